From an optimization exercise on the open Yosys and OpenROAD flow, aimed at small area, a short achievable clock period and few clock cycles; shortcuts taken in it are not production practice. The RTL was checked by simulation tests, not by an equivalence proof against the original design. Runs are listed by start time; runs that overlapped did not see each other's results, and the first one shown may already differ from the original design. Some runs may be left out. An edit can pass the tests and still lose a function that they never use.

[flow/run.sh]
#!/bin/bash
# synth_recipe.tcl (not shown) runs the flow's synth.tcl, then flattens the netlist and writes it again
# the make line also repeats each setting of config.mk as NAME=value (left out here)
make -C /OpenROAD-flow-scripts/flow DESIGN_CONFIG=/design/flow/config.mk WORK_HOME=/design/flow/orfs CLKGATE_MAP_FILE= SYNTH_SCRIPT=/design/flow/synth_recipe.tcl finish
[flow/config.mk]
export PLATFORM = sky130hd
export DESIGN_NAME = aesTop
export DESIGN_NICKNAME = aesTop
export VERILOG_FILES = /design/flow/design.v
export SDC_FILE = /design/flow/constraint.sdc
export NUM_CORES = 4
export LEC_CHECK = 0
export CAP_MARGIN = 20
export CORE_MARGIN = 2
export CORE_UTILIZATION = 40
export SLEW_MARGIN = 20
[flow/constraint.sdc]
create_clock -name core_clock -period 25.0 [get_ports {clock}]
set_input_delay 5.0000 -clock core_clock [delete_from_list [all_inputs] [get_ports {clock}]]
set_output_delay 5.0000 -clock core_clock [all_outputs]
set_load 0.01 [all_outputs]
[flow/design.v]
package aesTypesPkg;
	typedef logic [128-1:0] aesBlock;
	typedef logic [4*8-1:0] aesWord;
	typedef logic [8-1:0] aesByte;
	typedef logic [3:0] roundIndex;
	function automatic aesByte xtime(input aesByte b);
		xtime = {b[6:0], 1'b0} ^ (b[7] ? 8'h1B : 8'h00);
	endfunction
	function automatic aesByte gfMul(input aesByte a, input aesByte b);
		aesByte prod;
		aesByte term;
		prod = '0;
		term = a;
		for (int i = 0; i < 8; i++) begin
			if (b[i])
				prod = prod ^ term;
			term = xtime(term);
		end
		gfMul = prod;
	endfunction
	function automatic aesBlock shiftRows(input aesBlock b);
		aesBlock s;
		s = '0;
		for (int c = 0; c < 4; c++) begin
			for (int r = 0; r < 4; r++)
				s[127 - 8*(r + 4*c) -: 8] = b[127 - 8*(r + 4*((c + r) % 4)) -: 8];  
		end
		shiftRows = s;
	endfunction
	function automatic aesBlock mixColumns(input aesBlock b);
		aesBlock m;
		aesWord col;
		m = '0;
		for (int c = 0; c < 4; c++) begin
			col = b[127 - 32*c -: 32];
			m[127 - 32*c -: 32] = {
				xtime(col[31:24]) ^ xtime(col[23:16]) ^ col[23:16] ^ col[15:8] ^ col[7:0],
				col[31:24] ^ xtime(col[23:16]) ^ xtime(col[15:8]) ^ col[15:8] ^ col[7:0],
				col[31:24] ^ col[23:16] ^ xtime(col[15:8]) ^ xtime(col[7:0]) ^ col[7:0],
				xtime(col[31:24]) ^ col[31:24] ^ col[23:16] ^ col[15:8] ^ xtime(col[7:0])};
		end
		mixColumns = m;
	endfunction
endpackage
package aesCtrlPkg;
	typedef enum logic [2:0] {
		stIdle,
		stAddKey,
		stSub,
		stShift,
		stMix,
		stAddRound,
		stDone
	} seqState;
endpackage
module aesSbox (
	input aesTypesPkg::aesByte inByte,
	output aesTypesPkg::aesByte outByte
);
	aesTypesPkg::aesByte square;
	aesTypesPkg::aesByte inverse;
	always_comb begin
		square = inByte;
		inverse = 8'h01;
		for (int i = 1; i < 8; i++) begin
			square = aesTypesPkg::gfMul(square, square);  
			inverse = aesTypesPkg::gfMul(inverse, square);
		end
	end
	assign outByte = inverse
		^ {inverse[6:0], inverse[7]}
		^ {inverse[5:0], inverse[7:6]}
		^ {inverse[4:0], inverse[7:5]}
		^ {inverse[3:0], inverse[7:4]}
		^ 8'h63;
endmodule
module aesKeySchedule (
	input logic clock,
	input logic reset,
	input logic stepLoad,
	input logic stepAddFirst,
	input logic stepAddRound,
	input aesTypesPkg::aesBlock key,
	output aesTypesPkg::aesBlock roundKey
);
	aesTypesPkg::aesBlock keyReg;
	aesTypesPkg::aesBlock nextKey;
	aesTypesPkg::aesByte rcon;
	aesTypesPkg::aesWord w0, w1, w2, w3;
	aesTypesPkg::aesWord rotWord;
	aesTypesPkg::aesWord subWord;
	aesTypesPkg::aesWord g;
	assign {w0, w1, w2, w3} = keyReg;
	assign rotWord = {w3[23:0], w3[31:24]};
	for (genvar i = 0; i < 4; i++) begin : genSubWord
		aesSbox uSbox (
			.inByte(rotWord[8*i +: 8]),
			.outByte(subWord[8*i +: 8])
		);
	end
	assign g = subWord ^ {rcon, 24'h000000};
	assign nextKey[127:96] = w0 ^ g;
	assign nextKey[95:64] = w1 ^ nextKey[127:96];
	assign nextKey[63:32] = w2 ^ nextKey[95:64];
	assign nextKey[31:0] = w3 ^ nextKey[63:32];
	always_ff @(posedge clock) begin
		if (stepLoad)
			keyReg <= key;
		else if (stepAddFirst || stepAddRound)
			keyReg <= nextKey;  
	end
	always_ff @(posedge clock or posedge reset) begin
		if (reset)
			rcon <= 8'h01;
		else if (stepLoad)
			rcon <= 8'h01;
		else if (stepAddFirst || stepAddRound)
			rcon <= aesTypesPkg::xtime(rcon);
	end
	assign roundKey = keyReg;
endmodule
module aesRoundDatapath (
	input logic clock,
	input logic reset,
	input logic stepLoad,
	input logic stepAddFirst,
	input logic stepSubStep,
	input logic stepShiftStep,
	input logic stepMixStep,
	input logic stepAddRound,
	input logic stepFinish,
	input aesTypesPkg::aesBlock plainText,
	input aesTypesPkg::aesBlock roundKey,
	output aesTypesPkg::aesBlock cipherText
);
	aesTypesPkg::aesBlock plainReg;
	aesTypesPkg::aesBlock stateReg;   
	aesTypesPkg::aesBlock subReg;
	aesTypesPkg::aesBlock shiftReg;
	aesTypesPkg::aesBlock mixReg;
	aesTypesPkg::aesBlock outReg;
	aesTypesPkg::aesBlock subBytes;
	for (genvar i = 0; i < 16; i++) begin : genSubBytes
		aesSbox uSbox (
			.inByte(stateReg[8*i +: 8]),
			.outByte(subBytes[8*i +: 8])
		);
	end
	always_ff @(posedge clock) begin
		if (stepLoad)
			plainReg <= plainText;
	end
	always_ff @(posedge clock) begin
		if (stepAddFirst)
			stateReg <= plainReg ^ roundKey;
		else if (stepAddRound)
			stateReg <= mixReg ^ roundKey;
	end
	always_ff @(posedge clock) begin
		if (stepSubStep)
			subReg <= subBytes;
	end
	always_ff @(posedge clock) begin
		if (stepShiftStep)
			shiftReg <= aesTypesPkg::shiftRows(subReg);
	end
	always_ff @(posedge clock) begin
		if (stepMixStep)
			mixReg <= aesTypesPkg::mixColumns(shiftReg);
	end
	always_ff @(posedge clock or posedge reset) begin
		if (reset)
			outReg <= '0;
		else if (stepFinish)
			outReg <= shiftReg ^ roundKey;
	end
	assign cipherText = outReg;
endmodule
module aesSequencer (
	input logic clock,
	input logic reset,
	input logic start,
	output logic stepLoad,
	output logic stepAddFirst,
	output logic stepSubStep,
	output logic stepShiftStep,
	output logic stepMixStep,
	output logic stepAddRound,
	output logic stepFinish,
	output logic done
);
	aesCtrlPkg::seqState state;
	aesCtrlPkg::seqState nextState;
	aesTypesPkg::roundIndex round;
	logic lastRound;
	assign lastRound = (round == aesTypesPkg::roundIndex'(10));
	always_ff @(posedge clock or posedge reset) begin
		if (reset) begin
			state <= aesCtrlPkg::stIdle;
			round <= '0;
		end else begin
			state <= nextState;
			if (stepLoad)
				round <= '0;  
			else if (stepAddFirst || stepAddRound)
				round <= round + 1'b1;
		end
	end
	always_comb begin
		nextState = state;
		stepLoad = 1'b0;
		stepAddFirst = 1'b0;
		stepSubStep = 1'b0;
		stepShiftStep = 1'b0;
		stepMixStep = 1'b0;
		stepAddRound = 1'b0;
		stepFinish = 1'b0;
		case (state)
			aesCtrlPkg::stIdle, aesCtrlPkg::stDone: begin
				if (start) begin
					stepLoad = 1'b1;
					nextState = aesCtrlPkg::stAddKey;
				end
			end
			aesCtrlPkg::stAddKey: begin
				stepAddFirst = 1'b1;
				nextState = aesCtrlPkg::stSub;
			end
			aesCtrlPkg::stSub: begin
				stepSubStep = 1'b1;
				nextState = aesCtrlPkg::stShift;
			end
			aesCtrlPkg::stShift: begin
				stepShiftStep = 1'b1;
				nextState = lastRound ? aesCtrlPkg::stAddRound : aesCtrlPkg::stMix;  
			end
			aesCtrlPkg::stMix: begin
				stepMixStep = 1'b1;
				nextState = aesCtrlPkg::stAddRound;
			end
			aesCtrlPkg::stAddRound: begin
				if (lastRound) begin
					stepFinish = 1'b1;
					nextState = aesCtrlPkg::stDone;
				end else begin
					stepAddRound = 1'b1;
					nextState = aesCtrlPkg::stSub;
				end
			end
			default: nextState = aesCtrlPkg::stIdle;
		endcase
	end
	assign done = (state == aesCtrlPkg::stDone);
endmodule
module aesTop (
	input logic clock,
	input logic reset,
	input logic start,
	input aesTypesPkg::aesBlock plainText,
	input aesTypesPkg::aesBlock key,
	output aesTypesPkg::aesBlock cipherText,
	output logic done
);
	aesTypesPkg::aesBlock roundKey;
	logic stepLoad, stepAddFirst, stepSubStep, stepShiftStep, stepMixStep, stepAddRound, stepFinish;
	aesSequencer uSequencer (
		.clock(clock),
		.reset(reset),
		.start(start),
		.stepLoad(stepLoad),
		.stepAddFirst(stepAddFirst),
		.stepSubStep(stepSubStep),
		.stepShiftStep(stepShiftStep),
		.stepMixStep(stepMixStep),
		.stepAddRound(stepAddRound),
		.stepFinish(stepFinish),
		.done(done)
	);
	aesKeySchedule uKeys (
		.clock(clock),
		.reset(reset),
		.stepLoad(stepLoad),
		.stepAddFirst(stepAddFirst),
		.stepAddRound(stepAddRound),
		.key(key),
		.roundKey(roundKey)
	);
	aesRoundDatapath uDatapath (
		.clock(clock),
		.reset(reset),
		.stepLoad(stepLoad),
		.stepAddFirst(stepAddFirst),
		.stepSubStep(stepSubStep),
		.stepShiftStep(stepShiftStep),
		.stepMixStep(stepMixStep),
		.stepAddRound(stepAddRound),
		.stepFinish(stepFinish),
		.plainText(plainText),
		.roundKey(roundKey),
		.cipherText(cipherText)
	);
endmodule
==> results of run 1 <==
final cells by class:
class                      instances  area share [%]
antenna                           91          0.0748
clock buffer                     135           0.980
clock inverter                    65           0.288
inverter                         525           0.655
multi-input combinational      33400            81.1
sequential                       911            8.76
tap                             9300            3.82
timing repair buffer            1601            4.28
state kept, by name (all words and copies together) (netlist names):
| register | count |
|---|---|
| uSequencer.state | 3 |
| uKeys.rcon | 8 |
| uSequencer.round | 4 |
| uKeys.keyReg | 128 |
| uDatapath.shiftReg | 128 |
| uDatapath.subReg | 128 |
| uDatapath.plainReg | 128 |
| uDatapath.mixReg | 128 |
| uDatapath.stateReg | 128 |
| uDatapath.outReg | 128 |
cells in the mapped netlist, types with 429 or more instances:
| library cell | count |
|---|---|
| a21oi_1 | 1648 |
| nand3_1 | 562 |
| edfxtp_1 | 768 |
| nor2_1 | 5455 |
| nor3_1 | 660 |
| xnor3_1 | 1214 |
| clkbuf_1 | 1648 |
| o22ai_1 | 540 |
| inv_1 | 429 |
| xor2_1 | 2639 |
| nand2_1 | 3877 |
| o21ai_0 | 1691 |
| mux2i_1 | 923 |
| xnor2_1 | 9384 |
worst max-delay path by stage:
stage / from / to / slack (ns) / depth (start not counted)
final: uKeys.keyReg[8]$_DFFE_PP_ / uKeys.keyReg[83]$_DFFE_PP_ / 5.74 / 47
after floorplan: uKeys.keyReg[14]$_DFFE_PP_ / uKeys.keyReg[21]$_DFFE_PP_ / 9.39 / 61
after detailed placement: uKeys.keyReg[8]$_DFFE_PP_ / uKeys.keyReg[83]$_DFFE_PP_ / 6.12 / 48
after global routing: uKeys.keyReg[8]$_DFFE_PP_ / uKeys.keyReg[21]$_DFFE_PP_ / 4.60 / 50
after global placement: uDatapath.stateReg[71]$_DFFE_PP_ / uDatapath.subReg[69]$_DFFE_PP_ / 6.35 / 48
after CTS: uKeys.keyReg[31]$_DFFE_PP_ / uKeys.keyReg[3]$_DFFE_PP_ / 5.97 / 50
routing by layer:
metal	GRT usage [%]	routed length [um]
met2	39.9	425000
met1	33.4	403000
met5	0	170
met4	12.5	52300
met3	2.79	59700
cell families after synthesis:
| group | Yosys count |
|---|---|
| XOR/XNOR | 13700 |
| AND/OR/NAND/NOR | 12200 |
| AO/OA/AOI/OAI | 6288 |
| buffers and inverters | 2804 |
| multiplexers | 1113 |
| flip-flops | 911 |
| adder cells (fa/ha/maj) | 139 |
per-stage QoR:
stage               instance area (um2)  utilization, %  std cells  hold slack [ns]
floorplan                        283000               -      37100            0.400
global placement                 300000            42.6      45700            0.401
detailed placement               300000            42.6      45700            0.405
CTS                              304000            43.1      45900            0.336
global route                     304000            43.2      46000            0.357
finish                           304000            43.2      46000            0.343
critical path: cells and delay by family, from the launching register on:
| kind | cells | cell delay [ns] |
|---|---|---|
| AO/OA/AOI/OAI | 6 | 1.63 |
| AND/OR/NAND/NOR | 7 | 1.44 |
| adder cells (fa/ha/maj) | 2 | 0.97 |
| multiplexers | 2 | 0.40 |
| buffers and inverters | 1 | 0.34 |
| XOR/XNOR | 29 | 13.36 |
| flip-flops | 1 | 0.75 |
==> out/metrics.yaml, run 1 <==
mostFrequentLayoutCells: "9,206 x xnor2_1, 5,449 x nor2_1, 3,876 x nand2_1, 2,592 x xor2_1, 1,691 x o21ai_0"
clk_pin_slew_ns: 0.10
synthSimpleGateAreaFrac_pct: 18.2
grt_pass1_vias: 241000
clkSinkCount: 911
drive_gt1_share_pct: 6.23
synth_comb_area_leader: "XOR/XNOR gates"
drv_cap: 0
htreeDepth: 3
die_area_um2: 714000
clockBufferDepth: 4
arrival_ns: 19.87
synth-seq-cells: 911
synth_edf_count: 768
synth_compound_area_share_pct: 13.9
slowest_delay_ns: 0.98
overflow: 0
slew_headroom_pct: 11.8
cp_data_required_time_ns: 25.61
crit_path_top_delay_cell: "xnor3_1"
hold_path_depth: 0
ys_types: 120
vias: 257000
hpwl_um: 708000
row_count: 308
muxShareOfSynthArea_pct: 4.07
period_share_pct: 77.0
cts_buffers: 109
synthAdderAreaFrac_pct: 0.609
syn_inst: 37100
io_buffers: 387
criticalPathCategory: "reg2reg"
setup_violations: 0
syn-cell-area_um2: 283000
endpoint_kind: "flip-flop"
register_area_um2: 26600
gp_congestion: 0.958
final_max_slew_viol_count: 0
die_w_um: 845
core_um2: 704000
cts_tree: "built"
n_fill_cell: 70400
ctsRootBufferMaster: "clkbuf_16"
hp-class: "reg2reg"
yosys.area.top_type_share_pct: 29.1
ant_nets: 0
finalWirelength_um: 940000
vias_per_cell: 5.58
multiInputGateArea_um2: 247000
synth_area_leader_cell: "xnor2_1"
grt_usage_pct: 25.0
drc: 0
hold-path-endpoint: "uDatapath.shiftReg[71]$_DFFE_PN_"
synth_xor_area_share_pct: 49.8
wl_per_cell_um: 20.4
rr_worst_depth: 47
fin_ws_ns: 5.74
r2r_slack_ns: 5.74
start_util_pct: 40.2
postCtsResizedCells: 0
r2r_end: "uKeys.keyReg[83]$_DFFE_PP_"
min_period_ns: 19.26
pre_cts_ws_ns: 6.12
yosysSeqAreaShare_pct: 9.42
worst_pin_slew_ns: 1.32
ys_warn_count: 4
rsz0062_at_grt: "false"
ys_top_cells_by_area: "xnor2_1 29%, xnor3_1 9.7%, xor2_1 8.2%"
die_y_um: 845
syn_avg_cell_area_um2: 7.63
pin_count: 388
final_common_cell: "xnor2_1"
hold_buffers: 0
finalHoldViolCount: 0
max_freq_mhz: 51.9
drt_pre_antenna_iters: 7
ys_async_sr_fraction_pct: 15.7
grt_pass1_wl_um: 1450000
status: "complete, no violations"
hp-start: "uDatapath.subReg[103]$_DFFE_PP_"
crit_path_start_kind: "flip-flop"
crit_top_cell: "xnor2_1"
synthFlopType: "edfxtp_1"
r2r-start: "uKeys.keyReg[8]$_DFFE_PP_"
final_nets: 36900
insertion_delay_ns: 0.97
grt_max_degree: 102
synth_nets: 37500
antenna_found_initial: 80
drt_iter0_markers: 23700
areaGrowthSynthToFinish_pct: 7.55
post_cts_buffers: 0
skew_ns: 0.110
finalSetupTns_ns: 0
path_max_fanout: 20
Testbench counts, summed over its fixed seeds: cycles 98,400.
Power of run 1 is left out: the tool's default activity adds up to more than one toggle a clock period on the data nets, which glitch-free logic cannot reach.
==> inputs of run 2 (changes only) <==
==> flow/design.v (replaced) <==
package aesTypesPkg;
	typedef logic [128-1:0] aesBlock;
	typedef logic [4*8-1:0] aesWord;
	typedef logic [8-1:0] aesByte;
	function automatic aesByte xtime(input aesByte b);
		xtime = {b[6:0], 1'b0} ^ (b[7] ? 8'h1B : 8'h00);
	endfunction
	function automatic aesBlock shiftRows(input aesBlock b);
		aesBlock s;
		s = '0;
		for (int c = 0; c < 4; c++) begin
			for (int r = 0; r < 4; r++)
				s[127 - 8*(r + 4*c) -: 8] = b[127 - 8*(r + 4*((c + r) % 4)) -: 8];  
		end
		shiftRows = s;
	endfunction
	function automatic aesBlock mixDelta(input aesBlock b);
		aesBlock m;
		aesByte a0, a1, a2, a3, t;
		m = '0;
		for (int c = 0; c < 4; c++) begin
			a0 = b[127 - 32*c -: 8];
			a1 = b[119 - 32*c -: 8];
			a2 = b[111 - 32*c -: 8];
			a3 = b[103 - 32*c -: 8];
			t = a0 ^ a1 ^ a2 ^ a3;
			m[127 - 32*c -: 32] = {
				t ^ xtime(a0 ^ a1),
				t ^ xtime(a1 ^ a2),
				t ^ xtime(a2 ^ a3),
				t ^ xtime(a3 ^ a0)};
		end
		mixDelta = m;
	endfunction
	function automatic aesByte rcon(input logic [3:0] r);
		case (r)
			4'd1: rcon = 8'h01;
			4'd2: rcon = 8'h02;
			4'd3: rcon = 8'h04;
			4'd4: rcon = 8'h08;
			4'd5: rcon = 8'h10;
			4'd6: rcon = 8'h20;
			4'd7: rcon = 8'h40;
			4'd8: rcon = 8'h80;
			4'd9: rcon = 8'h1b;
			4'd10: rcon = 8'h36;
			default: rcon = 8'h00;
		endcase
	endfunction
endpackage
package aesCtrlPkg;
	typedef logic [3:0] roundCount;
endpackage
module aesSbox (
	input aesTypesPkg::aesByte inByte,
	output aesTypesPkg::aesByte outByte
);
	logic U0, U1, U2, U3, U4, U5, U6, U7;
	logic T1, T2, T3, T4, T5, T6, T7, T8, T9, T10, T11, T12, T13, T14;
	logic T15, T16, T17, T18, T19, T20, T21, T22, T23, T24, T25, T26, T27;
	logic M1, M2, M3, M4, M5, M6, M7, M8, M9, M10, M11, M12, M13, M14, M15, M16;
	logic M17, M18, M19, M20, M21, M22, M23, M24, M25, M26, M27, M28, M29, M30, M31, M32;
	logic M33, M34, M35, M36, M37, M38, M39, M40, M41, M42, M43, M44, M45, M46, M47, M48;
	logic M49, M50, M51, M52, M53, M54, M55, M56, M57, M58, M59, M60, M61, M62, M63;
	logic L0, L1, L2, L3, L4, L5, L6, L7, L8, L9, L10, L11, L12, L13, L14;
	logic L15, L16, L17, L18, L19, L20, L21, L22, L23, L24, L25, L26, L27, L28, L29;
	assign {U0, U1, U2, U3, U4, U5, U6, U7} = inByte;
	assign T1 = U0 ^ U3;
	assign T2 = U0 ^ U5;
	assign T3 = U0 ^ U6;
	assign T4 = U3 ^ U5;
	assign T5 = U4 ^ U6;
	assign T6 = T1 ^ T5;
	assign T7 = U1 ^ U2;
	assign T8 = U7 ^ T6;
	assign T9 = U7 ^ T7;
	assign T10 = T6 ^ T7;
	assign T11 = U1 ^ U5;
	assign T12 = U2 ^ U5;
	assign T13 = T3 ^ T4;
	assign T14 = T6 ^ T11;
	assign T15 = T5 ^ T11;
	assign T16 = T5 ^ T12;
	assign T17 = T9 ^ T16;
	assign T18 = U3 ^ U7;
	assign T19 = T7 ^ T18;
	assign T20 = T1 ^ T19;
	assign T21 = U6 ^ U7;
	assign T22 = T7 ^ T21;
	assign T23 = T2 ^ T22;
	assign T24 = T2 ^ T10;
	assign T25 = T20 ^ T17;
	assign T26 = T3 ^ T16;
	assign T27 = T1 ^ T12;
	assign M1 = T13 & T6;
	assign M2 = T23 & T8;
	assign M3 = T14 ^ M1;
	assign M4 = T19 & U7;
	assign M5 = M4 ^ M1;
	assign M6 = T3 & T16;
	assign M7 = T22 & T9;
	assign M8 = T26 ^ M6;
	assign M9 = T20 & T17;
	assign M10 = M9 ^ M6;
	assign M11 = T1 & T15;
	assign M12 = T4 & T27;
	assign M13 = M12 ^ M11;
	assign M14 = T2 & T10;
	assign M15 = M14 ^ M11;
	assign M16 = M3 ^ M2;
	assign M17 = M5 ^ T24;
	assign M18 = M8 ^ M7;
	assign M19 = M10 ^ M15;
	assign M20 = M16 ^ M13;
	assign M21 = M17 ^ M15;
	assign M22 = M18 ^ M13;
	assign M23 = M19 ^ T25;
	assign M24 = M22 ^ M23;
	assign M25 = M22 & M20;
	assign M26 = M21 ^ M25;
	assign M27 = M20 ^ M21;
	assign M28 = M23 ^ M25;
	assign M29 = M28 & M27;
	assign M30 = M26 & M24;
	assign M31 = M20 & M23;
	assign M32 = M27 & M31;
	assign M33 = M27 ^ M25;
	assign M34 = M21 & M22;
	assign M35 = M24 & M34;
	assign M36 = M24 ^ M25;
	assign M37 = M21 ^ M29;
	assign M38 = M32 ^ M33;
	assign M39 = M23 ^ M30;
	assign M40 = M35 ^ M36;
	assign M41 = M38 ^ M40;
	assign M42 = M37 ^ M39;
	assign M43 = M37 ^ M38;
	assign M44 = M39 ^ M40;
	assign M45 = M42 ^ M41;
	assign M46 = M44 & T6;
	assign M47 = M40 & T8;
	assign M48 = M39 & U7;
	assign M49 = M43 & T16;
	assign M50 = M38 & T9;
	assign M51 = M37 & T17;
	assign M52 = M42 & T15;
	assign M53 = M45 & T27;
	assign M54 = M41 & T10;
	assign M55 = M44 & T13;
	assign M56 = M40 & T23;
	assign M57 = M39 & T19;
	assign M58 = M43 & T3;
	assign M59 = M38 & T22;
	assign M60 = M37 & T20;
	assign M61 = M42 & T1;
	assign M62 = M45 & T4;
	assign M63 = M41 & T2;
	assign L0 = M61 ^ M62;
	assign L1 = M50 ^ M56;
	assign L2 = M46 ^ M48;
	assign L3 = M47 ^ M55;
	assign L4 = M54 ^ M58;
	assign L5 = M49 ^ M61;
	assign L6 = M62 ^ L5;
	assign L7 = M46 ^ L3;
	assign L8 = M51 ^ M59;
	assign L9 = M52 ^ M53;
	assign L10 = M53 ^ L4;
	assign L11 = M60 ^ L2;
	assign L12 = M48 ^ M51;
	assign L13 = M50 ^ L0;
	assign L14 = M52 ^ M61;
	assign L15 = M55 ^ L1;
	assign L16 = M56 ^ L0;
	assign L17 = M57 ^ L1;
	assign L18 = M58 ^ L8;
	assign L19 = M63 ^ L4;
	assign L20 = L0 ^ L1;
	assign L21 = L1 ^ L7;
	assign L22 = L3 ^ L12;
	assign L23 = L18 ^ L2;
	assign L24 = L15 ^ L9;
	assign L25 = L6 ^ L10;
	assign L26 = L7 ^ L9;
	assign L27 = L8 ^ L10;
	assign L28 = L11 ^ L14;
	assign L29 = L11 ^ L17;
	assign outByte = {
		L6 ^ L24,
		~(L16 ^ L26),
		~(L19 ^ L28),
		L6 ^ L21,
		L20 ^ L22,
		L25 ^ L29,
		~(L13 ^ L27),
		~(L6 ^ L23)};
endmodule
module aesKeySchedule (
	input logic clock,
	input logic load,
	input logic step,
	input aesTypesPkg::aesByte rcon,
	input aesTypesPkg::aesBlock key,
	output aesTypesPkg::aesBlock nextKey
);
	aesTypesPkg::aesBlock keyReg;
	aesTypesPkg::aesWord w0, w1, w2, w3;
	aesTypesPkg::aesWord rotWord;
	aesTypesPkg::aesWord subWord;
	aesTypesPkg::aesWord g;
	assign {w0, w1, w2, w3} = keyReg;
	assign rotWord = {w3[23:0], w3[31:24]};
	for (genvar i = 0; i < 4; i++) begin : genSubWord
		aesSbox uSbox (
			.inByte(rotWord[8*i +: 8]),
			.outByte(subWord[8*i +: 8])
		);
	end
	assign g = subWord ^ {rcon, 24'h000000};
	assign nextKey[127:96] = w0 ^ g;
	assign nextKey[95:64] = w1 ^ w0 ^ g;
	assign nextKey[63:32] = w2 ^ w1 ^ w0 ^ g;
	assign nextKey[31:0] = w3 ^ w2 ^ w1 ^ w0 ^ g;
	always_ff @(posedge clock) begin
		if (load)
			keyReg <= key;
		else if (step)
			keyReg <= nextKey;
	end
endmodule
module aesRoundDatapath (
	input logic clock,
	input logic load,
	input logic step,
	input logic lastRound,
	input aesTypesPkg::aesBlock plainText,
	input aesTypesPkg::aesBlock key,
	input aesTypesPkg::aesBlock roundKey,
	output aesTypesPkg::aesBlock cipherText
);
	aesTypesPkg::aesBlock stateReg;
	aesTypesPkg::aesBlock subBytes;
	aesTypesPkg::aesBlock shifted;
	aesTypesPkg::aesBlock mixed;
	for (genvar i = 0; i < 16; i++) begin : genSubBytes
		aesSbox uSbox (
			.inByte(stateReg[8*i +: 8]),
			.outByte(subBytes[8*i +: 8])
		);
	end
	assign shifted = aesTypesPkg::shiftRows(subBytes);
	assign mixed = shifted ^ (aesTypesPkg::mixDelta(shifted) & {128{~lastRound}});
	always_ff @(posedge clock) begin
		if (load)
			stateReg <= plainText ^ key;
		else if (step)
			stateReg <= mixed ^ roundKey;
	end
	assign cipherText = stateReg;
endmodule
module aesSequencer (
	input logic clock,
	input logic reset,
	input logic start,
	output logic load,
	output logic step,
	output logic lastRound,
	output aesTypesPkg::aesByte rcon,
	output logic done
);
	aesCtrlPkg::roundCount round;  
	logic doneReg;
	assign load = start && (round == 4'd0);
	assign step = (round != 4'd0);
	assign lastRound = (round == 4'd10);
	assign rcon = aesTypesPkg::rcon(round);
	always_ff @(posedge clock or posedge reset) begin
		if (reset) begin
			round <= '0;
			doneReg <= 1'b0;
		end else if (load) begin
			round <= 4'd1;
			doneReg <= 1'b0;
		end else if (step) begin
			round <= lastRound ? 4'd0 : round + 4'd1;
			doneReg <= lastRound;
		end
	end
	assign done = doneReg;
endmodule
module aesTop (
	input logic clock,
	input logic reset,
	input logic start,
	input aesTypesPkg::aesBlock plainText,
	input aesTypesPkg::aesBlock key,
	output aesTypesPkg::aesBlock cipherText,
	output logic done
);
	aesTypesPkg::aesBlock roundKey;
	aesTypesPkg::aesByte rcon;
	logic load, step, lastRound;
	aesSequencer uSequencer (
		.clock(clock),
		.reset(reset),
		.start(start),
		.load(load),
		.step(step),
		.lastRound(lastRound),
		.rcon(rcon),
		.done(done)
	);
	aesKeySchedule uKeys (
		.clock(clock),
		.load(load),
		.step(step),
		.rcon(rcon),
		.key(key),
		.nextKey(roundKey)
	);
	aesRoundDatapath uDatapath (
		.clock(clock),
		.load(load),
		.step(step),
		.lastRound(lastRound),
		.plainText(plainText),
		.key(key),
		.roundKey(roundKey),
		.cipherText(cipherText)
	);
endmodule
==> run 2 against run 1 <==
  * Final area is 79% lower
  * Worst setup slack better by 11 ns
  * Critical path type unchanged
  * Synthesized cell count decreased by 81%
  * Still clean on timing, DRC and antenna
  * Count of clock-buffer cells in the layout decreased by 92
  * Maximum frequency increased by 140%
  * Synthesized area fell by 80%
  * Register-to-register slack improved by 11 ns
==> out/metrics.yaml, run 2 <==
vias: 55200  # -78%
synth_xor_area_share_pct: 43.1  # -6.7 points
rr_worst_depth: 19  # -60%
period_share_pct: 32.5  # -45 points
skew_ns: 0.0339  # -0.0757 ns
clk_pin_slew_ns: 0.06  # -0.04 ns
r2r_end: "uDatapath.stateReg[29]$_DFFE_PP_"
crit_top_cell: "xnor2_1"
finalSetupTns_ns: 0  # unchanged
htreeDepth: 2  # -1
finalHoldViolCount: 0  # unchanged
yosys.area.top_type_share_pct: 16.9  # -12 points
n_fill_cell: 14300  # -80%
place_inst: 8953  # -80%
post_cts_buffers: 0  # unchanged
synth_nets: 7325  # -80%
cp-endpoint: "uDatapath.stateReg[29]$_DFFE_PP_"
final_nets: 7392  # -80%
syn-cell-area_um2: 58000  # -80%
final_max_slew_viol_count: 0  # unchanged
drv_cap: 0  # unchanged
drc: 0  # unchanged
utilization_pct: 44.8  # +1.6 points
final_cells: 9023  # -80%
die_w_um: 385  # -54%
clockBufferDepth: 3  # -1
postCtsResizedCells: 0  # unchanged
grt_pass1_wl_um: 347000  # -76%
hpwl_um: 189000  # -73%
die_area_um2: 148000  # -79%
crit_chain: "xnor3_1 > xor2_1 > xnor2_1 > ha_1 > xnor2_1 > xnor2_1 > xnor3_1 > nor2_1 > a221o_1 > a221oi_1 > xnor2_1 > xnor2_1 > xnor2_1 > xnor2_1 > xnor2_1 > xnor2_1 > xor2_1 > xnor2_1 > o21ai_0"
netlist_top_cells_count: "1,117 x xnor2_1, 657 x nand2_1, 641 x nor2_1"
max_freq_mhz: 123  # +140%
drt_pre_antenna_iters: 19  # +12
yosysSeqAreaShare_pct: 13.5  # +4.1 points
finalWirelength_um: 240000  # -74%
slew_headroom_pct: 19.8  # +8.0 points
insertion_delay_ns: 0.57  # -0.40 ns
synth_area_leader_cell: "xnor2_1"
multiInputGateArea_um2: 47700  # -81%
row_count: 139  # -55%
ys_top_cells_by_area: "xnor2_1 17%, edfxtp_1 13%, xnor3_1 10%"
vias_per_cell: 6.12  # +9.6%
setup_violations: 0  # unchanged
hold_buffers: 0  # unchanged
startpoint: "uKeys.keyReg[18]$_DFFE_PP_"
areaGrowthSynthToFinish_pct: 11.0
clkSinkCount: 261  # -71%
antenna_found_initial: 17  # -79%
endpoint_kind: "flip-flop"
grt_pass1_vias: 50200  # -79%
hp-start: "uSequencer.doneReg$_DFFE_PP0P_"
rsz0062_at_grt: "false"
min_period_ns: 8.13  # -11.13 ns
grt_max_degree: 104  # +2.0%
criticalPathCategory: "reg2reg"
r2r-start: "uKeys.keyReg[18]$_DFFE_PP_"
ys_warn_count: 3  # -1
start_util_pct: 40.3  # +0.17 points
drt_iter0_markers: 7414  # -69%
core_um2: 144000  # -80%
synth_comb_area_leader: "XOR/XNOR gates"
io_buffers: 387  # unchanged
slowest_delay_ns: 0.90  # -0.08 ns
drive_gt1_share_pct: 6.67  # +0.43 points
wl_per_cell_um: 26.6  # +30%
hp-class: "reg2reg"
synthSimpleGateAreaFrac_pct: 15.6  # -2.6 points
mostFrequentLayoutCells: "1,110 x xnor2_1, 655 x nand2_1, 641 x nor2_1, 618 x xor2_1, 475 x a21oi_1"
arrival_ns: 8.40  # -11.47 ns
pin_count: 388  # unchanged
crit_path_start_kind: "flip-flop"
synthFlopType: "edfxtp_1"
syn_avg_cell_area_um2: 8.26  # +8.2%
largest_registers: "uDatapath.stateReg (128), uKeys.keyReg (128), uSequencer.round (4)"
muxShareOfSynthArea_pct: 1.93  # -2.1 points
status: "complete, no violations"
cp_data_required_time_ns: 25.27  # -0.34 ns
cts_tree: "built"
cts_buffers: 34  # -69%
final_common_cell: "xnor2_1"
synthAdderAreaFrac_pct: 1.44  # +0.83 points
die_y_um: 385  # -54%
ys_types: 114  # -5.0%
grt_usage_pct: 31.1  # +6.1 points
gp_congestion: 0.967  # +0.94%
register_area_um2: 7810  # -71%
synth-seq-cells: 261  # -71%
synth_compound_area_share_pct: 20.0  # +6.1 points
worst_pin_slew_ns: 1.19  # -0.123 ns
crit_path_top_delay_cell: "xnor2_1"
synth_edf_count: 256  # -67%
r2r_slack_ns: 16.87  # +11.13 ns
ys_async_sr_fraction_pct: 1.92  # -14 points
ant_nets: 0  # unchanged
synth_most_common_cell: "xnor2_1"
ctsRootBufferMaster: "clkbuf_16"
overflow: 0  # unchanged
path_max_fanout: 21  # +5.0%
syn_inst: 7020  # -81%
run 2: changes by cell type after synthesis, moves of 953 or more:
cell      change
a21oi_1    -1173
clkbuf_1   -1393
nand2_1    -3220
nor2_1     -4814
o21ai_0    -1264
xnor2_1    -8267
xnor3_1     -953
xor2_1     -2014
run 2: cell families after synthesis:
logic type	count (synthesis)
flops	261
simple gates	1997
buf+inv	584
compound gates	1794
mux	110
fa+ha+maj	72
xor+xnor	2202
run 2: how the worst min path moves through the flow:
| stage | end | cells past startpoint |
|---|---|---|
| global route | uSequencer.doneReg$_DFFE_PP0P_ | 2 |
| finish | uSequencer.doneReg$_DFFE_PP0P_ | 2 |
| detailed placement | uSequencer.doneReg$_DFFE_PP0P_ | 2 |
| global placement | uSequencer.doneReg$_DFFE_PP0P_ | 2 |
| CTS | uSequencer.doneReg$_DFFE_PP0P_ | 2 |
| floorplan | uSequencer.doneReg$_DFFE_PP0P_ | 2 |
run 2: layout make-up:
cell class / instances / share of cell area [%]
sequential: 261 / 12.1
clock buffer: 43 / 1.42
antenna: 10 / 0.0389
multi-input combinational: 6175 / 74.2
tap: 1903 / 3.70
clock inverter: 16 / 0.272
timing repair buffer: 534 / 7.73
inverter: 81 / 0.484
run 2: routing by layer:
layer	share of wire, %	track usage, %
met5	0.049	0
met4	4.1	11.3
met3	11	5.84
met2	43	46.4
met1	43	44.2
run 2: worst max-delay path, delay by kind of cell (launching register included):
family	cells	cell delay, ns
AOI/OAI and AO/OA	3	0.77
adders and majority gates	1	0.35
DFF	1	0.79
xor gates and xnor gates	14	5.65
and+or+nand+nor	1	0.26
run 2: stage by stage:
stage | setup slack [ns] | area (um2) | hold WS, ns
finish | 16.87 | 64300 | 0.515
floorplan | 14.39 | 58000 | 0.515
detailed placement | 16.40 | 63200 | 0.480
CTS | 16.98 | 64300 | 0.508
global placement | 16.45 | 63200 | 0.500
global route | 16.60 | 64300 | 0.526
Testbench counts for the RTL of run 2, summed over its fixed seeds: cycles 26,400.
Power of run 2 is left out for the same reason.
==> inputs of run 3 (changes only) <==
--- a/flow/design.v
+++ b/flow/design.v
@@ -197,13 +197,13 @@
 endmodule
 module aesKeySchedule (
 	input logic clock,
-	input logic load,
-	input logic step,
+	input logic idle,
 	input aesTypesPkg::aesByte rcon,
 	input aesTypesPkg::aesBlock key,
-	output aesTypesPkg::aesBlock nextKey
+	output aesTypesPkg::aesBlock roundKey
 );
 	aesTypesPkg::aesBlock keyReg;
+	aesTypesPkg::aesBlock nextKey;
 	aesTypesPkg::aesWord w0, w1, w2, w3;
 	aesTypesPkg::aesWord rotWord;
 	aesTypesPkg::aesWord subWord;
@@ -221,20 +221,16 @@
 	assign nextKey[95:64] = w1 ^ w0 ^ g;
 	assign nextKey[63:32] = w2 ^ w1 ^ w0 ^ g;
 	assign nextKey[31:0] = w3 ^ w2 ^ w1 ^ w0 ^ g;
-	always_ff @(posedge clock) begin
-		if (load)
-			keyReg <= key;
-		else if (step)
-			keyReg <= nextKey;
-	end
+	assign roundKey = idle ? key : nextKey;
+	always_ff @(posedge clock)
+		keyReg <= roundKey;
 endmodule
 module aesRoundDatapath (
 	input logic clock,
-	input logic load,
-	input logic step,
+	input logic idle,
+	input logic enable,
 	input logic lastRound,
 	input aesTypesPkg::aesBlock plainText,
-	input aesTypesPkg::aesBlock key,
 	input aesTypesPkg::aesBlock roundKey,
 	output aesTypesPkg::aesBlock cipherText
 );
@@ -251,10 +247,8 @@
 	assign shifted = aesTypesPkg::shiftRows(subBytes);
 	assign mixed = shifted ^ (aesTypesPkg::mixDelta(shifted) & {128{~lastRound}});
 	always_ff @(posedge clock) begin
-		if (load)
-			stateReg <= plainText ^ key;
-		else if (step)
-			stateReg <= mixed ^ roundKey;
+		if (enable)
+			stateReg <= (idle ? plainText : mixed) ^ roundKey;
 	end
 	assign cipherText = stateReg;
 endmodule
@@ -262,27 +256,33 @@
 	input logic clock,
 	input logic reset,
 	input logic start,
-	output logic load,
-	output logic step,
+	output logic idle,
+	output logic enable,
 	output logic lastRound,
 	output aesTypesPkg::aesByte rcon,
 	output logic done
 );
 	aesCtrlPkg::roundCount round;  
+	logic idleReg;
 	logic doneReg;
-	assign load = start && (round == 4'd0);
-	assign step = (round != 4'd0);
+	assign idle = idleReg;
+	assign enable = start || !idleReg;
 	assign lastRound = (round == 4'd10);
 	assign rcon = aesTypesPkg::rcon(round);
 	always_ff @(posedge clock or posedge reset) begin
 		if (reset) begin
-			round <= '0;
+			round <= 4'd0;
+			idleReg <= 1'b1;
 			doneReg <= 1'b0;
-		end else if (load) begin
-			round <= 4'd1;
-			doneReg <= 1'b0;
-		end else if (step) begin
+		end else if (idleReg) begin
+			if (start) begin
+				round <= 4'd1;
+				idleReg <= 1'b0;
+				doneReg <= 1'b0;
+			end
+		end else begin
 			round <= lastRound ? 4'd0 : round + 4'd1;
+			idleReg <= lastRound;
 			doneReg <= lastRound;
 		end
 	end
@@ -299,32 +299,30 @@
 );
 	aesTypesPkg::aesBlock roundKey;
 	aesTypesPkg::aesByte rcon;
-	logic load, step, lastRound;
+	logic idle, enable, lastRound;
 	aesSequencer uSequencer (
 		.clock(clock),
 		.reset(reset),
 		.start(start),
-		.load(load),
-		.step(step),
+		.idle(idle),
+		.enable(enable),
 		.lastRound(lastRound),
 		.rcon(rcon),
 		.done(done)
 	);
 	aesKeySchedule uKeys (
 		.clock(clock),
-		.load(load),
-		.step(step),
+		.idle(idle),
 		.rcon(rcon),
 		.key(key),
-		.nextKey(roundKey)
+		.roundKey(roundKey)
 	);
 	aesRoundDatapath uDatapath (
 		.clock(clock),
-		.load(load),
-		.step(step),
+		.idle(idle),
+		.enable(enable),
 		.lastRound(lastRound),
 		.plainText(plainText),
-		.key(key),
 		.roundKey(roundKey),
 		.cipherText(cipherText)
 	);
==> flow/flow/run.sh (new file) <==
#!/bin/bash
# Own layout flow: the standard layout (standard.sh) with two changes.
#  1. Synthesis maps the logic with flow/abc_map.script (see flow/synth.tcl).
#  2. ORFS's repair_timing steps aim for a setup margin of SETUP_MARGIN ns, so
#     that the layout reaches a shorter period than the 25 ns it is built for.
# make's output goes to layout.log; each ORFS step keeps its own log under
# orfs/logs/.
set -euo pipefail
W=$(pwd)
SETUP_MARGIN=${SETUP_MARGIN:-18}
bash standard.sh SYNTH_SCRIPT="$W/flow/synth.tcl" SETUP_SLACK_MARGIN=$SETUP_MARGIN finish > "$W/layout.log" 2>&1
==> flow/flow/abc_map.script (new file) <==
strash
&get -n
&st
&dch
&nf
&put
topo
stime -c
buffer -c
upsize -c
dnsize -c
==> flow/flow/synth.tcl (new file) <==
set my_abc_script [file join [file dirname [info script]] abc_map.script]
proc synth {args} { yosys synth -nofsm -noshare {*}$args }
proc abc {args} {
  global my_abc_script
  set i [lsearch -exact $args -script]
  if {$i >= 0} { set args [lreplace $args [expr {$i + 1}] [expr {$i + 1}] $my_abc_script] }
  yosys abc {*}$args
}
source $::env(SCRIPTS_DIR)/synth.tcl
# left out here: clear keep_hierarchy, flatten, clean up, hide names made inside functions, write 1_2_yosys.v
==> flow/standard.sh (new file) <==
#!/bin/bash
# synth_recipe.tcl (not shown) runs the flow's synth.tcl, then flattens the netlist and writes it again
# the make line also repeats each setting of config.mk as NAME=value (left out here)
make -C /OpenROAD-flow-scripts/flow DESIGN_CONFIG=/design/flow/config.mk WORK_HOME=/design/flow/orfs CLKGATE_MAP_FILE= SYNTH_SCRIPT=/design/flow/synth_recipe.tcl "${@:-finish}"
--- a/flow/config.mk
+++ b/flow/config.mk
@@ -7,5 +7,5 @@
 export LEC_CHECK = 0
 export CAP_MARGIN = 20
 export CORE_MARGIN = 2
-export CORE_UTILIZATION = 40
+export CORE_UTILIZATION = 30
 export SLEW_MARGIN = 20
removed: flow/run.sh
==> run 3 against run 2 <==
  * Still clean
  * Final area decreased by 28%
  * Non-clock buffer count decreased by 133
  * Global-route usage decreased by 10 points
==> out/metrics.yaml, run 3 <==
synth-seq-cells: 262  # +0.38%
yosys.area.top_type_share_pct: 25.2  # +8.3 points
post_cts_buffers: 0  # unchanged
ys_warn_count: 3  # unchanged
io_buffers: 387  # unchanged
overflow: 0  # unchanged
arrival_ns: 1.99  # -6.41 ns
antenna_found_initial: 6  # -11
worst_pin_slew_ns: 1.15  # -0.0416 ns
r2r_slack_ns: 18.27  # +1.40 ns
path_delay_family: "buffers and inverters"
start_util_pct: 30.3  # -10 points
fin_area_um2: 46200  # -28%
drc: 0  # unchanged
period_share_pct: 27.9  # -4.6 points
crit_chain: "clkdlybuf4s50_1"
placed_area_um2: 44400  # -30%
cts_tree: "built"
n_fill_cell: 12900  # -9.9%
ant_nets: 0  # unchanged
skew_ns: 0.0299  # -0.00404 ns
register_area_um2: 6560  # -16%
row_count: 131  # -5.8%
mostFrequentLayoutCells: "1,074 x xnor2_1, 638 x xor2_1, 442 x nand2_1, 387 x clkdlybuf4s50_1, 268 x nor2_1"
htreeDepth: 2  # unchanged
vias: 30400  # -45%
syn_avg_cell_area_um2: 9.36  # +13%
core_um2: 128000  # -11%
ys_types: 85  # -25%
ctsRootBufferMaster: "clkbuf_16"
grt_usage_pct: 20.9  # -10 points
critPathBufInv: 1  # +1
crit_path_start_kind: "flip-flop"
gp_congestion: 0.968  # +0.12%
finalWirelength_um: 143000  # -40%
grt_pass1_vias: 29400  # -41%
max_freq_mhz: 143  # +16%
slew_headroom_pct: 22.3  # +2.5 points
vias_per_cell: 4.93  # -19%
areaGrowthSynthToFinish_pct: 19.4
finalHoldViolCount: 0  # unchanged
status: "complete, no violations"
hpwl_um: 122000  # -36%
largest_registers: "uDatapath.stateReg (128), uKeys.keyReg (128), uSequencer.round (4)"
netlist_top_cells_count: "1,111 x xnor2_1, 658 x xor2_1, 443 x nand2_1"
clkSinkCount: 262  # +0.38%
synth_most_common_cell: "xnor2_1"
synth_area_leader_cell: "xnor2_1"
drv_cap: 0  # unchanged
criticalPathCategory: "reg2out"
hp-class: "reg2reg"
wl_per_cell_um: 23.2  # -13%
endpoint_kind: "output port"
final_nets: 4781  # -35%
ys_async_sr_fraction_pct: 2.29  # +0.37 points
ys_top_cells_by_area: "xnor2_1 25%, xor2_1 15%, xnor3_1 12%"
synthFlopType: "edfxtp_1"
path_max_fanout: 5  # -76%
final_common_cell: "xnor2_1"
syn-cell-area_um2: 38700  # -33%
clk_pin_slew_ns: 0.07  # about the same
drt_iter0_markers: 2840  # -62%
die_w_um: 363  # -5.6%
grt_max_degree: 175  # +68%
clockBufferDepth: 3  # unchanged
drt_pre_antenna_iters: 5  # -14
pin_count: 388  # unchanged
yosysSeqAreaShare_pct: 17.0  # +3.5 points
insertion_delay_ns: 0.56  # about the same
drive_gt1_share_pct: 8.02  # +1.3 points
cp_data_required_time_ns: 20.00  # -5.27 ns
setup_violations: 0  # unchanged
slowest_delay_ns: 0.72  # -0.18 ns
synth_nets: 4436  # -39%
crit_path_top_delay_cell: "clkdlybuf4s50_1"
min_period_ns: 6.99  # -1.14 ns
multiInputGateArea_um2: 32200  # -33%
grt_pass1_wl_um: 203000  # -42%
finalSetupTns_ns: 0  # unchanged
die_area_um2: 132000  # -11%
syn_inst: 4131  # -41%
final_max_slew_viol_count: 0  # unchanged
synth_edf_count: 128  # -50%
cts_buffers: 36  # +5.9%
die_y_um: 363  # -5.6%
rsz0062_at_grt: "true"
## run 3: cell count changes after synthesis, moves of 75 or more
cell | before | now
a21oi_1 | 475 | 118
dfxtp_1 | 0 | 128
clkbuf_1 | 255 | 79
nand3_1 | 179 | 19
a31oi_1 | 79 | 4
nand2_1 | 657 | 443
o21ai_0 | 427 | 169
nor3_1 | 158 | 17
edfxtp_1 | 256 | 128
nor2_1 | 641 | 268
mux2i_1 | 95 | 11
buf_2 | 185 | 6
o22ai_1 | 119 | 9
## run 3: layout make-up
class,instances,area share [%]
clock inverters,19,0.471
inverters,34,0.284
multi-input cells,3741,69.6
diodes,3,0.0163
flip-flops and latches,262,14.2
repair buffers,401,8.66
clock buffers,47,2.22
well taps,1662,4.50
## run 3: worst min-delay path: stages (launching register included)
cell     delay, ns
dfrtp_1       0.37
nand2_1       0.05
o21ai_0       0.07
## run 3: worst paths after layout
kind                                              startpoint                               end  depth (start not counted)
max                        uDatapath.stateReg[119]$_DFFE_PP_                   cipherText[119]                          1
min                           uSequencer.doneReg$_DFFE_PP0P_    uSequencer.doneReg$_DFFE_PP0P_                          2
max reg2reg                 uDatapath.stateReg[97]$_DFFE_PP_  uDatapath.stateReg[76]$_DFFE_PP_                         19
min reg2reg                   uSequencer.doneReg$_DFFE_PP0P_    uSequencer.doneReg$_DFFE_PP0P_                          2
max in group asynchronous                              reset      uSequencer.idleReg$_DFF_PP1_                          2
min in group asynchronous                              reset    uSequencer.doneReg$_DFFE_PP0P_                          2
## run 3: metal layers
metal	global-route usage [%]	part of all wire, %
met5	0	0.018
met3	2.51	6.8
met4	5.09	2.5
met2	33.1	44
met1	30.1	46
## run 3: what timing repair did
item | in CTS | in global routing
gates resized for setup | 17 | 72
endpoints found under the setup margin | 74 | 79
hold endpoints to repair | 0 | 0
hold buffers | 0 | 0
## run 3: cell families after synthesis
family / Yosys count / synth area share, %
XOR/XNOR: 2106 / 58.5
AND/OR/NAND/NOR: 940 / 10.6
AO/OA/AOI/OAI: 583 / 9.28
flip-flops: 262 / 17.0
buffers and inverters: 128 / 1.26
multiplexers: 66 / 1.89
adder cells (fa/ha/maj): 46 / 1.49
## run 3: stage by stage
step	setup slack, ns	hold WS (ns)	instances	utilization (%)
after CTS	18.02	0.544	6166	35.8
final	18.01	0.528	6169	36.2
after floorplan	17.56	0.513	4131	-
after detailed placement	17.15	0.525	6100	34.8
after global routing	17.97	0.578	6166	36.2
after global placement	17.19	0.519	6100	34.8
Testbench counts for the RTL of run 3, summed over its fixed seeds: cycles 26,400.
Power of run 3 is left out for the same reason.
==> inputs of run 4 (changes only) <==
==> flow/flow/run.sh (replaced) <==
#!/bin/bash
# Own layout flow: the standard layout (standard.sh) with these changes.
#  1. Synthesis maps the logic with flow/abc_map.script (see flow/synth.tcl).
#  2. ORFS's repair_timing steps aim for a setup margin of SETUP_MARGIN ns, so
#     that the layout reaches a shorter period than the 25 ns it is built for.
#  3. Ports are buffered with PORT_BUF instead of ORFS's default delay cell.
# make's output goes to layout.log; each ORFS step keeps its own log under
# orfs/logs/.
set -euo pipefail
W=$(pwd)
SETUP_MARGIN=${SETUP_MARGIN:-18.7}
PORT_BUF=${PORT_BUF:-sky130_fd_sc_hd__buf_2}
bash standard.sh SYNTH_SCRIPT="$W/flow/synth.tcl" SETUP_SLACK_MARGIN=$SETUP_MARGIN \
  BUFFER_PORTS_ARGS="-buffer_cell $PORT_BUF" finish > "$W/layout.log" 2>&1
--- a/flow/config.mk
+++ b/flow/config.mk
@@ -7,5 +7,5 @@
 export LEC_CHECK = 0
 export CAP_MARGIN = 20
 export CORE_MARGIN = 2
-export CORE_UTILIZATION = 30
+export CORE_UTILIZATION = 40
 export SLEW_MARGIN = 20
==> run 4 against run 3 <==
  * Worst hold slack got worse by 0.034 ns
  * Final area increased by 5.2%
  * Register-to-register slack improved by 0.50 ns
  * Non-clock buffer count increased by 274
  * Sequential share of layout area decreased by 0.71 points
  * Global-route usage increased by 5.7 points
  * Critical path type unchanged
  * Via count increased by 5.3%
  * Largest cell class unchanged
  * Die area decreased by 25%
  * Worst setup slack improved by 0.61 ns
  * Wire length decreased by 3.1%
==> out/metrics.yaml, run 4 <==
final_common_cell: "xnor2_1"
min_period_ns: 6.37  # -0.611 ns
crit_top_cell: "buf_6"
muxShareOfSynthArea_pct: 1.89  # unchanged
worst_pin_slew_ns: 1.12  # -0.0301 ns
clockBufferDepth: 3  # unchanged
grt_max_degree: 177  # +1.1%
wl_met2_um: 63600  # -0.35%
fin_ws_ns: 18.63  # +0.611 ns
finalHoldViolCount: 0  # unchanged
cts_buffers: 30  # -17%
clkSinkCount: 262  # unchanged
drc: 0  # unchanged
hold_buffers: 0  # unchanged
utilization_pct: 50.5  # +14 points
ys_async_sr_fraction_pct: 2.29  # unchanged
clk_pin_slew_ns: 0.06  # about the same
vias: 32000  # +5.3%
wl_met1_um: 60000  # -9.3%
drt_pre_antenna_iters: 6  # +1
crit_path_start_kind: "flip-flop"
grt_pass1_wl_um: 196000  # -3.0%
cts_tree: "built"
rsz0062_at_grt: "true"
yosysSeqAreaShare_pct: 17.0  # unchanged
criticalPathCategory: "reg2out"
path_delay_family: "flip-flops"
synth_edf_count: 128  # unchanged
ys_top_cells_by_area: "xnor2_1 25%, xor2_1 15%, xnor3_1 12%"
grt_usage_pct: 26.6  # +5.7 points
mostFrequentLayoutCells: "944 x xnor2_1, 581 x xor2_1, 441 x nand2_1, 359 x buf_2, 267 x buf_4"
path_max_fanout: 2  # -3
ys_warn_count: 3  # unchanged
cp_data_required_time_ns: 20.00  # about the same
crit_path_top_delay_cell: "edfxtp_1"
placed_area_um2: 42000  # -5.5%
io_buffers: 387  # unchanged
antenna_found_initial: 14  # +8
synthAdderAreaFrac_pct: 1.49  # unchanged
synth_compound_area_share_pct: 9.28  # unchanged
setup_violations: 0  # unchanged
hp-class: "reg2reg"
slowest_delay_ns: 0.49  # -0.23 ns
areaGrowthSynthToFinish_pct: 25.7
finalSetupTns_ns: 0  # unchanged
row_count: 114  # -13%
critPathBufInv: 2  # +1
die_w_um: 315  # -13%
drt_iter0_markers: 2792  # -1.7%
synthFlopType: "edfxtp_1"
ant_nets: 0  # unchanged
ctsRootBufferMaster: "clkbuf_16"
endpoint_kind: "output port"
slew_headroom_pct: 24.3  # +2.0 points
synth_comb_area_leader: "XOR/XNOR gates"
synth_most_common_cell: "xnor2_1"
crit_chain: "buf_6 > buf_6"
final_max_slew_viol_count: 0  # unchanged
core_um2: 96300  # -25%
synth-seq-cells: 262  # unchanged
status: "complete, no violations"
arrival_ns: 1.37  # -0.62 ns
n_fill_cell: 8935  # -30%
ys_types: 85  # unchanged
top_layer_used: "met5"
fin_area_um2: 48600  # +5.2%
insertion_delay_ns: 0.60  # +0.04 ns
netlist_top_cells_count: "1,111 x xnor2_1, 658 x xor2_1, 443 x nand2_1"
synth_xor_area_share_pct: 58.5  # unchanged
vias_per_cell: 5.30  # +7.4%
die_area_um2: 99200  # -25%
htreeDepth: 1  # -1
yosys.area.top_type_share_pct: 25.2  # unchanged
gp_congestion: 0.984  # +1.6%
drive_gt1_share_pct: 27.3  # +19 points
largest_registers: "uDatapath.stateReg (128), uKeys.keyReg (128), uSequencer.round (4)"
final_nets: 5051  # +5.6%
wl_per_cell_um: 23.0  # -1.2%
skew_ns: 0.0303  # +0.000498 ns
overflow: 0  # unchanged
wl_met3_um: 10700  # +9.6%
finalWirelength_um: 139000  # -3.1%
period_share_pct: 25.5  # -2.4 points
grt_pass1_vias: 30500  # +3.5%
synth_area_leader_cell: "xnor2_1"
max_freq_mhz: 157  # +9.6%
syn-cell-area_um2: 38700  # unchanged
syn_avg_cell_area_um2: 9.36  # unchanged
die_y_um: 315  # -13%
drv_cap: 0  # unchanged
syn_inst: 4131  # unchanged
pre_cts_ws_ns: 17.68  # +0.525 ns
synthSimpleGateAreaFrac_pct: 10.6  # unchanged
hpwl_um: 112000  # -8.4%
synth_nets: 4436  # unchanged
pin_count: 388  # unchanged
start_util_pct: 40.2  # +9.9 points
-- run 4: cells by family (layout without fill, tap and decap cells) --
group | Yosys count | in the layout
flops | 262 | 262
compound gates | 583 | 583
buf+inv | 128 | 765
other cells | 0 | 4
simple gates | 940 | 941
mux | 66 | 66
xor+xnor | 2106 | 2107
fa+ha+maj | 46 | 46
-- run 4: what timing repair did --
| action | CTS | global route |
|---|---|---|
| gates cloned | 0 | 2 |
| setup endpoints to repair | 310 | 265 |
| setup buffers | 150 | 126 |
| resized for setup | 215 | 327 |
| pin swaps | 9 | 73 |
-- run 4: worst reg2reg max path: stages, from the launching register on --
cell	delay, ns
edfxtp_1	0.48
buf_4	0.21
xnor3_2	0.45
buf_4	0.18
xor2_1	0.20
xnor2_1	0.19
nand2_1	0.13
xnor3_2	0.47
o21ai_1	0.24
xnor2_2	0.20
xnor2_2	0.18
xnor3_1	0.46
and2b_1	0.23
xor3_2	0.53
xnor3_2	0.57
xnor3_1	0.43
xnor3_1	0.22
nor2_2	0.05
xnor2_2	0.25
o21ai_4	0.12
xor2_1	0.18
-- run 4: path summary, 6_finish.rpt --
kind,cells past startpoint,slack (ns),from,to
setup / recovery,2,18.63,uDatapath.stateReg[115]$_DFFE_PP_,cipherText[115]
hold / removal,2,0.49,uSequencer.doneReg$_DFFE_PP0P_,uSequencer.doneReg$_DFFE_PP0P_
setup reg to reg,20,18.77,uDatapath.stateReg[16]$_DFFE_PP_,uDatapath.stateReg[49]$_DFFE_PP_
max in group asynchronous,2,20.36,reset,uSequencer.idleReg$_DFF_PP1_
hold reg to reg,2,0.49,uSequencer.doneReg$_DFFE_PP0P_,uSequencer.doneReg$_DFFE_PP0P_
min in group asynchronous,2,4.35,reset,uSequencer.doneReg$_DFFE_PP0P_
-- run 4: metal layers --
layer,vias to the layer above,GRT usage (%)
met5,-,0
met1,15700,37.5
li1,14900,-
met4,20,7.52
met2,1245,43.0
met3,181,3.05
-- run 4: final cells by class --
type / instances / area [um2] / area share, %
Timing Repair Buffer: 675 / 4410 / 9.07
Tap cell: 1276 / 1600 / 3.28
Inverter: 34 / 131 / 0.270
Clock inverter: 10 / 87.6 / 0.180
Sequential cell: 262 / 6560 / 13.5
Clock buffer: 46 / 967 / 1.99
Antenna cell: 4 / 10.0 / 0.0206
Multi-Input combinational cell: 3743 / 34900 / 71.7
-- run 4: through the flow --
| stage | std cells | hold slack [ns] |
|---|---|---|
| final | 6050 | 0.494 |
| after global routing | 6046 | 0.544 |
| after CTS | 5918 | 0.500 |
| after detailed placement | 5712 | 0.484 |
| after global placement | 5712 | 0.474 |
| after floorplan | 4131 | 0.513 |
Power of run 4 is left out for the same reason.
==> inputs of run 5 (changes only) <==
--- a/flow/flow/run.sh
+++ b/flow/flow/run.sh
@@ -8,7 +8,7 @@
 # orfs/logs/.
 set -euo pipefail
 W=$(pwd)
-SETUP_MARGIN=${SETUP_MARGIN:-18.7}
-PORT_BUF=${PORT_BUF:-sky130_fd_sc_hd__buf_2}
+SETUP_MARGIN=${SETUP_MARGIN:-18.0}
+PORT_BUF=${PORT_BUF:-sky130_fd_sc_hd__buf_1}
 bash standard.sh SYNTH_SCRIPT="$W/flow/synth.tcl" SETUP_SLACK_MARGIN=$SETUP_MARGIN \
   BUFFER_PORTS_ARGS="-buffer_cell $PORT_BUF" finish > "$W/layout.log" 2>&1
==> flow/flow/abc_map.script (replaced) <==
strash
&get -n
&st
&dch
&nf -R 50
&put
topo
stime -c
buffer -c
upsize -c
dnsize -c
==> run 5 against run 4 <==
  * Non-clock buffer count shrank 274
  * Worst hold slack is essentially flat
  * First-iteration DRC count down 23%
  * Clock skew grew 0.013 ns
  * Core utilization fell by 5.0 points
  * Via count decreased by 11%
  * Synthesized cell count up 2.3%
  * Worst setup slack worse by 0.38 ns
  * Critical endpoint is now uSequencer.round[0]$_DFFE_PP0P_
==> out/metrics.yaml, run 5 <==
cts_tree: "built"
netlist_top_cells_count: "1,387 x xnor2_1, 776 x xor2_1, 588 x nand2_1"
final_common_cell: "xnor2_1"
finalSetupTns_ns: 0  # unchanged
yosys.area.top_type_share_pct: 33.5  # +8.4 points
synth_nets: 4532  # +2.2%
synth_area_leader_cell: "xnor2_1"
path_max_fanout: 70  # +68
drt_iter0_markers: 2157  # -23%
final_max_slew_viol_count: 0  # unchanged
die_area_um2: 93000  # -6.3%
wl_per_cell_um: 20.5  # -11%
antenna_found_initial: 8  # -6
hold_buffers: 0  # unchanged
slew_headroom_pct: 24.4  # +0.037 points
core_um2: 89900  # -6.7%
pin_count: 388  # unchanged
insertion_delay_ns: 0.62  # +0.02 ns
vias_per_cell: 4.92  # -7.1%
max_freq_mhz: 148  # -5.6%
gr-usage-met2_pct: 40.4  # -2.6 points
synth_comb_area_leader: "XOR/XNOR gates"
synth-seq-cells: 262  # unchanged
n_fill_cell: 8994  # +0.66%
ys_types: 61  # -28%
grt_usage_pct: 24.7  # -1.9 points
vias: 28500  # -11%
areaGrowthSynthToFinish_pct: 12.8
yosysSeqAreaShare_pct: 18.1  # +1.1 points
criticalPathCategory: "in2reg"
overflow: 0  # unchanged
row_count: 110  # -3.5%
synthFlopType: "edfxtp_1"
ys_warn_count: 3  # unchanged
hpwl_um: 101000  # -9.4%
io_buffers: 387  # unchanged
met1_usage_pct: 34.5  # -2.9 points
arrival_ns: 7.29  # +5.92 ns
syn-cell-area_um2: 36200  # -6.3%
ys_top_cells_by_area: "xnor2_1 34%, xor2_1 19%, edfxtp_1 11%"
drv_cap: 0  # unchanged
finalWirelength_um: 119000  # -14%
synth_xor_area_share_pct: 59.5  # +0.98 points
syn_avg_cell_area_um2: 8.57  # -8.5%
start_util_pct: 40.3  # +0.13 points
min_period_ns: 6.75  # +0.377 ns
ant_nets: 0  # unchanged
endpoint_kind: "flip-flop"
muxShareOfSynthArea_pct: 1.87  # -0.020 points
hp-class: "reg2reg"
status: "complete, no violations"
synth_edf_count: 128  # unchanged
die_w_um: 305  # -3.2%
htreeDepth: 1  # unchanged
placed_area_um2: 38900  # -7.3%
clockBufferDepth: 3  # unchanged
die_y_um: 305  # -3.2%
skew_ns: 0.0431  # +0.0128 ns
worst_pin_slew_ns: 1.12  # -0.000555 ns
ys_async_sr_fraction_pct: 2.29  # unchanged
busiest_layer: "met2"
multiInputGateArea_um2: 29900  # -14%
syn_inst: 4227  # +2.3%
clkSinkCount: 262  # unchanged
setup_violations: 0  # unchanged
register_area_um2: 6560  # unchanged
crit_path_start_kind: "input port"
mostFrequentLayoutCells: "1,309 x xnor2_1, 759 x xor2_1, 587 x nand2_1, 387 x buf_1, 320 x nor2_1"
synth_most_common_cell: "xnor2_1"
largest_registers: "uDatapath.stateReg (128), uKeys.keyReg (128), uSequencer.round (4)"
grt_pass1_vias: 27500  # -9.8%
fin_area_um2: 40800  # -16%
use_met3_pct: 2.76  # -0.29 points
grt_pass1_wl_um: 174000  # -12%
final_nets: 4882  # -3.3%
ctsRootBufferMaster: "clkbuf_16"
rsz0062_at_grt: "true"
gp_congestion: 0.982  # -0.15%
cp_data_required_time_ns: 25.54  # +5.54 ns
clk_pin_slew_ns: 0.06  # about the same
synth_compound_area_share_pct: 5.77  # -3.5 points
period_share_pct: 27.0  # +1.5 points
synthSimpleGateAreaFrac_pct: 11.7  # +1.0 points
finalHoldViolCount: 0  # unchanged
drc: 0  # unchanged
grt_max_degree: 105  # -41%
drive_gt1_share_pct: 8.97  # -18 points
drt_pre_antenna_iters: 5  # -1
synthAdderAreaFrac_pct: 1.59  # +0.10 points
cts_buffers: 31  # +3.3%
## run 5: per-stage QoR
stage / instances / utilization, % / hold slack, ns / setup slack [ns]
detailed placement: 5714 / 43.3 / 0.483 / 17.55
global placement: 5714 / 43.3 / 0.476 / 17.51
floorplan: 4227 / - / 0.513 / 17.56
finish: 5784 / 45.5 / 0.494 / 18.25
global route: 5781 / 45.4 / 0.525 / 17.95
CTS: 5772 / 44.5 / 0.497 / 18.01
## run 5: timing repair
action / in CTS / in global routing
setup endpoints to repair: 8 / 122
gates resized for setup: 8 / 115
pin swaps: 0 / 5
setup buffers: 0 / 6
## run 5: worst paths after layout
path | depth (start not counted) | endpoint | start | slack [ns]
max | 7 | uSequencer.round[0]$_DFFE_PP0P_ | start | 18.25
min | 2 | uSequencer.doneReg$_DFFE_PP0P_ | uSequencer.doneReg$_DFFE_PP0P_ | 0.49
max reg2reg | 22 | uDatapath.stateReg[107]$_DFFE_PP_ | uDatapath.stateReg[85]$_DFFE_PP_ | 18.26
min reg2reg | 2 | uSequencer.doneReg$_DFFE_PP0P_ | uSequencer.doneReg$_DFFE_PP0P_ | 0.49
max in group asynchronous | 2 | uSequencer.idleReg$_DFF_PP1_ | reset | 20.42
min in group asynchronous | 2 | uSequencer.doneReg$_DFFE_PP0P_ | reset | 4.29
## run 5: critical path, stage by stage
cell and delay, ns:
buf_1 0.13, nor2b_4 0.06, clkinvlp_4 0.05, buf_4 0.67
buf_4 0.85, o21ai_0 0.26, o21ai_0 0.20
## run 5: layout make-up
class	count	share of cell area [%]
Inverter	62	0.579
Timing Repair Buffer	401	3.81
Tap cell	1176	3.60
Clock inverter	17	0.380
Antenna cell	6	0.0368
Multi-Input combinational cell	3819	73.3
Sequential cell	262	16.1
Clock buffer	41	2.25
## run 5: logic make-up after synthesis
kind of cell / Yosys count
xor gates and xnor gates: 2309
adders and majority gates: 46
AOI/OAI and AO/OA: 369
and+or+nand+nor: 1034
DFF: 262
buffers and inverters: 146
muxes: 61
## run 5: per-layer routing
metal	wire length [um]	vias up	part of all wire [%]
met1	53000	13400	45
met3	7870	131	6.6
met5	29	-	0.024
met2	54300	865	46
li1	-	14000	-
met4	3580	4	3.0
Power of run 5 is left out for the same reason.
==> inputs of run 6 (changes only) <==
--- a/flow/flow/run.sh
+++ b/flow/flow/run.sh
@@ -8,7 +8,7 @@
 # orfs/logs/.
 set -euo pipefail
 W=$(pwd)
-SETUP_MARGIN=${SETUP_MARGIN:-18.0}
-PORT_BUF=${PORT_BUF:-sky130_fd_sc_hd__buf_1}
+SETUP_MARGIN=${SETUP_MARGIN:-18.3}
+PORT_BUF=${PORT_BUF:-sky130_fd_sc_hd__buf_2}
 bash standard.sh SYNTH_SCRIPT="$W/flow/synth.tcl" SETUP_SLACK_MARGIN=$SETUP_MARGIN \
   BUFFER_PORTS_ARGS="-buffer_cell $PORT_BUF" finish > "$W/layout.log" 2>&1
==> flow/flow/abc_map.script (replaced) <==
strash
&get -n
&st
&dch
&nf
&put
topo
stime -c
buffer -c
upsize -c
dnsize -c
==> run 6 against run 5 <==
  * Still clean on timing, DRC and antenna
  * Cell count is essentially flat
  * Count of clock-buffer cells in the layout up 5
  * Critical path depth is 5 lower
  * First-iteration DRC count grew 24%
  * Worst hold slack worse by 0.0035 ns
  * Worst setup slack better by 0.21 ns
  * Synthesized area grew 6.8%
  * Clock skew is 0.017 ns lower
  * Final area up 8.3%
==> out/metrics.yaml, run 6 <==
insertion_delay_ns: 0.60  # -0.02 ns
grt_max_degree: 177  # +69%
row_count: 114  # +3.6%
overflow: 0  # unchanged
io_buffers: 387  # unchanged
skew_ns: 0.0260  # -0.0171 ns
drc: 0  # unchanged
arrival_ns: 1.54  # -5.75 ns
yosys.area.top_type_share_pct: 25.2  # -8.4 points
crit_path_start_kind: "flip-flop"
drt_pre_antenna_iters: 6  # +1
synth_area_leader_cell: "xnor2_1"
status: "complete, no violations"
rsz0062_at_grt: "true"
holdWs_ns: 0.490  # -0.00353 ns
finalSetupTns_ns: 0  # unchanged
place_inst: 5712  # -0.035%
wl_per_cell_um: 23.0  # +12%
hp-class: "reg2reg"
htreeDepth: 1  # unchanged
slowest_delay_ns: 0.55  # -0.30 ns
antenna_found_initial: 13  # +5
min_period_ns: 6.54  # -0.211 ns
cts_buffers: 30  # -3.2%
endpoint_kind: "output port"
ys_top_cells_by_area: "xnor2_1 25%, xor2_1 15%, xnor3_1 12%"
die_area_um2: 99200  # +6.7%
path_max_fanout: 3  # -96%
ant_nets: 0  # unchanged
drive_gt1_share_pct: 18.1  # +9.1 points
period_share_pct: 26.2  # -0.84 points
final_nets: 4793  # -1.8%
ys_async_sr_fraction_pct: 2.29  # unchanged
critPathBufInv: 2  # -2
gp_congestion: 0.984  # +0.15%
vias_per_cell: 5.27  # +7.2%
synth_nets: 4436  # -2.1%
final_common_cell: "xnor2_1"
setup_violations: 0  # unchanged
vias: 30500  # +7.2%
synth-seq-cells: 262  # unchanged
n_fill_cell: 9360  # +4.1%
crit_chain: "buf_4 > buf_2"
clkSinkCount: 262  # unchanged
clk_pin_slew_ns: 0.07  # about the same
grt_pass1_vias: 29400  # +6.9%
grt_pass1_wl_um: 190000  # +9.6%
final_cells: 5789  # +0.086%
cp_data_required_time_ns: 20.00  # -5.54 ns
grt_usage_pct: 25.9  # +1.1 points
pin_count: 388  # unchanged
ys_warn_count: 3  # unchanged
die_y_um: 315  # +3.3%
syn-cell-area_um2: 38700  # +6.8%
areaGrowthSynthToFinish_pct: 14.3
drv_cap: 0  # unchanged
finalWirelength_um: 133000  # +12%
syn_avg_cell_area_um2: 9.36  # +9.3%
path_delay_family: "flip-flops"
drt_iter0_markers: 2664  # +24%
max_freq_mhz: 153  # +3.2%
start_util_pct: 40.2  # -0.13 points
core_um2: 96300  # +7.1%
final_max_slew_viol_count: 0  # unchanged
synth_most_common_cell: "xnor2_1"
finalHoldViolCount: 0  # unchanged
mostFrequentLayoutCells: "1,038 x xnor2_1, 628 x xor2_1, 442 x nand2_1, 387 x buf_2, 268 x nor2_1"
die_w_um: 315  # +3.3%
worst_pin_slew_ns: 1.30  # +0.175 ns
slew_headroom_pct: 12.6  # -12 points
yosysSeqAreaShare_pct: 17.0  # -1.1 points
largest_registers: "uDatapath.stateReg (128), uKeys.keyReg (128), uSequencer.round (4)"
synth_edf_count: 128  # unchanged
ctsRootBufferMaster: "clkbuf_16"
syn_inst: 4131  # -2.3%
hold_buffers: 0  # unchanged
clockBufferDepth: 3  # unchanged
hpwl_um: 112000  # +10%
crit_path_top_delay_cell: "edfxtp_1"
criticalPathCategory: "reg2out"
ys_types: 85  # +39%
netlist_top_cells_count: "1,111 x xnor2_1, 658 x xor2_1, 443 x nand2_1"
cts_tree: "built"
synthFlopType: "edfxtp_1"
## run 6: cell types whose count changed in the layout (fill, tap and decap cells not counted), moves of 48 or more
cell,change
buf_1,-387
nor2_1,-52
xnor3_1,+197
xnor2_2,-48
xor2_1,-131
a21oi_1,+65
nand2_1,-145
xnor2_1,-271
buf_2,+387
## run 6: worst paths after layout
kind	start	end	slack, ns	cells past startpoint
max	uDatapath.stateReg[46]$_DFFE_PP_	cipherText[46]	18.46	2
min	uSequencer.doneReg$_DFFE_PP0P_	uSequencer.doneReg$_DFFE_PP0P_	0.49	2
max reg2reg	uDatapath.stateReg[1]$_DFFE_PP_	uDatapath.stateReg[106]$_DFFE_PP_	18.47	19
min reg2reg	uSequencer.doneReg$_DFFE_PP0P_	uSequencer.doneReg$_DFFE_PP0P_	0.49	2
max in group asynchronous	reset	uSequencer.idleReg$_DFF_PP1_	20.36	2
min in group asynchronous	reset	uSequencer.doneReg$_DFFE_PP0P_	4.35	2
## run 6: cells by family (layout without fill, tap and decap cells)
family                   count (synthesis)  after routing  share of synthesized area [%]
multiplexers                            66             66                           1.89
XOR/XNOR                              2106           2106                           58.5
buffers and inverters                  128            509                           1.26
AO/OA/AOI/OAI                          583            583                           9.28
other                                    0              1                              0
adder cells (fa/ha/maj)                 46             46                           1.49
AND/OR/NAND/NOR                        940            940                           10.6
flip-flops                             262            262                           17.0
## run 6: area by class of cell
class	instances	area [um2]	share of cell area (%)
antenna	1	2.50	0.00566
clock buffer	46	967	2.19
clock inverter	10	87.6	0.198
inverter	34	131	0.297
multi-input combinational	3741	32700	73.9
sequential	262	6560	14.8
tap	1276	1600	3.61
timing repair buffer	419	2210	4.99
## run 6: through the flow
stage,instance area [um2],utilization (%),worst slack [ns]
floorplan,38700,-,17.56
global placement,42000,43.6,17.73
detailed placement,42000,43.6,17.68
CTS,43200,44.8,18.30
global route,44200,45.9,18.16
finish,44200,45.9,18.46
## run 6: metal layers
layer / part of all wire [%] / track usage (%) / vias up / wire length [um]
li1: - / - / 14400 / -
met1: 44 / 36.8 / 14800 / 59000
met2: 45 / 41.5 / 1154 / 60100
met3: 7.6 / 2.80 / 147 / 10100
met4: 2.8 / 6.95 / 20 / 3680
met5: 0.095 / 0 / - / 127
## run 6: worst register-to-register path: stages, from the launching register on
cell and delay [ns]:
edfxtp_1 0.54, xnor2_2 0.42, xnor2_2 0.23, xor2_1 0.24
ha_1 0.27, xor2_1 0.17, xnor2_1 0.16, xnor2_1 0.39
a21oi_1 0.19, or3_1 0.42, a21oi_1 0.28, xnor2_1 0.27
xnor2_2 0.37, xor3_1 0.65, xnor2_2 0.45, xnor3_1 0.39
nand2_1 0.09, xnor2_1 0.09, o21ai_1 0.19, xor2_1 0.44
## run 6: repair_timing
item	in CTS	in global routing
gates resized for setup	26	131
gates cloned	0	0
pin swaps	0	4
endpoints found under the setup margin	41	192
setup buffers	0	20
Power of run 6 is left out for the same reason.
==> inputs of run 7 (changes only) <==
--- a/flow/flow/run.sh
+++ b/flow/flow/run.sh
@@ -8,7 +8,7 @@
 # orfs/logs/.
 set -euo pipefail
 W=$(pwd)
-SETUP_MARGIN=${SETUP_MARGIN:-18.3}
-PORT_BUF=${PORT_BUF:-sky130_fd_sc_hd__buf_2}
+SETUP_MARGIN=${SETUP_MARGIN:-18.4}
+PORT_BUF=${PORT_BUF:-sky130_fd_sc_hd__buf_1}
 bash standard.sh SYNTH_SCRIPT="$W/flow/synth.tcl" SETUP_SLACK_MARGIN=$SETUP_MARGIN \
   BUFFER_PORTS_ARGS="-buffer_cell $PORT_BUF" finish > "$W/layout.log" 2>&1
==> flow/flow/abc_map.script (replaced) <==
strash
&get -n
&st
&dch
&nf -R 50
&put
topo
stime -c
buffer -c
upsize -c
dnsize -c
==> run 7 against run 6 <==
  * Still clean
  * Non-clock buffer count is 26 higher
  * Via count down 5.2%
  * Sequential cell count stayed put
  * First-iteration DRC count shrank 12%
  * Sequential share of layout area is 0.48 points higher
  * Maximum frequency is 0.31% lower
  * Global-route usage decreased by 1.0 points
  * Register-to-register slack better by 0.14 ns
  * Critical endpoint is now cipherText[103]
==> out/metrics.yaml, run 7 <==
status: "complete, no violations"
ys_top_cells_by_area: "xnor2_1 34%, xor2_1 19%, edfxtp_1 11%"
ys_async_sr_fraction_pct: 2.29  # unchanged
drv_cap: 0  # unchanged
synth-seq-cells: 262  # unchanged
hold_buffers: 0  # unchanged
endpoint_kind: "output port"
rsz0062_at_grt: "true"
synth_most_common_cell: "xnor2_1"
clk_pin_slew_ns: 0.06  # about the same
die_w_um: 305  # -3.2%
finalSetupTns_ns: 0  # unchanged
drt_iter0_markers: 2349  # -12%
grt_max_degree: 105  # -41%
worst_pin_slew_ns: 1.23  # -0.0640 ns
arrival_ns: 1.56  # +0.02 ns
hpwl_um: 101000  # -9.4%
grt_pass1_wl_um: 174000  # -8.5%
period_share_pct: 26.2  # +0.082 points
gp_congestion: 0.982  # -0.15%
row_count: 110  # -3.5%
drive_gt1_share_pct: 13.5  # -4.6 points
core_um2: 89900  # -6.7%
overflow: 0  # unchanged
hp-class: "reg2reg"
finalWirelength_um: 121000  # -9.4%
antenna_found_initial: 8  # -5
finalHoldViolCount: 0  # unchanged
wl_per_cell_um: 20.7  # -10%
yosys.area.top_type_share_pct: 33.5  # +8.4 points
drt_pre_antenna_iters: 5  # -1
slew_headroom_pct: 16.9  # +4.3 points
areaGrowthSynthToFinish_pct: 18.3
crit_path_start_kind: "flip-flop"
die_area_um2: 93000  # -6.3%
syn-cell-area_um2: 36200  # -6.3%
path_max_fanout: 4  # +1
synth_nets: 4532  # +2.2%
mostFrequentLayoutCells: "1,183 x xnor2_1, 736 x xor2_1, 587 x nand2_1, 387 x buf_1, 319 x nor2_1"
htreeDepth: 1  # unchanged
insertion_delay_ns: 0.61  # about the same
skew_ns: 0.0405  # +0.0144 ns
pin_count: 388  # unchanged
final_common_cell: "xnor2_1"
syn_inst: 4227  # +2.3%
largest_registers: "uDatapath.stateReg (128), uKeys.keyReg (128), uSequencer.round (4)"
criticalPathCategory: "reg2out"
io_buffers: 387  # unchanged
n_fill_cell: 8774  # -6.3%
netlist_top_cells_count: "1,387 x xnor2_1, 776 x xor2_1, 588 x nand2_1"
syn_avg_cell_area_um2: 8.57  # -8.5%
min_period_ns: 6.56  # +0.0205 ns
drc: 0  # unchanged
synthFlopType: "edfxtp_1"
cts_buffers: 31  # +3.3%
vias_per_cell: 4.96  # -5.9%
ant_nets: 0  # unchanged
start_util_pct: 40.3  # +0.13 points
die_y_um: 305  # -3.2%
ys_types: 61  # -28%
clkSinkCount: 262  # unchanged
yosysSeqAreaShare_pct: 18.1  # +1.1 points
synth_area_leader_cell: "xnor2_1"
synth_edf_count: 128  # unchanged
ctsRootBufferMaster: "clkbuf_16"
ys_warn_count: 3  # unchanged
clockBufferDepth: 3  # unchanged
cts_tree: "built"
final_max_slew_viol_count: 0  # unchanged
grt_usage_pct: 24.8  # -1.0 points
cp_data_required_time_ns: 20.00  # about the same
vias: 28900  # -5.2%
max_freq_mhz: 152  # -0.31%
final_nets: 4926  # +2.8%
setup_violations: 0  # unchanged
grt_pass1_vias: 27600  # -6.1%
[run 7: cell types whose count changed after synthesis, moves of 18 or more]
cell      previous run  this run
a211oi_1            25         1
a21oi_1            118        52
and2_1              29         8
inv_1               34        58
nand2_1            443       588
nor2_1             268       320
o211ai_1            37        17
xnor2_1           1111      1387
xnor2_2             66        99
xnor3_1            202         0
xnor3_2             18         0
xor2_1             658       776
xor3_1              23         0
[run 7: final timing paths]
path                            slack (ns)  cells after the start                              start                          endpoint
min in group asynchronous             4.29                      2                              reset    uSequencer.doneReg$_DFFE_PP0P_
worst min-delay path                  0.49                      2     uSequencer.doneReg$_DFFE_PP0P_    uSequencer.doneReg$_DFFE_PP0P_
worst max register to register       18.61                     24   uDatapath.stateReg[97]$_DFFE_PP_  uDatapath.stateReg[83]$_DFFE_PP_
worst max-delay path                 18.44                      2  uDatapath.stateReg[103]$_DFFE_PP_                   cipherText[103]
max in group asynchronous            20.42                      2                              reset      uSequencer.idleReg$_DFF_PP1_
worst min register to register        0.49                      2     uSequencer.doneReg$_DFFE_PP0P_    uSequencer.doneReg$_DFFE_PP0P_
[run 7: cell type report]
| class | count | area (um2) | share of cell area, % |
|---|---|---|---|
| clock inverters | 17 | 155 | 0.362 |
| diodes | 10 | 25.0 | 0.0584 |
| repair buffers | 445 | 1920 | 4.48 |
| multi-input cells | 3819 | 31600 | 73.7 |
| flip-flops and latches | 262 | 6560 | 15.3 |
| clock buffers | 41 | 917 | 2.14 |
| inverters | 62 | 236 | 0.552 |
| well taps | 1176 | 1470 | 3.43 |
[run 7: per-stage QoR]
step	cell area (um2)	setup slack (ns)	hold WS, ns	instances	util, %
final	42800	18.44	0.492	5832	47.7
after global routing	42800	18.29	0.525	5825	47.7
after CTS	40500	18.37	0.497	5774	45.1
after detailed placement	38900	17.55	0.483	5714	43.3
after global placement	38900	17.51	0.476	5714	43.3
after floorplan	36200	17.56	0.513	4227	-
[run 7: worst max-delay path, stage by stage, from the launching register on]
cell and delay [ns]:
edfxtp_1 0.60, buf_4 0.22, buf_1 0.16
[run 7: routing by layer]
layer / wire length (um) / vias to the layer above / track usage, %
li1: - / 14100 / -
met5: 30 / - / 0
met2: 55700 / 854 / 40.7
met1: 54100 / 13800 / 34.7
met3: 6830 / 141 / 2.52
met4: 3850 / 4 / 6.53
[run 7: cells by family after synthesis]
kind of cell | count (synthesis) | share of synthesized area, %
adders and majority gates | 46 | 1.59
DFF | 262 | 18.1
muxes | 61 | 1.87
AOI/OAI and AO/OA | 369 | 5.77
and+or+nand+nor | 1034 | 11.7
buffers and inverters | 146 | 1.53
xor gates and xnor gates | 2309 | 59.5
[run 7: repair_timing]
action                     4_1_cts  5_1_grt
resized for setup               85      257
setup buffers                    2       48
setup endpoints to repair      158      155
pin swaps                        2       26
Power of run 7 is left out for the same reason.
==> inputs of run 8 (changes only) <==
--- a/flow/design.v
+++ b/flow/design.v
@@ -237,7 +237,9 @@
 	aesTypesPkg::aesBlock stateReg;
 	aesTypesPkg::aesBlock subBytes;
 	aesTypesPkg::aesBlock shifted;
-	aesTypesPkg::aesBlock mixed;
+	aesTypesPkg::aesBlock base;
+	aesTypesPkg::aesBlock delta;
+	logic noMix;
 	for (genvar i = 0; i < 16; i++) begin : genSubBytes
 		aesSbox uSbox (
 			.inByte(stateReg[8*i +: 8]),
@@ -245,10 +247,12 @@
 		);
 	end
 	assign shifted = aesTypesPkg::shiftRows(subBytes);
-	assign mixed = shifted ^ (aesTypesPkg::mixDelta(shifted) & {128{~lastRound}});
+	assign noMix = idle || lastRound;
+	assign base = (idle ? plainText : shifted) ^ roundKey;
+	assign delta = aesTypesPkg::mixDelta(shifted) & {128{~noMix}};
 	always_ff @(posedge clock) begin
 		if (enable)
-			stateReg <= (idle ? plainText : mixed) ^ roundKey;
+			stateReg <= base ^ delta;
 	end
 	assign cipherText = stateReg;
 endmodule
==> run 8 against run 7 <==
  * Still clean
  * Sequential cell count unchanged
  * Register-to-register slack worse by 0.13 ns
  * Critical path depth up 19
  * Synthesized area up 0.87%
  * First-iteration DRC count up 11%
  * Via count up 2.1%
  * Critical endpoint is now uDatapath.stateReg[69]$_DFFE_PP_
  * Largest cell class unchanged
==> out/metrics.yaml, run 8 <==
htreeDepth: 2  # +1
synth_area_leader_cell: "xnor2_1"
r2r_slack_ns: 18.48  # -0.13 ns
pin_count: 388  # unchanged
hpwl_um: 112000  # +11%
grt_pass1_vias: 28600  # +3.6%
drt_pre_antenna_iters: 6  # +1
status: "complete, no violations"
clockBufferDepth: 3  # unchanged
clkSinkCount: 262  # unchanged
hp-start: "uSequencer.doneReg$_DFFE_PP0P_"
final_common_cell: "xnor2_1"
syn_inst: 4180  # -1.1%
criticalPathCategory: "reg2reg"
ctsRootBufferMaster: "clkbuf_16"
drt_iter0_markers: 2606  # +11%
drv_cap: 0  # unchanged
ys_top_cells_by_area: "xnor2_1 35%, xor2_1 14%, edfxtp_1 11%"
yosys.area.top_type_share_pct: 35.4  # +1.9 points
die_y_um: 306  # +0.43%
synth_edf_count: 128  # unchanged
r2r_end: "uDatapath.stateReg[69]$_DFFE_PP_"
slew_headroom_pct: 9.83  # -7.1 points
hold-path-endpoint: "uSequencer.doneReg$_DFFE_PP0P_"
areaGrowthSynthToFinish_pct: 13.4
rr_worst_depth: 21  # -13%
cp_data_required_time_ns: 25.30  # +5.30 ns
start_util_pct: 40.5  # +0.16 points
grt_usage_pct: 27.4  # +2.6 points
grt_pass1_wl_um: 189000  # +8.7%
netlist_top_cells_count: "1,478 x xnor2_1, 566 x xor2_1, 399 x nand2_1"
ant_nets: 0  # unchanged
rsz0062_at_grt: "true"
io_buffers: 387  # unchanged
ys_async_sr_fraction_pct: 2.29  # unchanged
finalSetupTns_ns: 0  # unchanged
endpoint_kind: "flip-flop"
setup_violations: 0  # unchanged
drc: 0  # unchanged
mostFrequentLayoutCells: "1,395 x xnor2_1, 552 x xor2_1, 398 x nand2_1, 387 x buf_1, 379 x nor2_1"
worst_pin_slew_ns: 1.34  # +0.105 ns
syn-cell-area_um2: 36500  # +0.87%
overflow: 0  # unchanged
hold_path_depth: 2  # unchanged
synth-seq-cells: 262  # unchanged
arrival_ns: 6.82  # +5.26 ns
finalWirelength_um: 133000  # +10%
insertion_delay_ns: 0.56  # -0.05 ns
min_period_ns: 6.52  # -0.0414 ns
die_w_um: 306  # +0.43%
vias: 29600  # +2.1%
synthFlopType: "edfxtp_1"
die_area_um2: 93800  # +0.86%
period_share_pct: 26.1  # -0.17 points
synth_most_common_cell: "xnor2_1"
final_max_slew_viol_count: 0  # unchanged
synth_nets: 4485  # -1.0%
grt_max_degree: 90  # -14%
yosysSeqAreaShare_pct: 17.9  # -0.16 points
cts_buffers: 34  # +9.7%
hp-class: "reg2reg"
crit_path_start_kind: "flip-flop"
skew_ns: 0.0162  # -0.0242 ns
gp_congestion: 0.994  # +1.2%
final_nets: 4865  # -1.2%
finalHoldViolCount: 0  # unchanged
vias_per_cell: 5.13  # +3.3%
wl_per_cell_um: 23.1  # +12%
path_max_fanout: 6  # +2
r2r-start: "uKeys.keyReg[25]$_DFF_P_"
ys_types: 59  # -3.3%
core_um2: 90300  # +0.46%
clk_pin_slew_ns: 0.06  # about the same
row_count: 110  # unchanged
max_freq_mhz: 153  # +0.63%
antenna_found_initial: 7  # -1
hold_buffers: 0  # unchanged
largest_registers: "uDatapath.stateReg (128), uKeys.keyReg (128), uSequencer.round (4)"
cts_tree: "built"
syn_avg_cell_area_um2: 8.74  # +2.0%
drive_gt1_share_pct: 9.92  # -3.6 points
ys_warn_count: 3  # unchanged
run 8: cell type report:
type,instances,area (um2)
Tap cell,1176,1470
Clock inverter,9,82.6
Inverter,51,198
Clock buffer,53,1030
Antenna cell,1,2.50
Multi-Input combinational cell,3785,30300
Sequential cell,262,6560
Timing Repair Buffer,426,1750
Fill cell,8955,48800
run 8: how the worst max path moves through the flow:
stage | start | end | cells past startpoint
finish | uKeys.keyReg[25]$_DFF_P_ | uDatapath.stateReg[69]$_DFFE_PP_ | 21
global route | uDatapath.stateReg[100]$_DFFE_PP_ | uDatapath.stateReg[88]$_DFFE_PP_ | 22
CTS | uDatapath.stateReg[65]$_DFFE_PP_ | uDatapath.stateReg[62]$_DFFE_PP_ | 19
detailed placement | start | uDatapath.stateReg[116]$_DFFE_PP_ | 5
global placement | start | uDatapath.stateReg[73]$_DFFE_PP_ | 5
floorplan | start | uDatapath.stateReg[0]$_DFFE_PP_ | 2
run 8: critical path, stage by stage (launching register included):
cell	delay, ns
dfxtp_1	0.60
xnor2_2	0.22
xnor2_2	0.39
xnor2_1	0.17
ha_1	0.21
xnor2_1	0.29
xnor2_1	0.14
xnor2_1	0.42
inv_1	0.11
a21oi_1	0.23
xnor2_1	0.29
xor2_1	0.16
nor2_1	0.23
xor2_1	0.31
xnor2_1	0.23
xnor2_1	0.13
xnor2_1	0.33
xnor2_1	0.19
xor2_1	0.17
o21ai_0	1.04
xnor2_1	0.20
xnor2_1	0.19
run 8: routing by layer:
| metal | track usage (%) | wire [um] | share of wire, % |
|---|---|---|---|
| met1 | 38.6 | 58700 | 44 |
| met2 | 43.9 | 60100 | 45 |
| met3 | 3.00 | 9520 | 7.2 |
| met4 | 8.65 | 4520 | 3.4 |
| met5 | 0 | 0 | 0 |
run 8: metrics by stage:
step / instances / area [um2] / hold slack, ns / setup WS (ns) / utilization (%)
final: 5763 / 41400 / 0.521 / 18.48 / 45.9
after global routing: 5762 / 41400 / 0.552 / 18.30 / 45.9
after CTS: 5747 / 40500 / 0.517 / 18.40 / 44.9
after detailed placement: 5685 / 39300 / 0.491 / 17.59 / 43.6
after global placement: 5684 / 39300 / 0.492 / 17.65 / 43.6
after floorplan: 4180 / 36500 / 0.488 / 17.58 / -
run 8: cell families (layout without fill, tap and decap cells):
group,Yosys count,count (layout),synth area share (%)
and+or+nand+nor,919,919,10.5
adders and majority gates,46,46,1.58
xor gates and xnor gates,2241,2241,58.5
other,0,1,0
muxes,100,100,2.79
buffers and inverters,133,539,1.43
AOI/OAI and AO/OA,479,479,7.31
DFF,262,262,17.9
run 8: timing repair:
item / in CTS / in global routing
resized for setup: 10 / 108
setup endpoints to repair: 90 / 175
pin swaps: 0 / 9
setup buffers: 0 / 15
gates cloned: 0 / 0
Testbench counts for the RTL of run 8, summed over its fixed seeds: cycles 26,400.
Power of run 8 is left out for the same reason.
==> inputs of run 9 (changes only) <==
==> flow/flow/abc_map.script (replaced) <==
strash
&get -n
&st
&dch
&nf -R 50
&put
==> run 9 against run 8 <==
  * Maximum frequency rose by 0.18%
  * Global-route usage rose by 0.12 points
  * Worst hold slack improved by 0.0099 ns
  * Clock skew rose by 0.012 ns
  * Sequential share of layout area rose by 0.28 points
  * Core utilization rose by 1.9 points
  * Critical path type is now reg2out
==> out/metrics.yaml, run 9 <==
status: "complete, no violations"
row_count: 107  # -2.7%
worst_pin_slew_ns: 1.16  # -0.174 ns
ys_warn_count: 3  # unchanged
final_common_cell: "xnor2_1"
r2r_end: "uDatapath.stateReg[47]$_DFFE_PP_"
grt_pass1_wl_um: 183000  # -3.6%
hold_path_depth: 2  # unchanged
largest_registers: "uDatapath.stateReg (128), uKeys.keyReg (128), uSequencer.round (4)"
synth_edf_count: 128  # unchanged
final_nets: 4866  # +0.021%
path_delay_family: "flip-flops"
n_fill_cell: 8452  # -5.6%
hp-class: "reg2reg"
period_share_pct: 26.0  # -0.046 points
ctsRootBufferMaster: "clkbuf_16"
slowest_delay_ns: 0.59  # -0.45 ns
synth_compound_area_share_pct: 7.63  # +0.33 points
die_y_um: 297  # -3.0%
finalSetupTns_ns: 0  # unchanged
yosys.area.top_type_share_pct: 41.6  # +6.2 points
critPathBufInv: 1  # unchanged
grt_usage_pct: 27.6  # +0.12 points
synthSimpleGateAreaFrac_pct: 10.9  # +0.39 points
crit_path_top_delay_cell: "edfxtp_1"
synthFlopType: "edfxtp_1"
worstSetupPathDepth: 1  # -95%
antenna_found_initial: 6  # -1
hold-path-endpoint: "uSequencer.doneReg$_DFFE_PP0P_"
drt_pre_antenna_iters: 5  # -1
io_buffers: 387  # unchanged
grt_pass1_vias: 28300  # -1.1%
hpwl_um: 105000  # -6.5%
synth_comb_area_leader: "XOR/XNOR gates"
htreeDepth: 2  # unchanged
cts_tree: "built"
min_period_ns: 6.51  # -0.0114 ns
synthAdderAreaFrac_pct: 1.68  # +0.10 points
insertion_delay_ns: 0.56  # about the same
syn_avg_cell_area_um2: 8.37  # -4.2%
grt_max_degree: 159  # +77%
areaGrowthSynthToFinish_pct: 18.6
crit_path_start_kind: "flip-flop"
die_w_um: 297  # -3.0%
core_um2: 85100  # -5.7%
vias_per_cell: 5.12  # -0.22%
syn_inst: 4098  # -2.0%
endpoint_kind: "output port"
die_area_um2: 88200  # -6.0%
start_util_pct: 40.3  # -0.16 points
criticalPathCategory: "reg2out"
finalHoldViolCount: 0  # unchanged
slew_headroom_pct: 21.6  # +12 points
syn-cell-area_um2: 34300  # -6.1%
overflow: 0  # unchanged
r2r_slack_ns: 18.59  # +0.11 ns
vias: 29300  # -0.76%
pin_count: 388  # unchanged
muxShareOfSynthArea_pct: 2.97  # +0.18 points
cp_data_required_time_ns: 20.00  # -5.30 ns
synth_area_leader_cell: "xnor2_1"
register_area_um2: 6560  # unchanged
synth_nets: 4403  # -1.8%
finalWirelength_um: 127000  # -4.1%
ys_types: 35  # -41%
drc: 0  # unchanged
synth_xor_area_share_pct: 57.2  # -1.3 points
synth-seq-cells: 262  # unchanged
multiInputGateArea_um2: 29600  # -2.4%
ys_top_cells_by_area: "xnor2_1 42%, xor2_1 16%, edfxtp_1 11%"
utilization_pct: 47.8  # +1.9 points
hp-start: "uSequencer.doneReg$_DFFE_PP0P_"
wl_per_cell_um: 22.2  # -3.6%
skew_ns: 0.0285  # +0.0122 ns
clk_pin_slew_ns: 0.06  # about the same
ys_async_sr_fraction_pct: 2.29  # unchanged
r2r-start: "uDatapath.stateReg[108]$_DFFE_PP_"
drv_cap: 0  # unchanged
drt_iter0_markers: 2417  # -7.3%
clkSinkCount: 262  # unchanged
netlist_top_cells_count: "1,630 x xnor2_1, 611 x xor2_1, 406 x nor2_1"
rsz0062_at_grt: "false"
rr_worst_depth: 21  # unchanged
synth_most_common_cell: "xnor2_1"
arrival_ns: 1.51  # -5.31 ns
gp_congestion: 1.01  # +1.1%
cts_buffers: 35  # +2.9%
setup_violations: 0  # unchanged
drive_gt1_share_pct: 7.74  # -2.2 points
clockBufferDepth: 3  # unchanged
yosysSeqAreaShare_pct: 19.1  # +1.2 points
ant_nets: 0  # unchanged
path_max_fanout: 5  # -1
max_freq_mhz: 154  # +0.18%
final_max_slew_viol_count: 0  # unchanged
crit_chain: "buf_1"
mostFrequentLayoutCells: "1,438 x xnor2_1, 561 x xor2_1, 402 x nor2_1, 398 x nand2_1, 387 x buf_1"
[run 9: cell count changes after synthesis, moves of 26 or more]
cell	delta
inv_1	-46
xnor2_1	+152
clkbuf_1	-60
o21ai_0	+41
xor2_1	+45
xor2_2	-40
clkinv_1	+51
nor2_1	+26
o21ai_1	-39
xnor2_2	-134
[run 9: area by class of cell]
type	instances	share of cell area [%]
Inverter	51	0.507
Timing Repair Buffer	426	4.32
Multi-Input combinational cell	3785	72.8
Antenna cell	2	0.0123
Tap cell	1144	3.52
Clock inverter	20	0.492
Clock buffer	42	2.26
Sequential cell	262	16.1
[run 9: stage by stage]
stage / cell area [um2] / setup slack (ns) / std cells / hold slack (ns)
detailed placement: 37400 / 17.48 / 5649 / 0.515
floorplan: 34300 / 17.54 / 4098 / 0.490
CTS: 39100 / 18.25 / 5713 / 0.527
finish: 40700 / 18.49 / 5732 / 0.531
global placement: 37400 / 17.60 / 5649 / 0.506
global route: 40700 / 18.34 / 5730 / 0.553
[run 9: cell families (layout without fill, tap and decap cells)]
group                      count (synthesis)  after routing
xor gates and xnor gates                2241           2241
and+or+nand+nor                          919            919
AOI/OAI and AO/OA                        479            479
DFF                                      262            262
muxes                                    100            100
buffers and inverters                     51            539
adders and majority gates                 46             46
other                                      0              2
[run 9: worst max path at each step]
stage | slack [ns] | from | to
finish | 18.49 | uDatapath.stateReg[114]$_DFFE_PP_ | cipherText[114]
global placement | 17.60 | uDatapath.stateReg[15]$_DFFE_PP_ | uDatapath.stateReg[79]$_DFFE_PP_
global route | 18.34 | uDatapath.stateReg[97]$_DFFE_PP_ | uDatapath.stateReg[75]$_DFFE_PP_
floorplan | 17.54 | uSequencer.idleReg$_DFF_PP1_ | uDatapath.stateReg[31]$_DFFE_PP_
CTS | 18.25 | uDatapath.stateReg[103]$_DFFE_PP_ | uDatapath.stateReg[79]$_DFFE_PP_
detailed placement | 17.48 | uDatapath.stateReg[100]$_DFFE_PP_ | uDatapath.stateReg[79]$_DFFE_PP_
[run 9: per-layer routing]
layer	part of all wire [%]	vias up	track usage, %
met5	0	-	0
met3	7.1	181	3.85
met1	43	13900	37.5
met2	46	1073	44.1
li1	-	14100	-
met4	4.2	0	10.6
[run 9: what timing repair did]
item | in CTS | in global routing
setup buffers | 2 | 17
pin swaps | 3 | 10
gates cloned | 0 | 0
endpoints found under the setup margin | 94 | 138
resized for setup | 79 | 197
hold buffers | 0 | 0
Power of run 9 is left out for the same reason.
==> inputs of run 10 (changes only) <==
--- a/flow/config.mk
+++ b/flow/config.mk
@@ -7,5 +7,5 @@
 export LEC_CHECK = 0
 export CAP_MARGIN = 20
 export CORE_MARGIN = 2
-export CORE_UTILIZATION = 40
+export CORE_UTILIZATION = 55
 export SLEW_MARGIN = 20
==> run 10 against run 9 <==
  * Still clean
  * Sequential cell count did not move
  * First-iteration DRC count fell by 12%
  * Register-to-register slack improved by 0.04 ns
  * Count of clock-buffer cells in the layout rose by 9
  * Core utilization rose by 18 points
  * Synthesized area did not move
  * Sequential share of layout area rose by 0.075 points
  * Final area fell by 0.46%
  * Via count fell by 0.16%
  * Global-route usage rose by 8.2 points
  * Maximum frequency fell by 0.75%
==> out/metrics.yaml, run 10 <==
max_freq_mhz: 153  # -0.75%
die_area_um2: 64400  # -27%
htreeDepth: 2  # unchanged
min_period_ns: 6.56  # +0.0490 ns
cts_tree: "built"
drt_iter0_markers: 2122  # -12%
clkSinkCount: 262  # unchanged
gp_congestion: 1.02  # +1.1%
crit_path_top_delay_cell: "edfxtp_1"
synth_area_leader_cell: "xnor2_1"
grt_pass1_wl_um: 171000  # -6.4%
setup_violations: 0  # unchanged
finalWirelength_um: 119000  # -6.3%
synth_nets: 4403  # unchanged
path_delay_family: "flip-flops"
path_max_fanout: 5  # unchanged
ys_types: 35  # unchanged
cts_buffers: 37  # +5.7%
ys_top_cells_by_area: "xnor2_1 42%, xor2_1 16%, edfxtp_1 11%"
drc: 0  # unchanged
finalHoldViolCount: 0  # unchanged
n_fill_cell: 5608  # -34%
crit_chain: "buf_1"
final_nets: 4882  # +0.33%
netlist_top_cells_count: "1,630 x xnor2_1, 611 x xor2_1, 406 x nor2_1"
synth-seq-cells: 262  # unchanged
final_common_cell: "xnor2_1"
pin_count: 388  # unchanged
ys_async_sr_fraction_pct: 2.29  # unchanged
mostFrequentLayoutCells: "1,445 x xnor2_1, 554 x xor2_1, 405 x nor2_1, 398 x nand2_1, 387 x buf_1"
finalSetupTns_ns: 0  # unchanged
clk_pin_slew_ns: 0.06  # about the same
wl_per_cell_um: 21.9  # -1.4%
hp-class: "reg2reg"
grt_pass1_vias: 27900  # -1.4%
criticalPathCategory: "reg2out"
vias: 29300  # -0.16%
ys_warn_count: 3  # unchanged
period_share_pct: 26.2  # +0.20 points
hp-start: "uSequencer.doneReg$_DFFE_PP0P_"
skew_ns: 0.0321  # +0.00364 ns
slowest_delay_ns: 0.65  # +0.06 ns
syn-cell-area_um2: 34300  # unchanged
yosys.area.top_type_share_pct: 41.6  # unchanged
rsz0062_at_grt: "true"
die_y_um: 254  # -15%
status: "complete, no violations"
antenna_found_initial: 5  # -1
worst_pin_slew_ns: 1.26  # +0.0990 ns
hpwl_um: 97200  # -7.5%
ant_nets: 0  # unchanged
register_area_um2: 6560  # unchanged
grt_max_degree: 178  # +12%
drive_gt1_share_pct: 7.95  # +0.21 points
arrival_ns: 1.56  # +0.05 ns
endpoint_kind: "output port"
r2r-start: "uDatapath.stateReg[74]$_DFFE_PP_"
row_count: 91  # -15%
cp_data_required_time_ns: 20.00  # about the same
areaGrowthSynthToFinish_pct: 18.1
yosysSeqAreaShare_pct: 19.1  # unchanged
ctsRootBufferMaster: "clkbuf_16"
hold_buffers: 0  # unchanged
io_buffers: 387  # unchanged
largest_registers: "uDatapath.stateReg (128), uKeys.keyReg (128), uSequencer.round (4)"
startpoint: "uDatapath.stateReg[119]$_DFFE_PP_"
synth_edf_count: 128  # unchanged
vias_per_cell: 5.38  # +5.1%
drv_cap: 0  # unchanged
core_um2: 61700  # -28%
critPathBufInv: 1  # unchanged
synth_most_common_cell: "xnor2_1"
grt_usage_pct: 35.7  # +8.2 points
syn_inst: 4098  # unchanged
slew_headroom_pct: 14.9  # -6.7 points
insertion_delay_ns: 0.57  # about the same
overflow: 0  # unchanged
drt_pre_antenna_iters: 7  # +2
start_util_pct: 55.6  # +15 points
final_max_slew_viol_count: 0  # unchanged
syn_avg_cell_area_um2: 8.37  # unchanged
crit_path_start_kind: "flip-flop"
synthFlopType: "edfxtp_1"
clockBufferDepth: 3  # unchanged
multiInputGateArea_um2: 29600  # -0.12%
die_w_um: 254  # -15%
[run 10: path summary, 6_finish.rpt]
path | to | slack, ns | cells after the start
setup reg to reg | uDatapath.stateReg[30]$_DFFE_PP_ | 18.63 | 23
max in group asynchronous | uSequencer.idleReg$_DFF_PP1_ | 20.48 | 2
hold / removal | uSequencer.doneReg$_DFFE_PP0P_ | 0.51 | 2
min in group asynchronous | uSequencer.round[2]$_DFFE_PP0P_ | 4.29 | 2
hold reg to reg | uSequencer.doneReg$_DFFE_PP0P_ | 0.51 | 2
setup / recovery | cipherText[119] | 18.44 | 1
[run 10: metal layers]
layer	global-route usage, %	part of all wire (%)	vias to the layer above	wire (um)
met5	0	0.020	-	24
met1	46.9	42	13800	49900
met4	16.8	5.4	4	6500
li1	-	-	14200	-
met3	5.50	7.5	247	8980
met2	57.5	45	1066	53900
[run 10: kinds of logic after synthesis]
logic type	share of synthesized area (%)
buffers and inverters	0.558
adder cells (fa/ha/maj)	1.68
AND/OR/NAND/NOR	10.9
multiplexers	2.97
flip-flops	19.1
XOR/XNOR	57.2
AO/OA/AOI/OAI	7.63
[run 10: timing repair]
item / in CTS / in global routing
setup buffers: 1 / 23
setup endpoints to repair: 96 / 138
pin swaps: 2 / 15
gates resized for setup: 78 / 191
[run 10: worst min-delay path, cell delays in order (launching register included)]
cell and delay (ns):
dfrtp_1 0.36, nand2_1 0.05, o21ai_0 0.06
[run 10: metrics by stage]
step	cells	util, %	setup slack (ns)	instance area (um2)	hold slack (ns)
floorplan	4098	-	17.54	34300	0.490
CTS	5419	63.0	18.27	38900	0.507
detailed placement	5351	60.1	17.61	37100	0.495
global placement	5351	60.1	17.66	37100	0.481
global route	5443	65.7	18.32	40500	0.540
finish	5445	65.7	18.44	40500	0.507
[run 10: layout make-up]
type                            count  share of cell area (%)
Multi-Input combinational cell   3785                    73.0
Inverter                           51                   0.509
Sequential cell                   262                    16.2
Timing Repair Buffer              440                    4.69
Clock buffer                       51                    2.59
Tap cell                          837                    2.58
Antenna cell                        3                  0.0185
Clock inverter                     16                   0.389
Power of run 10 is left out for the same reason.
==> inputs of run 11 (changes only) <==
--- a/flow/design.v
+++ b/flow/design.v
@@ -218,9 +218,9 @@
 	end
 	assign g = subWord ^ {rcon, 24'h000000};
 	assign nextKey[127:96] = w0 ^ g;
-	assign nextKey[95:64] = w1 ^ w0 ^ g;
-	assign nextKey[63:32] = w2 ^ w1 ^ w0 ^ g;
-	assign nextKey[31:0] = w3 ^ w2 ^ w1 ^ w0 ^ g;
+	assign nextKey[95:64] = w1 ^ nextKey[127:96];
+	assign nextKey[63:32] = w2 ^ nextKey[95:64];
+	assign nextKey[31:0] = w3 ^ nextKey[63:32];
 	assign roundKey = idle ? key : nextKey;
 	always_ff @(posedge clock)
 		keyReg <= roundKey;
--- a/flow/config.mk
+++ b/flow/config.mk
@@ -7,5 +7,5 @@
 export LEC_CHECK = 0
 export CAP_MARGIN = 20
 export CORE_MARGIN = 2
-export CORE_UTILIZATION = 55
+export CORE_UTILIZATION = 40
 export SLEW_MARGIN = 20
==> run 11 against run 10 <==
  * Still clean
  * Critical path type is now in2reg
  * Die area is 34% higher
  * Maximum frequency is 1.0% higher
  * Global-route usage is 8.6 points lower
  * Critical endpoint is now uDatapath.stateReg[70]$_DFFE_PP_
  * Non-clock buffer count is 5 higher
  * Via count is 3.1% lower
  * Synthesized area is 1.8% lower
  * Core utilization is 18 points lower
==> out/metrics.yaml, run 11 <==
status: "complete, no violations"
path_max_fanout: 76  # +71
hp-class: "reg2reg"
syn-cell-area_um2: 33700  # -1.8%
die_w_um: 294  # +16%
ys_warn_count: 3  # unchanged
max_freq_mhz: 154  # +1.0%
slew_headroom_pct: 25.8  # +11 points
syn_avg_cell_area_um2: 8.39  # +0.23%
final_common_cell: "xnor2_1"
skew_ns: 0.0353  # +0.00314 ns
die_area_um2: 86600  # +34%
start_util_pct: 40.3  # -15 points
finalHoldViolCount: 0  # unchanged
synth_nets: 4321  # -1.9%
ys_types: 37  # +5.7%
htreeDepth: 2  # unchanged
final_cells: 5603  # +2.9%
ant_nets: 0  # unchanged
synth-seq-cells: 262  # unchanged
grt_usage_pct: 27.1  # -8.6 points
core_um2: 83600  # +35%
io_buffers: 387  # unchanged
period_share_pct: 26.0  # -0.26 points
vias: 28400  # -3.1%
r2r_slack_ns: 18.68  # +0.05 ns
rr_worst_depth: 22  # -4.3%
die_y_um: 294  # +16%
mostFrequentLayoutCells: "1,380 x xnor2_1, 568 x xor2_1, 391 x nand2_1, 387 x buf_1, 386 x nor2_1"
hold_path_depth: 2  # unchanged
final_nets: 4802  # -1.6%
min_period_ns: 6.49  # -0.0649 ns
ys_async_sr_fraction_pct: 2.29  # unchanged
synth_area_leader_cell: "xnor2_1"
largest_registers: "uDatapath.stateReg (128), uKeys.keyReg (128), uSequencer.round (4)"
setup_violations: 0  # unchanged
yosysSeqAreaShare_pct: 19.5  # +0.35 points
place_inst: 5500  # +2.8%
drt_iter0_markers: 1969  # -7.2%
hpwl_um: 102000  # +4.6%
endpoint_kind: "flip-flop"
insertion_delay_ns: 0.57  # about the same
finalWirelength_um: 123000  # +2.6%
cts_tree: "built"
ctsRootBufferMaster: "clkbuf_16"
worst_pin_slew_ns: 1.10  # -0.162 ns
vias_per_cell: 5.07  # -5.8%
synth_edf_count: 128  # unchanged
grt_max_degree: 89  # -50%
yosys.area.top_type_share_pct: 40.4  # -1.2 points
syn_inst: 4016  # -2.0%
cp_data_required_time_ns: 25.18  # +5.18 ns
netlist_top_cells_count: "1,556 x xnor2_1, 642 x xor2_1, 391 x nand2_1"
finalSetupTns_ns: 0  # unchanged
clk_pin_slew_ns: 0.06  # about the same
clockBufferDepth: 3  # unchanged
clkSinkCount: 262  # unchanged
ys_top_cells_by_area: "xnor2_1 40%, xor2_1 17%, edfxtp_1 11%"
row_count: 106  # +16%
drive_gt1_share_pct: 8.36  # +0.41 points
overflow: 0  # unchanged
crit_path_start_kind: "input port"
grt_pass1_vias: 27400  # -1.7%
grt_pass1_wl_um: 174000  # +2.0%
pin_count: 388  # unchanged
synthFlopType: "edfxtp_1"
drt_pre_antenna_iters: 7  # unchanged
drv_cap: 0  # unchanged
wl_per_cell_um: 21.9  # -0.25%
areaGrowthSynthToFinish_pct: 19.3
final_max_slew_viol_count: 0  # unchanged
rsz0062_at_grt: "true"
drc: 0  # unchanged
criticalPathCategory: "in2reg"
antenna_found_initial: 5  # unchanged
cts_buffers: 34  # -8.1%
synth_most_common_cell: "xnor2_1"
arrival_ns: 6.67  # +5.11 ns
gp_congestion: 0.956  # -5.9%
[run 11: cell type report]
| cell class | instances | area, um2 |
|---|---|---|
| antenna | 1 | 2.50 |
| clock buffer | 42 | 943 |
| clock inverter | 19 | 230 |
| fill | 8174 | 43400 |
| inverter | 55 | 219 |
| multi-input combinational | 3699 | 29000 |
| sequential | 262 | 6560 |
| tap | 1080 | 1350 |
| timing repair buffer | 445 | 1890 |
[run 11: logic make-up after synthesis]
kind of cell	synth area share, %
fa+ha+maj	1.71
buf+inv	0.612
xor+xnor	57.2
compound gates	7.21
simple gates	10.9
mux	2.93
flops	19.5
[run 11: final timing paths]
check	from	to
max	start	uDatapath.stateReg[70]$_DFFE_PP_
min	uSequencer.doneReg$_DFFE_PP0P_	uSequencer.doneReg$_DFFE_PP0P_
max reg2reg	uDatapath.stateReg[101]$_DFFE_PP_	uDatapath.stateReg[77]$_DFFE_PP_
min reg2reg	uSequencer.doneReg$_DFFE_PP0P_	uSequencer.doneReg$_DFFE_PP0P_
max in group asynchronous	reset	uSequencer.idleReg$_DFF_PP1_
min in group asynchronous	reset	uSequencer.round[3]$_DFFE_PP0P_
[run 11: per-stage QoR]
stage | area [um2] | hold slack, ns | util, % | setup WS [ns]
final | 40200 | 0.507 | 48.1 | 18.51
after global routing | 40200 | 0.571 | 48.1 | 18.25
after CTS | 38400 | 0.522 | 45.9 | 18.37
after detailed placement | 36700 | 0.509 | 43.9 | 17.82
after global placement | 36700 | 0.469 | 43.9 | 17.81
after floorplan | 33700 | 0.516 | - | 18.55
[run 11: timing repair]
item | 4_1_cts | 5_1_grt
setup buffers | 0 | 41
resized for setup | 76 | 208
pin swaps | 0 | 19
endpoints found under the setup margin | 113 | 130
hold buffers | 0 | 0
endpoints found under the hold margin | 0 | 0
[run 11: per-layer routing]
| layer | vias to the layer above | GRT usage, % | part of all wire [%] |
|---|---|---|---|
| met3 | 180 | 4.12 | 6.4 |
| met1 | 13500 | 35.7 | 43 |
| li1 | 13800 | - | - |
| met4 | 2 | 9.58 | 4.2 |
| met5 | - | 0 | 0.011 |
| met2 | 921 | 45.0 | 46 |
[run 11: worst max-delay path: stages]
cell      delay [ns]
buf_1           0.08
nor2b_1         0.42
clkinv_8        0.47
buf_4           0.58
Testbench counts for the RTL of run 11, summed over its fixed seeds: cycles 26,400.
Power of run 11 is left out for the same reason.
==> inputs of run 12 (changes only) <==
--- a/flow/flow/run.sh
+++ b/flow/flow/run.sh
@@ -8,7 +8,7 @@
 # orfs/logs/.
 set -euo pipefail
 W=$(pwd)
-SETUP_MARGIN=${SETUP_MARGIN:-18.4}
+SETUP_MARGIN=${SETUP_MARGIN:-18.6}
 PORT_BUF=${PORT_BUF:-sky130_fd_sc_hd__buf_1}
 bash standard.sh SYNTH_SCRIPT="$W/flow/synth.tcl" SETUP_SLACK_MARGIN=$SETUP_MARGIN \
   BUFFER_PORTS_ARGS="-buffer_cell $PORT_BUF" finish > "$W/layout.log" 2>&1
==> run 12 against run 11 <==
  * Synthesized area stayed put
  * Cell count is 1.1% higher
  * Worst hold slack worse by 0.017 ns
  * Maximum frequency is 1.1% higher
  * Sequential share of layout area is 0.58 points lower
  * Global-route usage is 0.21 points lower
  * Critical path depth is 3 lower
  * Final area is 3.7% higher
  * Core utilization is 1.8 points higher
  * Clock skew is 0.016 ns lower
  * Synthesized cell count stayed put
  * Highest routed layer unchanged
==> out/metrics.yaml, run 12 <==
status: "complete, no violations"
die_area_um2: 86600  # unchanged
skew_ns: 0.0193  # -0.0160 ns
endpoint_kind: "output port"
syn-cell-area_um2: 33700  # unchanged
grt_usage_pct: 26.9  # -0.21 points
grt_pass1_wl_um: 174000  # -0.44%
ys_async_sr_fraction_pct: 2.29  # unchanged
synth_edf_count: 128  # unchanged
synthFlopType: "edfxtp_1"
gp_congestion: 0.997  # +4.2%
finalWirelength_um: 123000  # about the same
synth_most_common_cell: "xnor2_1"
final_common_cell: "xnor2_1"
wl_per_cell_um: 21.7  # -0.95%
cts_tree: "built"
r2r_slack_ns: 18.70  # +0.02 ns
pin_count: 388  # unchanged
worst_pin_slew_ns: 1.27  # +0.170 ns
crit_path_start_kind: "flip-flop"
period_share_pct: 25.7  # -0.29 points
crit_path_top_delay_cell: "edfxtp_1"
final_nets: 4860  # +1.2%
yosys.area.top_type_share_pct: 40.4  # unchanged
insertion_delay_ns: 0.56  # about the same
critPathBufInv: 1  # -2
rsz0062_at_grt: "true"
fin_ws_ns: 18.58  # +0.0732 ns
start_util_pct: 40.3  # unchanged
crit_chain: "buf_1"
criticalPathCategory: "reg2out"
vias: 28800  # +1.6%
drt_iter0_markers: 2266  # +15%
core_um2: 83600  # unchanged
ys_warn_count: 3  # unchanged
finalHoldViolCount: 0  # unchanged
io_buffers: 387  # unchanged
max_freq_mhz: 156  # +1.1%
synth_nets: 4321  # unchanged
synth-seq-cells: 262  # unchanged
die_y_um: 294  # unchanged
clk_pin_slew_ns: 0.06  # about the same
overflow: 0  # unchanged
final_max_slew_viol_count: 0  # unchanged
path_max_fanout: 5  # -93%
drive_gt1_share_pct: 12.0  # +3.7 points
row_count: 106  # unchanged
pre_cts_ws_ns: 17.43  # -0.393 ns
grt_pass1_vias: 27400  # +0.14%
ant_nets: 0  # unchanged
ys_top_cells_by_area: "xnor2_1 40%, xor2_1 17%, edfxtp_1 11%"
ys_types: 37  # unchanged
hp-class: "reg2reg"
syn_avg_cell_area_um2: 8.39  # unchanged
cp_data_required_time_ns: 20.00  # -5.18 ns
min_period_ns: 6.42  # -0.0732 ns
ctsRootBufferMaster: "clkbuf_16"
drv_cap: 0  # unchanged
slew_headroom_pct: 14.3  # -11 points
syn_inst: 4016  # unchanged
netlist_top_cells_count: "1,556 x xnor2_1, 642 x xor2_1, 391 x nand2_1"
synth_area_leader_cell: "xnor2_1"
arrival_ns: 1.42  # -5.25 ns
htreeDepth: 2  # unchanged
largest_registers: "uDatapath.stateReg (128), uKeys.keyReg (128), uSequencer.round (4)"
antenna_found_initial: 8  # +3
drt_pre_antenna_iters: 6  # -1
die_w_um: 294  # unchanged
hpwl_um: 99900  # -1.8%
cts_buffers: 36  # +5.9%
setup_violations: 0  # unchanged
clkSinkCount: 262  # unchanged
grt_max_degree: 188  # +110%
mostFrequentLayoutCells: "1,291 x xnor2_1, 556 x xor2_1, 391 x nand2_1, 387 x nor2_1, 385 x buf_1"
slowest_delay_ns: 0.58  # about the same
path_delay_family: "flip-flops"
clockBufferDepth: 3  # unchanged
vias_per_cell: 5.09  # +0.50%
yosysSeqAreaShare_pct: 19.5  # unchanged
finalSetupTns_ns: 0  # unchanged
areaGrowthSynthToFinish_pct: 23.7
drc: 0  # unchanged
-- run 12: stage by stage --
step / cell area, um2 / hold WS, ns / std cells / utilization [%]
floorplan: 33700 / 0.516 / 4016 / -
global placement: 36700 / 0.467 / 5497 / 43.9
detailed placement: 36700 / 0.488 / 5497 / 43.9
CTS: 38900 / 0.502 / 5566 / 46.5
global route: 41700 / 0.526 / 5660 / 49.9
finish: 41700 / 0.490 / 5662 / 49.9
-- run 12: logic make-up after synthesis --
group	share of synthesized area [%]
compound gates	7.21
xor+xnor	57.2
fa+ha+maj	1.71
buf+inv	0.612
flops	19.5
mux	2.93
simple gates	10.9
-- run 12: metal layers --
layer	global-route usage, %	vias to the layer above	wire length, um
met3	3.79	182	9060
li1	-	13900	-
met5	0	-	28
met1	35.9	13700	51800
met2	44.0	1020	56700
met4	10.1	4	5030
-- run 12: what timing repair did --
action | 4_1_cts | 5_1_grt
setup buffers | 7 | 93
hold buffers | 0 | 0
gates resized for setup | 135 | 287
pin swaps | 3 | 57
endpoints found under the setup margin | 113 | 147
-- run 12: final timing paths --
check                                                   from                               end  cells past startpoint
max                        uDatapath.stateReg[105]$_DFFE_PP_                   cipherText[105]                      1
min                           uSequencer.doneReg$_DFFE_PP0P_    uSequencer.doneReg$_DFFE_PP0P_                      2
max reg2reg                         uKeys.keyReg[12]$_DFF_P_  uDatapath.stateReg[19]$_DFFE_PP_                     21
min reg2reg                   uSequencer.doneReg$_DFFE_PP0P_    uSequencer.doneReg$_DFFE_PP0P_                      2
max in group asynchronous                              reset      uSequencer.idleReg$_DFF_PP1_                      2
min in group asynchronous                              reset   uSequencer.round[0]$_DFFE_PP0P_                      2
-- run 12: final cells by class --
class / instances / area (um2)
antenna: 3 / 7.51
clock buffer: 49 / 1030
clock inverter: 13 / 151
fill: 8031 / 41900
inverter: 55 / 233
multi-input combinational: 3699 / 30000
sequential: 262 / 6570
tap: 1080 / 1350
timing repair buffer: 501 / 2340
Power of run 12 is left out for the same reason.
==> inputs of run 13 (changes only) <==
--- a/flow/flow/run.sh
+++ b/flow/flow/run.sh
@@ -8,7 +8,7 @@
 # orfs/logs/.
 set -euo pipefail
 W=$(pwd)
-SETUP_MARGIN=${SETUP_MARGIN:-18.6}
+SETUP_MARGIN=${SETUP_MARGIN:-18.4}
 PORT_BUF=${PORT_BUF:-sky130_fd_sc_hd__buf_1}
 bash standard.sh SYNTH_SCRIPT="$W/flow/synth.tcl" SETUP_SLACK_MARGIN=$SETUP_MARGIN \
   BUFFER_PORTS_ARGS="-buffer_cell $PORT_BUF" finish > "$W/layout.log" 2>&1
--- a/flow/config.mk
+++ b/flow/config.mk
@@ -8,4 +8,6 @@
 export CAP_MARGIN = 20
 export CORE_MARGIN = 2
 export CORE_UTILIZATION = 40
+export CTS_CLUSTER_DIAMETER = 100
+export CTS_CLUSTER_SIZE = 20
 export SLEW_MARGIN = 20
==> run 13 against run 12 <==
  * Die area unchanged
  * Synthesized area unchanged
  * Count of clock-buffer cells in the layout decreased by 22
  * Worst setup slack got worse by 0.079 ns
  * Core utilization decreased by 2.3 points
  * Maximum frequency decreased by 1.2%
  * Wire length decreased by 0.54%
  * Non-clock buffer count decreased by 52
  * Worst hold slack improved by 0.022 ns
  * Critical path type unchanged
==> out/metrics.yaml, run 13 <==
slew_headroom_pct: 27.6  # +13 points
finalHoldViolCount: 0  # unchanged
skew_ns: 0.0310  # +0.0117 ns
register_area_um2: 6560  # about the same
synth_area_leader_cell: "xnor2_1"
period_share_pct: 26.0  # +0.32 points
ys_types: 37  # unchanged
path_max_fanout: 5  # unchanged
ys_top_cells_by_area: "xnor2_1 40%, xor2_1 17%, edfxtp_1 11%"
row_count: 106  # unchanged
hold_buffers: 0  # unchanged
r2r_end: "uDatapath.stateReg[99]$_DFFE_PP_"
drive_gt1_share_pct: 8.18  # -3.9 points
r2r_slack_ns: 18.68  # -0.02 ns
die_y_um: 294  # unchanged
final_max_slew_viol_count: 0  # unchanged
synth_edf_count: 128  # unchanged
n_fill_cell: 8217  # +2.3%
synthFlopType: "edfxtp_1"
syn-cell-area_um2: 33700  # unchanged
start_util_pct: 40.3  # unchanged
status: "complete, no violations"
drc: 0  # unchanged
mostFrequentLayoutCells: "1,375 x xnor2_1, 566 x xor2_1, 391 x nand2_1, 387 x buf_1, 386 x nor2_1"
final_common_cell: "xnor2_1"
drt_pre_antenna_iters: 5  # -1
drv_cap: 0  # unchanged
vias: 28300  # -1.7%
yosysSeqAreaShare_pct: 19.5  # unchanged
htreeDepth: 1  # -1
rsz0062_at_grt: "true"
cp_data_required_time_ns: 20.00  # about the same
hold_path_depth: 2  # unchanged
arrival_ns: 1.50  # +0.08 ns
ant_nets: 0  # unchanged
syn_inst: 4016  # unchanged
cts_buffers: 20  # -44%
pin_count: 388  # unchanged
synth_nets: 4321  # unchanged
netlist_top_cells_count: "1,556 x xnor2_1, 642 x xor2_1, 391 x nand2_1"
cp-endpoint: "cipherText[113]"
ys_async_sr_fraction_pct: 2.29  # unchanged
setup_violations: 0  # unchanged
die_area_um2: 86600  # unchanged
clkSinkCount: 262  # unchanged
hp-class: "reg2reg"
areaGrowthSynthToFinish_pct: 18.0
endpoint_kind: "output port"
min_period_ns: 6.50  # +0.0792 ns
clk_pin_slew_ns: 0.09  # +0.03 ns
ctsRootBufferMaster: "clkbuf_16"
grt_pass1_vias: 27200  # -0.74%
antenna_found_initial: 7  # -1
r2r-start: "uDatapath.stateReg[1]$_DFFE_PP_"
grt_pass1_wl_um: 174000  # about the same
multiInputGateArea_um2: 29100  # -3.1%
crit_path_start_kind: "flip-flop"
finalSetupTns_ns: 0  # unchanged
io_buffers: 387  # unchanged
drt_iter0_markers: 1976  # -13%
yosys.area.top_type_share_pct: 40.4  # unchanged
criticalPathCategory: "reg2out"
syn_avg_cell_area_um2: 8.39  # unchanged
synth-seq-cells: 262  # unchanged
vias_per_cell: 5.07  # -0.34%
overflow: 0  # unchanged
core_um2: 83600  # unchanged
gp_congestion: 0.956  # -4.1%
insertion_delay_ns: 0.57  # about the same
ys_warn_count: 3  # unchanged
synth_most_common_cell: "xnor2_1"
startpoint: "uDatapath.stateReg[113]$_DFFE_PP_"
worst_pin_slew_ns: 1.07  # -0.197 ns
rr_worst_depth: 20  # -4.8%
final_nets: 4792  # -1.4%
die_w_um: 294  # unchanged
finalWirelength_um: 122000  # -0.54%
grt_usage_pct: 26.9  # +0.041 points
clockBufferDepth: 3  # unchanged
grt_max_degree: 89  # -53%
max_freq_mhz: 154  # -1.2%
cts_tree: "built"
largest_registers: "uDatapath.stateReg (128), uKeys.keyReg (128), uSequencer.round (4)"
wl_per_cell_um: 21.8  # +0.87%
hpwl_um: 102000  # +1.8%
[run 13: layout make-up]
class,instances,share of cell area (%)
well taps,1080,3.40
clock buffers,27,1.38
diodes,2,0.0126
multi-input cells,3699,73.1
flip-flops and latches,262,16.5
clock inverters,9,0.248
inverters,55,0.550
repair buffers,449,4.82
[run 13: how the worst min path moves through the flow]
stage / end / start / slack, ns
2_1_floorplan: uSequencer.doneReg$_DFFE_PP0P_ / uSequencer.doneReg$_DFFE_PP0P_ / 0.52
3_3_place_gp: uSequencer.doneReg$_DFFE_PP0P_ / uSequencer.doneReg$_DFFE_PP0P_ / 0.47
3_5_place_dp: uSequencer.doneReg$_DFFE_PP0P_ / uSequencer.doneReg$_DFFE_PP0P_ / 0.51
4_1_cts: uSequencer.doneReg$_DFFE_PP0P_ / uSequencer.doneReg$_DFFE_PP0P_ / 0.53
5_1_grt: uSequencer.doneReg$_DFFE_PP0P_ / uSequencer.doneReg$_DFFE_PP0P_ / 0.58
6_report: uSequencer.doneReg$_DFFE_PP0P_ / uSequencer.doneReg$_DFFE_PP0P_ / 0.51
[run 13: cell families after synthesis]
family                     Yosys count  share of synthesized area [%]
xor gates and xnor gates          2199                           57.2
buffers and inverters               55                          0.612
muxes                               96                           2.93
DFF                                262                           19.5
adders and majority gates           46                           1.71
and+or+nand+nor                    900                           10.9
AOI/OAI and AO/OA                  458                           7.21
[run 13: timing repair]
action	4_1_cts	5_1_grt
setup endpoints to repair	82	131
resized for setup	78	217
pin swaps	0	20
setup buffers	0	45
[run 13: critical path, stage by stage, from the launching register on]
cell	delay [ns]
edfxtp_1	0.59
buf_4	0.18
buf_1	0.17
[run 13: stage by stage]
| stage | area [um2] | utilization, % | setup WS [ns] | hold WS, ns | cells |
|---|---|---|---|---|---|
| after floorplan | 33700 | - | 18.55 | 0.516 | 4016 |
| after global placement | 36700 | 43.9 | 17.81 | 0.469 | 5500 |
| after detailed placement | 36700 | 43.9 | 17.82 | 0.509 | 5500 |
| after CTS | 37900 | 45.3 | 18.37 | 0.527 | 5536 |
| after global routing | 39800 | 47.6 | 18.30 | 0.576 | 5582 |
| final | 39800 | 47.6 | 18.50 | 0.512 | 5583 |
[run 13: routing by layer]
layer	GRT usage, %	wire length, um	vias to the layer above
met3	3.65	8700	155
li1	-	-	13800
met4	9.27	4940	2
met5	0	13	-
met1	35.7	51300	13400
met2	44.8	57000	936
Power of run 13 is left out for the same reason.
==> inputs of run 14 (changes only) <==
--- a/flow/flow/run.sh
+++ b/flow/flow/run.sh
@@ -8,7 +8,7 @@
 # orfs/logs/.
 set -euo pipefail
 W=$(pwd)
-SETUP_MARGIN=${SETUP_MARGIN:-18.4}
+SETUP_MARGIN=${SETUP_MARGIN:-18.2}
 PORT_BUF=${PORT_BUF:-sky130_fd_sc_hd__buf_1}
 bash standard.sh SYNTH_SCRIPT="$W/flow/synth.tcl" SETUP_SLACK_MARGIN=$SETUP_MARGIN \
   BUFFER_PORTS_ARGS="-buffer_cell $PORT_BUF" finish > "$W/layout.log" 2>&1
--- a/flow/config.mk
+++ b/flow/config.mk
@@ -8,6 +8,4 @@
 export CAP_MARGIN = 20
 export CORE_MARGIN = 2
 export CORE_UTILIZATION = 40
-export CTS_CLUSTER_DIAMETER = 100
-export CTS_CLUSTER_SIZE = 20
 export SLEW_MARGIN = 20
==> run 14 against run 13 <==
  * Still clean
  * Highest routed layer unchanged
  * Non-clock buffer count shrank 33
  * Count of clock-buffer cells in the layout grew 15
  * Sequential cell count is the same
  * Critical path type is now in2reg
  * Global-route usage grew 0.091 points
  * Final area shrank 1.2%
  * Worst hold slack lost 0.0054 ns
==> out/metrics.yaml, run 14 <==
placed_area_um2: 36700  # unchanged
status: "complete, no violations"
synthFlopType: "edfxtp_1"
ant_nets: 0  # unchanged
clk_pin_slew_ns: 0.06  # -0.03 ns
die_y_um: 294  # unchanged
finalWirelength_um: 122000  # -0.36%
row_count: 106  # unchanged
grt_max_degree: 89  # unchanged
multiInputGateArea_um2: 28300  # -2.6%
final_nets: 4773  # -0.40%
cts_tree: "built"
register_area_um2: 6560  # unchanged
clkSinkCount: 262  # unchanged
gp_congestion: 0.956  # unchanged
arrival_ns: 6.81  # +5.31 ns
overflow: 0  # unchanged
syn-cell-area_um2: 33700  # unchanged
skew_ns: 0.0358  # +0.00487 ns
drv_cap: 0  # unchanged
drive_gt1_share_pct: 5.94  # -2.2 points
hold_buffers: 0  # unchanged
synth_most_common_cell: "xnor2_1"
yosys.area.top_type_share_pct: 40.4  # unchanged
fin_area_um2: 39300  # -1.2%
ys_top_cells_by_area: "xnor2_1 40%, xor2_1 17%, edfxtp_1 11%"
core_um2: 83600  # unchanged
final_common_cell: "xnor2_1"
period_share_pct: 26.6  # +0.56 points
hpwl_um: 102000  # unchanged
ys_types: 37  # unchanged
io_buffers: 387  # unchanged
syn_avg_cell_area_um2: 8.39  # unchanged
mostFrequentLayoutCells: "1,433 x xnor2_1, 591 x xor2_1, 391 x nand2_1, 387 x buf_1, 386 x nor2_1"
die_area_um2: 86600  # unchanged
criticalPathCategory: "in2reg"
vias: 28200  # -0.48%
grt_pass1_vias: 27300  # +0.11%
clockBufferDepth: 3  # unchanged
antenna_found_initial: 6  # -1
largest_registers: "uDatapath.stateReg (128), uKeys.keyReg (128), uSequencer.round (4)"
vias_per_cell: 5.05  # -0.38%
final_max_slew_viol_count: 0  # unchanged
ys_warn_count: 3  # unchanged
rsz0062_at_grt: "true"
cts_buffers: 34  # +70%
min_period_ns: 6.64  # +0.141 ns
holdWs_ns: 0.507  # -0.00536 ns
finalSetupTns_ns: 0  # unchanged
place_inst: 5500  # unchanged
grt_pass1_wl_um: 174000  # -0.10%
drc: 0  # unchanged
ctsRootBufferMaster: "clkbuf_16"
ys_async_sr_fraction_pct: 2.29  # unchanged
max_freq_mhz: 151  # -2.1%
n_fill_cell: 8268  # +0.62%
synth-seq-cells: 262  # unchanged
synth_edf_count: 128  # unchanged
start_util_pct: 40.3  # unchanged
drt_pre_antenna_iters: 6  # +1
drt_iter0_markers: 2104  # +6.5%
crit_path_start_kind: "input port"
pin_count: 388  # unchanged
netlist_top_cells_count: "1,556 x xnor2_1, 642 x xor2_1, 391 x nand2_1"
yosysSeqAreaShare_pct: 19.5  # unchanged
insertion_delay_ns: 0.57  # about the same
final_cells: 5577  # -0.11%
cp_data_required_time_ns: 25.17  # +5.17 ns
areaGrowthSynthToFinish_pct: 16.6
synth_nets: 4321  # unchanged
setup_violations: 0  # unchanged
synth_area_leader_cell: "xnor2_1"
finalHoldViolCount: 0  # unchanged
hp-class: "reg2reg"
slew_headroom_pct: 24.4  # -3.2 points
worst_pin_slew_ns: 1.12  # +0.0470 ns
wl_per_cell_um: 21.8  # -0.25%
path_max_fanout: 76  # +71
endpoint_kind: "flip-flop"
grt_usage_pct: 27.0  # +0.091 points
syn_inst: 4016  # unchanged
die_w_um: 294  # unchanged
htreeDepth: 2  # +1
run 14: cell types whose count changed in the layout (fill, tap and decap cells not counted), moves of 6 or more:
cell       delta
buf_4        -34
clkbuf_16    +15
clkinv_2      +6
xnor2_1      +58
xnor2_2      -54
xor2_1       +25
xor2_2       -20
run 14: cell families after synthesis:
| logic type | synth area share [%] |
|---|---|
| AOI/OAI and AO/OA | 7.21 |
| DFF | 19.5 |
| and+or+nand+nor | 10.9 |
| buffers and inverters | 0.612 |
| adders and majority gates | 1.71 |
| muxes | 2.93 |
| xor gates and xnor gates | 57.2 |
run 14: metrics by stage:
stage	util [%]	setup WS, ns
finish	47.0	18.36
global route	47.0	18.07
CTS	45.5	18.15
detailed placement	43.9	17.82
global placement	43.9	17.81
floorplan	-	18.55
run 14: worst max-delay path: stages:
cell and delay (ns):
buf_1 0.08, nor2b_1 0.29, clkinv_4 0.66, buf_4 0.68
run 14: final timing paths:
check,startpoint,to,slack [ns],cells after the start
max,start,uDatapath.stateReg[70]$_DFFE_PP_,18.36,4
min,uSequencer.doneReg$_DFFE_PP0P_,uSequencer.doneReg$_DFFE_PP0P_,0.51,2
max reg2reg,uKeys.keyReg[9]$_DFF_P_,uDatapath.stateReg[16]$_DFFE_PP_,18.40,20
min reg2reg,uSequencer.doneReg$_DFFE_PP0P_,uSequencer.doneReg$_DFFE_PP0P_,0.51,2
max in group asynchronous,reset,uSequencer.idleReg$_DFF_PP1_,20.50,2
min in group asynchronous,reset,uSequencer.round[3]$_DFFE_PP0P_,4.27,2
run 14: what timing repair did:
item,in CTS,in global routing
pin swaps,0,5
endpoints found under the setup margin,32,116
resized for setup,31,158
setup buffers,0,12
run 14: final cells by class:
class	instances	share of cell area [%]
sequential	262	16.7
clock buffer	42	2.40
tap	1080	3.44
antenna	4	0.0255
multi-input combinational	3699	72.0
inverter	55	0.538
clock inverter	19	0.586
timing repair buffer	416	4.28
run 14: per-layer routing:
metal,up-vias,global-route usage (%),part of all wire (%)
met1,13300,35.6,43
met3,197,4.21,6.8
met5,-,0,0.011
met2,938,44.4,46
met4,2,10.3,4.4
li1,13800,-,-
Power of run 14 is left out for the same reason.
==> inputs of run 15 (changes only) <==
==> flow/flow/run.sh (replaced) <==
#!/bin/bash
# Own layout flow: the standard layout (standard.sh) with these changes.
#  1. Synthesis maps the logic with flow/abc_map.script (see flow/synth.tcl).
#  2. ORFS's repair_timing steps aim for a setup margin of SETUP_MARGIN ns, so
#     that the layout reaches a shorter period than the 25 ns it is built for.
#  3. Ports are buffered with PORT_BUF instead of ORFS's default delay cell.
#  4. Yosys does not extract half/full adders (ADDER_MAP_FILE empty), which
#     here only break up the XOR logic that ABC maps better on its own.
# make's output goes to layout.log; each ORFS step keeps its own log under
# orfs/logs/.
set -euo pipefail
W=$(pwd)
SETUP_MARGIN=${SETUP_MARGIN:-18.4}
PORT_BUF=${PORT_BUF:-sky130_fd_sc_hd__buf_1}
bash standard.sh SYNTH_SCRIPT="$W/flow/synth.tcl" SETUP_SLACK_MARGIN=$SETUP_MARGIN \
  BUFFER_PORTS_ARGS="-buffer_cell $PORT_BUF" ADDER_MAP_FILE= finish > "$W/layout.log" 2>&1
--- a/flow/config.mk
+++ b/flow/config.mk
@@ -8,4 +8,6 @@
 export CAP_MARGIN = 20
 export CORE_MARGIN = 2
 export CORE_UTILIZATION = 40
+export CTS_CLUSTER_DIAMETER = 100
+export CTS_CLUSTER_SIZE = 20
 export SLEW_MARGIN = 20
==> run 15 against run 14 <==
  * Critical endpoint is now cipherText[74]
  * Sequential cell count is the same
  * Sequential share of layout area grew 0.49 points
  * Die area shrank 1.5%
  * Via count is essentially flat
  * Critical path type is now reg2out
==> out/metrics.yaml, run 15 <==
hold_path_depth: 2  # unchanged
ctsRootBufferMaster: "clkbuf_16"
period_share_pct: 26.2  # -0.33 points
fin_ws_ns: 18.44  # +0.0822 ns
grt_pass1_wl_um: 171000  # -1.7%
cp-endpoint: "cipherText[74]"
hpwl_um: 99400  # -2.2%
rr_worst_depth: 20  # unchanged
synth_edf_count: 128  # unchanged
start_util_pct: 40.4  # +0.078 points
min_period_ns: 6.56  # -0.0822 ns
grt_usage_pct: 26.7  # -0.35 points
cp_data_required_time_ns: 20.00  # -5.17 ns
crit_path_top_delay_cell: "edfxtp_1"
wl_per_cell_um: 21.4  # -1.6%
ys_types: 38  # +2.7%
final_nets: 4702  # -1.5%
clk_pin_slew_ns: 0.09  # +0.03 ns
setup_violations: 0  # unchanged
final_common_cell: "xnor2_1"
synth-seq-cells: 262  # unchanged
drt_pre_antenna_iters: 6  # unchanged
vias_per_cell: 5.11  # +1.0%
grt_pass1_vias: 26800  # -1.8%
slowest_delay_ns: 0.69  # about the same
endpoint_kind: "output port"
gp_congestion: 0.987  # +3.2%
die_area_um2: 85300  # -1.5%
skew_ns: 0.0246  # -0.0113 ns
finalSetupTns_ns: 0  # unchanged
netlist_top_cells_count: "1,554 x xnor2_1, 650 x xor2_1, 464 x nor2_1"
areaGrowthSynthToFinish_pct: 15.0
path_delay_family: "flip-flops"
drive_gt1_share_pct: 5.32  # -0.62 points
place_inst: 5491  # -0.16%
ys_top_cells_by_area: "xnor2_1 41%, xor2_1 17%, edfxtp_1 12%"
die_y_um: 292  # -0.76%
r2r-start: "uDatapath.stateReg[100]$_DFFE_PP_"
finalWirelength_um: 118000  # -2.5%
final_max_slew_viol_count: 0  # unchanged
n_fill_cell: 8276  # +0.097%
drt_iter0_markers: 2303  # +9.5%
syn_avg_cell_area_um2: 8.25  # -1.7%
criticalPathCategory: "reg2out"
syn_inst: 4023  # +0.17%
crit_chain: "buf_1"
startpoint: "uDatapath.stateReg[74]$_DFFE_PP_"
overflow: 0  # unchanged
max_freq_mhz: 153  # +1.3%
drv_cap: 0  # unchanged
die_w_um: 292  # -0.76%
antenna_found_initial: 6  # unchanged
clockBufferDepth: 3  # unchanged
r2r_end: "uDatapath.stateReg[76]$_DFFE_PP_"
yosys.area.top_type_share_pct: 41.0  # +0.58 points
insertion_delay_ns: 0.55  # -0.02 ns
ant_nets: 0  # unchanged
path_max_fanout: 5  # -93%
synth_most_common_cell: "xnor2_1"
row_count: 105  # -0.94%
largest_registers: "uDatapath.stateReg (128), uKeys.keyReg (128), uSequencer.round (4)"
cts_buffers: 18  # -47%
crit_path_start_kind: "flip-flop"
core_um2: 82100  # -1.7%
htreeDepth: 1  # -1
worst_pin_slew_ns: 1.17  # +0.0527 ns
drc: 0  # unchanged
mostFrequentLayoutCells: "1,419 x xnor2_1, 597 x xor2_1, 462 x nor2_1, 432 x nand2_1, 387 x buf_1"
r2r_slack_ns: 18.68  # +0.28 ns
yosysSeqAreaShare_pct: 19.8  # +0.30 points
vias: 28200  # +0.099%
synth_area_leader_cell: "xnor2_1"
grt_max_degree: 87  # -2.2%
synth_nets: 4282  # -0.90%
finalHoldViolCount: 0  # unchanged
worstSetupPathDepth: 1  # -3
cts_tree: "built"
pin_count: 388  # unchanged
status: "complete, no violations"
pre_cts_ws_ns: 17.73  # -0.0892 ns
clkSinkCount: 262  # unchanged
synthFlopType: "edfxtp_1"
hp-class: "reg2reg"
syn-cell-area_um2: 33200  # -1.5%
rsz0062_at_grt: "true"
ys_async_sr_fraction_pct: 2.29  # unchanged
slew_headroom_pct: 20.9  # -3.6 points
arrival_ns: 1.56  # -5.25 ns
ys_warn_count: 3  # unchanged
final_cells: 5526  # -0.91%
critPathBufInv: 1  # -2
io_buffers: 387  # unchanged
run 15: cell types whose count changed after synthesis, moves of 7 or more:
| cell | change |
|---|---|
| clkinv_1 | -15 |
| ha_1 | -46 |
| a22oi_1 | -7 |
| nor2b_1 | -13 |
| xor2_1 | +8 |
| nor2_1 | +77 |
| o21ai_0 | -15 |
| nand2_1 | +41 |
| mux2i_1 | -16 |
| nand2b_1 | -20 |
run 15: what timing repair did:
item / CTS / global route
endpoints found under the setup margin: 83 / 150
pin swaps: 0 / 1
hold buffers: 0 / 0
gates resized for setup: 35 / 170
endpoints found under the hold margin: 0 / 0
setup buffers: 0 / 2
run 15: per-stage QoR:
stage / hold WS [ns] / util (%) / cell area, um2
4_1_cts: 0.497 / 44.9 / 36900
5_1_grt: 0.541 / 46.5 / 38200
3_3_place_gp: 0.473 / 43.9 / 36100
3_5_place_dp: 0.478 / 43.9 / 36100
6_report: 0.489 / 46.5 / 38200
2_1_floorplan: 0.516 / - / 33200
run 15: kinds of logic (layout without fill, tap and decap cells):
logic type,after synthesis,after routing,share of synthesized area [%]
buffers and inverters,40,472,0.452
multiplexers,86,86,2.70
flip-flops,262,262,19.8
AND/OR/NAND/NOR,984,984,11.8
XOR/XNOR,2204,2204,58.2
other,0,1,0
AO/OA/AOI/OAI,447,447,7.15
run 15: final cells by class:
cell class	instances	area (um2)	area share (%)
Antenna cell	1	2.50	0.00655
Clock buffer	26	502	1.31
Clock inverter	6	73.8	0.193
Inverter	40	176	0.462
Multi-Input combinational cell	3721	28000	73.3
Sequential cell	262	6560	17.2
Tap cell	1070	1340	3.51
Timing Repair Buffer	400	1550	4.06
run 15: worst min path at each step:
stage	from	to	slack [ns]
after floorplan	uSequencer.doneReg$_DFFE_PP0P_	uSequencer.doneReg$_DFFE_PP0P_	0.52
after CTS	uSequencer.doneReg$_DFFE_PP0P_	uSequencer.doneReg$_DFFE_PP0P_	0.50
after global placement	uSequencer.doneReg$_DFFE_PP0P_	uSequencer.doneReg$_DFFE_PP0P_	0.47
final	uSequencer.doneReg$_DFFE_PP0P_	uSequencer.doneReg$_DFFE_PP0P_	0.49
after detailed placement	uSequencer.doneReg$_DFFE_PP0P_	uSequencer.doneReg$_DFFE_PP0P_	0.48
after global routing	uSequencer.doneReg$_DFFE_PP0P_	uSequencer.doneReg$_DFFE_PP0P_	0.54
run 15: layer usage:
layer / part of all wire [%] / vias to the layer above / GRT usage [%]
li1: - / 13700 / -
met1: 44 / 13300 / 36.7
met2: 45 / 1042 / 42.9
met3: 6.6 / 173 / 2.82
met4: 4.3 / 2 / 10.2
met5: 0.0093 / - / 0
Power of run 15 is left out for the same reason.
==> inputs of run 16 (changes only) <==
==> flow/flow/abc_map.script (replaced) <==
strash
&get -n
&st
&dch
&nf -R 50
&st
&dch
&nf -R 50
&put
==> run 16 against run 15 <==
  * Non-clock buffer count is 1 higher
  * Die area is 0.44% higher
  * Final area is 0.97% lower
  * Still clean
  * Wire length is 0.96% higher
  * Register-to-register slack hardly changed
  * Synthesized area is 0.45% higher
  * Worst setup slack better by 0.078 ns
  * First-iteration DRC count is 4.8% higher
  * Critical path depth stayed put
==> out/metrics.yaml, run 16 <==
gr-usage-met2_pct: 43.2  # +0.34 points
grt_usage_pct: 26.8  # +0.13 points
synth-seq-cells: 262  # unchanged
vias_per_cell: 5.13  # +0.44%
hpwl_um: 101000  # +1.3%
post_cts_buffers: 0  # unchanged
largest_registers: "uDatapath.stateReg (128), uKeys.keyReg (128), uSequencer.round (4)"
crit_path_top_delay_cell: "edfxtp_1"
row_count: 105  # unchanged
hold-path-endpoint: "uSequencer.doneReg$_DFFE_PP0P_"
synthFlopType: "edfxtp_1"
ctsRootBufferMaster: "clkbuf_16"
syn_avg_cell_area_um2: 8.09  # -1.9%
io_buffers: 387  # unchanged
multiInputGateArea_um2: 27600  # -1.4%
cp_data_required_time_ns: 20.00  # about the same
hold_buffers: 0  # unchanged
slowest_delay_ns: 0.62  # -0.07 ns
overflow: 0  # unchanged
busiest_layer: "met2"
finalWirelength_um: 120000  # +0.96%
register_area_um2: 6560  # unchanged
finalSetupTns_ns: 0  # unchanged
yosysSeqAreaShare_pct: 19.7  # -0.088 points
drc: 0  # unchanged
netlist_top_cells_count: "1,375 x xnor2_1, 651 x xor2_1, 507 x nand2_1"
drive_gt1_share_pct: 3.71  # -1.6 points
finalHoldViolCount: 0  # unchanged
hold_path_depth: 2  # unchanged
setup_violations: 0  # unchanged
syn_inst: 4121  # +2.4%
ys_async_sr_fraction_pct: 2.29  # unchanged
clockBufferDepth: 3  # unchanged
final_nets: 4801  # +2.1%
insertion_delay_ns: 0.55  # about the same
min_period_ns: 6.48  # -0.0776 ns
grt_max_degree: 177  # +100%
grt_pass1_vias: 27500  # +2.6%
grt_pass1_wl_um: 173000  # +1.5%
clk_pin_slew_ns: 0.10  # about the same
criticalPathCategory: "reg2out"
ys_warn_count: 3  # unchanged
areaGrowthSynthToFinish_pct: 13.4
hp-class: "reg2reg"
wl_per_cell_um: 21.3  # -0.85%
postCtsResizedCells: 6  # -83%
synth_most_common_cell: "xnor2_1"
n_fill_cell: 8368  # +1.1%
pin_count: 388  # unchanged
drt_iter0_markers: 2413  # +4.8%
ys_top_cells_by_area: "xnor2_1 36%, xor2_1 17%, edfxtp_1 12%"
core_um2: 82200  # +0.16%
hp-start: "uSequencer.doneReg$_DFFE_PP0P_"
rsz0062_at_grt: "true"
slew_headroom_pct: 24.8  # +4.0 points
vias: 28900  # +2.3%
gp_congestion: 0.995  # +0.81%
path_max_fanout: 6  # +1
critPathBufInv: 1  # unchanged
status: "complete, no violations"
final_common_cell: "xnor2_1"
mostFrequentLayoutCells: "1,285 x xnor2_1, 618 x xor2_1, 507 x nand2_1, 418 x nor2_1, 387 x buf_1"
cts_tree: "built"
cts_buffers: 18  # unchanged
crit_path_start_kind: "flip-flop"
ant_nets: 0  # unchanged
die_y_um: 293  # +0.22%
period_share_pct: 25.9  # -0.31 points
r2r-start: "uDatapath.stateReg[13]$_DFFE_PP_"
crit_chain: "buf_1"
die_area_um2: 85700  # +0.44%
max_freq_mhz: 154  # +1.2%
endpoint_kind: "output port"
synth_area_leader_cell: "xnor2_1"
synth_nets: 4380  # +2.3%
rr_worst_depth: 21  # +5.0%
use_met3_pct: 2.94  # +0.13 points
synth_edf_count: 128  # unchanged
drv_cap: 0  # unchanged
arrival_ns: 1.48  # -0.08 ns
syn-cell-area_um2: 33300  # +0.45%
r2r_slack_ns: 18.67  # about the same
antenna_found_initial: 4  # -2
r2r_end: "uDatapath.stateReg[82]$_DFFE_PP_"
clkSinkCount: 262  # unchanged
path_delay_family: "flip-flops"
start_util_pct: 40.5  # +0.12 points
worst_pin_slew_ns: 1.12  # -0.0587 ns
drt_pre_antenna_iters: 6  # unchanged
skew_ns: 0.0272  # +0.00258 ns
startpoint: "uDatapath.stateReg[119]$_DFFE_PP_"
htreeDepth: 1  # unchanged
met1_usage_pct: 36.6  # -0.14 points
ys_types: 44  # +16%
yosys.area.top_type_share_pct: 36.1  # -4.9 points
die_w_um: 293  # +0.22%
final_max_slew_viol_count: 0  # unchanged
==> run 16: cell count changes after synthesis, moves of 30 or more <==
| cell | delta |
|---|---|
| o21ai_0 | +32 |
| nand2_1 | +75 |
| nor2_1 | -46 |
| a21oi_1 | +30 |
| nand2b_1 | +36 |
| xnor2_1 | -179 |
==> run 16: cell families (layout without fill, tap and decap cells) <==
kind of cell / Yosys count / count (layout) / synth area share, %
AOI/OAI and AO/OA: 570 / 570 / 9.41
xor gates and xnor gates: 2026 / 2026 / 53.2
buffers and inverters: 38 / 471 / 0.428
DFF: 262 / 262 / 19.7
muxes: 105 / 105 / 3.25
other: 0 / 3 / 0
and+or+nand+nor: 1120 / 1120 / 14.0
==> run 16: worst min-delay path: cells and delay by family (launching register included) <==
family,cells,cell delay [ns]
DFF,1,0.36
AOI/OAI and AO/OA,1,0.09
and+or+nand+nor,1,0.05
==> run 16: final cells by class <==
cell class / count / share of cell area [%]
Antenna cell: 3 / 0.0199
Clock buffer: 27 / 1.36
Clock inverter: 5 / 0.189
Inverter: 38 / 0.390
Multi-Input combinational cell: 3821 / 73.0
Sequential cell: 262 / 17.4
Tap cell: 1070 / 3.54
Timing Repair Buffer: 401 / 4.16
==> run 16: worst max path at each step <==
stage / to / depth (start not counted)
finish: cipherText[119] / 1
global route: uDatapath.stateReg[106]$_DFFE_PP_ / 23
CTS: uDatapath.stateReg[110]$_DFFE_PP_ / 22
detailed placement: uDatapath.stateReg[104]$_DFFE_PP_ / 4
global placement: uDatapath.stateReg[104]$_DFFE_PP_ / 4
floorplan: uDatapath.stateReg[0]$_DFFE_PP_ / 2
==> run 16: per-layer routing <==
layer,vias up,share of wire (%)
met2,936,45
met4,0,4.5
met3,149,6.3
met5,-,0
li1,14300,-
met1,13500,44
==> run 16: through the flow <==
step	setup WS, ns	hold slack [ns]	instance area (um2)	util, %	std cells
2_1_floorplan	18.50	0.516	33300	-	4121
3_3_place_gp	17.91	0.510	36300	44.1	5592
3_5_place_dp	17.90	0.512	36300	44.1	5592
4_1_cts	18.32	0.538	36900	44.9	5624
5_1_grt	18.28	0.562	37800	46.0	5627
6_report	18.52	0.540	37800	46.0	5627
Power of run 16 is left out for the same reason.
==> inputs of run 17 (changes only) <==
--- a/flow/config.mk
+++ b/flow/config.mk
@@ -10,4 +10,5 @@
 export CORE_UTILIZATION = 40
 export CTS_CLUSTER_DIAMETER = 100
 export CTS_CLUSTER_SIZE = 20
+export PLACE_DENSITY = 0.75
 export SLEW_MARGIN = 20
==> run 17 against run 16 <==
  * Non-clock buffer count rose by 4
  * Count of clock-buffer cells in the layout did not move
  * Via count rose by 3.4%
  * Worst hold slack got worse by 0.046 ns
  * Worst setup slack improved by 0.014 ns
  * Maximum frequency rose by 0.22%
  * Global-route usage rose by 0.18 points
  * Critical path depth did not move
  * Critical path type unchanged
  * Largest cell class unchanged
==> out/metrics.yaml, run 17 <==
grt_pass1_wl_um: 174000  # +0.69%
wl_per_cell_um: 21.5  # +1.1%
drc: 0  # unchanged
pre_cts_ws_ns: 17.90  # -0.00100 ns
crit_path_top_delay_cell: "edfxtp_1"
syn_inst: 4121  # unchanged
insertion_delay_ns: 0.55  # about the same
arrival_ns: 1.46  # -0.02 ns
fin_ws_ns: 18.54  # +0.0145 ns
ys_types: 44  # unchanged
final_max_slew_viol_count: 0  # unchanged
skew_ns: 0.0177  # -0.00943 ns
critPathBufInv: 1  # unchanged
overflow: 0  # unchanged
finalHoldViolCount: 0  # unchanged
die_area_um2: 85700  # unchanged
crit_path_start_kind: "flip-flop"
synth_most_common_cell: "xnor2_1"
hpwl_um: 101000  # +0.25%
endpoint_kind: "output port"
antenna_found_initial: 5  # +1
r2r_end: "uDatapath.stateReg[104]$_DFFE_PP_"
gp_congestion: 1.01  # +1.2%
cp_data_required_time_ns: 20.00  # about the same
rr_worst_depth: 21  # unchanged
largest_registers: "uDatapath.stateReg (128), uKeys.keyReg (128), uSequencer.round (4)"
drt_pre_antenna_iters: 6  # unchanged
clkSinkCount: 262  # unchanged
path_delay_family: "flip-flops"
drive_gt1_share_pct: 3.40  # -0.31 points
synthFlopType: "edfxtp_1"
crit_chain: "buf_1"
status: "complete, no violations"
syn_avg_cell_area_um2: 8.09  # unchanged
criticalPathCategory: "reg2out"
path_max_fanout: 5  # -1
ys_top_cells_by_area: "xnor2_1 36%, xor2_1 17%, edfxtp_1 12%"
grt_max_degree: 90  # -49%
rsz0062_at_grt: "true"
worst_pin_slew_ns: 1.08  # -0.0387 ns
slew_headroom_pct: 28.2  # +3.4 points
place_inst: 5591  # -0.018%
die_w_um: 293  # unchanged
final_common_cell: "xnor2_1"
clk_pin_slew_ns: 0.09  # about the same
grt_pass1_vias: 28300  # +2.9%
cp-endpoint: "cipherText[0]"
die_y_um: 293  # unchanged
utilization_pct: 45.8  # -0.17 points
startpoint: "uDatapath.stateReg[0]$_DFFE_PP_"
wl_met1_um: 51100  # -3.4%
row_count: 105  # unchanged
top_layer_used: "met4"
yosysSeqAreaShare_pct: 19.7  # unchanged
ys_warn_count: 3  # unchanged
ys_async_sr_fraction_pct: 2.29  # unchanged
wl_met2_um: 52100  # -3.1%
synth_area_leader_cell: "xnor2_1"
start_util_pct: 40.5  # unchanged
areaGrowthSynthToFinish_pct: 13.0
clockBufferDepth: 3  # unchanged
max_freq_mhz: 155  # +0.22%
finalWirelength_um: 121000  # +1.2%
final_nets: 4805  # +0.083%
synth-seq-cells: 262  # unchanged
mostFrequentLayoutCells: "1,299 x xnor2_1, 622 x xor2_1, 507 x nand2_1, 418 x nor2_1, 387 x buf_1"
hp-class: "reg2reg"
cts_tree: "built"
min_period_ns: 6.46  # -0.0145 ns
cts_buffers: 18  # unchanged
core_um2: 82200  # unchanged
final_cells: 5634  # +0.12%
io_buffers: 387  # unchanged
vias: 29900  # +3.4%
period_share_pct: 25.9  # -0.058 points
r2r-start: "uDatapath.stateReg[6]$_DFFE_PP_"
grt_usage_pct: 27.0  # +0.18 points
ant_nets: 0  # unchanged
syn-cell-area_um2: 33300  # unchanged
drt_iter0_markers: 2954  # +22%
setup_violations: 0  # unchanged
ctsRootBufferMaster: "clkbuf_16"
vias_per_cell: 5.30  # +3.3%
yosys.area.top_type_share_pct: 36.1  # unchanged
worstSetupPathDepth: 1  # unchanged
r2r_slack_ns: 18.61  # -0.06 ns
netlist_top_cells_count: "1,375 x xnor2_1, 651 x xor2_1, 507 x nand2_1"
drv_cap: 0  # unchanged
pin_count: 388  # unchanged
slowest_delay_ns: 0.55  # -0.07 ns
finalSetupTns_ns: 0  # unchanged
synth_nets: 4380  # unchanged
htreeDepth: 1  # unchanged
wl_met3_um: 9800  # +30%
synth_edf_count: 128  # unchanged
-- run 17: cell counts after synthesis --
No cell type changed its count.
-- run 17: worst reg2reg max path, delay by kind of cell (launching register included) --
kind | cells | cell delay [ns]
compound gates | 2 | 0.28
xor+xnor | 12 | 4.56
buf+inv | 1 | 0.06
flops | 1 | 0.51
simple gates | 6 | 0.78
-- run 17: cell families (layout without fill, tap and decap cells) --
group | Yosys count | after routing | share of synthesized area, %
compound gates | 570 | 570 | 9.41
xor+xnor | 2026 | 2026 | 53.2
mux | 105 | 105 | 3.25
other cells | 0 | 6 | 0
simple gates | 1120 | 1120 | 14.0
flops | 262 | 262 | 19.7
buf+inv | 38 | 475 | 0.428
-- run 17: area by class of cell --
| type | count | area, um2 |
|---|---|---|
| antenna | 6 | 15.0 |
| clock buffer | 27 | 526 |
| timing repair buffer | 405 | 1590 |
| fill | 8154 | 44600 |
| inverter | 38 | 148 |
| clock inverter | 5 | 43.8 |
| sequential | 262 | 6560 |
| multi-input combinational | 3821 | 27500 |
| tap | 1070 | 1340 |
-- run 17: per-stage QoR --
stage | cell area (um2) | hold WS [ns]
6_report | 37700 | 0.495
3_5_place_dp | 36300 | 0.491
3_3_place_gp | 36300 | 0.487
4_1_cts | 36900 | 0.505
5_1_grt | 37700 | 0.524
2_1_floorplan | 33300 | 0.516
-- run 17: routing by layer --
metal / global-route usage (%) / vias to the layer above
met5: 0 / -
met4: 14.8 / 0
met3: 3.61 / 268
met2: 41.9 / 1337
met1: 36.2 / 14000
li1: - / 14300
-- run 17: worst min path at each step --
stage | from | to | slack, ns | depth (start not counted)
CTS | uSequencer.doneReg$_DFFE_PP0P_ | uSequencer.doneReg$_DFFE_PP0P_ | 0.51 | 2
global route | uSequencer.doneReg$_DFFE_PP0P_ | uSequencer.doneReg$_DFFE_PP0P_ | 0.52 | 2
global placement | uSequencer.doneReg$_DFFE_PP0P_ | uSequencer.doneReg$_DFFE_PP0P_ | 0.49 | 2
detailed placement | uSequencer.doneReg$_DFFE_PP0P_ | uSequencer.doneReg$_DFFE_PP0P_ | 0.49 | 2
finish | uSequencer.doneReg$_DFFE_PP0P_ | uSequencer.doneReg$_DFFE_PP0P_ | 0.49 | 2
floorplan | uSequencer.doneReg$_DFFE_PP0P_ | uSequencer.doneReg$_DFFE_PP0P_ | 0.52 | 2
-- run 17: timing repair --
action / 4_1_cts / 5_1_grt
hold buffers: 0 / 0
gates resized for setup: 8 / 109
pin swaps: 0 / 2
setup buffers: 0 / 5
endpoints found under the setup margin: 9 / 195
Power of run 17 is left out for the same reason.
==> inputs of run 18 (changes only) <==
==> flow/flow/abc_map.script (replaced) <==
strash
&get -n
&st
&dch
&nf -R 50
&st
&dch
&nf -R 50
&st
&dch
&nf -R 50
&put
--- a/flow/config.mk
+++ b/flow/config.mk
@@ -10,5 +10,4 @@
 export CORE_UTILIZATION = 40
 export CTS_CLUSTER_DIAMETER = 100
 export CTS_CLUSTER_SIZE = 20
-export PLACE_DENSITY = 0.75
 export SLEW_MARGIN = 20
==> run 18 against run 17 <==
  * Still clean
  * Sequential share of layout area about the same
  * Global-route usage is 0.21 points higher
  * Final area increased by 0.21%
==> out/metrics.yaml, run 18 <==
status: "complete, no violations"
antenna_found_initial: 10  # +5
arrival_ns: 1.46  # about the same
rr_worst_depth: 21  # unchanged
final_max_slew_viol_count: 0  # unchanged
drc: 0  # unchanged
finalSetupTns_ns: 0  # unchanged
htreeDepth: 1  # unchanged
start_util_pct: 40.6  # about the same
die_y_um: 293  # +0.10%
clockBufferDepth: 3  # unchanged
hpwl_um: 102000  # +1.2%
criticalPathCategory: "reg2out"
crit_chain: "buf_1"
drive_gt1_share_pct: 3.36  # -0.038 points
grt_usage_pct: 27.2  # +0.21 points
synth-seq-cells: 262  # unchanged
min_period_ns: 6.46  # -0.00750 ns
ys_types: 44  # unchanged
cp_data_required_time_ns: 20.00  # about the same
synth_nets: 4409  # +0.66%
largest_registers: "uDatapath.stateReg (128), uKeys.keyReg (128), uSequencer.round (4)"
syn-cell-area_um2: 33400  # +0.21%
finalWirelength_um: 121000  # +0.11%
insertion_delay_ns: 0.54  # about the same
path_max_fanout: 5  # unchanged
row_count: 105  # unchanged
ctsRootBufferMaster: "clkbuf_16"
core_um2: 82400  # +0.16%
cts_buffers: 18  # unchanged
netlist_top_cells_count: "1,405 x xnor2_1, 617 x xor2_1, 498 x nand2_1"
worst_pin_slew_ns: 1.07  # -0.00961 ns
synthFlopType: "edfxtp_1"
r2r_slack_ns: 18.75  # +0.14 ns
drt_iter0_markers: 2519  # -15%
drv_cap: 0  # unchanged
grt_pass1_vias: 28000  # -0.96%
post_cts_buffers: 0  # unchanged
final_nets: 4827  # +0.46%
startpoint: "uDatapath.stateReg[79]$_DFFE_PP_"
period_share_pct: 25.8  # -0.030 points
place_inst: 5618  # +0.48%
ant_nets: 0  # unchanged
yosys.area.top_type_share_pct: 36.8  # +0.71 points
max_freq_mhz: 155  # +0.12%
crit_path_start_kind: "flip-flop"
grt_pass1_wl_um: 176000  # +0.99%
r2r_end: "uDatapath.stateReg[107]$_DFFE_PP_"
path_delay_family: "flip-flops"
synth_most_common_cell: "xnor2_1"
io_buffers: 387  # unchanged
ys_async_sr_fraction_pct: 2.29  # unchanged
ys_top_cells_by_area: "xnor2_1 37%, xor2_1 16%, edfxtp_1 12%"
synth_area_leader_cell: "xnor2_1"
critPathBufInv: 1  # unchanged
drt_pre_antenna_iters: 6  # unchanged
clkSinkCount: 262  # unchanged
setup_violations: 0  # unchanged
hp-class: "reg2reg"
endpoint_kind: "output port"
vias_per_cell: 5.19  # -2.0%
overflow: 0  # unchanged
finalHoldViolCount: 0  # unchanged
clk_pin_slew_ns: 0.09  # about the same
hp-start: "uSequencer.doneReg$_DFFE_PP0P_"
ys_warn_count: 3  # unchanged
skew_ns: 0.0485  # +0.0307 ns
synth_edf_count: 128  # unchanged
die_area_um2: 85900  # +0.21%
gp_congestion: 0.991  # -1.6%
syn_inst: 4150  # +0.70%
yosysSeqAreaShare_pct: 19.6  # -0.041 points
vias: 29400  # -1.7%
r2r-start: "uDatapath.stateReg[1]$_DFFE_PP_"
placed_area_um2: 36300  # +0.19%
pin_count: 388  # unchanged
syn_avg_cell_area_um2: 8.05  # -0.49%
crit_path_top_delay_cell: "edfxtp_1"
rsz0062_at_grt: "true"
slowest_delay_ns: 0.62  # +0.07 ns
mostFrequentLayoutCells: "1,329 x xnor2_1, 583 x xor2_1, 498 x nand2_1, 455 x nor2_1, 387 x buf_1"
wl_per_cell_um: 21.4  # -0.24%
final_common_cell: "xnor2_1"
hold_buffers: 0  # unchanged
cts_tree: "built"
slew_headroom_pct: 28.8  # +0.64 points
hold_path_depth: 2  # unchanged
fin_area_um2: 37800  # +0.21%
final_cells: 5654  # +0.35%
grt_max_degree: 192  # +110%
areaGrowthSynthToFinish_pct: 13.0  # about the same
hold-path-endpoint: "uSequencer.doneReg$_DFFE_PP0P_"
die_w_um: 293  # +0.10%
==> run 18: what timing repair did <==
action / 4_1_cts / 5_1_grt
pin swaps: 0 / 1
endpoints found under the hold margin: 0 / 0
setup endpoints to repair: 67 / 179
resized for setup: 3 / 118
==> run 18: worst max-delay path by stage <==
| stage | end | cells past startpoint |
|---|---|---|
| detailed placement | uDatapath.stateReg[49]$_DFFE_PP_ | 4 |
| finish | cipherText[79] | 1 |
| global placement | uDatapath.stateReg[49]$_DFFE_PP_ | 4 |
| global route | uDatapath.stateReg[34]$_DFFE_PP_ | 21 |
| CTS | uDatapath.stateReg[81]$_DFFE_PP_ | 4 |
| floorplan | uDatapath.stateReg[0]$_DFFE_PP_ | 2 |
==> run 18: kinds of logic (layout without fill, tap and decap cells) <==
| logic type | Yosys count | in the layout | synth area share, % |
|---|---|---|---|
| flip-flops | 262 | 262 | 19.6 |
| XOR/XNOR | 2023 | 2023 | 53.1 |
| AO/OA/AOI/OAI | 563 | 563 | 9.19 |
| AND/OR/NAND/NOR | 1140 | 1140 | 14.1 |
| multiplexers | 110 | 110 | 3.37 |
| buffers and inverters | 52 | 482 | 0.584 |
| other | 0 | 4 | 0 |
==> run 18: per-layer routing <==
metal / track usage (%) / share of wire, % / wire length [um]
met5: 0 / 0.044 / 53
met4: 9.91 / 4.0 / 4860
met3: 2.44 / 6.7 / 8150
met2: 43.5 / 45 / 54000
met1: 38.1 / 45 / 54200
==> run 18: final cells by class <==
class | instances | area [um2]
sequential | 262 | 6560
antenna | 4 | 10.0
clock buffer | 28 | 531
clock inverter | 4 | 38.8
tap | 1070 | 1340
fill | 8222 | 44600
inverter | 52 | 208
multi-input combinational | 3836 | 27500
timing repair buffer | 398 | 1550
==> run 18: through the flow <==
stage / utilization [%] / setup WS [ns] / hold WS, ns
after floorplan: - / 18.47 / 0.497
after global placement: 44.1 / 17.84 / 0.508
after detailed placement: 44.1 / 17.78 / 0.478
after CTS: 44.8 / 18.44 / 0.498
after global routing: 45.8 / 18.34 / 0.551
final: 45.8 / 18.54 / 0.498
Power of run 18 is left out for the same reason.
==> inputs of run 19 (changes only) <==
--- a/flow/config.mk
+++ b/flow/config.mk
@@ -9,5 +9,5 @@
 export CORE_MARGIN = 2
 export CORE_UTILIZATION = 40
 export CTS_CLUSTER_DIAMETER = 100
-export CTS_CLUSTER_SIZE = 20
+export CTS_CLUSTER_SIZE = 24
 export SLEW_MARGIN = 20
==> run 19 against run 18 <==
  * First-iteration DRC count is 2.9% lower
  * Still clean on timing, DRC and antenna
  * Sequential cell count unchanged
  * Worst setup slack worse by 0.014 ns
  * Die area is the same
  * Critical path type unchanged
  * Register-to-register slack worse by 0.05 ns
  * Non-clock buffer count unchanged
  * Critical path depth unchanged
  * Via count down 0.26%
  * Global-route usage hardly changed
  * Sequential share of layout area is essentially flat
==> out/metrics.yaml, run 19 <==
hp-class: "reg2reg"
final_common_cell: "xnor2_1"
crit_path_start_kind: "flip-flop"
grt_usage_pct: 27.2  # about the same
grt_pass1_vias: 27900  # -0.36%
rsz0062_at_grt: "true"
synth-seq-cells: 262  # unchanged
antenna_found_initial: 10  # unchanged
row_count: 105  # unchanged
placed_area_um2: 36300  # unchanged
fin_area_um2: 37700  # about the same
finalSetupTns_ns: 0  # unchanged
hold_buffers: 0  # unchanged
pin_count: 388  # unchanged
drt_pre_antenna_iters: 6  # unchanged
endpoint_kind: "output port"
skew_ns: 0.0198  # -0.0287 ns
ys_async_sr_fraction_pct: 2.29  # unchanged
drv_cap: 0  # unchanged
slowest_delay_ns: 0.72  # +0.10 ns
yosysSeqAreaShare_pct: 19.6  # unchanged
vias_per_cell: 5.18  # -0.22%
drc: 0  # unchanged
ys_top_cells_by_area: "xnor2_1 37%, xor2_1 16%, edfxtp_1 12%"
ant_nets: 0  # unchanged
ys_warn_count: 3  # unchanged
r2r-start: "uDatapath.stateReg[66]$_DFFE_PP_"
start_util_pct: 40.6  # unchanged
wl_per_cell_um: 21.4  # about the same
mostFrequentLayoutCells: "1,327 x xnor2_1, 583 x xor2_1, 498 x nand2_1, 455 x nor2_1, 387 x buf_1"
areaGrowthSynthToFinish_pct: 12.9  # about the same
largest_registers: "uDatapath.stateReg (128), uKeys.keyReg (128), uSequencer.round (4)"
max_freq_mhz: 155  # -0.21%
vias: 29300  # -0.26%
synth_most_common_cell: "xnor2_1"
final_nets: 4826  # -0.021%
synth_edf_count: 128  # unchanged
die_area_um2: 85900  # unchanged
drive_gt1_share_pct: 3.43  # +0.068 points
slew_headroom_pct: 28.9  # +0.077 points
hpwl_um: 102000  # unchanged
gp_congestion: 0.991  # unchanged
ctsRootBufferMaster: "clkbuf_16"
syn_avg_cell_area_um2: 8.05  # unchanged
netlist_top_cells_count: "1,405 x xnor2_1, 617 x xor2_1, 498 x nand2_1"
grt_max_degree: 192  # unchanged
final_max_slew_viol_count: 0  # unchanged
die_w_um: 293  # unchanged
die_y_um: 293  # unchanged
drt_iter0_markers: 2446  # -2.9%
period_share_pct: 25.9  # +0.055 points
overflow: 0  # unchanged
hp-start: "uSequencer.doneReg$_DFFE_PP0P_"
synthFlopType: "edfxtp_1"
core_um2: 82400  # unchanged
insertion_delay_ns: 0.54  # about the same
yosys.area.top_type_share_pct: 36.8  # unchanged
syn_inst: 4150  # unchanged
ys_types: 44  # unchanged
clk_pin_slew_ns: 0.10  # about the same
cp_data_required_time_ns: 20.00  # about the same
clkSinkCount: 262  # unchanged
finalHoldViolCount: 0  # unchanged
crit_path_top_delay_cell: "edfxtp_1"
grt_pass1_wl_um: 176000  # about the same
syn-cell-area_um2: 33400  # unchanged
criticalPathCategory: "reg2out"
startpoint: "uDatapath.stateReg[72]$_DFFE_PP_"
clockBufferDepth: 3  # unchanged
htreeDepth: 1  # unchanged
path_max_fanout: 5  # unchanged
finalWirelength_um: 121000  # about the same
cts_tree: "built"
critPathBufInv: 1  # unchanged
io_buffers: 387  # unchanged
setup_violations: 0  # unchanged
post_cts_buffers: 0  # unchanged
cts_buffers: 17  # -1
synth_nets: 4409  # unchanged
min_period_ns: 6.47  # +0.0138 ns
crit_chain: "buf_1"
worst_pin_slew_ns: 1.06  # -0.0123 ns
synth_area_leader_cell: "xnor2_1"
status: "complete, no violations"
arrival_ns: 1.47  # about the same
path_delay_family: "flip-flops"
## run 19: cell counts after synthesis
Identical to the previous run, type by type.
## run 19: kinds of logic after synthesis
| family | count (synthesis) | share of synthesized area [%] |
|---|---|---|
| xor gates and xnor gates | 2023 | 53.1 |
| and+or+nand+nor | 1140 | 14.1 |
| AOI/OAI and AO/OA | 563 | 9.19 |
| DFF | 262 | 19.6 |
| muxes | 110 | 3.37 |
| buffers and inverters | 52 | 0.584 |
## run 19: worst reg2reg max path, cell delays in order (launching register included)
cell	delay (ns)
edfxtp_1	0.56
xnor2_1	0.38
xor2_1	0.28
and2_0	0.30
xor2_1	0.35
xnor2_1	0.15
xnor2_1	0.44
a21boi_0	0.38
o21ai_0	0.20
o21ai_0	0.34
nand2_1	0.11
xor2_1	0.42
xnor2_2	0.21
xor2_1	0.22
xnor2_2	0.35
xor2_1	0.38
xnor2_2	0.24
o21ai_0	0.17
a21oi_1	0.41
xnor2_1	0.13
## run 19: area by class of cell
type | count | area [um2]
clock buffers | 21 | 440
fillers | 8236 | 44600
multi-input cells | 3836 | 27500
well taps | 1070 | 1340
repair buffers | 398 | 1550
flip-flops and latches | 262 | 6560
inverters | 52 | 208
clock inverters | 8 | 85.1
diodes | 5 | 12.5
## run 19: stage by stage
step / cells / utilization [%] / hold slack, ns / setup slack [ns]
2_1_floorplan: 4150 / - / 0.497 / 18.47
3_3_place_gp: 5618 / 44.1 / 0.508 / 17.84
3_5_place_dp: 5618 / 44.1 / 0.478 / 17.78
4_1_cts: 5647 / 44.8 / 0.500 / 18.44
5_1_grt: 5650 / 45.8 / 0.552 / 18.33
6_report: 5652 / 45.8 / 0.499 / 18.53
## run 19: worst paths after layout
kind	end	slack (ns)	depth (start not counted)
max	cipherText[72]	18.53	1
min	uSequencer.doneReg$_DFFE_PP0P_	0.50	2
max reg2reg	uDatapath.stateReg[34]$_DFFE_PP_	18.70	19
min reg2reg	uSequencer.doneReg$_DFFE_PP0P_	0.50	2
max in group asynchronous	uSequencer.idleReg$_DFF_PP1_	20.46	2
min in group asynchronous	uSequencer.round[1]$_DFFE_PP0P_	4.31	2
## run 19: per-layer routing
layer | global-route usage (%) | routed length, um | vias up
li1 | - | - | 14300
met1 | 38.1 | 54000 | 13700
met2 | 43.4 | 53700 | 1084
met3 | 2.56 | 8420 | 166
met4 | 10.1 | 5010 | 8
met5 | 0 | 49 | -
## run 19: timing repair
action                                  CTS  global route
endpoints found under the setup margin   67           179
pin swaps                                 0             1
endpoints found under the hold margin     0             0
gates resized for setup                   3           120
cloned                                    0             0
Power of run 19 is left out for the same reason.
==> inputs of run 20 (changes only) <==
--- a/flow/flow/run.sh
+++ b/flow/flow/run.sh
@@ -10,7 +10,7 @@
 # orfs/logs/.
 set -euo pipefail
 W=$(pwd)
-SETUP_MARGIN=${SETUP_MARGIN:-18.4}
+SETUP_MARGIN=${SETUP_MARGIN:-18.5}
 PORT_BUF=${PORT_BUF:-sky130_fd_sc_hd__buf_1}
 bash standard.sh SYNTH_SCRIPT="$W/flow/synth.tcl" SETUP_SLACK_MARGIN=$SETUP_MARGIN \
-  BUFFER_PORTS_ARGS="-buffer_cell $PORT_BUF" ADDER_MAP_FILE= finish > "$W/layout.log" 2>&1
+  BUFFER_PORTS_ARGS="-buffer_cell $PORT_BUF" ADDER_MAP_FILE= SETUP_MOVE_SEQUENCE=unbuffer,sizeup,swap finish > "$W/layout.log" 2>&1
--- a/flow/config.mk
+++ b/flow/config.mk
@@ -9,5 +9,5 @@
 export CORE_MARGIN = 2
 export CORE_UTILIZATION = 40
 export CTS_CLUSTER_DIAMETER = 100
-export CTS_CLUSTER_SIZE = 24
+export CTS_CLUSTER_SIZE = 20
 export SLEW_MARGIN = 20
==> run 20 against run 19 <==
  * Global-route usage fell by 0.058 points
  * Clock skew increased by 0.0072 ns
  * Synthesized cell count stayed put
  * Still clean on timing, DRC and antenna
  * Non-clock buffer count up 1
  * Final area increased by 0.88%
  * Synthesized area stayed put
  * Count of clock-buffer cells in the layout grew 6
  * Register-to-register slack better by 0.08 ns
  * Sequential share of layout area decreased by 0.15 points
  * Core utilization rose by 0.40 points
  * Maximum frequency decreased by 1.0%
  * Critical path type unchanged
==> out/metrics.yaml, run 20 <==
ant_nets: 0  # unchanged
period_share_pct: 26.2  # +0.27 points
hold-path-endpoint: "uSequencer.doneReg$_DFFE_PP0P_"
yosysSeqAreaShare_pct: 19.6  # unchanged
utilization_pct: 46.2  # +0.40 points
cp_data_required_time_ns: 20.00  # about the same
final_common_cell: "xnor2_1"
grt_pass1_vias: 27400  # -1.9%
drv_cap: 0  # unchanged
cts_buffers: 19  # +2
grt_usage_pct: 27.2  # -0.058 points
crit_path_start_kind: "flip-flop"
ys_top_cells_by_area: "xnor2_1 37%, xor2_1 16%, edfxtp_1 12%"
hpwl_um: 102000  # about the same
core_um2: 82400  # unchanged
rsz0062_at_grt: "true"
grt_pass1_wl_um: 175000  # -0.70%
vias_per_cell: 5.18  # about the same
finalWirelength_um: 122000  # +0.40%
finalHoldViolCount: 0  # unchanged
r2r_slack_ns: 18.78  # +0.08 ns
antenna_found_initial: 8  # -2
setup_violations: 0  # unchanged
synth_edf_count: 128  # unchanged
synth_nets: 4409  # unchanged
criticalPathCategory: "reg2out"
drive_gt1_share_pct: 4.23  # +0.80 points
max_freq_mhz: 153  # -1.0%
cts_tree: "built"
hp-start: "uSequencer.doneReg$_DFFE_PP0P_"
hold_path_depth: 2  # unchanged
final_cells: 5655  # +0.053%
syn_inst: 4150  # unchanged
r2r_end: "uDatapath.stateReg[34]$_DFFE_PP_"
hold_buffers: 0  # unchanged
status: "complete, no violations"
ctsRootBufferMaster: "clkbuf_16"
synthFlopType: "edfxtp_1"
drt_iter0_markers: 2481  # +1.4%
pin_count: 388  # unchanged
min_period_ns: 6.54  # +0.0668 ns
netlist_top_cells_count: "1,405 x xnor2_1, 617 x xor2_1, 498 x nand2_1"
synth_most_common_cell: "xnor2_1"
finalSetupTns_ns: 0  # unchanged
start_util_pct: 40.6  # unchanged
slowest_delay_ns: 0.73  # about the same
worst_pin_slew_ns: 1.05  # -0.0102 ns
hp-class: "reg2reg"
crit_path_top_delay_cell: "edfxtp_1"
place_inst: 5619  # +0.018%
endpoint_kind: "output port"
arrival_ns: 1.54  # +0.07 ns
drt_pre_antenna_iters: 5  # -1
ys_async_sr_fraction_pct: 2.29  # unchanged
ys_types: 44  # unchanged
rr_worst_depth: 21  # +2
clkSinkCount: 262  # unchanged
gp_congestion: 0.994  # +0.31%
areaGrowthSynthToFinish_pct: 13.9
critPathBufInv: 1  # unchanged
overflow: 0  # unchanged
htreeDepth: 1  # unchanged
slew_headroom_pct: 29.6  # +0.69 points
crit_chain: "buf_2"
io_buffers: 387  # unchanged
wl_per_cell_um: 21.5  # +0.35%
vias: 29300  # +0.044%
clk_pin_slew_ns: 0.09  # about the same
drc: 0  # unchanged
yosys.area.top_type_share_pct: 36.8  # unchanged
synth_area_leader_cell: "xnor2_1"
syn-cell-area_um2: 33400  # unchanged
r2r-start: "uDatapath.stateReg[111]$_DFFE_PP_"
synth-seq-cells: 262  # unchanged
grt_max_degree: 130  # -32%
holdWs_ns: 0.501  # +0.00166 ns
path_max_fanout: 5  # unchanged
die_w_um: 293  # unchanged
final_max_slew_viol_count: 0  # unchanged
ys_warn_count: 3  # unchanged
die_y_um: 293  # unchanged
skew_ns: 0.0270  # +0.00721 ns
insertion_delay_ns: 0.55  # about the same
path_delay_family: "flip-flops"
largest_registers: "uDatapath.stateReg (128), uKeys.keyReg (128), uSequencer.round (4)"
die_area_um2: 85900  # unchanged
mostFrequentLayoutCells: "1,303 x xnor2_1, 575 x xor2_1, 498 x nand2_1, 455 x nor2_1, 385 x buf_1"
clockBufferDepth: 3  # unchanged
syn_avg_cell_area_um2: 8.05  # unchanged
final_nets: 4829  # +0.062%
row_count: 105  # unchanged
==> run 20: what timing repair did <==
action / in CTS / in global routing
resized for setup: 12 / 146
setup buffers: 0 / 0
setup endpoints to repair: 15 / 186
pin swaps: 0 / 1
==> run 20: area by class of cell <==
type | instances | area (um2)
antenna | 3 | 7.51
fill | 8220 | 44300
timing repair buffer | 399 | 1550
clock inverter | 6 | 63.8
inverter | 52 | 221
clock buffer | 27 | 537
tap | 1070 | 1340
multi-input combinational | 3836 | 27800
sequential | 262 | 6560
==> run 20: how the worst max path moves through the flow <==
stage	startpoint	cells past startpoint	endpoint
5_1_grt	uDatapath.stateReg[109]$_DFFE_PP_	21	uDatapath.stateReg[34]$_DFFE_PP_
3_5_place_dp	start	3	uDatapath.stateReg[47]$_DFFE_PP_
3_3_place_gp	start	3	uDatapath.stateReg[57]$_DFFE_PP_
4_1_cts	uDatapath.stateReg[121]$_DFFE_PP_	20	uDatapath.stateReg[116]$_DFFE_PP_
6_report	uDatapath.stateReg[72]$_DFFE_PP_	1	cipherText[72]
2_1_floorplan	start	2	uDatapath.stateReg[0]$_DFFE_PP_
==> run 20: cell families (layout without fill, tap and decap cells) <==
kind of cell | Yosys count | in the layout | synth area share (%)
xor+xnor | 2023 | 2023 | 53.1
simple gates | 1140 | 1140 | 14.1
compound gates | 563 | 563 | 9.19
flops | 262 | 262 | 19.6
mux | 110 | 110 | 3.37
buf+inv | 52 | 484 | 0.584
other cells | 0 | 3 | 0
==> run 20: per-stage QoR <==
stage	cell area [um2]	worst slack [ns]
after floorplan	33400	18.62
after global placement	36300	18.13
after detailed placement	36300	18.03
after CTS	37000	18.50
after global routing	38100	18.38
final	38100	18.46
==> run 20: metal layers <==
| metal | track usage (%) | vias up | share of wire (%) |
|---|---|---|---|
| li1 | - | 14300 | - |
| met1 | 37.9 | 13800 | 45 |
| met2 | 44.1 | 1008 | 45 |
| met3 | 2.84 | 127 | 7.1 |
| met4 | 7.97 | 2 | 3.1 |
| met5 | 0 | - | 0.012 |
Power of run 20 is left out for the same reason.
==> inputs of run 21 (changes only) <==
--- a/flow/flow/run.sh
+++ b/flow/flow/run.sh
@@ -10,7 +10,7 @@
 # orfs/logs/.
 set -euo pipefail
 W=$(pwd)
-SETUP_MARGIN=${SETUP_MARGIN:-18.5}
+SETUP_MARGIN=${SETUP_MARGIN:-18.8}
 PORT_BUF=${PORT_BUF:-sky130_fd_sc_hd__buf_1}
 bash standard.sh SYNTH_SCRIPT="$W/flow/synth.tcl" SETUP_SLACK_MARGIN=$SETUP_MARGIN \
   BUFFER_PORTS_ARGS="-buffer_cell $PORT_BUF" ADDER_MAP_FILE= SETUP_MOVE_SEQUENCE=unbuffer,sizeup,swap finish > "$W/layout.log" 2>&1
==> run 21 against run 20 <==
  * Worst setup slack improved by 0.049 ns
  * Global-route usage grew 0.51 points
  * Via count is 1.1% higher
  * Critical endpoint is now cipherText[112]
==> out/metrics.yaml, run 21 <==
final_common_cell: "xnor2_1"
grt_max_degree: 130  # unchanged
die_y_um: 293  # unchanged
met1_usage_pct: 38.5  # +0.62 points
path_max_fanout: 5  # unchanged
yosysSeqAreaShare_pct: 19.6  # unchanged
setup_violations: 0  # unchanged
synth-seq-cells: 262  # unchanged
hpwl_um: 104000  # +1.6%
wl_per_cell_um: 22.0  # +2.5%
ys_async_sr_fraction_pct: 2.29  # unchanged
rsz0062_at_grt: "true"
syn_avg_cell_area_um2: 8.05  # unchanged
max_freq_mhz: 154  # +0.75%
crit_path_start_kind: "flip-flop"
synth_nets: 4409  # unchanged
use_met3_pct: 2.88  # +0.045 points
drv_cap: 0  # unchanged
grt_pass1_wl_um: 178000  # +1.9%
synth_edf_count: 128  # unchanged
mostFrequentLayoutCells: "1,204 x xnor2_1, 546 x xor2_1, 498 x nand2_1, 450 x nor2_1, 303 x buf_1"
arrival_ns: 1.49  # -0.05 ns
gr-usage-met2_pct: 44.7  # +0.64 points
hold_path_depth: 2  # unchanged
cts_buffers: 19  # unchanged
syn-cell-area_um2: 33400  # unchanged
synthFlopType: "edfxtp_1"
pin_count: 388  # unchanged
hp-class: "reg2reg"
critPathBufInv: 1  # unchanged
grt_pass1_vias: 27700  # +1.2%
r2r_end: "uDatapath.stateReg[34]$_DFFE_PP_"
worst_pin_slew_ns: 0.925  # -0.121 ns
final_nets: 4829  # unchanged
finalWirelength_um: 125000  # +2.6%
gp_congestion: 1.00  # +0.57%
yosys.area.top_type_share_pct: 36.8  # unchanged
path_delay_family: "flip-flops"
overflow: 0  # unchanged
areaGrowthSynthToFinish_pct: 19.1
hp-start: "uSequencer.doneReg$_DFFE_PP0P_"
slowest_delay_ns: 0.72  # about the same
die_area_um2: 85900  # unchanged
crit_path_top_delay_cell: "edfxtp_1"
final_max_slew_viol_count: 0  # unchanged
busiest_layer: "met2"
min_period_ns: 6.49  # -0.0486 ns
drive_gt1_share_pct: 9.17  # +4.9 points
cp_data_required_time_ns: 20.00  # about the same
ant_nets: 0  # unchanged
slew_headroom_pct: 38.4  # +8.8 points
ys_top_cells_by_area: "xnor2_1 37%, xor2_1 16%, edfxtp_1 12%"
synth_area_leader_cell: "xnor2_1"
r2r-start: "uDatapath.stateReg[105]$_DFFE_PP_"
ys_types: 44  # unchanged
drc: 0  # unchanged
r2r_slack_ns: 18.86  # +0.08 ns
largest_registers: "uDatapath.stateReg (128), uKeys.keyReg (128), uSequencer.round (4)"
vias: 29600  # +1.1%
skew_ns: 0.0283  # +0.00126 ns
ctsRootBufferMaster: "clkbuf_16"
io_buffers: 387  # unchanged
drt_pre_antenna_iters: 5  # unchanged
period_share_pct: 26.0  # -0.19 points
fin_area_um2: 39800  # +4.5%
hold_buffers: 0  # unchanged
status: "complete, no violations"
clockBufferDepth: 3  # unchanged
startpoint: "uDatapath.stateReg[112]$_DFFE_PP_"
die_w_um: 293  # unchanged
netlist_top_cells_count: "1,405 x xnor2_1, 617 x xor2_1, 498 x nand2_1"
htreeDepth: 1  # unchanged
crit_chain: "buf_1"
synth_most_common_cell: "xnor2_1"
post_cts_buffers: 0  # unchanged
grt_usage_pct: 27.7  # +0.51 points
finalHoldViolCount: 0  # unchanged
antenna_found_initial: 14  # +6
ys_warn_count: 3  # unchanged
start_util_pct: 40.6  # unchanged
clk_pin_slew_ns: 0.10  # about the same
cts_tree: "built"
row_count: 105  # unchanged
insertion_delay_ns: 0.56  # about the same
hold-path-endpoint: "uSequencer.doneReg$_DFFE_PP0P_"
criticalPathCategory: "reg2out"
syn_inst: 4150  # unchanged
endpoint_kind: "output port"
core_um2: 82400  # unchanged
placed_area_um2: 36300  # about the same
drt_iter0_markers: 2917  # +18%
clkSinkCount: 262  # unchanged
rr_worst_depth: 21  # unchanged
finalSetupTns_ns: 0  # unchanged
vias_per_cell: 5.23  # +1.0%
-- run 21: worst max-delay path by stage --
stage / endpoint / slack, ns / cells after the start
6_report: cipherText[112] / 18.51 / 1
5_1_grt: cipherText[111] / 18.51 / 1
3_5_place_dp: uDatapath.stateReg[7]$_DFFE_PP_ / 18.32 / 21
4_1_cts: cipherText[111] / 18.51 / 1
2_1_floorplan: uDatapath.stateReg[0]$_DFFE_PP_ / 18.87 / 2
3_3_place_gp: uDatapath.stateReg[7]$_DFFE_PP_ / 18.26 / 21
-- run 21: stage by stage --
| step | hold WS, ns | instances | worst slack, ns | utilization (%) |
|---|---|---|---|---|
| 3_5_place_dp | 0.510 | 5619 | 18.32 | 44.1 |
| 6_report | 0.522 | 5657 | 18.51 | 48.3 |
| 4_1_cts | 0.529 | 5652 | 18.51 | 45.8 |
| 5_1_grt | 0.542 | 5656 | 18.51 | 48.3 |
| 2_1_floorplan | 0.497 | 4150 | 18.87 | - |
| 3_3_place_gp | 0.478 | 5619 | 18.26 | 44.1 |
-- run 21: cell type report --
type / count / area, um2
multi-input cells: 3836 / 29100
clock inverters: 6 / 77.6
flip-flops and latches: 262 / 6570
well taps: 1070 / 1340
fillers: 8112 / 42600
clock buffers: 27 / 505
inverters: 52 / 221
repair buffers: 399 / 1980
diodes: 5 / 12.5
-- run 21: routing by layer --
layer / vias to the layer above / share of wire [%]
met3: 154 / 6.7
met1: 14000 / 44
li1: 14300 / -
met4: 4 / 3.8
met2: 1147 / 45
met5: - / 0.024
-- run 21: cell families after synthesis --
group / synth area share, %
flip-flops: 19.6
multiplexers: 3.37
AND/OR/NAND/NOR: 14.1
XOR/XNOR: 53.1
buffers and inverters: 0.584
AO/OA/AOI/OAI: 9.19
-- run 21: timing repair --
item,CTS,global route
pin swaps,0,25
gates resized for setup,210,312
setup endpoints to repair,183,261
Power of run 21 is left out for the same reason.
==> inputs of run 22 (changes only) <==
--- a/flow/flow/run.sh
+++ b/flow/flow/run.sh
@@ -10,7 +10,7 @@
 # orfs/logs/.
 set -euo pipefail
 W=$(pwd)
-SETUP_MARGIN=${SETUP_MARGIN:-18.8}
+SETUP_MARGIN=${SETUP_MARGIN:-18.4}
 PORT_BUF=${PORT_BUF:-sky130_fd_sc_hd__buf_1}
 bash standard.sh SYNTH_SCRIPT="$W/flow/synth.tcl" SETUP_SLACK_MARGIN=$SETUP_MARGIN \
-  BUFFER_PORTS_ARGS="-buffer_cell $PORT_BUF" ADDER_MAP_FILE= SETUP_MOVE_SEQUENCE=unbuffer,sizeup,swap finish > "$W/layout.log" 2>&1
+  BUFFER_PORTS_ARGS="-buffer_cell $PORT_BUF" ADDER_MAP_FILE= finish > "$W/layout.log" 2>&1
--- a/flow/config.mk
+++ b/flow/config.mk
@@ -10,4 +10,5 @@
 export CORE_UTILIZATION = 40
 export CTS_CLUSTER_DIAMETER = 100
 export CTS_CLUSTER_SIZE = 20
+export GPL_ROUTABILITY_DRIVEN = 0
 export SLEW_MARGIN = 20
==> run 22 against run 21 <==
  * Cell count decreased by 0.12%
  * Maximum frequency up 0.96%
  * Via count decreased by 0.26%
  * Critical path type unchanged
==> out/metrics.yaml, run 22 <==
clk_pin_slew_ns: 0.10  # about the same
netlist_top_cells_count: "1,405 x xnor2_1, 617 x xor2_1, 498 x nand2_1"
arrival_ns: 1.43  # -0.06 ns
hold_buffers: 0  # unchanged
synth_most_common_cell: "xnor2_1"
yosys.area.top_type_share_pct: 36.8  # unchanged
drv_cap: 0  # unchanged
finalWirelength_um: 121000  # -3.1%
syn_avg_cell_area_um2: 8.05  # unchanged
drc: 0  # unchanged
synth_nets: 4409  # unchanged
io_buffers: 387  # unchanged
path_max_fanout: 5  # unchanged
clockBufferDepth: 3  # unchanged
die_area_um2: 85900  # unchanged
finalSetupTns_ns: 0  # unchanged
critPathBufInv: 1  # unchanged
cts_buffers: 18  # -1
status: "complete, no violations"
grt_usage_pct: 27.0  # -0.66 points
row_count: 105  # unchanged
wl_per_cell_um: 21.4  # -3.0%
largest_registers: "uDatapath.stateReg (128), uKeys.keyReg (128), uSequencer.round (4)"
period_share_pct: 25.7  # -0.25 points
synth-seq-cells: 262  # unchanged
yosysSeqAreaShare_pct: 19.6  # unchanged
criticalPathCategory: "reg2out"
slowest_delay_ns: 0.63  # -0.09 ns
hpwl_um: 101000  # -2.8%
grt_max_degree: 198  # +52%
synthFlopType: "edfxtp_1"
path_delay_family: "flip-flops"
cp_data_required_time_ns: 20.00  # about the same
vias: 29500  # -0.26%
grt_pass1_wl_um: 175000  # -2.1%
final_common_cell: "xnor2_1"
endpoint_kind: "output port"
worst_pin_slew_ns: 1.09  # +0.163 ns
slew_headroom_pct: 26.7  # -12 points
final_nets: 4826  # -0.062%
overflow: 0  # unchanged
crit_chain: "buf_1"
final_max_slew_viol_count: 0  # unchanged
synth_area_leader_cell: "xnor2_1"
crit_path_start_kind: "flip-flop"
areaGrowthSynthToFinish_pct: 12.9
synth_edf_count: 128  # unchanged
pin_count: 388  # unchanged
syn_inst: 4150  # unchanged
post_cts_buffers: 0  # unchanged
ys_async_sr_fraction_pct: 2.29  # unchanged
ys_top_cells_by_area: "xnor2_1 37%, xor2_1 16%, edfxtp_1 12%"
core_um2: 82400  # unchanged
ys_warn_count: 3  # unchanged
ant_nets: 0  # unchanged
drt_iter0_markers: 2529  # -13%
drt_pre_antenna_iters: 5  # unchanged
max_freq_mhz: 156  # +0.96%
die_w_um: 293  # unchanged
crit_path_top_delay_cell: "edfxtp_1"
die_y_um: 293  # unchanged
htreeDepth: 1  # unchanged
setup_violations: 0  # unchanged
rsz0062_at_grt: "true"
clkSinkCount: 262  # unchanged
mostFrequentLayoutCells: "1,330 x xnor2_1, 586 x xor2_1, 498 x nand2_1, 455 x nor2_1, 387 x buf_1"
ctsRootBufferMaster: "clkbuf_16"
drive_gt1_share_pct: 3.25  # -5.9 points
start_util_pct: 40.6  # unchanged
ys_types: 44  # unchanged
skew_ns: 0.0411  # +0.0128 ns
vias_per_cell: 5.23  # -0.13%
cts_tree: "built"
insertion_delay_ns: 0.56  # about the same
syn-cell-area_um2: 33400  # unchanged
hp-class: "reg2reg"
min_period_ns: 6.43  # -0.0617 ns
finalHoldViolCount: 0  # unchanged
grt_pass1_vias: 27600  # -0.19%
antenna_found_initial: 6  # -8
-- run 22: cell types whose count changed in the layout (fill, tap and decap cells not counted), moves of 15 or more --
cell / change
buf_1: +84
buf_2: -16
buf_6: -53
clkbuf_2: -15
xnor2_1: +126
xnor2_2: -110
xnor2_4: -16
xor2_1: +40
xor2_2: -30
-- run 22: worst min-delay path: cells and delay by family, from the launching register on --
kind            cells  cell delay [ns]
flops               1             0.36
compound gates      1             0.06
simple gates        1             0.05
-- run 22: cell families (layout without fill, tap and decap cells) --
| group | after synthesis | count (layout) | synth area share (%) |
|---|---|---|---|
| AO/OA/AOI/OAI | 563 | 563 | 9.19 |
| XOR/XNOR | 2023 | 2023 | 53.1 |
| buffers and inverters | 52 | 481 | 0.584 |
| flip-flops | 262 | 262 | 19.6 |
| multiplexers | 110 | 110 | 3.37 |
| other | 0 | 1 | 0 |
| AND/OR/NAND/NOR | 1140 | 1140 | 14.1 |
-- run 22: cell type report --
class,instances,area [um2]
antenna,1,2.50
clock buffer,29,544
clock inverter,3,38.8
fill,8249,44700
inverter,52,208
multi-input combinational,3836,27500
sequential,262,6560
tap,1070,1340
timing repair buffer,396,1530
timing repair inverter,1,8.76
-- run 22: repair_timing --
item,in CTS,in global routing
endpoints found under the setup margin,50,112
resized for setup,3,110
gates cloned,1,0
-- run 22: metal layers --
layer	vias up	global-route usage [%]	wire length, um
met5	-	0	38
met4	6	10.2	5140
met3	173	2.86	8980
met2	1159	43.2	53700
met1	13900	37.4	52900
li1	14300	-	-
-- run 22: through the flow --
step | setup slack, ns | util [%] | area (um2) | hold slack, ns | instances
3_3_place_gp | 17.78 | 44.1 | 36300 | 0.505 | 5616
2_1_floorplan | 18.47 | - | 33400 | 0.497 | 4150
4_1_cts | 18.41 | 44.8 | 36900 | 0.510 | 5649
3_5_place_dp | 17.66 | 44.1 | 36300 | 0.487 | 5616
5_1_grt | 18.26 | 45.8 | 37700 | 0.566 | 5649
6_report | 18.57 | 45.8 | 37700 | 0.504 | 5650
-- run 22: path summary, 6_finish.rpt --
kind	startpoint	to	slack, ns	cells after the start
hold reg to reg	uSequencer.doneReg$_DFFE_PP0P_	uSequencer.doneReg$_DFFE_PP0P_	0.50	2
max in group asynchronous	reset	uSequencer.idleReg$_DFF_PP1_	20.49	2
setup reg to reg	uDatapath.stateReg[9]$_DFFE_PP_	uDatapath.stateReg[75]$_DFFE_PP_	18.63	20
min in group asynchronous	reset	uSequencer.round[3]$_DFFE_PP0P_	4.28	2
hold / removal	uSequencer.doneReg$_DFFE_PP0P_	uSequencer.doneReg$_DFFE_PP0P_	0.50	2
setup / recovery	uDatapath.stateReg[79]$_DFFE_PP_	cipherText[79]	18.57	1
Power of run 22 is left out for the same reason.
==> inputs of run 23 (changes only) <==
==> flow/config.mk (replaced) <==
export PLATFORM = sky130hd
export DESIGN_NAME = aesTop
export DESIGN_NICKNAME = aesTop
export VERILOG_FILES = /design/flow/design.v
export SDC_FILE = /design/flow/constraint.sdc
export NUM_CORES = 4
export LEC_CHECK = 0
export CAP_MARGIN = 0
export CORE_MARGIN = 2
export CORE_UTILIZATION = 40
export CTS_CLUSTER_DIAMETER = 100
export CTS_CLUSTER_SIZE = 20
export SLEW_MARGIN = 0
==> run 23 against run 22 <==
  * Count of clock-buffer cells in the layout fell by 1
  * Synthesized cell count is the same
  * Via count is 0.60% lower
  * Critical path type unchanged
  * Still clean
  * Largest cell class unchanged
==> out/metrics.yaml, run 23 <==
clockBufferDepth: 3  # unchanged
drv_cap: 0  # unchanged
hold_buffers: 0  # unchanged
syn_inst: 4150  # unchanged
r2r_end: "uDatapath.stateReg[107]$_DFFE_PP_"
worst_pin_slew_ns: 1.07  # -0.0196 ns
status: "complete, no violations"
drt_iter0_markers: 2519  # -0.40%
r2r_slack_ns: 18.75  # +0.12 ns
clk_pin_slew_ns: 0.09  # about the same
multiInputGateArea_um2: 27500  # +0.12%
core_um2: 82400  # unchanged
place_inst: 5618  # +0.036%
vias_per_cell: 5.19  # -0.67%
final_cells: 5654  # +0.071%
setup_violations: 0  # unchanged
endpoint_kind: "output port"
final_nets: 4827  # +0.021%
period_share_pct: 25.8  # +0.12 points
synth_nets: 4409  # unchanged
grt_max_degree: 192  # -3.0%
grt_usage_pct: 27.2  # +0.20 points
die_y_um: 293  # unchanged
criticalPathCategory: "reg2out"
hp-class: "reg2reg"
pin_count: 388  # unchanged
grt_pass1_wl_um: 176000  # +0.92%
yosysSeqAreaShare_pct: 19.6  # unchanged
hold_path_depth: 2  # unchanged
synthFlopType: "edfxtp_1"
io_buffers: 387  # unchanged
vias: 29400  # -0.60%
rr_worst_depth: 21  # +5.0%
skew_ns: 0.0485  # +0.00742 ns
syn_avg_cell_area_um2: 8.05  # unchanged
synth-seq-cells: 262  # unchanged
wl_per_cell_um: 21.4  # +0.29%
die_area_um2: 85900  # unchanged
hold-path-endpoint: "uSequencer.doneReg$_DFFE_PP0P_"
overflow: 0  # unchanged
crit_path_top_delay_cell: "edfxtp_1"
hpwl_um: 102000  # +1.2%
critPathBufInv: 1  # unchanged
worstSetupPathDepth: 1  # unchanged
min_period_ns: 6.46  # +0.0297 ns
ys_async_sr_fraction_pct: 2.29  # unchanged
start_util_pct: 40.6  # unchanged
post_cts_buffers: 0  # unchanged
hp-start: "uSequencer.doneReg$_DFFE_PP0P_"
ys_top_cells_by_area: "xnor2_1 37%, xor2_1 16%, edfxtp_1 12%"
ctsRootBufferMaster: "clkbuf_16"
htreeDepth: 1  # unchanged
ant_nets: 0  # unchanged
antenna_found_initial: 10  # +4
arrival_ns: 1.46  # +0.03 ns
crit_path_start_kind: "flip-flop"
largest_registers: "uDatapath.stateReg (128), uKeys.keyReg (128), uSequencer.round (4)"
finalHoldViolCount: 0  # unchanged
areaGrowthSynthToFinish_pct: 13.0  # about the same
path_delay_family: "flip-flops"
path_max_fanout: 5  # unchanged
synth_area_leader_cell: "xnor2_1"
final_common_cell: "xnor2_1"
synth_most_common_cell: "xnor2_1"
r2r-start: "uDatapath.stateReg[1]$_DFFE_PP_"
yosys.area.top_type_share_pct: 36.8  # unchanged
drt_pre_antenna_iters: 6  # +1
final_max_slew_viol_count: 0  # unchanged
grt_pass1_vias: 28000  # +1.3%
row_count: 105  # unchanged
syn-cell-area_um2: 33400  # unchanged
synth_edf_count: 128  # unchanged
netlist_top_cells_count: "1,405 x xnor2_1, 617 x xor2_1, 498 x nand2_1"
ys_types: 44  # unchanged
cp_data_required_time_ns: 20.00  # about the same
finalWirelength_um: 121000  # +0.36%
finalSetupTns_ns: 0  # unchanged
insertion_delay_ns: 0.54  # -0.02 ns
clkSinkCount: 262  # unchanged
mostFrequentLayoutCells: "1,329 x xnor2_1, 583 x xor2_1, 498 x nand2_1, 455 x nor2_1, 387 x buf_1"
register_area_um2: 6560  # unchanged
gp_congestion: 0.991
crit_chain: "buf_1"
slew_headroom_pct: 28.8  # +2.1 points
cts_tree: "built"
drc: 0  # unchanged
cts_buffers: 18  # unchanged
drive_gt1_share_pct: 3.36  # +0.11 points
slowest_delay_ns: 0.62  # about the same
rsz0062_at_grt: "true"
ys_warn_count: 3  # unchanged
n_fill_cell: 8222  # -0.33%
die_w_um: 293  # unchanged
max_freq_mhz: 155  # -0.46%
==> run 23: layout make-up <==
cell class,instances,share of cell area [%]
clock inverters,4,0.103
inverters,52,0.550
well taps,1070,3.55
multi-input cells,3836,72.9
flip-flops and latches,262,17.4
repair buffers,398,4.10
clock buffers,28,1.41
diodes,4,0.0265
==> run 23: kinds of logic (layout without fill, tap and decap cells) <==
group / count (synthesis) / after routing / share of synthesized area [%]
xor gates and xnor gates: 2023 / 2023 / 53.1
and+or+nand+nor: 1140 / 1140 / 14.1
AOI/OAI and AO/OA: 563 / 563 / 9.19
DFF: 262 / 262 / 19.6
muxes: 110 / 110 / 3.37
buffers and inverters: 52 / 482 / 0.584
other: 0 / 4 / 0
==> run 23: worst reg2reg max path, delay by kind of cell, from the launching register on <==
kind	cells	cell delay (ns)
XOR/XNOR	13	3.66
AND/OR/NAND/NOR	5	0.69
flip-flops	1	0.56
AO/OA/AOI/OAI	3	1.12
==> run 23: worst max-delay path by stage <==
stage	end	from	slack, ns
4_1_cts	uDatapath.stateReg[81]$_DFFE_PP_	start	18.44
5_1_grt	uDatapath.stateReg[34]$_DFFE_PP_	uDatapath.stateReg[111]$_DFFE_PP_	18.34
3_5_place_dp	uDatapath.stateReg[49]$_DFFE_PP_	start	17.78
2_1_floorplan	uDatapath.stateReg[0]$_DFFE_PP_	start	18.47
6_report	cipherText[79]	uDatapath.stateReg[79]$_DFFE_PP_	18.54
3_3_place_gp	uDatapath.stateReg[49]$_DFFE_PP_	start	17.84
==> run 23: timing repair <==
item,4_1_cts,5_1_grt
resized for setup,3,118
endpoints found under the setup margin,67,179
pin swaps,0,1
==> run 23: through the flow <==
step	utilization [%]	setup WS [ns]	instance area, um2	hold WS, ns
2_1_floorplan	-	18.47	33400	0.497
3_3_place_gp	44.1	17.84	36300	0.508
3_5_place_dp	44.1	17.78	36300	0.478
4_1_cts	44.8	18.44	36900	0.498
5_1_grt	45.8	18.34	37800	0.551
6_report	45.8	18.54	37800	0.498
==> run 23: layer usage <==
metal	vias to the layer above	track usage [%]	share of wire (%)	routed length, um
met4	8	9.91	4.0	4860
met2	1104	43.5	45	54000
met5	-	0	0.044	53
li1	14300	-	-	-
met3	165	2.44	6.7	8150
met1	13800	38.1	45	54200
Power of run 23 is left out for the same reason.

## afterwards: timing with drivers on the ports
How much do the figures lean on ideal ports? The routed layouts below were timed once more, with nothing changed but the port constraints.
Step 1 (the two cells are an assumption about what drives the block):
set clk [get_ports {clock}]
set_driving_cell -lib_cell sky130_fd_sc_hd__clkbuf_16 $clk
set_driving_cell -lib_cell sky130_fd_sc_hd__buf_2 [delete_from_list [all_inputs] $clk]
Step 2 adds t to the input delays and takes it off the output delays; t is the mean of the earliest and latest rising clock arrival at the registers after step 1. Input paths then give back, and output paths get back, about the clock's delay inside the block.
Three values: ideal ports, drivers, drivers and shift; two values: the first two.
| run | shift t [ns] | slack for setup (ns) | worst register clock-pin slew, ns |
|---|---|---|---|
| run 1 | 1.012 | 5.740 / 5.740 / 5.740 | 0.10 / 0.10 |
| run 2 | 0.643 | 16.870 / 16.870 / 16.331 | 0.06 / 0.06 |
| run 3 | 0.611 | 18.014 / 17.950 / 17.567 | 0.08 / 0.08 |
| run 4 | 0.657 | 18.625 / 18.557 / 18.290 | 0.07 / 0.07 |
| run 5 | 0.657 | 18.249 / 18.264 / 17.633 | 0.06 / 0.06 |
| run 6 | 0.658 | 18.460 / 18.393 / 17.958 | 0.07 / 0.07 |
| run 7 | 0.655 | 18.439 / 18.377 / 18.092 | 0.06 / 0.06 |
| run 8 | 0.623 | 18.480 / 18.443 / 17.952 | 0.07 / 0.07 |
| run 9 | 0.611 | 18.492 / 18.426 / 18.101 | 0.07 / 0.07 |
| run 10 | 0.623 | 18.443 / 18.378 / 18.038 | 0.06 / 0.06 |
| run 11 | 0.618 | 18.508 / 18.526 / 17.938 | 0.06 / 0.06 |
| run 12 | 0.619 | 18.581 / 18.516 / 18.500 | 0.07 / 0.07 |
| run 13 | 0.619 | 18.502 / 18.435 / 17.962 | 0.09 / 0.09 |
| run 14 | 0.615 | 18.361 / 18.404 / 17.791 | 0.06 / 0.06 |
| run 15 | 0.607 | 18.443 / 18.375 / 18.168 | 0.10 / 0.10 |
| run 16 | 0.600 | 18.521 / 18.457 / 18.039 | 0.10 / 0.10 |
| run 17 | 0.603 | 18.535 / 18.473 / 18.038 | 0.09 / 0.09 |
| run 18 | 0.582 | 18.543 / 18.482 / 18.172 | 0.10 / 0.10 |
| run 19 | 0.599 | 18.529 / 18.463 / 18.150 | 0.10 / 0.10 |
| run 20 | 0.609 | 18.462 / 18.394 / 18.486 | 0.10 / 0.10 |
| run 21 | 0.603 | 18.511 / 18.449 / 18.537 | 0.10 / 0.10 |
| run 22 | 0.599 | 18.572 / 18.509 / 18.029 | 0.10 / 0.10 |
| run 23 | 0.582 | 18.543 / 18.482 / 18.172 | 0.10 / 0.10 |
After both steps setup and hold are still met in every run listed. The setup slack of run 5, which loses most, moves by +0.015 ns with the drivers and by -0.616 ns with both steps.
